Source: an optimization exercise on an open RTL-to-GDS flow (aim: small area, a short achievable clock period and few clock cycles per item). Production flows keep margins and buffers that such runs may drop.
Where RTL was checked, it was by simulation tests only, not by an equivalence proof against the original.
The runs stand in the order in which they began. Some may have run side by side, so a run need not build on the results above it, and the first need not be the original design.
Some runs may be left out. An edit can pass the tests and still lose a function that they never use.
Only the layout flow was run in runs 5 to 9 and 12; the RTL was not checked for function there.
Power and IR drop assume default switching activity.

==> flow/config.mk <==
export PLATFORM = sky130hd
export DESIGN_NAME = circular_deque
export DESIGN_NICKNAME = circular_deque
export VERILOG_FILES = /design/flow/design.v
export SDC_FILE = /design/flow/constraint.sdc
export NUM_CORES = 4
export LEC_CHECK = 0
export CAP_MARGIN = 20
export CORE_MARGIN = 2
export CORE_UTILIZATION = 40
export SLEW_MARGIN = 20
==> flow/constraint.sdc <==
create_clock -name core_clock -period 4.5 [get_ports {clk}]
set_input_delay 0.9000 -clock core_clock [delete_from_list [all_inputs] [get_ports {clk}]]
set_output_delay 0.9000 -clock core_clock [all_outputs]
set_load 0.01 [all_outputs]
==> flow/run.sh <==
#!/bin/bash
# synth_recipe.tcl (not shown) runs the flow's synth.tcl, then flattens the netlist and writes it again
# the make line also repeats each setting of config.mk as NAME=value (left out here)
make -C /OpenROAD-flow-scripts/flow DESIGN_CONFIG=/design/flow/config.mk WORK_HOME=/design/flow/orfs CLKGATE_MAP_FILE= SYNTH_SCRIPT=/design/flow/synth_recipe.tcl finish
==> flow/design.v <==
package dq_pkg;
  localparam int VALUE_W     = 32;
  localparam int STATUS_W    = 2;
  localparam int OPCODE_W    = 3;
  localparam int CAP_W       = 5;
  localparam int MODE_W      = 2;
  localparam int CFG_INDEX_W = 1;
  localparam int CFG_DATA_W  = CAP_W;
  localparam logic [OPCODE_W-1:0] OP_PUSH_REAR  = 3'd0;
  localparam logic [OPCODE_W-1:0] OP_PUSH_FRONT = 3'd1;
  localparam logic [OPCODE_W-1:0] OP_POP_FRONT  = 3'd2;
  localparam logic [OPCODE_W-1:0] OP_POP_REAR   = 3'd3;
  localparam logic [OPCODE_W-1:0] OP_PEEK_FRONT = 3'd4;
  localparam logic [OPCODE_W-1:0] OP_PEEK_REAR  = 3'd5;
  localparam logic [OPCODE_W-1:0] OP_STATUS     = 3'd6;
  localparam logic [STATUS_W-1:0] ST_OK          = 2'd0;
  localparam logic [STATUS_W-1:0] ST_FULL        = 2'd1;
  localparam logic [STATUS_W-1:0] ST_EMPTY       = 2'd2;
  localparam logic [STATUS_W-1:0] ST_NOT_ALLOWED = 2'd3;
  localparam logic [MODE_W-1:0] MODE_INPUT_RESTRICTED  = 2'd0;
  localparam logic [MODE_W-1:0] MODE_OUTPUT_RESTRICTED = 2'd1;
  localparam logic [MODE_W-1:0] MODE_UNRESTRICTED      = 2'd2;
  localparam logic [CFG_INDEX_W-1:0] CFG_CAPACITY         = 1'd0;
  localparam logic [CFG_INDEX_W-1:0] CFG_RESTRICTION_MODE = 1'd1;
  localparam logic [CAP_W-1:0]   CAPACITY_RESET = 5'd16;
  localparam logic [VALUE_W-1:0] EMPTY_READ     = '1;
  typedef struct packed {
    logic [OPCODE_W-1:0]       opcode;
    logic signed [VALUE_W-1:0] push_value;
  } in_item_t;
  typedef struct packed {
    logic signed [VALUE_W-1:0] read_value;
    logic [STATUS_W-1:0]       status;
    logic                      is_empty;
    logic                      is_full;
  } out_item_t;
  typedef enum logic {
    S_IDLE,
    S_EXEC
  } state_t;
  typedef struct packed {
    logic accept;
    logic exec;
  } ctrl_cmd_t;
endpackage
module dq_ctrl (
  input  logic              clk,
  input  logic              rst,
  input  logic              in_valid,
  output logic              in_stall,
  output logic              out_valid,
  input  logic              out_stall,
  output dq_pkg::ctrl_cmd_t cmd
);
  dq_pkg::state_t state;
  dq_pkg::state_t state_next;
  logic           room;
  assign room = !out_valid || !out_stall;
  always_comb begin
    state_next = state;
    case (state)
      dq_pkg::S_IDLE: begin
        if (in_valid && room) state_next = dq_pkg::S_EXEC;
      end
      dq_pkg::S_EXEC: begin
        state_next = dq_pkg::S_IDLE;
      end
      default: begin
        state_next = dq_pkg::S_IDLE;
      end
    endcase
  end
  always_comb begin
    in_stall   = 1'b1;
    cmd.accept = 1'b0;
    cmd.exec   = 1'b0;
    case (state)
      dq_pkg::S_IDLE: begin
        in_stall   = !room;
        cmd.accept = in_valid && room;
      end
      dq_pkg::S_EXEC: begin
        cmd.exec = 1'b1;
      end
      default: begin
        in_stall = 1'b1;
      end
    endcase
  end
  always_ff @(posedge clk) begin
    if (rst) begin
      state <= dq_pkg::S_IDLE;
    end else begin
      state <= state_next;
    end
  end
  always_ff @(posedge clk) begin
    if (rst) begin
      out_valid <= 1'b0;
    end else if (cmd.exec) begin
      out_valid <= 1'b1;
    end else if (!out_stall) begin
      out_valid <= 1'b0;
    end
  end
endmodule
module dq_datapath #(
  parameter int DEPTH = 16
) (
  input  logic                          clk,
  input  logic                          rst,
  input  dq_pkg::ctrl_cmd_t             cmd,
  input  dq_pkg::in_item_t              in_data,
  input  logic                          cfg_write,
  input  logic [dq_pkg::CFG_INDEX_W-1:0] cfg_index,
  input  logic [dq_pkg::CFG_DATA_W-1:0] cfg_data,
  output dq_pkg::out_item_t             out_data
);
  localparam int IDX_W = $clog2(DEPTH);
  localparam int EXT_W = (IDX_W + 1 > dq_pkg::CAP_W) ? IDX_W + 1 : dq_pkg::CAP_W;
  localparam logic [EXT_W-1:0] DEPTH_EXT = EXT_W'(DEPTH);
  localparam int RESET_EFF =
    (int'(dq_pkg::CAPACITY_RESET) > DEPTH) ? DEPTH : int'(dq_pkg::CAPACITY_RESET);
  localparam logic [IDX_W-1:0] LAST_RESET = IDX_W'(RESET_EFF - 1);
  function automatic logic [IDX_W-1:0] wrap_inc(input logic [IDX_W-1:0] i,
                                                input logic [IDX_W-1:0] last);
    wrap_inc = (i == last) ? '0 : i + IDX_W'(1);
  endfunction
  function automatic logic [IDX_W-1:0] wrap_dec(input logic [IDX_W-1:0] i,
                                                input logic [IDX_W-1:0] last);
    wrap_dec = (i == '0) ? last : i - IDX_W'(1);
  endfunction
  logic [dq_pkg::VALUE_W-1:0] mem [DEPTH];
  logic [dq_pkg::VALUE_W-1:0] rdata;
  logic [IDX_W-1:0]           raddr;
  logic [IDX_W-1:0]          last;        
  logic [dq_pkg::MODE_W-1:0] mode;
  logic [IDX_W-1:0]          front;
  logic [IDX_W-1:0]          rear;
  logic                      empty;
  dq_pkg::in_item_t          item;
  logic [IDX_W-1:0]           front_next;
  logic [IDX_W-1:0]           rear_next;
  logic                       empty_next;
  logic                       full_now;
  logic                       we;
  logic [IDX_W-1:0]           waddr;
  dq_pkg::out_item_t          result;
  logic [EXT_W-1:0] cap_ext;
  logic [IDX_W-1:0] last_wr;
  always_comb begin
    cap_ext = EXT_W'(cfg_data[dq_pkg::CAP_W-1:0]);
    if (cap_ext == '0) begin
      last_wr = '0;
    end else if (cap_ext > DEPTH_EXT) begin
      last_wr = IDX_W'(DEPTH - 1);
    end else begin
      last_wr = IDX_W'(cap_ext - EXT_W'(1));
    end
  end
  always_comb begin
    case (in_data.opcode)
      dq_pkg::OP_POP_FRONT, dq_pkg::OP_PEEK_FRONT: raddr = front;
      default:                                     raddr = rear;
    endcase
  end
  assign full_now = !empty && (wrap_inc(rear, last) == front);
  always_comb begin
    front_next        = front;
    rear_next         = rear;
    empty_next        = empty;
    we                = 1'b0;
    waddr             = front;
    result.read_value = '0;
    result.status     = dq_pkg::ST_OK;
    if ((item.opcode == dq_pkg::OP_PUSH_FRONT && mode == dq_pkg::MODE_INPUT_RESTRICTED) ||
        (item.opcode == dq_pkg::OP_POP_REAR && mode == dq_pkg::MODE_OUTPUT_RESTRICTED)) begin
      result.status = dq_pkg::ST_NOT_ALLOWED;
    end else begin
      case (item.opcode)
        dq_pkg::OP_PUSH_REAR, dq_pkg::OP_PUSH_FRONT: begin
          if (full_now) begin
            result.status = dq_pkg::ST_FULL;
          end else if (empty) begin
            front_next = '0;
            rear_next  = '0;
            empty_next = 1'b0;
            we         = 1'b1;
            waddr      = '0;
          end else if (item.opcode == dq_pkg::OP_PUSH_REAR) begin
            rear_next = wrap_inc(rear, last);
            we        = 1'b1;
            waddr     = rear_next;
          end else begin
            front_next = wrap_dec(front, last);
            we         = 1'b1;
            waddr      = front_next;
          end
        end
        dq_pkg::OP_POP_FRONT, dq_pkg::OP_POP_REAR,
        dq_pkg::OP_PEEK_FRONT, dq_pkg::OP_PEEK_REAR: begin
          if (empty) begin
            result.status     = dq_pkg::ST_EMPTY;
            result.read_value = dq_pkg::EMPTY_READ;
          end else begin
            result.read_value = rdata;
            if (item.opcode == dq_pkg::OP_POP_FRONT || item.opcode == dq_pkg::OP_POP_REAR) begin
              if (front == rear) begin
                front_next = '0;
                rear_next  = '0;
                empty_next = 1'b1;
              end else if (item.opcode == dq_pkg::OP_POP_FRONT) begin
                front_next = wrap_inc(front, last);
              end else begin
                rear_next = wrap_dec(rear, last);
              end
            end
          end
        end
        default: begin
        end
      endcase
    end
    result.is_empty = empty_next;
    result.is_full  = !empty_next && (wrap_inc(rear_next, last) == front_next);
  end
  always_ff @(posedge clk) begin
    if (cmd.exec && we) begin
      mem[waddr] <= item.push_value;
    end
  end
  always_ff @(posedge clk) begin
    if (cmd.accept) begin
      rdata <= mem[raddr];
    end
  end
  always_ff @(posedge clk) begin
    if (cmd.accept) begin
      item <= in_data;
    end
    if (cmd.exec) begin
      out_data <= result;
    end
  end
  always_ff @(posedge clk) begin
    if (rst) begin
      front <= '0;
      rear  <= '0;
      empty <= 1'b1;
      last  <= LAST_RESET;
      mode  <= dq_pkg::MODE_UNRESTRICTED;
    end else begin
      if (cmd.exec) begin
        front <= front_next;
        rear  <= rear_next;
        empty <= empty_next;
      end
      if (cfg_write) begin
        case (cfg_index)
          dq_pkg::CFG_CAPACITY: begin
            last  <= last_wr;
            front <= '0;
            rear  <= '0;
            empty <= 1'b1;
          end
          dq_pkg::CFG_RESTRICTION_MODE: begin
            mode <= cfg_data[dq_pkg::MODE_W-1:0];
          end
          default: begin
          end
        endcase
      end
    end
  end
endmodule
module circular_deque #(
  parameter int DEPTH = 16
) (
  input  logic                           clk,
  input  logic                           rst,
  input  logic                           in_valid,
  output logic                           in_stall,
  input  dq_pkg::in_item_t               in_data,
  output logic                           out_valid,
  input  logic                           out_stall,
  output dq_pkg::out_item_t              out_data,
  input  logic                           cfg_write,
  input  logic [dq_pkg::CFG_INDEX_W-1:0] cfg_index,
  input  logic [dq_pkg::CFG_DATA_W-1:0]  cfg_data
);
  dq_pkg::ctrl_cmd_t cmd;
  dq_ctrl u_ctrl (
    .clk       (clk),
    .rst       (rst),
    .in_valid  (in_valid),
    .in_stall  (in_stall),
    .out_valid (out_valid),
    .out_stall (out_stall),
    .cmd       (cmd)
  );
  dq_datapath #(
    .DEPTH (DEPTH)
  ) u_datapath (
    .clk       (clk),
    .rst       (rst),
    .cmd       (cmd),
    .in_data   (in_data),
    .cfg_write (cfg_write),
    .cfg_index (cfg_index),
    .cfg_data  (cfg_data),
    .out_data  (out_data)
  );
endmodule
==> notes.md, run 1 <==
hold buffers post-CTS 0; final setup TNS 0 ns; ratio of cells with drive above 1 in the final layout 22.39%; Area Growth Syn to Fin 18.55%; Remaining DRCs 0; CTS Buf Count 70; Max transition margin 37.32%; Max Slew Vio Count 0; static leakage 9.624 nW; vias in the first global route 13460; Tcrit/Tclk final 87.54%; Synthesis Warnings 2; CP Launch Type flop; total global routing track utilization 18.44%; Unique masters post-synth 68; DR pass1 iterations 5; diode count 0; Std-Cell Core Area 61830 µm²; CP most frequent cell xor2_1; Slew @ Worst Pin 0.9330 ns; worst vdd ir 0.2446 mV; I/O pin count 84; Setup crit end kind flop; Critical Path Max Stage Delay 0.73 ns; Die Area 64720 µm²; synthesized area 25080 µm²; Syn Inst Count 1346; initial core utilization 40.56%; CTS tree built; Critical Path AT 4.37 ns; prevailing post-synth register cell edfxtp_1; H-Tree Depth 3; I/O Buffers 83; Setup Skew 0.02371 ns; clk sink count 632; Post-synth EDFFs 615; DR iter-0 viols 1197; clock latency on the worst-skew pair 0.61 ns; Cell Rows 91; #FFs+latches synth 632; most used cells in the layout excluding fill and tap cells edfxtp_1 (615), mux4_2 (128), nor2_1 (94), nand2_1 (86), clkdlybuf4s50_1 (83); sequential-to-total area share from yosys stat 75.00%; clk slew on worst S/H paths 0.06 ns; Cell Count, Final, Fillers Out 2382; total power 12.93 mW; worst path cell trace nand3_1 > xor2_1 > o22a_2 > o211a_1 > a211o_1 > a2bb2oi_4 > inv_2 > ha_1 > xor2_1 > or2_2 > a2111oi_1 > a31oi_1 > a221oi_1; syn nets 1398; critical-path maximum fanout 13; Post-Place Cells 2258; initial antenna violation count 1; Crit Path Class flop to flop; Post-CTS Setup Bufs 0; post-layout min period 3.939 ns; die height 254.4 µm; CP top delay family compound AO/OA/AOI/OAI gates; Syn Area/Cell 18.63 µm²; total grt overflow 0; WL/cell 24.41 µm; status timing/DRC/antenna clean; hpwl dp 32.33 mm; Final Hold Fails 0; max cap viols 0; antenna-violating nets left 0; WHS 0.4654 ns; worst hold path class flop to flop; Resized Gates After CTS 0; commonest non-fill, non-tap cell in the layout edfxtp_1; CP Data Required Time 4.93 ns; CTS Root Cell clkbuf_16; asr flop ratio synth 0%; die extent in x 254.4 µm; routability congestion estimate 0.8134; Critical-path top delay cell dfxtp_1; final setup fails 0; RSZ-0062 raised after global routing no; Reg2Reg Setup Slack 0.56 ns; first-pass GRT wire length 86.70 mm; pin count of the biggest net entering global routing 36; vias 12950; final wirelength 58.15 mm; f_max 253.8 MHz; power per cell area 434.9 nW/µm²; Clock Path Buffers 3; via-per-instance ratio 5.437; Worst Path Buf+Inv 1; # nets final 1545
[path summary, 6_finish.rpt]
check,startpoint,end,depth (start not counted)
max,u_datapath.rear[2],u_datapath.out_data[0],13
min,u_datapath.mode[1],u_datapath.mode[1],1
max reg2reg,u_datapath.rear[2],u_datapath.out_data[0],13
min reg2reg,u_datapath.mode[1],u_datapath.mode[1],1
[report_power, final]
group | switching (mW) | total, mW | internal (mW) | leakage (nW)
Sequential | 0.122 | 6.70 | 6.58 | 5.72
Clock | 2.32 | 5.49 | 3.17 | 1.07
Combinational | 0.399 | 0.735 | 0.336 | 2.83
Total | 2.84 | 12.9 | 10.1 | 9.62
[layout make-up]
cell class / instances / area (µm²)
fill: 5129 / 32090
sequential: 632 / 18810
multi-input combinational: 623 / 6042
clock buffer: 80 / 1789
timing repair buffer: 149 / 1564
tap: 837 / 1047
clock inverter: 44 / 414.1
inverter: 17 / 63.81
[sequential cells by signal (all words and copies together), names as in the netlist]
signal,cells
u_datapath.mem,512
u_datapath.out_data,36
u_datapath.item,35
u_datapath.rdata,32
u_datapath.front,4
u_datapath.last,4
u_datapath.rear,4
u_datapath.mode,2
u_ctrl.out_valid,1
u_ctrl.state,1
u_datapath.empty,1
[through the flow]
stage / utilization, % / setup slack (ns) / instance area (µm²)
3_3_place_gp: 44.52 / 0.5351 / 27530
5_1_grt: 48.09 / 0.2648 / 29730
2_1_floorplan: - / 0.1875 / 25080
6_report: 48.09 / 0.5606 / 29730
3_5_place_dp: 44.52 / 0.5096 / 27530
4_1_cts: 48.09 / 0.6032 / 29730
[synth_stat cells, drive strengths merged, types with 21 or more instances]
library cell	count	area share, %
a31oi	35	0.87
nor2	110	1.6
xnor2	21	0.94
a21oi	24	0.48
buf	34	0.75
and2	37	0.94
mux4	128	11
edfxtp	615	74
clkbuf	40	0.60
a211oi	47	1.4
nand2	87	1.3
o21ai	23	0.49
[cell families after synthesis]
| group | share of synthesized area, % |
|---|---|
| simple gates | 5.293 |
| compound gates | 4.924 |
| buf+inv | 1.606 |
| flops | 75.00 |
| mux | 11.76 |
| xor+xnor | 1.083 |
| fa+ha+maj | 0.3392 |
[per-layer routing]
layer	vias to the layer above	share of wire (%)	track usage, %
li1	5698	-	-
met2	355	48	29.96
met1	6789	44	25.56
met4	0	2.8	6.000
met5	-	0	0
met3	109	4.8	2.970
Testbench counts, summed over its fixed seeds: cycles 38,432, items 19,200.
==> inputs of run 2 (changes only) <==
==> flow/design.v (replaced) <==
package dq_pkg;
  localparam int VALUE_W     = 32;
  localparam int STATUS_W    = 2;
  localparam int OPCODE_W    = 3;
  localparam int CAP_W       = 5;
  localparam int MODE_W      = 2;
  localparam int CFG_INDEX_W = 1;
  localparam int CFG_DATA_W  = CAP_W;
  localparam int DEPTH       = 16;
  localparam int IDX_W       = 4;
  localparam logic [OPCODE_W-1:0] OP_PUSH_REAR  = 3'd0;
  localparam logic [OPCODE_W-1:0] OP_PUSH_FRONT = 3'd1;
  localparam logic [OPCODE_W-1:0] OP_POP_FRONT  = 3'd2;
  localparam logic [OPCODE_W-1:0] OP_POP_REAR   = 3'd3;
  localparam logic [OPCODE_W-1:0] OP_PEEK_FRONT = 3'd4;
  localparam logic [OPCODE_W-1:0] OP_PEEK_REAR  = 3'd5;
  localparam logic [OPCODE_W-1:0] OP_STATUS     = 3'd6;
  localparam logic [STATUS_W-1:0] ST_OK          = 2'd0;
  localparam logic [STATUS_W-1:0] ST_FULL        = 2'd1;
  localparam logic [STATUS_W-1:0] ST_EMPTY       = 2'd2;
  localparam logic [STATUS_W-1:0] ST_NOT_ALLOWED = 2'd3;
  localparam logic [MODE_W-1:0] MODE_INPUT_RESTRICTED  = 2'd0;
  localparam logic [MODE_W-1:0] MODE_OUTPUT_RESTRICTED = 2'd1;
  localparam logic [MODE_W-1:0] MODE_UNRESTRICTED      = 2'd2;
  localparam logic [CFG_INDEX_W-1:0] CFG_CAPACITY         = 1'd0;
  localparam logic [CFG_INDEX_W-1:0] CFG_RESTRICTION_MODE = 1'd1;
  localparam logic [CAP_W-1:0]   CAPACITY_RESET = 5'd16;
  localparam logic [VALUE_W-1:0] EMPTY_READ     = '1;
  typedef struct packed {
    logic [OPCODE_W-1:0]       opcode;
    logic signed [VALUE_W-1:0] push_value;
  } in_item_t;
  typedef struct packed {
    logic signed [VALUE_W-1:0] read_value;
    logic [STATUS_W-1:0]       status;
    logic                      is_empty;
    logic                      is_full;
  } out_item_t;
  typedef struct packed {
    logic accept;    
    logic fire;      
    logic r_load;    
    logic o_load;    
    logic o_from_s;  
    logic s_load;    
  } ctrl_cmd_t;
endpackage
module dq_ctrl (
  input  logic              clk,
  input  logic              rst,
  input  logic              in_valid,
  output logic              in_stall,
  output logic              out_valid,
  input  logic              out_stall,
  output dq_pkg::ctrl_cmd_t cmd
);
  logic i_v, r_v, s_v;
  logic adv;
  assign adv      = !out_valid || !out_stall;
  assign in_stall = i_v && r_v && s_v;
  always_comb begin
    cmd.accept   = in_valid && !in_stall;
    cmd.fire     = i_v && !(r_v && s_v);
    cmd.r_load   = cmd.fire;
    cmd.o_load   = adv;
    cmd.o_from_s = s_v;
    cmd.s_load   = !s_v && !adv;
  end
  always_ff @(posedge clk) begin
    if (rst) begin
      i_v       <= 1'b0;
      r_v       <= 1'b0;
      s_v       <= 1'b0;
      out_valid <= 1'b0;
    end else begin
      i_v <= cmd.accept || (i_v && !cmd.fire);
      r_v <= cmd.fire || (r_v && s_v);
      if (adv) begin
        out_valid <= s_v || r_v;
        s_v       <= 1'b0;
      end else begin
        s_v <= s_v || r_v;
      end
    end
  end
endmodule
module dq_datapath (
  input  logic                           clk,
  input  logic                           rst,
  input  dq_pkg::ctrl_cmd_t              cmd,
  input  dq_pkg::in_item_t               in_data,
  input  logic                           cfg_write,
  input  logic [dq_pkg::CFG_INDEX_W-1:0] cfg_index,
  input  logic [dq_pkg::CFG_DATA_W-1:0]  cfg_data,
  output dq_pkg::out_item_t              out_data
);
  localparam int DEPTH = dq_pkg::DEPTH;
  localparam int IDX_W = dq_pkg::IDX_W;
  localparam int VW    = dq_pkg::VALUE_W;
  dq_pkg::in_item_t          item;         
  logic [VW-1:0]             mem [DEPTH];
  logic [IDX_W-1:0]          front, front_m1;    
  logic [IDX_W-1:0]          tail, tail_m1;      
  logic [4:0]                count;
  logic [4:0]                room;
  logic                      empty, full;
  logic [dq_pkg::MODE_W-1:0] mode;
  logic [DEPTH-1:0]          r_sel;        
  logic                      r_ones;       
  logic [3:0]                r_flags;      
  dq_pkg::out_item_t         skid;
  logic op_push_rear, op_push_front, op_pop_front, op_pop_rear;
  logic op_peek_front, op_peek_rear;
  logic refused;
  logic do_push_rear, do_push_front, do_pop_front, do_pop_rear;
  logic rd_front, rd_rear, rd_empty;
  logic inc, dec;
  logic [1:0] status;
  logic empty_n, full_n;
  logic [DEPTH-1:0] dec_front, dec_front_m1, dec_tail, dec_tail_m1;
  logic [DEPTH-1:0] we;
  always_comb begin
    op_push_rear  = item.opcode == dq_pkg::OP_PUSH_REAR;
    op_push_front = item.opcode == dq_pkg::OP_PUSH_FRONT;
    op_pop_front  = item.opcode == dq_pkg::OP_POP_FRONT;
    op_pop_rear   = item.opcode == dq_pkg::OP_POP_REAR;
    op_peek_front = item.opcode == dq_pkg::OP_PEEK_FRONT;
    op_peek_rear  = item.opcode == dq_pkg::OP_PEEK_REAR;
    refused = (op_push_front && mode == dq_pkg::MODE_INPUT_RESTRICTED) ||
              (op_pop_rear && mode == dq_pkg::MODE_OUTPUT_RESTRICTED);
    do_push_rear  = op_push_rear && !full;
    do_push_front = op_push_front && !refused && !full;
    do_pop_front  = op_pop_front && !empty;
    do_pop_rear   = op_pop_rear && !refused && !empty;
    rd_front      = (op_pop_front || op_peek_front) && !empty;
    rd_rear       = ((op_pop_rear && !refused) || op_peek_rear) && !empty;
    rd_empty      = (op_pop_front || op_peek_front || op_peek_rear ||
                     (op_pop_rear && !refused)) && empty;
    inc = do_push_rear || do_push_front;
    dec = do_pop_front || do_pop_rear;
    if (refused) begin
      status = dq_pkg::ST_NOT_ALLOWED;
    end else if ((op_push_rear || op_push_front) && full) begin
      status = dq_pkg::ST_FULL;
    end else if (rd_empty) begin
      status = dq_pkg::ST_EMPTY;
    end else begin
      status = dq_pkg::ST_OK;
    end
    empty_n = inc ? 1'b0 : (dec ? (count == 5'd1) : empty);
    full_n  = dec ? 1'b0 : (inc ? (room == 5'd1) : full);
    for (int i = 0; i < DEPTH; i++) begin
      dec_front[i]    = front == IDX_W'(i);
      dec_front_m1[i] = front_m1 == IDX_W'(i);
      dec_tail[i]     = tail == IDX_W'(i);
      dec_tail_m1[i]  = tail_m1 == IDX_W'(i);
    end
    we = ({DEPTH{cmd.fire && do_push_rear}} & dec_tail) |
         ({DEPTH{cmd.fire && do_push_front}} & dec_front_m1);
  end
  always_ff @(posedge clk) begin
    for (int i = 0; i < DEPTH; i++) begin
      if (we[i]) mem[i] <= item.push_value;
    end
  end
  always_ff @(posedge clk) begin
    if (cmd.accept) item <= in_data;
  end
  always_ff @(posedge clk) begin
    if (cmd.r_load) begin
      r_sel   <= ({DEPTH{rd_front}} & dec_front) | ({DEPTH{rd_rear}} & dec_tail_m1);
      r_ones  <= rd_empty;
      r_flags <= {status, empty_n, full_n};
    end
  end
  logic [4:0] cap_wr;
  always_comb begin
    if (cfg_data == 5'd0)      cap_wr = 5'd1;
    else if (cfg_data > 5'd16) cap_wr = 5'd16;
    else                       cap_wr = cfg_data;
  end
  always_ff @(posedge clk) begin
    if (rst) begin
      front    <= '0;
      front_m1 <= '1;
      tail     <= '0;
      tail_m1  <= '1;
      count    <= '0;
      room     <= dq_pkg::CAPACITY_RESET;
      empty    <= 1'b1;
      full     <= 1'b0;
      mode     <= dq_pkg::MODE_UNRESTRICTED;
    end else begin
      if (cmd.fire) begin
        if (do_push_rear) begin
          tail    <= tail + 1'b1;
          tail_m1 <= tail;
        end
        if (do_push_front) begin
          front    <= front_m1;
          front_m1 <= front_m1 - 1'b1;
        end
        if (do_pop_front) begin
          front    <= front + 1'b1;
          front_m1 <= front;
        end
        if (do_pop_rear) begin
          tail    <= tail_m1;
          tail_m1 <= tail_m1 - 1'b1;
        end
        if (inc) begin
          count <= count + 1'b1;
          room  <= room - 1'b1;
        end
        if (dec) begin
          count <= count - 1'b1;
          room  <= room + 1'b1;
        end
        empty <= empty_n;
        full  <= full_n;
      end
      if (cfg_write) begin
        if (cfg_index == dq_pkg::CFG_CAPACITY) begin
          front    <= '0;
          front_m1 <= '1;
          tail     <= '0;
          tail_m1  <= '1;
          count    <= '0;
          room     <= cap_wr;
          empty    <= 1'b1;
          full     <= 1'b0;
        end else begin
          mode <= cfg_data[dq_pkg::MODE_W-1:0];
        end
      end
    end
  end
  dq_pkg::out_item_t rres;
  always_comb begin
    rres.read_value = {VW{r_ones}};
    for (int i = 0; i < DEPTH; i++) begin
      rres.read_value = rres.read_value | ({VW{r_sel[i]}} & mem[i]);
    end
    {rres.status, rres.is_empty, rres.is_full} = r_flags;
  end
  always_ff @(posedge clk) begin
    if (cmd.s_load) skid <= rres;
    if (cmd.o_load) out_data <= cmd.o_from_s ? skid : rres;
  end
endmodule
module circular_deque #(
  parameter int DEPTH = 16
) (
  input  logic                           clk,
  input  logic                           rst,
  input  logic                           in_valid,
  output logic                           in_stall,
  input  dq_pkg::in_item_t               in_data,
  output logic                           out_valid,
  input  logic                           out_stall,
  output dq_pkg::out_item_t              out_data,
  input  logic                           cfg_write,
  input  logic [dq_pkg::CFG_INDEX_W-1:0] cfg_index,
  input  logic [dq_pkg::CFG_DATA_W-1:0]  cfg_data
);
  dq_pkg::ctrl_cmd_t cmd;
  dq_ctrl u_ctrl (
    .clk       (clk),
    .rst       (rst),
    .in_valid  (in_valid),
    .in_stall  (in_stall),
    .out_valid (out_valid),
    .out_stall (out_stall),
    .cmd       (cmd)
  );
  dq_datapath u_datapath (
    .clk       (clk),
    .rst       (rst),
    .cmd       (cmd),
    .in_data   (in_data),
    .cfg_write (cfg_write),
    .cfg_index (cfg_index),
    .cfg_data  (cfg_data),
    .out_data  (out_data)
  );
endmodule
==> notes.md, run 2 <==
CTS Root Cell clkbuf_16; Final Hold Fails 0 (unchanged); Remaining DRCs 0 (unchanged); Synthesis Warnings 3 (+1); Unique masters post-synth 65 (-4.4%); hpwl dp 35.21 mm (+8.9%); Setup Skew 0.01697 ns (-0.006746 ns); I/O pin count 84 (unchanged); Top reg by flops u_datapath.mem; total grt overflow 0 (unchanged); Clock Path Buffers 3 (unchanged); first-pass GRT wire length 92.12 mm (+6.2%); f_max 298.3 MHz (+18%); initial core utilization 40.51% (-0.051 points); I/O Buffers 83 (unchanged); Max Slew Vio Count 0 (unchanged); CP Launch Type flop; Post-CTS Setup Bufs 0 (unchanged); Std-Cell Core Area 61710 µm² (-0.18%); hold buffers post-CTS 0 (unchanged); pin count of the biggest net entering global routing 41 (+14%); final setup TNS 0 ns (unchanged); via-per-instance ratio 5.777 (+6.3%); initial antenna violation count 0 (-1); DR pass1 iterations 8 (+3); static leakage 9.004 nW (-6.4%); Setup crit end kind flop; die height 254.0 µm (-0.15%); status timing/DRC/antenna clean; ranking of synthesized cells by area edfxtp_1 (77%), a22oi_1 (5.9%), dfxtp_1 (2.7%); clk sink count 674 (+6.6%); most common cell in the netlist edfxtp_1; total power 12.59 mW (-2.6%); H-Tree Depth 3 (unchanged); Syn Inst Count 1398 (+3.9%); CTS Buf Count 69 (-1.4%); Yosys top cell by area edfxtp_1; Die Area 64520 µm² (-0.31%); final setup fails 0 (unchanged); dpl ws 1.158 ns (+0.6481 ns); Final WS setup 1.147 ns (+0.5868 ns); vias in the first global route 14110 (+4.8%); Cell Rows 91 (unchanged); diode count 0 (unchanged); FILL cells 5261 (+2.6%); post-layout instance area 29190 µm² (-1.8%); sequential-to-total area share from yosys stat 79.59% (+4.6 points); top-area cell type share of the netlist area 76.87% (+3.2 points); prevailing post-synth register cell edfxtp_1; critical-path maximum fanout 21 (+8); Placed Area 27140 µm² (-1.4%); Tcrit/Tclk final 74.50% (-13 points); DR iter-0 viols 1451 (+21%); top cell types by occurrence after synthesis edfxtp_1 (640), a22oi_1 (197), clkbuf_1 (52); total global routing track utilization 19.52% (+1.1 points); max reg flops 512 (unchanged); asr flop ratio synth 0% (unchanged); worst path cell trace nor3_4 > o211ai_1 > nor2_1 > nand2_1 > o22ai_4 > buf_4; Area Growth Syn to Fin 16.76%; Max transition margin 26.74% (-11 points); syn nets 1468 (+5.0%); Post-synth EDFFs 640 (+4.1%); Resized Gates After CTS 0 (unchanged); commonest non-fill, non-tap cell in the layout edfxtp_1; Worst Path Buf+Inv 1 (unchanged); antenna-violating nets left 0 (unchanged); Critical Path Max Stage Delay 0.89 ns (+0.16 ns); leading registers by flop count u_datapath.mem x512, u_datapath.out_data x36, u_datapath.skid x36; power per cell area 431.5 nW/µm² (-0.79%); WL/cell 25.96 µm (+6.3%); RSZ-0062 raised after global routing no; Reg2Reg Setup Slack 1.15 ns (+0.59 ns); max cap viols 0 (unchanged); clk slew on worst S/H paths 0.06 ns (about the same); Critical-path top delay cell o22ai_4; worst vdd ir 0.2334 mV (-4.6%); CP top delay family compound AO/OA/AOI/OAI gates; ratio of cells with drive above 1 in the final layout 12.95% (-9.4 points); worst hold path class flop to flop; routability congestion estimate 0.8542 (+5.0%); #FFs+latches synth 674 (+6.6%); # nets final 1597 (+3.4%); Critical Path AT 3.63 ns (-0.74 ns); most used cells in the layout excluding fill and tap cells edfxtp_1 (640), a22oi_1 (197), clkdlybuf4s50_1 (83), clkbuf_16 (71), buf_4 (45); Slew @ Worst Pin 1.099 ns (+0.1660 ns); CP Data Required Time 4.78 ns (-0.15 ns); CTS tree built; synthesized area 25000 µm² (-0.31%); Syn Area/Cell 17.88 µm² (-4.0%); clock latency on the worst-skew pair 0.59 ns (-0.02 ns); post-layout min period 3.353 ns (-0.5868 ns); final wirelength 62.61 mm (+7.7%); vias 13930 (+7.6%); Crit Path Class flop to flop; die extent in x 254.0 µm (-0.15%)
[run 2: cell types whose count changed after synthesis, moves of 33 or more]
cell	change
nand2_1	-41
nand4_1	+38
a31oi_1	-33
a211oi_1	-44
nor2_1	-89
mux4_2	-128
o22ai_1	+43
mux2_2	+35
a22oi_1	+196
[run 2: per-stage QoR]
stage	util [%]	hold slack, ns	instances
after detailed placement	43.97	0.4355	2293
after global placement	43.97	0.4329	2293
final	47.30	0.4510	2412
after floorplan	-	0.4222	1398
after global routing	47.30	0.4650	2412
after CTS	47.29	0.4479	2412
[run 2: logic make-up after synthesis]
kind of cell	share of synthesized area (%)
flops	79.59
compound gates	11.67
simple gates	4.099
buf+inv	1.576
mux	1.621
fa+ha+maj	1.201
xor+xnor	0.2452
[run 2: layout make-up]
type	count	area [µm²]	share of cell area, %
clock buffers	91	1862	6.378
flip-flops and latches	674	19900	68.17
repair buffers	128	1169	4.003
inverters	20	75.07	0.2572
well taps	837	1047	3.588
multi-input cells	634	4951	16.96
clock inverters	28	186.4	0.6387
[run 2: report_power, final]
part | switching, mW | total (mW) | internal [mW]
clock network | 2.27 | 5.28 | 3.02
logic | 0.192 | 0.303 | 0.111
registers | 0.0992 | 7.01 | 6.91
total | 2.56 | 12.6 | 10.0
[run 2: final timing paths]
kind | startpoint | to | cells after the start
hold / removal | u_datapath.r_flags[3] | u_datapath.skid[3] | 0
setup reg to reg | u_datapath.item[33] | u_datapath.mem[14][18] | 6
setup / recovery | u_datapath.item[33] | u_datapath.mem[14][18] | 6
hold reg to reg | u_datapath.r_flags[3] | u_datapath.skid[3] | 0
[run 2: metal layers]
metal / GRT usage [%] / share of wire [%] / wire length (µm)
met5: 0 / 0 / 0
met4: 6.487 / 2.6 / 1649
met3: 2.807 / 7.3 / 4569
met2: 31.54 / 48 / 29990
met1: 27.25 / 42 / 26400
Testbench counts for the RTL of run 2, summed over its fixed seeds: cycles 19,296, items 19,200.
==> inputs of run 3 (changes only) <==
--- a/flow/config.mk
+++ b/flow/config.mk
@@ -9,3 +9,4 @@
 export CORE_MARGIN = 2
 export CORE_UTILIZATION = 40
+export SETUP_SLACK_MARGIN = 2.5
 export SLEW_MARGIN = 20
==> notes.md, run 3 <==
status timing/DRC/antenna clean; critical-path maximum fanout 8 (-62%); NetSw 2.716 mW (+6.2%); top cell types by occurrence after synthesis edfxtp_1 (640), a22oi_1 (197), clkbuf_1 (52); post-layout min period 2.402 ns (-0.9506 ns); top-area cell type share of the netlist area 76.87% (unchanged); synthesized area 25000 µm² (unchanged); Seq pwr share 54.0% (-1.6 points); crit path capture u_datapath.mem[14][23]; clk slew on worst S/H paths 0.06 ns (about the same); switching fraction of total power 20.94% (+0.63 points); Cell Rows 91 (unchanged); total grt overflow 0 (unchanged); Sequential Area 19910 µm² (about the same); Max Slew Vio Count 0 (unchanged); pin count of the biggest net entering global routing 40 (-2.4%); CTS Buf Count 70 (+1.4%); die height 254.0 µm (unchanged); worst hold path class flop to flop; Worst Min Path Start u_datapath.r_flags[2]; Post-synth EDFFs 640 (unchanged); Final Hold Fails 0 (unchanged); multi-input logic area 5404 µm² (+9.1%); final setup fails 0 (unchanged); DR iter-0 viols 2583 (+78%); die extent in x 254.0 µm (unchanged); Std-Cell Core Area 61710 µm² (unchanged); hold buffers post-CTS 0 (unchanged); clk sink count 674 (unchanged); #FFs+latches synth 674 (unchanged); initial core utilization 40.51% (unchanged); max cap viols 0 (unchanged); Crit Path Class flop to flop; CP top delay family simple AND/OR/NAND/NOR gates; f_max 416.3 MHz (+40%); final setup TNS 0 ns (unchanged); Setup crit end kind flop; final wirelength 79.69 mm (+27%); I/O Buffers 83 (unchanged); internal power 10.26 mW (+2.2%); initial antenna violation count 0 (unchanged); Placed Area 27170 µm² (+0.14%); ratio of cells with drive above 1 in the final layout 27.85% (+15 points); # nets final 1775 (+11%); routability congestion estimate 0.8160 (-4.5%); CTS Root Cell clkbuf_16; vias in the first global route 14860 (+5.4%); RSZ-0062 raised after global routing yes; asr flop ratio synth 0% (unchanged); leading registers by flop count u_datapath.mem x512, u_datapath.out_data x36, u_datapath.skid x36; Slew @ Worst Pin 0.7021 ns (-0.3969 ns); H-Tree Depth 3 (unchanged); Area Growth Syn to Fin 32.28%; Tcrit/Tclk final 53.38% (-21 points); WL/cell 30.78 µm (+19%); Critical Path Max Stage Delay 0.59 ns (-0.30 ns); Remaining DRCs 0 (unchanged); Clock power frac 42.7% (+0.7 points); Worst Path Buf+Inv 4 (+3); Unique masters post-synth 65 (unchanged); syn nets 1468 (unchanged); clock latency on the worst-skew pair 0.62 ns (+0.03 ns); Max transition margin 53.19% (+26 points); Critical-path top delay cell or4_4; Syn Inst Count 1398 (unchanged); Yosys top cell by area edfxtp_1; Clock Path Buffers 3 (unchanged); worst path cell trace or4_4 > nor2_4 > buf_6 > nand2_4 > o22ai_4 > buf_12 > buf_12 > buf_16; Critical Path AT 2.72 ns (-0.91 ns); prevailing post-synth register cell edfxtp_1; most used cells in the layout excluding fill and tap cells edfxtp_1 (640), a22oi_1 (161), clkbuf_16 (95), buf_12 (78), buf_6 (55); sequential-to-total area share from yosys stat 79.59% (unchanged); Syn Area/Cell 17.88 µm² (unchanged); R2R Path End u_datapath.mem[14][23]; r2r worst-path depth 8 (+2); vias 15810 (+13%); hpwl dp 34.93 mm (-0.78%); I/O pin count 84 (unchanged); max reg flops 512 (unchanged); combinational group share of total power 3.3% (+0.9 points); Setup Skew 0.02868 ns (+0.01171 ns); CTS tree built; worst vdd ir 0.2618 mV (+12%); ranking of synthesized cells by area edfxtp_1 (77%), a22oi_1 (5.9%), dfxtp_1 (2.7%); diode count 0 (unchanged); Die Area 64520 µm² (unchanged); static leakage 10.69 nW (+19%); total global routing track utilization 22.47% (+2.9 points); Critical Path Source u_datapath.item[32]; DR pass1 iterations 6 (-2); Synthesis Warnings 3 (unchanged); antenna-violating nets left 0 (unchanged); post-layout instance area 33070 µm² (+13%); Reg2Reg Setup Slack 2.10 ns (+0.95 ns); CP Launch Type flop; commonest non-fill, non-tap cell in the layout edfxtp_1; CP most frequent cell buf_12; first-pass GRT wire length 103.4 mm (+12%); power per cell area 392.2 nW/µm² (-9.1%); most common cell in the netlist edfxtp_1; critical path depth in cells 8 (+2); CP Data Required Time 4.82 ns (+0.04 ns); Top reg by flops u_datapath.mem; via-per-instance ratio 6.108 (+5.7%); Crit Reg-Reg Startpoint u_datapath.item[32]; FILL cells 4714 (-10%)
## run 3: cell families (layout without fill, tap and decap cells)
group | Yosys count | count (layout) | share of synthesized area, %
muxes | 36 | 36 | 1.621
AOI/OAI and AO/OA | 375 | 376 | 11.67
DFF | 674 | 674 | 79.59
buffers and inverters | 90 | 442 | 1.576
and+or+nand+nor | 192 | 193 | 4.099
xor gates and xnor gates | 7 | 7 | 0.2452
adders and majority gates | 24 | 24 | 1.201
## run 3: per-layer routing
| layer | wire, µm | up-vias | track usage [%] | share of wire [%] |
|---|---|---|---|---|
| met5 | 0 | - | 0 | 0 |
| met4 | 3639 | 0 | 8.891 | 4.6 |
| met3 | 8775 | 176 | 3.749 | 11 |
| met2 | 37710 | 1099 | 35.74 | 47 |
| met1 | 29570 | 8043 | 30.92 | 37 |
| li1 | - | 6496 | - | - |
## run 3: area by class of cell
cell class                 count  share of cell area, %
sequential                   674                  60.19
multi-input combinational    636                  16.34
timing repair buffer         303                  13.56
clock buffer                  80                  5.603
tap                          837                  3.167
clock inverter                39                 0.8853
inverter                      20                 0.2497
## run 3: worst min path at each step
stage	to	slack [ns]	cells after the start
after floorplan	u_datapath.skid[0]	0.42	0
after global placement	u_datapath.skid[3]	0.43	0
after detailed placement	u_datapath.skid[2]	0.44	0
after CTS	u_datapath.skid[2]	0.45	0
after global routing	u_datapath.skid[2]	0.46	0
final	u_datapath.skid[2]	0.46	0
## run 3: per-stage QoR
step / setup slack (ns) / cells / hold slack, ns / total power [mW] / utilization (%)
CTS: 2.213 / 2533 / 0.4512 / 12.96 / 51.53
detailed placement: 1.197 / 2286 / 0.4424 / 7.447 / 44.04
finish: 2.098 / 2589 / 0.4554 / 12.97 / 53.59
global placement: 1.304 / 2286 / 0.4319 / 7.439 / 44.04
floorplan: 2.042 / 1398 / 0.4222 / 7.261 / -
global route: 2.073 / 2589 / 0.4608 / 13.29 / 53.59
## run 3: power groups by stage
stage / registers [mW] / clock network [mW] / logic (mW)
global route: 7.01 / 5.84 / 0.444
global placement: 7.13 / 0 / 0.308
CTS: 7.00 / 5.57 / 0.387
finish: 7.01 / 5.54 / 0.424
floorplan: 7.09 / 0 / 0.169
detailed placement: 7.14 / 0 / 0.310
## run 3: what timing repair did
item                       4_1_cts  5_1_grt
setup endpoints to repair      661      629
pin swaps                       73       72
cloned                          27       30
gates resized for setup        367       75
setup buffers                  101       26
==> inputs of run 4 (changes only) <==
--- a/flow/config.mk
+++ b/flow/config.mk
@@ -6,7 +6,8 @@
 export NUM_CORES = 4
 export LEC_CHECK = 0
+export ABC_CLOCK_PERIOD_IN_PS = 2000
 export CAP_MARGIN = 20
 export CORE_MARGIN = 2
-export CORE_UTILIZATION = 40
+export CORE_UTILIZATION = 60
 export SETUP_SLACK_MARGIN = 2.5
 export SLEW_MARGIN = 20
==> notes.md, run 4 <==
post-layout instance area 32690 µm² (-1.2%); initial core utilization 60.95% (+20 points); final setup fails 0 (unchanged); CP Launch Type flop; status timing/DRC/antenna clean; hold buffers post-CTS 0 (unchanged); Setup crit end kind flop; sequential-to-total area share from yosys stat 79.59% (unchanged); first-pass GRT wire length 106.0 mm (+2.5%); synthesized area 25000 µm² (unchanged); max reg flops 512 (unchanged); Tcrit/Tclk final 55.54% (+2.2 points); Critical Path AT 2.85 ns (+0.13 ns); Unique masters post-synth 65 (unchanged); Seq pwr share 54.4% (+0.4 points); Crit Path Class flop to flop; top-area cell type share of the netlist area 76.87% (unchanged); DR pass1 iterations 6 (unchanged); ratio of cells with drive above 1 in the final layout 30.10% (+2.2 points); worst vdd ir 0.3648 mV (+39%); die height 208.1 µm (-18%); # nets final 1806 (+1.7%); #FFs+latches synth 674 (unchanged); dpl ws 1.232 ns (+0.03521 ns); Final WS setup 2.001 ns (-0.09739 ns); pin count of the biggest net entering global routing 39 (-2.5%); clk sink count 674 (unchanged); clock latency on the worst-skew pair 0.62 ns (about the same); Yosys top cell by area edfxtp_1; Synthesis Warnings 3 (unchanged); ranking of synthesized cells by area edfxtp_1 (77%), a22oi_1 (5.9%), dfxtp_1 (2.7%); final wirelength 77.90 mm (-2.2%); H-Tree Depth 3 (unchanged); critical-path maximum fanout 16 (+8); leading registers by flop count u_datapath.mem x512, u_datapath.out_data x36, u_datapath.skid x36; Max Slew Vio Count 0 (unchanged); static leakage 10.74 nW (+0.44%); WHS 0.4670 ns (+0.01161 ns); Critical Path Source u_datapath.r_sel[10]; Std-Cell Core Area 41020 µm² (-34%); NetSw 2.764 mW (+1.8%); asr flop ratio synth 0% (unchanged); Worst Min Path Start u_datapath.r_flags[1]; top cell types by occurrence after synthesis edfxtp_1 (640), a22oi_1 (197), clkbuf_1 (52); Post-synth EDFFs 640 (unchanged); Top reg by flops u_datapath.mem; power per cell area 394.3 nW/µm² (+0.53%); Cell Count, Final, Fillers Out 2317 (-11%); Placed Area 26820 µm² (-1.3%); DR iter-0 viols 2775 (+7.4%); Clock Path Buffers 3 (unchanged); Setup Skew 0.03036 ns (+0.001686 ns); max cap viols 0 (unchanged); CTS Buf Count 68 (-2.9%); via-per-instance ratio 7.027 (+15%); Crit Reg-Reg Startpoint u_datapath.r_sel[10]; vias 16280 (+3.0%); hpwl dp 36.82 mm (+5.4%); internal power 10.12 mW (-1.3%); Remaining DRCs 0 (unchanged); Max transition margin 42.72% (-10 points); switching fraction of total power 21.44% (+0.51 points); Area Growth Syn to Fin 30.74%; antenna-violating nets left 0 (unchanged); I/O Buffers 83 (unchanged); Reg2Reg Setup Slack 2.00 ns (-0.10 ns); CTS Root Cell clkbuf_16; WL/cell 33.62 µm (+9.2%); Clock power frac 42.3% (-0.4 points); initial antenna violation count 1 (+1); total power 12.89 mW (-0.64%); total grt overflow 0 (unchanged); CP Data Required Time 4.86 ns (+0.04 ns); CTS tree built; I/O pin count 84 (unchanged); most used cells in the layout excluding fill and tap cells edfxtp_1 (640), a22oi_1 (163), clkbuf_16 (80), buf_6 (79), buf_4 (68); Core Util, Final 79.69% (+26 points); prevailing post-synth register cell edfxtp_1; RSZ-0062 raised after global routing yes; Slew @ Worst Pin 0.8592 ns (+0.1571 ns); total global routing track utilization 34.46% (+12 points); Final Hold Fails 0 (unchanged); Cell Rows 74 (-19%); clk slew on worst S/H paths 0.07 ns (about the same); Die Area 43320 µm² (-33%); die extent in x 208.1 µm (-18%); most common cell in the netlist edfxtp_1; Syn Inst Count 1398 (unchanged); routability congestion estimate 0.8938 (+9.5%); syn nets 1468 (unchanged); Post-Place Cells 1986 (-13%); f_max 400.1 MHz (-3.9%); Syn Area/Cell 17.88 µm² (unchanged); commonest non-fill, non-tap cell in the layout edfxtp_1; vias in the first global route 15330 (+3.2%); final setup TNS 0 ns (unchanged); combinational group share of total power 3.3% (about the same); worst hold path class flop to flop; post-layout min period 2.499 ns (+0.09739 ns)
## run 4: worst max-delay path, cell delays in order, from the launching register on
cell      delay [ns]
edfxtp_1        0.47
buf_12          0.20
a222oi_1        0.55
nand3_1         0.26
a2111o_1        0.45
mux2_2          0.28
## run 4: logic make-up (layout without fill, tap and decap cells)
family / after synthesis / count (layout) / share of synthesized area (%)
mux: 36 / 36 / 1.621
other cells: 0 / 1 / 0
compound gates: 375 / 379 / 11.67
simple gates: 192 / 193 / 4.099
flops: 674 / 674 / 79.59
xor+xnor: 7 / 7 / 0.2452
buf+inv: 90 / 471 / 1.576
fa+ha+maj: 24 / 24 / 1.201
## run 4: repair_timing
action,in CTS,in global routing
resized for setup,384,102
setup buffers,133,30
pin swaps,65,71
gates cloned,36,13
setup endpoints to repair,676,679
## run 4: power by group through the flow
| stage | Sequential, mW | Clock [mW] | Combinational (mW) |
|---|---|---|---|
| global placement | 7.15 | 0 | 0.294 |
| finish | 7.01 | 5.45 | 0.423 |
| detailed placement | 7.15 | 0 | 0.297 |
| global route | 7.02 | 5.70 | 0.440 |
| floorplan | 7.09 | 0 | 0.169 |
| CTS | 7.01 | 5.42 | 0.379 |
## run 4: area by class of cell
type	instances	area [µm²]
Timing Repair Buffer	333	4368
Sequential cell	674	19910
Multi-Input combinational cell	639	5557
Fill cell	2122	8330
Clock inverter	37	351.6
Inverter	20	82.58
Antenna cell	1	2.502
Clock buffer	81	1750
Tap cell	532	665.6
## run 4: final timing paths
| check | to | cells after the start |
|---|---|---|
| max | u_datapath.out_data[10] | 5 |
| min | u_datapath.skid[1] | 0 |
| max reg2reg | u_datapath.out_data[10] | 5 |
| min reg2reg | u_datapath.skid[1] | 0 |
## run 4: metal layers
layer	global-route usage (%)	up-vias	wire length (µm)
li1	-	6559	-
met1	47.41	8237	28750
met2	54.21	1263	37080
met3	6.672	223	8302
met4	15.80	0	3771
met5	0	-	0
==> inputs of run 5 (changes only) <==
--- a/flow/design.v
+++ b/flow/design.v
@@ -41,4 +41,5 @@
     logic fire;      
     logic r_load;    
+    logic hold_next;  
     logic o_load;    
     logic o_from_s;  
@@ -55,12 +56,13 @@
   output dq_pkg::ctrl_cmd_t cmd
 );
-  logic i_v, r_v, s_v;
+  logic r_v, s_v;
+  logic r_v_next, s_v_next;
   logic adv;
-  assign adv      = !out_valid || !out_stall;
-  assign in_stall = i_v && r_v && s_v;
+  assign adv = !out_valid || !out_stall;
   always_comb begin
     cmd.accept   = in_valid && !in_stall;
-    cmd.fire     = i_v && !(r_v && s_v);
-    cmd.r_load   = cmd.fire;
+    cmd.fire     = cmd.accept;
+    cmd.r_load   = !in_stall;
+    cmd.hold_next = r_v_next && s_v_next;
     cmd.o_load   = adv;
     cmd.o_from_s = s_v;
@@ -69,19 +71,17 @@
   always_ff @(posedge clk) begin
     if (rst) begin
-      i_v       <= 1'b0;
       r_v       <= 1'b0;
       s_v       <= 1'b0;
+      in_stall  <= 1'b0;
       out_valid <= 1'b0;
     end else begin
-      i_v <= cmd.accept || (i_v && !cmd.fire);
-      r_v <= cmd.fire || (r_v && s_v);
-      if (adv) begin
-        out_valid <= s_v || r_v;
-        s_v       <= 1'b0;
-      end else begin
-        s_v <= s_v || r_v;
-      end
-    end
-  end
+      r_v       <= r_v_next;
+      s_v       <= s_v_next;
+      in_stall  <= cmd.hold_next;
+      if (adv) out_valid <= s_v || r_v;
+    end
+  end
+  assign r_v_next = cmd.fire || (r_v && s_v);
+  assign s_v_next = !adv && (s_v || r_v);
 endmodule
 module dq_datapath (
@@ -98,6 +98,6 @@
   localparam int IDX_W = dq_pkg::IDX_W;
   localparam int VW    = dq_pkg::VALUE_W;
-  dq_pkg::in_item_t          item;         
   logic [VW-1:0]             mem [DEPTH];
+  logic [DEPTH-1:0]          wmask;              
   logic [IDX_W-1:0]          front, front_m1;    
   logic [IDX_W-1:0]          tail, tail_m1;      
@@ -118,13 +118,12 @@
   logic [1:0] status;
   logic empty_n, full_n;
-  logic [DEPTH-1:0] dec_front, dec_front_m1, dec_tail, dec_tail_m1;
-  logic [DEPTH-1:0] we;
+  logic [DEPTH-1:0] dec_front, dec_tail_m1;
   always_comb begin
-    op_push_rear  = item.opcode == dq_pkg::OP_PUSH_REAR;
-    op_push_front = item.opcode == dq_pkg::OP_PUSH_FRONT;
-    op_pop_front  = item.opcode == dq_pkg::OP_POP_FRONT;
-    op_pop_rear   = item.opcode == dq_pkg::OP_POP_REAR;
-    op_peek_front = item.opcode == dq_pkg::OP_PEEK_FRONT;
-    op_peek_rear  = item.opcode == dq_pkg::OP_PEEK_REAR;
+    op_push_rear  = in_data.opcode == dq_pkg::OP_PUSH_REAR;
+    op_push_front = in_data.opcode == dq_pkg::OP_PUSH_FRONT;
+    op_pop_front  = in_data.opcode == dq_pkg::OP_POP_FRONT;
+    op_pop_rear   = in_data.opcode == dq_pkg::OP_POP_REAR;
+    op_peek_front = in_data.opcode == dq_pkg::OP_PEEK_FRONT;
+    op_peek_rear  = in_data.opcode == dq_pkg::OP_PEEK_REAR;
     refused = (op_push_front && mode == dq_pkg::MODE_INPUT_RESTRICTED) ||
               (op_pop_rear && mode == dq_pkg::MODE_OUTPUT_RESTRICTED);
@@ -151,32 +150,70 @@
     full_n  = dec ? 1'b0 : (inc ? (room == 5'd1) : full);
     for (int i = 0; i < DEPTH; i++) begin
-      dec_front[i]    = front == IDX_W'(i);
-      dec_front_m1[i] = front_m1 == IDX_W'(i);
-      dec_tail[i]     = tail == IDX_W'(i);
-      dec_tail_m1[i]  = tail_m1 == IDX_W'(i);
-    end
-    we = ({DEPTH{cmd.fire && do_push_rear}} & dec_tail) |
-         ({DEPTH{cmd.fire && do_push_front}} & dec_front_m1);
-  end
-  always_ff @(posedge clk) begin
-    for (int i = 0; i < DEPTH; i++) begin
-      if (we[i]) mem[i] <= item.push_value;
-    end
-  end
-  always_ff @(posedge clk) begin
-    if (cmd.accept) item <= in_data;
-  end
-  always_ff @(posedge clk) begin
-    if (cmd.r_load) begin
-      r_sel   <= ({DEPTH{rd_front}} & dec_front) | ({DEPTH{rd_rear}} & dec_tail_m1);
-      r_ones  <= rd_empty;
-      r_flags <= {status, empty_n, full_n};
-    end
-  end
-  logic [4:0] cap_wr;
+      dec_front[i]   = front == IDX_W'(i);
+      dec_tail_m1[i] = tail_m1 == IDX_W'(i);
+    end
+  end
+  logic [4:0]       cap_wr;
+  logic             cfg_cap, cfg_mode;
+  logic [IDX_W-1:0] front_n, front_m1_n, tail_n, tail_m1_n;
+  logic [4:0]       count_n, room_n;
+  logic             empty_nx, full_nx;
+  logic [DEPTH-1:0] wmask_n;
   always_comb begin
     if (cfg_data == 5'd0)      cap_wr = 5'd1;
     else if (cfg_data > 5'd16) cap_wr = 5'd16;
     else                       cap_wr = cfg_data;
+    cfg_cap  = cfg_write && cfg_index == dq_pkg::CFG_CAPACITY;
+    cfg_mode = cfg_write && cfg_index == dq_pkg::CFG_RESTRICTION_MODE;
+    front_n    = front;
+    front_m1_n = front_m1;
+    tail_n     = tail;
+    tail_m1_n  = tail_m1;
+    count_n    = count;
+    room_n     = room;
+    empty_nx   = empty;
+    full_nx    = full;
+    if (cmd.fire) begin
+      if (do_push_rear) begin
+        tail_n    = tail + 1'b1;
+        tail_m1_n = tail;
+      end
+      if (do_push_front) begin
+        front_n    = front_m1;
+        front_m1_n = front_m1 - 1'b1;
+      end
+      if (do_pop_front) begin
+        front_n    = front + 1'b1;
+        front_m1_n = front;
+      end
+      if (do_pop_rear) begin
+        tail_n    = tail_m1;
+        tail_m1_n = tail_m1 - 1'b1;
+      end
+      if (inc) begin
+        count_n = count + 1'b1;
+        room_n  = room - 1'b1;
+      end
+      if (dec) begin
+        count_n = count - 1'b1;
+        room_n  = room + 1'b1;
+      end
+      empty_nx = empty_n;
+      full_nx  = full_n;
+    end
+    if (cfg_cap) begin
+      front_n    = '0;
+      front_m1_n = '1;
+      tail_n     = '0;
+      tail_m1_n  = '1;
+      count_n    = '0;
+      room_n     = cap_wr;
+      empty_nx   = 1'b1;
+      full_nx    = 1'b0;
+    end
+    for (int i = 0; i < DEPTH; i++) begin
+      wmask_n[i] = (tail_n == IDX_W'(i)) || (front_m1_n == IDX_W'(i));
+    end
+    if (count_n[4] || cmd.hold_next) wmask_n = '0;
   end
   always_ff @(posedge clk) begin
@@ -191,47 +228,28 @@
       full     <= 1'b0;
       mode     <= dq_pkg::MODE_UNRESTRICTED;
+      wmask    <= DEPTH'(1) | (DEPTH'(1) << (DEPTH - 1));
     end else begin
-      if (cmd.fire) begin
-        if (do_push_rear) begin
-          tail    <= tail + 1'b1;
-          tail_m1 <= tail;
-        end
-        if (do_push_front) begin
-          front    <= front_m1;
-          front_m1 <= front_m1 - 1'b1;
-        end
-        if (do_pop_front) begin
-          front    <= front + 1'b1;
-          front_m1 <= front;
-        end
-        if (do_pop_rear) begin
-          tail    <= tail_m1;
-          tail_m1 <= tail_m1 - 1'b1;
-        end
-        if (inc) begin
-          count <= count + 1'b1;
-          room  <= room - 1'b1;
-        end
-        if (dec) begin
-          count <= count - 1'b1;
-          room  <= room + 1'b1;
-        end
-        empty <= empty_n;
-        full  <= full_n;
-      end
-      if (cfg_write) begin
-        if (cfg_index == dq_pkg::CFG_CAPACITY) begin
-          front    <= '0;
-          front_m1 <= '1;
-          tail     <= '0;
-          tail_m1  <= '1;
-          count    <= '0;
-          room     <= cap_wr;
-          empty    <= 1'b1;
-          full     <= 1'b0;
-        end else begin
-          mode <= cfg_data[dq_pkg::MODE_W-1:0];
-        end
-      end
+      front    <= front_n;
+      front_m1 <= front_m1_n;
+      tail     <= tail_n;
+      tail_m1  <= tail_m1_n;
+      count    <= count_n;
+      room     <= room_n;
+      empty    <= empty_nx;
+      full     <= full_nx;
+      wmask    <= wmask_n;
+      if (cfg_mode) mode <= cfg_data[dq_pkg::MODE_W-1:0];
+    end
+  end
+  always_ff @(posedge clk) begin
+    for (int i = 0; i < DEPTH; i++) begin
+      if (wmask[i]) mem[i] <= in_data.push_value;
+    end
+  end
+  always_ff @(posedge clk) begin
+    if (cmd.r_load) begin
+      r_sel   <= ({DEPTH{rd_front}} & dec_front) | ({DEPTH{rd_rear}} & dec_tail_m1);
+      r_ones  <= rd_empty;
+      r_flags <= {status, empty_n, full_n};
     end
   end
--- a/flow/config.mk
+++ b/flow/config.mk
@@ -6,8 +6,7 @@
 export NUM_CORES = 4
 export LEC_CHECK = 0
-export ABC_CLOCK_PERIOD_IN_PS = 2000
 export CAP_MARGIN = 20
 export CORE_MARGIN = 2
-export CORE_UTILIZATION = 60
-export SETUP_SLACK_MARGIN = 2.5
+export CORE_UTILIZATION = 55
+export SETUP_SLACK_MARGIN = 2.4
 export SLEW_MARGIN = 20
==> notes.md, run 5 <==
Die Area 46070 µm² (+6.3%); Placed Area 26210 µm² (-2.3%); Max transition margin 36.77% (-5.9 points); FILL cells 3078 (+45%); Critical Path Max Stage Delay 0.39 ns (-0.16 ns); adder-cell area share of the yosys netlist 0.9127% (-0.29 points); final setup fails 0 (unchanged); ranking of synthesized cells by area edfxtp_1 (74%), a22oi_1 (6.6%), dfxtp_1 (4.1%); Cell Rows 77 (+4.1%); Seq pwr share 54.8% (+0.4 points); Critical-path top delay cell a2111o_1; Syn Inst Count 1409 (+0.79%); RSZ-0062 raised after global routing yes; ratio of cells with drive above 1 in the final layout 26.17% (-3.9 points); Core Util, Final 67.63% (-12 points); leading registers by flop count u_datapath.mem x512, u_datapath.out_data x36, u_datapath.skid x36; CP Data Required Time 4.84 ns (-0.02 ns); Top reg by flops u_datapath.mem; max reg flops 512 (unchanged); Yosys top cell by area edfxtp_1; Std-Cell Core Area 44030 µm² (+7.3%); power per cell area 423.0 nW/µm² (+7.3%); r2r worst-path depth 7 (+2); WL/cell 29.85 µm (-11%); hold path depth 0 (unchanged); Tcrit/Tclk final 50.04% (-5.5 points); total global routing track utilization 28.89% (-5.6 points); f_max 444.1 MHz (+11%); antenna-violating nets left 0 (unchanged); via-per-instance ratio 6.485 (-7.7%); H-Tree Depth 3 (unchanged); CP Launch Type flop; status timing/DRC/antenna clean; Compound-Gate Fraction of Synth Area 12.20% (+0.53 points); Setup crit end kind flop; Post-synth EDFFs 605 (-5.5%); Final Hold Fails 0 (unchanged); Cell Count, Final, Fillers Out 2278 (-1.7%); asr flop ratio synth 0% (unchanged); Max Slew Vio Count 0 (unchanged); die extent in x 214.6 µm (+3.1%); vias 14770 (-9.3%); DR iter-0 viols 1819 (-34%); simple-gate portion of the synthesized area 4.681% (+0.58 points); synthesized area 24400 µm² (-2.4%); Worst Path Buf+Inv 3 (+2); top-area cell type share of the netlist area 74.45% (-2.4 points); most used cells in the layout excluding fill and tap cells edfxtp_1 (605), a22oi_1 (179), buf_4 (94), clkbuf_16 (71), nor2_1 (39); combinational group share of total power 5.1% (+1.8 points); worst hold path class flop to flop; Post-Place Cells 2052 (+3.3%); final setup TNS 0 ns (unchanged); Synthesis Warnings 3 (unchanged); hpwl dp 32.09 mm (-13%); Clock Path Buffers 3 (unchanged); Crit Path Class flop to flop; I/O Buffers 83 (unchanged); CTS Root Cell clkbuf_16; post-layout min period 2.252 ns (-0.2474 ns); commonest non-fill, non-tap cell in the layout edfxtp_1; clk sink count 655 (-2.8%); Remaining DRCs 0 (unchanged); Unique masters post-synth 68 (+4.6%); I/O pin count 84 (unchanged); largest family of logic cells by synthesized area compound AO/OA/AOI/OAI gates; Critical Path AT 2.59 ns (-0.26 ns); CTS tree built; Clock power frac 40.1% (-2.2 points); Setup Skew 0.02510 ns (-0.005262 ns); Syn Area/Cell 17.32 µm² (-3.2%); NetSw 2.674 mW (-3.3%); clk slew on worst S/H paths 0.06 ns (about the same); max cap viols 0 (unchanged); vias in the first global route 14490 (-5.5%); Sequential Area 19200 µm² (-3.6%); post-layout instance area 29780 µm² (-8.9%); CTS Buf Count 68 (unchanged); CP top delay family compound AO/OA/AOI/OAI gates; Final WS setup 2.248 ns (+0.2474 ns); total grt overflow 0 (unchanged); xor-xnor portion of the synthesized cell area 0.3589% (+0.11 points); DR pass1 iterations 6 (unchanged); top cell types by occurrence after synthesis edfxtp_1 (605), a22oi_1 (214), clkbuf_1 (63); die height 214.6 µm (+3.1%); internal power 9.923 mW (-2.0%); critical path depth in cells 7 (+2); worst vdd ir 0.2786 mV (-24%); clock latency on the worst-skew pair 0.59 ns (-0.03 ns); first-pass GRT wire length 95.88 mm (-9.5%); pin count of the biggest net entering global routing 40 (+2.6%); Area Growth Syn to Fin 22.03%; initial core utilization 55.42% (-5.5 points); initial antenna violation count 1 (unchanged); critical-path maximum fanout 8 (-8); static leakage 10.03 nW (-6.6%); mux cell area share after synthesis 1.743% (+0.12 points); sequential-to-total area share from yosys stat 78.55% (-1.0 points); final wirelength 68.01 mm (-13%); syn nets 1472 (+0.27%); most common cell in the netlist edfxtp_1; dpl ws 0.6885 ns (-0.5440 ns); worst path cell trace buf_6 > buf_12 > buf_4 > a222oi_1 > nand3_1 > a2111o_1 > mux2_2; prevailing post-synth register cell edfxtp_1; switching fraction of total power 21.23% (-0.22 points); Slew @ Worst Pin 0.9485 ns (+0.08924 ns); multi-input logic area 5492 µm² (-1.2%); routability congestion estimate 0.8232 (-7.9%); #FFs+latches synth 655 (-2.8%); # nets final 1700 (-5.9%)
-- run 5: changes by cell type after synthesis, moves of 7 or more --
cell,delta
a22oi_1,+17
clkbuf_1,+11
dfxtp_1,+16
edfxtp_1,-35
ha_1,-7
nor2_1,+27
nor2b_1,+7
o21ai_0,+9
o22ai_1,-23
-- run 5: repair_timing --
action	in CTS	in global routing
setup buffers	71	27
pin swaps	50	81
endpoints found under the hold margin	0	0
cloned	6	3
endpoints found under the setup margin	199	84
gates resized for setup	232	93
hold buffers	0	0
-- run 5: per-layer routing --
layer	track usage (%)	wire, µm	up-vias
li1	-	-	6322
met1	40.93	27750	7630
met2	46.47	32900	733
met3	4.766	5796	84
met4	8.912	1451	4
met5	0.7292	107	-
-- run 5: cell type report --
| type | instances | area share (%) |
|---|---|---|
| antenna | 1 | 0.008404 |
| clock inverter | 33 | 0.5504 |
| sequential | 655 | 64.47 |
| tap | 592 | 2.487 |
| clock buffer | 85 | 6.034 |
| timing repair buffer | 230 | 7.794 |
| inverter | 17 | 0.2143 |
| multi-input combinational | 665 | 18.44 |
-- run 5: worst paths after layout --
| kind | startpoint | slack [ns] | end |
|---|---|---|---|
| setup reg to reg | u_datapath.r_sel[4] | 2.25 | u_datapath.out_data[9] |
| setup / recovery | u_datapath.r_sel[4] | 2.25 | u_datapath.out_data[9] |
| hold reg to reg | u_datapath.r_flags[2] | 0.45 | u_datapath.skid[2] |
| hold / removal | u_datapath.r_flags[2] | 0.45 | u_datapath.skid[2] |
-- run 5: power by group through the flow --
| stage | registers [mW] | clock network [mW] | logic, mW |
|---|---|---|---|
| final | 6.91 | 5.05 | 0.640 |
| after global routing | 6.92 | 5.34 | 0.682 |
| after CTS | 6.91 | 5.11 | 0.612 |
| after detailed placement | 7.04 | 0 | 0.590 |
| after global placement | 7.03 | 0 | 0.583 |
| after floorplan | 7.07 | 0 | 0.233 |
-- run 5: logic make-up (layout without fill, tap and decap cells) --
logic type | count (synthesis) | count (layout)
AO/OA/AOI/OAI | 380 | 380
XOR/XNOR | 10 | 10
adder cells (fa/ha/maj) | 18 | 18
buffers and inverters | 91 | 365
flip-flops | 655 | 655
multiplexers | 38 | 38
other | 0 | 1
AND/OR/NAND/NOR | 217 | 219
-- run 5: per-stage QoR --
| stage | hold WS [ns] | power (mW) |
|---|---|---|
| after floorplan | 0.4222 | 7.298 |
| after global placement | 0.4306 | 7.616 |
| after detailed placement | 0.4362 | 7.628 |
| after CTS | 0.4465 | 12.63 |
| after global routing | 0.4538 | 12.94 |
| final | 0.4464 | 12.60 |
==> inputs of run 6 (changes only) <==
--- a/flow/design.v
+++ b/flow/design.v
@@ -212,8 +212,28 @@
       full_nx    = 1'b0;
     end
+  end
+  logic [DEPTH-1:0] dec_tail, dec_front_m1;
+  logic             t_keep, t_up, t_down, f_keep, f_up, f_down, w_on;
+  always_comb begin
+    for (int i = 0; i < DEPTH; i++) begin
+      dec_tail[i]     = tail == IDX_W'(i);
+      dec_front_m1[i] = front_m1 == IDX_W'(i);
+    end
+    t_up   = cmd.fire && do_push_rear;
+    t_down = cmd.fire && do_pop_rear;
+    t_keep = !t_up && !t_down;
+    f_down = cmd.fire && do_push_front;
+    f_up   = cmd.fire && do_pop_front;
+    f_keep = !f_up && !f_down;
+    w_on   = !count_n[4] && !cmd.hold_next;
     for (int i = 0; i < DEPTH; i++) begin
-      wmask_n[i] = (tail_n == IDX_W'(i)) || (front_m1_n == IDX_W'(i));
+      wmask_n[i] = w_on && (cfg_cap ? (i == 0 || i == DEPTH - 1) :
+                   ((t_keep && dec_tail[i]) ||
+                    (t_up   && dec_tail[(i + DEPTH - 1) % DEPTH]) ||
+                    (t_down && dec_tail[(i + 1) % DEPTH]) ||
+                    (f_keep && dec_front_m1[i]) ||
+                    (f_up   && dec_front_m1[(i + DEPTH - 1) % DEPTH]) ||
+                    (f_down && dec_front_m1[(i + 1) % DEPTH])));
     end
-    if (count_n[4] || cmd.hold_next) wmask_n = '0;
   end
   always_ff @(posedge clk) begin
@@ -255,14 +275,18 @@
   end
   dq_pkg::out_item_t rres;
+  logic [DEPTH-1:0]  r_sel_q;
   always_comb begin
-    rres.read_value = {VW{r_ones}};
+    r_sel_q         = r_sel & {DEPTH{!cmd.o_from_s}};
+    rres.read_value = {VW{r_ones && !cmd.o_from_s}} |
+                      ({VW{cmd.o_from_s}} & skid.read_value);
     for (int i = 0; i < DEPTH; i++) begin
-      rres.read_value = rres.read_value | ({VW{r_sel[i]}} & mem[i]);
+      rres.read_value = rres.read_value | ({VW{r_sel_q[i]}} & mem[i]);
     end
-    {rres.status, rres.is_empty, rres.is_full} = r_flags;
+    {rres.status, rres.is_empty, rres.is_full} =
+      cmd.o_from_s ? {skid.status, skid.is_empty, skid.is_full} : r_flags;
   end
   always_ff @(posedge clk) begin
     if (cmd.s_load) skid <= rres;
-    if (cmd.o_load) out_data <= cmd.o_from_s ? skid : rres;
+    if (cmd.o_load) out_data <= rres;
   end
 endmodule
==> notes.md, run 6 <==
diode count 0 (-1); top cell types by occurrence after synthesis edfxtp_1 (605), a22oi_1 (154), clkbuf_1 (68); final wirelength 73.36 mm (+7.9%); prevailing post-synth register cell edfxtp_1; worst hold path class flop to flop; synthesized area 25090 µm² (+2.8%); Yosys top cell by area edfxtp_1; I/O Buffers 83 (unchanged); hold buffers post-CTS 0 (unchanged); Worst Path Buf+Inv 1 (-2); status timing/DRC/antenna clean; Max Slew Vio Count 0 (unchanged); Sequential Area 19210 µm² (about the same); routability congestion estimate 0.9245 (+12%); static leakage 9.751 nW (-2.8%); critical-path maximum fanout 7 (-1); Std-Cell Core Area 45190 µm² (+2.6%); commonest non-fill, non-tap cell in the layout edfxtp_1; Top reg by flops u_datapath.mem; f_max 442.4 MHz (-0.38%); Critical-path top delay cell a311o_2; ratio of cells with drive above 1 in the final layout 19.46% (-6.7 points); H-Tree Depth 3 (unchanged); most common cell in the netlist edfxtp_1; post-layout instance area 29470 µm² (-1.0%); FILL cells 3212 (+4.4%); CP Data Required Time 5.02 ns (+0.18 ns); Cell Rows 78 (+1.3%); WHS 0.5375 ns (+0.09113 ns); Setup Skew 0.02624 ns (+0.001140 ns); WL/cell 30.79 µm (+3.1%); #FFs+latches synth 655 (unchanged); RSZ-0062 raised after global routing yes; Slew @ Worst Pin 0.9460 ns (-0.002422 ns); top-area cell type share of the netlist area 72.42% (-2.0 points); clk slew on worst S/H paths 0.06 ns (about the same); power per cell area 439.4 nW/µm² (+3.9%); die extent in x 217.6 µm (+1.4%); Critical Path Source u_datapath.count[1]; ranking of synthesized cells by area edfxtp_1 (72%), a22oi_1 (4.6%), dfxtp_1 (4.0%); CTS Root Cell clkbuf_16; Tcrit/Tclk final 50.24% (+0.19 points); vias 15680 (+6.1%); CP Launch Type flop; final setup fails 0 (unchanged); clk sink count 655 (unchanged); Remaining DRCs 0 (unchanged); antenna-violating nets left 0 (unchanged); die height 217.6 µm (+1.4%); most used cells in the layout excluding fill and tap cells edfxtp_1 (605), a22oi_1 (154), buf_4 (91), clkbuf_16 (72), a21oi_1 (61); total grt overflow 0 (unchanged); # nets final 1798 (+5.8%); pin count of the biggest net entering global routing 38 (-5.0%); max cap viols 0 (unchanged); M2 GR Usage 47.82% (+1.4 points); multi-input logic area 5777 µm² (+5.2%); grt met3 use 7.350% (+2.6 points); dpl ws 0.9786 ns (+0.2901 ns); via-per-instance ratio 6.580 (+1.5%); leading registers by flop count u_datapath.mem x512, u_datapath.out_data x36, u_datapath.skid x36; total global routing track utilization 31.42% (+2.5 points); initial antenna violation count 2 (+1); Unique masters post-synth 74 (+8.8%); Post-Place Cells 2205 (+7.5%); clock latency on the worst-skew pair 0.62 ns (+0.03 ns); CTS Buf Count 68 (unchanged); vias in the first global route 15110 (+4.3%); syn nets 1629 (+11%); Core Util, Final 65.23% (-2.4 points); Placed Area 26780 µm² (+2.2%); Worst Min Path Start u_ctrl.r_v; sequential-to-total area share from yosys stat 76.41% (-2.1 points); Crit Reg-Reg Startpoint u_datapath.count[1]; worst vdd ir 0.3372 mV (+21%); Critical Path Max Stage Delay 0.45 ns (+0.06 ns); Final Hold Fails 0 (unchanged); Top Usage Layer GRT met2; total power 12.95 mW (+2.8%); Die Area 47340 µm² (+2.8%); post-layout min period 2.261 ns (+0.008660 ns); Critical Path AT 2.78 ns (+0.19 ns); hpwl dp 39.11 mm (+22%); Syn Area/Cell 16.09 µm² (-7.1%); Final WS setup 2.239 ns (-0.008660 ns); Clock Path Buffers 3 (unchanged); Max transition margin 36.86% (+0.092 points); CP top delay family compound AO/OA/AOI/OAI gates; Crit Path Class flop to flop; DR pass1 iterations 8 (+2); Area Growth Syn to Fin 17.49%; Cell Count, Final, Fillers Out 2383 (+4.6%); final setup TNS 0 ns (unchanged); Syn Inst Count 1559 (+11%); I/O pin count 84 (unchanged); Setup crit end kind flop; CTS tree built; max reg flops 512 (unchanged); Synthesis Warnings 3 (unchanged); worst path cell trace inv_4 > ha_4 > or3b_4 > mux2_4 > a32o_2 > a311o_2 > a41oi_2; DR iter-0 viols 2256 (+24%); initial core utilization 55.52% (+0.098 points); M1 GR Usage 45.12% (+4.2 points); Post-synth EDFFs 605 (unchanged); asr flop ratio synth 0% (unchanged); first-pass GRT wire length 104.9 mm (+9.4%)
-- run 6: changes by cell type after synthesis, moves of 23 or more --
cell      previous run  this run
a2111o_1            32         2
a21oi_1             22        66
a22o_1               2        26
a22oi_1            214       154
mux2_2              36         7
nor2b_1              9        32
o21ai_0             16        46
-- run 6: report_power, final --
| group | switching, mW | internal [mW] | total, mW |
|---|---|---|---|
| clock network | 2.32 | 3.16 | 5.48 |
| logic | 0.381 | 0.208 | 0.589 |
| registers | 0.0604 | 6.82 | 6.88 |
-- run 6: metal layers --
| layer | vias to the layer above | share of wire (%) |
|---|---|---|
| met2 | 904 | 46 |
| met3 | 134 | 11 |
| met4 | 4 | 2.8 |
| li1 | 6698 | - |
| met5 | - | 0.038 |
| met1 | 7940 | 40 |
-- run 6: timing repair --
action | CTS | global route
endpoints found under the hold margin | 0 | 0
endpoints found under the setup margin | 194 | 96
pin swaps | 6 | 11
setup buffers | 32 | 18
cloned | 3 | 0
resized for setup | 208 | 45
-- run 6: tightest hold or removal path, delay by kind of cell, from the launching register on --
family          cells  cell delay (ns)
compound gates      1             0.07
simple gates        1             0.07
flops               1             0.34
-- run 6: cell type report --
| type | count | area share (%) |
|---|---|---|
| inverter | 16 | 0.2123 |
| tap | 600 | 2.547 |
| clock inverter | 38 | 1.023 |
| timing repair buffer | 187 | 5.153 |
| clock buffer | 87 | 6.304 |
| multi-input combinational | 800 | 19.60 |
| sequential | 655 | 65.16 |
-- run 6: kinds of logic after synthesis --
| kind of cell | share of synthesized area (%) |
|---|---|
| compound gates | 12.64 |
| xor+xnor | 0.2793 |
| fa+ha+maj | 1.237 |
| buf+inv | 1.995 |
| flops | 76.41 |
| mux | 0.9725 |
| simple gates | 6.474 |
-- run 6: final timing paths --
check	cells past startpoint	slack [ns]	endpoint
setup / recovery	7	2.24	u_datapath.wmask[12]
hold / removal	2	0.54	u_ctrl.r_v
setup reg to reg	7	2.24	u_datapath.wmask[12]
hold reg to reg	2	0.54	u_ctrl.r_v
==> inputs of run 7 (changes only) <==
--- a/flow/config.mk
+++ b/flow/config.mk
@@ -9,4 +9,6 @@
 export CORE_MARGIN = 2
 export CORE_UTILIZATION = 55
+export CTS_CLUSTER_DIAMETER = 70
+export CTS_CLUSTER_SIZE = 24
 export SETUP_SLACK_MARGIN = 2.4
 export SLEW_MARGIN = 20
==> notes.md, run 7 <==
leading registers by flop count u_datapath.mem x512, u_datapath.out_data x36, u_datapath.skid x36; syn nets 1629 (unchanged); routability congestion estimate 0.9245 (unchanged); CTS tree built; final setup fails 0 (unchanged); Max transition margin 35.20% (-1.7 points); Std-Cell Core Area 45190 µm² (unchanged); final setup TNS 0 ns (unchanged); H-Tree Depth 2 (-1); Unique masters post-synth 74 (unchanged); DR iter-0 viols 2356 (+4.4%); Slew @ Worst Pin 0.9700 ns (+0.02391 ns); worst vdd ir 0.3770 mV (+12%); clk slew on worst S/H paths 0.09 ns (+0.03 ns); final wirelength 72.46 mm (-1.2%); most used cells in the layout excluding fill and tap cells edfxtp_1 (605), a22oi_1 (154), buf_4 (90), a21oi_1 (61), nand2_1 (54); Area Growth Syn to Fin 13.22%; ranking of synthesized cells by area edfxtp_1 (72%), a22oi_1 (4.6%), dfxtp_1 (4.0%); CP Data Required Time 4.99 ns (-0.03 ns); synthesized area 25090 µm² (unchanged); first-pass GRT wire length 103.7 mm (-1.2%); Final Hold Fails 0 (unchanged); vias 15490 (-1.2%); top cell types by occurrence after synthesis edfxtp_1 (605), a22oi_1 (154), clkbuf_1 (68); Remaining DRCs 0 (unchanged); Critical Path AT 2.74 ns (-0.04 ns); RSZ-0062 raised after global routing yes; clock latency on the worst-skew pair 0.58 ns (-0.04 ns); Syn Area/Cell 16.09 µm² (unchanged); pin count of the biggest net entering global routing 38 (unchanged); # nets final 1766 (-1.8%); Top reg by flops u_datapath.mem; #FFs+latches synth 655 (unchanged); NetSw 2.386 mW (-14%); max cap viols 0 (unchanged); top-area cell type share of the netlist area 72.42% (unchanged); R2R Path End u_datapath.wmask[12]; Die Area 47340 µm² (unchanged); hpwl dp 39.11 mm (unchanged); Clock power frac 32.6% (-9.7 points); switching fraction of total power 21.56% (+0.27 points); I/O pin count 84 (unchanged); asr flop ratio synth 0% (unchanged); DR pass1 iterations 6 (-2); via-per-instance ratio 6.692 (+1.7%); internal power 8.677 mW (-15%); CTS Root Cell clkbuf_16; Hold Path Sink u_ctrl.r_v; commonest non-fill, non-tap cell in the layout edfxtp_1; hold path depth 2 (unchanged); max reg flops 512 (unchanged); total grt overflow 0 (unchanged); CTS Buf Count 36 (-47%); Syn Inst Count 1559 (unchanged); most common cell in the netlist edfxtp_1; die height 217.6 µm (unchanged); clk sink count 655 (unchanged); vias in the first global route 14670 (-2.9%); diode count 0 (unchanged); antenna-violating nets left 0 (unchanged); critical-path maximum fanout 7 (unchanged); Setup Skew 0.02520 ns (-0.001041 ns); prevailing post-synth register cell edfxtp_1; Reg2Reg Setup Slack 2.25 ns (+0.02 ns); Sequential Area 19210 µm² (about the same); multi-input logic area 5763 µm² (-0.24%); Tcrit/Tclk final 49.90% (-0.33 points); hold buffers post-CTS 0 (unchanged); Crit Reg-Reg Startpoint u_datapath.count[1]; static leakage 9.205 nW (-5.6%); ratio of cells with drive above 1 in the final layout 17.33% (-2.1 points); r2r worst-path depth 7 (unchanged); WHS 0.5399 ns (+0.002392 ns); power per cell area 389.5 nW/µm² (-11%); Synthesis Warnings 3 (unchanged); Cell Rows 78 (unchanged); Worst Min Path Start u_ctrl.r_v; Max Slew Vio Count 0 (unchanged); FILL cells 3335 (+3.8%); initial antenna violation count 1 (-1); worst hold path class flop to flop; status timing/DRC/antenna clean; WL/cell 31.31 µm (+1.7%); sequential-to-total area share from yosys stat 76.41% (unchanged); Crit Path Class flop to flop; Setup crit end kind flop; f_max 445.3 MHz (+0.67%); die extent in x 217.6 µm (unchanged); Clock Path Buffers 3 (unchanged); Post-synth EDFFs 605 (unchanged); I/O Buffers 83 (unchanged); Seq pwr share 62.1% (+9.0 points); combinational group share of total power 5.3% (+0.7 points); CP Launch Type flop; post-layout min period 2.246 ns (-0.01504 ns); total global routing track utilization 30.80% (-0.62 points); Yosys top cell by area edfxtp_1; initial core utilization 55.52% (unchanged)
[run 7: how the worst max path moves through the flow]
stage | end | cells past startpoint | start
after floorplan | u_datapath.skid[0] | 3 | out_stall
after global placement | u_datapath.wmask[15] | 6 | in_data[34]
after detailed placement | u_datapath.wmask[15] | 6 | in_data[34]
after CTS | u_datapath.wmask[12] | 7 | u_datapath.count[0]
after global routing | u_datapath.wmask[11] | 7 | u_datapath.count[0]
final | u_datapath.wmask[12] | 7 | u_datapath.count[1]
[run 7: repair_timing]
action                     CTS  global route
setup buffers               34            16
resized for setup          200            47
cloned                       3             0
pin swaps                    6            12
setup endpoints to repair  194            79
[run 7: power groups by stage]
stage	Clock, mW	Sequential [mW]	Combinational [mW]
after global placement	0	7.01	0.586
after global routing	3.86	6.88	0.632
final	3.60	6.87	0.589
after floorplan	0	7.04	0.236
after detailed placement	0	7.02	0.590
after CTS	3.65	6.87	0.584
[run 7: per-stage QoR]
step                      util (%)  instance area, µm²  setup slack (ns)  power (mW)  instances
final                        62.86               28400             2.254       11.06       2314
after global routing         62.86               28400             2.230       11.38       2314
after CTS                    62.44               28220             2.271       11.10       2298
after detailed placement     59.26               26780            0.9786       7.606       2205
after global placement       59.23               26770             1.050       7.595       2205
after floorplan                  -               25250             1.867       7.274       1559
[run 7: final cells by class]
cell class | instances | area share, %
sequential | 655 | 67.62
clock inverter | 14 | 0.5594
tap | 600 | 2.643
timing repair buffer | 187 | 5.339
clock buffer | 42 | 3.326
multi-input combinational | 800 | 20.29
inverter | 16 | 0.2203
[run 7: worst max-delay path, stage by stage (launching register included)]
cell and delay, ns:
dfxtp_4 0.36, inv_4 0.07, ha_4 0.12, or3b_4 0.39, mux2_4 0.30, a32o_2 0.30
a311o_2 0.45, a41oi_2 0.19
[run 7: logic make-up (layout without fill, tap and decap cells)]
kind of cell | after synthesis | count (layout) | synth area share, %
xor+xnor | 8 | 8 | 0.2793
flops | 655 | 655 | 76.41
compound gates | 439 | 440 | 12.64
simple gates | 302 | 304 | 6.474
buf+inv | 107 | 259 | 1.995
fa+ha+maj | 25 | 25 | 1.237
mux | 23 | 23 | 0.9725
[run 7: per-layer routing]
metal	vias up	track usage (%)	part of all wire, %
met4	2	6.142	1.8
met2	784	48.46	47
li1	6589	-	-
met1	8032	46.07	42
met3	79	4.979	9.9
met5	-	0	0.019
==> inputs of run 8 (changes only) <==
--- a/flow/design.v
+++ b/flow/design.v
@@ -99,10 +99,11 @@
   localparam int VW    = dq_pkg::VALUE_W;
   logic [VW-1:0]             mem [DEPTH];
-  logic [DEPTH-1:0]          wmask;              
+  logic [DEPTH-1:0]          wslot;              
+  logic                      w_en;               
   logic [IDX_W-1:0]          front, front_m1;    
   logic [IDX_W-1:0]          tail, tail_m1;      
-  logic [4:0]                count;
   logic [4:0]                room;
   logic                      empty, full;
+  logic                      cap_all;            
   logic [dq_pkg::MODE_W-1:0] mode;
   logic [DEPTH-1:0]          r_sel;        
@@ -147,5 +148,5 @@
       status = dq_pkg::ST_OK;
     end
-    empty_n = inc ? 1'b0 : (dec ? (count == 5'd1) : empty);
+    empty_n = inc ? 1'b0 : (dec ? (tail_m1 == front) : empty);
     full_n  = dec ? 1'b0 : (inc ? (room == 5'd1) : full);
     for (int i = 0; i < DEPTH; i++) begin
@@ -157,7 +158,8 @@
   logic             cfg_cap, cfg_mode;
   logic [IDX_W-1:0] front_n, front_m1_n, tail_n, tail_m1_n;
-  logic [4:0]       count_n, room_n;
+  logic [4:0]       room_n;
   logic             empty_nx, full_nx;
-  logic [DEPTH-1:0] wmask_n;
+  logic [DEPTH-1:0] wslot_n;
+  logic             w_en_n;
   always_comb begin
     if (cfg_data == 5'd0)      cap_wr = 5'd1;
@@ -170,5 +172,4 @@
     tail_n     = tail;
     tail_m1_n  = tail_m1;
-    count_n    = count;
     room_n     = room;
     empty_nx   = empty;
@@ -191,12 +192,6 @@
         tail_m1_n = tail_m1 - 1'b1;
       end
-      if (inc) begin
-        count_n = count + 1'b1;
-        room_n  = room - 1'b1;
-      end
-      if (dec) begin
-        count_n = count - 1'b1;
-        room_n  = room + 1'b1;
-      end
+      if (inc) room_n = room - 1'b1;
+      if (dec) room_n = room + 1'b1;
       empty_nx = empty_n;
       full_nx  = full_n;
@@ -207,5 +202,4 @@
       tail_n     = '0;
       tail_m1_n  = '1;
-      count_n    = '0;
       room_n     = cap_wr;
       empty_nx   = 1'b1;
@@ -214,5 +208,5 @@
   end
   logic [DEPTH-1:0] dec_tail, dec_front_m1;
-  logic             t_keep, t_up, t_down, f_keep, f_up, f_down, w_on;
+  logic             t_keep, t_up, t_down, f_keep, f_up, f_down;
   always_comb begin
     for (int i = 0; i < DEPTH; i++) begin
@@ -226,7 +220,7 @@
     f_up   = cmd.fire && do_pop_front;
     f_keep = !f_up && !f_down;
-    w_on   = !count_n[4] && !cmd.hold_next;
+    w_en_n = !(full_nx && cap_all) && !cmd.hold_next;
     for (int i = 0; i < DEPTH; i++) begin
-      wmask_n[i] = w_on && (cfg_cap ? (i == 0 || i == DEPTH - 1) :
+      wslot_n[i] = cfg_cap ? (i == 0 || i == DEPTH - 1) :
                    ((t_keep && dec_tail[i]) ||
                     (t_up   && dec_tail[(i + DEPTH - 1) % DEPTH]) ||
@@ -234,5 +228,5 @@
                     (f_keep && dec_front_m1[i]) ||
                     (f_up   && dec_front_m1[(i + DEPTH - 1) % DEPTH]) ||
-                    (f_down && dec_front_m1[(i + 1) % DEPTH])));
+                    (f_down && dec_front_m1[(i + 1) % DEPTH]));
     end
   end
@@ -243,10 +237,11 @@
       tail     <= '0;
       tail_m1  <= '1;
-      count    <= '0;
       room     <= dq_pkg::CAPACITY_RESET;
+      cap_all  <= 1'b1;
       empty    <= 1'b1;
       full     <= 1'b0;
       mode     <= dq_pkg::MODE_UNRESTRICTED;
-      wmask    <= DEPTH'(1) | (DEPTH'(1) << (DEPTH - 1));
+      wslot    <= DEPTH'(1) | (DEPTH'(1) << (DEPTH - 1));
+      w_en     <= 1'b1;
     end else begin
       front    <= front_n;
@@ -254,9 +249,10 @@
       tail     <= tail_n;
       tail_m1  <= tail_m1_n;
-      count    <= count_n;
       room     <= room_n;
+      if (cfg_cap) cap_all <= cap_wr == 5'(DEPTH);
       empty    <= empty_nx;
       full     <= full_nx;
-      wmask    <= wmask_n;
+      wslot    <= wslot_n;
+      w_en     <= w_en_n;
       if (cfg_mode) mode <= cfg_data[dq_pkg::MODE_W-1:0];
     end
@@ -264,5 +260,5 @@
   always_ff @(posedge clk) begin
     for (int i = 0; i < DEPTH; i++) begin
-      if (wmask[i]) mem[i] <= in_data.push_value;
+      if (w_en && wslot[i]) mem[i] <= in_data.push_value;
     end
   end
==> notes.md, run 8 <==
max reg flops 512 (unchanged); mux cell area share after synthesis 0.2209% (-0.75 points); simple-gate portion of the synthesized area 5.246% (-1.2 points); hold path depth 1 (-1); hold buffers post-CTS 0 (unchanged); post-layout min period 2.372 ns (+0.1260 ns); total grt overflow 0 (unchanged); Std-Cell Core Area 44510 µm² (-1.5%); largest family of logic cells by synthesized area compound AO/OA/AOI/OAI gates; sequential-to-total area share from yosys stat 76.67% (+0.26 points); Top reg by flops u_datapath.mem; DR pass1 iterations 6 (unchanged); routability congestion estimate 0.8632 (-6.6%); worst vdd ir 0.3127 mV (-17%); I/O pin count 84 (unchanged); Tcrit/Tclk final 52.70% (+2.8 points); CTS Buf Count 36 (unchanged); final wirelength 69.82 mm (-3.6%); worst hold path class flop to flop; static leakage 9.283 nW (+0.85%); Compound-Gate Fraction of Synth Area 14.20% (+1.6 points); ranking of synthesized cells by area edfxtp_1 (73%), a22oi_1 (5.1%), dfxtp_1 (3.8%); Clock Path Buffers 3 (unchanged); Unique masters post-synth 61 (-18%); Synthesis Warnings 3 (unchanged); RSZ-0062 raised after global routing yes; # nets final 1728 (-2.2%); Syn Area/Cell 16.12 µm² (+0.18%); CP Launch Type flop; total global routing track utilization 29.57% (-1.2 points); clk slew on worst S/H paths 0.08 ns (about the same); most used cells in the layout excluding fill and tap cells edfxtp_1 (605), a22oi_1 (166), buf_4 (70), nand3_1 (57), nand2_1 (53); Final WS setup 2.128 ns (-0.1260 ns); most common cell in the netlist edfxtp_1; vias in the first global route 14580 (-0.63%); vias 15310 (-1.1%); r2r worst-path depth 2 (-5); DR iter-0 viols 2031 (-14%); power per cell area 388.5 nW/µm² (-0.25%); post-layout instance area 28550 µm² (+0.50%); Slew @ Worst Pin 1.039 ns (+0.06913 ns); Syn Inst Count 1546 (-0.83%); FILL cells 3227 (-3.2%); critical-path maximum fanout 23 (+16); max cap viols 0 (unchanged); Yosys top cell by area edfxtp_1; Cell Rows 77 (-1.3%); I/O Buffers 83 (unchanged); Die Area 47030 µm² (-0.64%); dpl ws 1.257 ns (+0.2783 ns); Cell Count, Final, Fillers Out 2273 (-1.8%); Reg2Reg Setup Slack 2.13 ns (-0.13 ns); final setup TNS 0 ns (unchanged); WHS 0.4672 ns (-0.07269 ns); Max Slew Vio Count 0 (unchanged); Critical Path AT 2.64 ns (-0.10 ns); via-per-instance ratio 6.736 (+0.66%); CP Data Required Time 4.77 ns (-0.22 ns); synthesized area 24920 µm² (-0.65%); Setup crit end kind flop; Post-synth EDFFs 605 (unchanged); Final Hold Fails 0 (unchanged); prevailing post-synth register cell edfxtp_1; syn nets 1613 (-0.98%); f_max 421.7 MHz (-5.3%); multi-input logic area 5846 µm² (+1.4%); top cell types by occurrence after synthesis edfxtp_1 (605), a22oi_1 (169), clkbuf_1 (72); Placed Area 26590 µm² (-0.71%); commonest non-fill, non-tap cell in the layout edfxtp_1; #FFs+latches synth 652 (-0.46%); status timing/DRC/antenna clean; adder-cell area share of the yosys netlist 1.054% (-0.18 points); Core Util, Final 64.13% (+1.3 points); diode count 0 (unchanged); die extent in x 216.9 µm (-0.32%); Sequential Area 19120 µm² (-0.47%); pin count of the biggest net entering global routing 41 (+7.9%); top-area cell type share of the netlist area 72.89% (+0.48 points); total power 11.09 mW (+0.25%); antenna-violating nets left 0 (unchanged); Area Growth Syn to Fin 14.53%; leading registers by flop count u_datapath.mem x512, u_datapath.out_data x36, u_datapath.skid x36; Max transition margin 30.73% (-4.5 points); clk sink count 652 (-0.46%); clock latency on the worst-skew pair 0.58 ns (about the same); WL/cell 30.72 µm (-1.9%); ratio of cells with drive above 1 in the final layout 16.36% (-0.97 points); xor-xnor portion of the synthesized cell area 0.2460% (-0.033 points); H-Tree Depth 2 (unchanged); CTS Root Cell clkbuf_16; Setup Skew 0.02170 ns (-0.003499 ns); initial antenna violation count 1 (unchanged); Crit Path Class flop to flop; final setup fails 0 (unchanged); first-pass GRT wire length 100.3 mm (-3.2%); Remaining DRCs 0 (unchanged); Post-Place Cells 2174 (-1.4%); hpwl dp 37.34 mm (-4.5%); CTS tree built; asr flop ratio synth 0% (unchanged); die height 216.9 µm (-0.32%); initial core utilization 56.00% (+0.47 points)
[run 8: cell count changes after synthesis, sizes merged, moves of 12 or more]
cell	before	now
mux2i	15	1
nor2b	32	12
a311oi	1	13
o31ai	14	2
a2111oi	1	33
nand4	42	10
a22oi	154	169
a21oi	68	28
inv	16	45
a221oi	20	1
nor3	22	41
a41o	1	26
and2	8	20
[run 8: kinds of logic (layout without fill, tap and decap cells)]
kind of cell | after synthesis | after routing
flip-flops | 652 | 652
adder cells (fa/ha/maj) | 21 | 21
XOR/XNOR | 7 | 7
buffers and inverters | 144 | 278
multiplexers | 5 | 5
AO/OA/AOI/OAI | 461 | 461
AND/OR/NAND/NOR | 256 | 257
[run 8: layer usage]
layer / up-vias / global-route usage (%) / part of all wire (%) / wire, µm
li1: 6545 / - / - / -
met1: 7846 / 43.21 / 41 / 28830
met2: 810 / 47.96 / 48 / 33360
met3: 109 / 4.067 / 8.8 / 6137
met4: 2 / 6.667 / 2.1 / 1476
met5: - / 0 / 0.019 / 13
[run 8: path summary, 6_finish.rpt]
path                                         start                     to
worst min register to register  u_datapath.cap_all        u_datapath.w_en
worst min-delay path            u_datapath.cap_all        u_datapath.w_en
worst max-delay path               u_datapath.w_en  u_datapath.mem[4][12]
worst max register to register     u_datapath.w_en  u_datapath.mem[4][12]
[run 8: power breakdown]
part	internal (mW)	switching, mW	leakage, nW	total, mW
logic	0.242	0.383	2.69	0.625
clock network	1.70	1.93	0.549	3.63
registers	6.77	0.0594	6.04	6.83
[run 8: cell type report]
| cell class | instances | area share (%) |
|---|---|---|
| flip-flops and latches | 652 | 66.97 |
| multi-input cells | 751 | 20.48 |
| repair buffers | 175 | 5.396 |
| clock buffers | 46 | 3.432 |
| well taps | 592 | 2.595 |
| inverters | 45 | 0.5917 |
| clock inverters | 12 | 0.5391 |
[run 8: what timing repair did]
action | 4_1_cts | 5_1_grt
endpoints found under the setup margin | 430 | 358
setup buffers | 32 | 7
gates resized for setup | 224 | 70
pin swaps | 3 | 9
gates cloned | 1 | 1
[run 8: worst max-delay path, stage by stage, from the launching register on]
cell and delay, ns:
dfxtp_1 0.69, and2_2 0.94, buf_4 0.38
==> inputs of run 9 (changes only) <==
--- a/flow/config.mk
+++ b/flow/config.mk
@@ -9,6 +9,6 @@
 export CORE_MARGIN = 2
 export CORE_UTILIZATION = 55
-export CTS_CLUSTER_DIAMETER = 70
-export CTS_CLUSTER_SIZE = 24
+export CTS_CLUSTER_DIAMETER = 80
+export CTS_CLUSTER_SIZE = 30
 export SETUP_SLACK_MARGIN = 2.4
 export SLEW_MARGIN = 20
==> notes.md, run 9 <==
status timing/DRC/antenna clean; I/O Buffers 83 (unchanged); leading registers by flop count u_datapath.mem x512, u_datapath.out_data x36, u_datapath.skid x36; DR iter-0 viols 2122 (+4.5%); Worst Path Buf+Inv 1 (unchanged); worst vdd ir 0.3106 mV (-0.66%); CP top delay family flip-flops; syn nets 1613 (unchanged); via-per-instance ratio 6.765 (+0.42%); most used cells in the layout excluding fill and tap cells edfxtp_1 (605), a22oi_1 (169), buf_4 (69), nand3_1 (59), nand2_1 (53); Remaining DRCs 0 (unchanged); Top reg by flops u_datapath.mem; synthesized area 24920 µm² (unchanged); diode count 0 (unchanged); hold buffers post-CTS 0 (unchanged); max cap viols 0 (unchanged); routed length on met2 33.89 mm (+1.6%); Max Slew Vio Count 0 (unchanged); Clock Path Buffers 3 (unchanged); static leakage 9.136 nW (-1.6%); DRT met1 WL 28.76 mm (-0.24%); RSZ-0062 raised after global routing yes; asr flop ratio synth 0% (unchanged); r2r worst-path depth 2 (unchanged); FILL cells 3250 (+0.71%); hold path depth 1 (unchanged); top cell types by occurrence after synthesis edfxtp_1 (605), a22oi_1 (169), clkbuf_1 (72); DR pass1 iterations 7 (+1); final setup TNS 0 ns (unchanged); antenna-violating nets left 0 (unchanged); Post-synth EDFFs 605 (unchanged); worst hold path class flop to flop; #FFs+latches synth 652 (unchanged); # nets final 1713 (-0.87%); most common cell in the netlist edfxtp_1; prevailing post-synth register cell edfxtp_1; Cell Rows 77 (unchanged); Slew @ Worst Pin 0.9759 ns (-0.06317 ns); Yosys top cell by area edfxtp_1; Reg2Reg Setup Slack 2.36 ns (+0.23 ns); total power 10.76 mW (-3.0%); worst path cell trace buf_2; Crit Path Class flop to primary output; clock latency on the worst-skew pair 0.62 ns (+0.04 ns); Final Hold Fails 0 (unchanged); final setup fails 0 (unchanged); clk slew on worst S/H paths 0.11 ns (+0.03 ns); CTS tree built; max reg flops 512 (unchanged); vias in the first global route 14600 (+0.13%); critical-path maximum fanout 1 (-96%); CTS Root Cell clkbuf_16; commonest non-fill, non-tap cell in the layout edfxtp_1; Setup crit end kind primary output; Critical Path Max Stage Delay 0.47 ns (-0.47 ns); met3 routed WL 5.453 mm (-11%); Syn Area/Cell 16.12 µm² (unchanged); I/O pin count 84 (unchanged); routability congestion estimate 0.8632 (unchanged); dpl ws 1.257 ns (unchanged); hpwl dp 37.34 mm (unchanged); CTS Buf Count 29 (-19%); final wirelength 69.46 mm (-0.52%); Worst Min Path Start u_datapath.cap_all; Area Growth Syn to Fin 13.15%; top-area cell type share of the netlist area 72.89% (unchanged); Tcrit/Tclk final 48.03% (-4.7 points); Final WS setup 2.339 ns (+0.2104 ns); highest routed metal layer met5; Crit Reg-Reg Startpoint u_datapath.w_en; Critical-path top delay cell edfxtp_1; power per cell area 381.5 nW/µm² (-1.8%); ranking of synthesized cells by area edfxtp_1 (73%), a22oi_1 (5.1%), dfxtp_1 (3.8%); pin count of the biggest net entering global routing 41 (unchanged); R2R Path End u_datapath.mem[8][4]; first-pass GRT wire length 99.86 mm (-0.44%); sequential-to-total area share from yosys stat 76.67% (unchanged); Hold Path Sink u_datapath.w_en; initial core utilization 56.00% (unchanged); CP Launch Type flop; Max transition margin 34.94% (+4.2 points); die height 216.9 µm (unchanged); ratio of cells with drive above 1 in the final layout 15.94% (-0.41 points); Core Util, Final 63.36% (-0.78 points); Critical Path AT 1.26 ns (-1.38 ns); f_max 462.7 MHz (+9.7%); Std-Cell Core Area 44510 µm² (unchanged); clk sink count 652 (unchanged); Unique masters post-synth 61 (unchanged); Die Area 47030 µm² (unchanged); H-Tree Depth 1 (-1); CP Data Required Time 3.60 ns (-1.17 ns); initial antenna violation count 1 (unchanged); total grt overflow 0 (unchanged); Syn Inst Count 1546 (unchanged); die extent in x 216.9 µm (unchanged); Synthesis Warnings 3 (unchanged); WL/cell 30.81 µm (+0.32%); total global routing track utilization 29.26% (-0.31 points); vias 15250 (-0.42%); Cell Count, Final, Fillers Out 2254 (-0.84%); post-layout min period 2.161 ns (-0.2104 ns); Post-Place Cells 2174 (unchanged); Setup Skew 0.02478 ns (+0.003085 ns)
[run 9: worst max path at each step]
stage,cells past startpoint,from,to,slack (ns)
6_report,1,u_datapath.out_data[15],out_data[15],2.34
5_1_grt,2,u_datapath.w_en,u_datapath.mem[8][20],2.31
4_1_cts,2,u_datapath.w_en,u_datapath.mem[11][10],2.15
3_5_place_dp,5,in_data[32],u_datapath.wslot[10],1.26
3_3_place_gp,5,in_data[32],u_datapath.wslot[0],1.31
2_1_floorplan,6,in_data[32],u_datapath.wslot[5],2.17
[run 9: cell type report]
cell class	instances	area, µm²	area share, %
sequential	652	19120	67.78
multi-input combinational	751	5816	20.62
timing repair buffer	167	1398	4.956
tap	592	740.7	2.627
clock buffer	29	725.7	2.573
clock inverter	18	236.5	0.8385
inverter	45	168.9	0.5990
[run 9: metal layers]
metal,vias to the layer above,track usage (%)
met5,-,0
met4,2,5.571
met3,76,3.075
met2,756,48.46
met1,7891,42.93
li1,6523,-
[run 9: kinds of logic after synthesis]
family	Yosys count	synth area share, %
multiplexers	5	0.2209
AO/OA/AOI/OAI	461	14.20
adder cells (fa/ha/maj)	21	1.054
buffers and inverters	144	2.369
flip-flops	652	76.67
AND/OR/NAND/NOR	256	5.246
XOR/XNOR	7	0.2460
[run 9: repair_timing]
item	CTS	global route
setup buffers	29	3
setup endpoints to repair	438	364
cloned	1	0
gates resized for setup	237	58
pin swaps	2	6
[run 9: where the power goes]
part | internal [mW] | switching (mW) | total (mW) | leakage (nW)
sequential | 6.78 | 0.0588 | 6.83 | 6.04
clock | 1.41 | 1.91 | 3.32 | 0.474
combinational | 0.230 | 0.379 | 0.609 | 2.62
[run 9: per-stage QoR]
stage / cell area (µm²) / hold WS [ns]
final: 28200 / 0.4654
after global placement: 26590 / 0.4232
after global routing: 28200 / 0.5045
after floorplan: 25000 / 0.4082
after detailed placement: 26590 / 0.4343
after CTS: 27840 / 0.4654
==> inputs of run 10 (changes only) <==
--- a/flow/design.v
+++ b/flow/design.v
@@ -41,8 +41,6 @@
     logic fire;      
     logic r_load;    
-    logic hold_next;  
+    logic hold;      
     logic o_load;    
-    logic o_from_s;  
-    logic s_load;    
   } ctrl_cmd_t;
 endpackage
@@ -56,32 +54,24 @@
   output dq_pkg::ctrl_cmd_t cmd
 );
-  logic r_v, s_v;
-  logic r_v_next, s_v_next;
+  logic r_v;
   logic adv;
-  assign adv = !out_valid || !out_stall;
+  assign adv      = !out_valid || !out_stall;
+  assign in_stall = r_v && !adv;
   always_comb begin
-    cmd.accept   = in_valid && !in_stall;
-    cmd.fire     = cmd.accept;
-    cmd.r_load   = !in_stall;
-    cmd.hold_next = r_v_next && s_v_next;
-    cmd.o_load   = adv;
-    cmd.o_from_s = s_v;
-    cmd.s_load   = !s_v && !adv;
+    cmd.accept = in_valid && !in_stall;
+    cmd.fire   = cmd.accept;
+    cmd.r_load = !in_stall;
+    cmd.hold   = in_stall;
+    cmd.o_load = adv;
   end
   always_ff @(posedge clk) begin
     if (rst) begin
       r_v       <= 1'b0;
-      s_v       <= 1'b0;
-      in_stall  <= 1'b0;
       out_valid <= 1'b0;
     end else begin
-      r_v       <= r_v_next;
-      s_v       <= s_v_next;
-      in_stall  <= cmd.hold_next;
-      if (adv) out_valid <= s_v || r_v;
+      r_v <= cmd.fire || in_stall;
+      if (adv) out_valid <= r_v;
     end
   end
-  assign r_v_next = cmd.fire || (r_v && s_v);
-  assign s_v_next = !adv && (s_v || r_v);
 endmodule
 module dq_datapath (
@@ -110,5 +100,4 @@
   logic                      r_ones;       
   logic [3:0]                r_flags;      
-  dq_pkg::out_item_t         skid;
   logic op_push_rear, op_push_front, op_pop_front, op_pop_rear;
   logic op_peek_front, op_peek_rear;
@@ -220,5 +209,5 @@
     f_up   = cmd.fire && do_pop_front;
     f_keep = !f_up && !f_down;
-    w_en_n = !(full_nx && cap_all) && !cmd.hold_next;
+    w_en_n = !(full_nx && cap_all);
     for (int i = 0; i < DEPTH; i++) begin
       wslot_n[i] = cfg_cap ? (i == 0 || i == DEPTH - 1) :
@@ -260,5 +249,5 @@
   always_ff @(posedge clk) begin
     for (int i = 0; i < DEPTH; i++) begin
-      if (w_en && wslot[i]) mem[i] <= in_data.push_value;
+      if (w_en && !cmd.hold && wslot[i]) mem[i] <= in_data.push_value;
     end
   end
@@ -271,17 +260,12 @@
   end
   dq_pkg::out_item_t rres;
-  logic [DEPTH-1:0]  r_sel_q;
   always_comb begin
-    r_sel_q         = r_sel & {DEPTH{!cmd.o_from_s}};
-    rres.read_value = {VW{r_ones && !cmd.o_from_s}} |
-                      ({VW{cmd.o_from_s}} & skid.read_value);
+    rres.read_value = {VW{r_ones}};
     for (int i = 0; i < DEPTH; i++) begin
-      rres.read_value = rres.read_value | ({VW{r_sel_q[i]}} & mem[i]);
+      rres.read_value = rres.read_value | ({VW{r_sel[i]}} & mem[i]);
     end
-    {rres.status, rres.is_empty, rres.is_full} =
-      cmd.o_from_s ? {skid.status, skid.is_empty, skid.is_full} : r_flags;
+    {rres.status, rres.is_empty, rres.is_full} = r_flags;
   end
   always_ff @(posedge clk) begin
-    if (cmd.s_load) skid <= rres;
     if (cmd.o_load) out_data <= rres;
   end
--- a/flow/config.mk
+++ b/flow/config.mk
@@ -11,4 +11,4 @@
 export CTS_CLUSTER_DIAMETER = 80
 export CTS_CLUSTER_SIZE = 30
-export SETUP_SLACK_MARGIN = 2.4
+export SETUP_SLACK_MARGIN = 2.55
 export SLEW_MARGIN = 20
==> notes.md, run 10 <==
status timing/DRC/antenna clean; CTS tree built; top-area cell type share of the netlist area 73.56% (+0.67 points); Setup Skew 0.02636 ns (+0.001580 ns); routability congestion estimate 0.7973 (-7.6%); post-layout instance area 27130 µm² (-3.8%); static leakage 8.901 nW (-2.6%); initial antenna violation count 3 (+2); clk sink count 614 (-5.8%); Remaining DRCs 0 (unchanged); CP Launch Type flop; initial core utilization 55.50% (-0.50 points); Post-synth EDFFs 569 (-6.0%); first-pass GRT wire length 95.69 mm (-4.2%); leading registers by flop count u_datapath.mem x512, u_datapath.out_data x36; Yosys top cell by area edfxtp_1; via-per-instance ratio 6.860 (+1.4%); Hold Path Sink u_datapath.w_en; Area Growth Syn to Fin 16.78%; r2r worst-path depth 5 (+3); commonest non-fill, non-tap cell in the layout edfxtp_1; synthesized area 23230 µm² (-6.8%); # nets final 1625 (-5.1%); Max Slew Vio Count 0 (unchanged); ranking of synthesized cells by area edfxtp_1 (74%), a22oi_1 (6.2%), dfxtp_1 (3.9%); Critical Path AT 1.23 ns (-0.03 ns); Placed Area 24640 µm² (-7.3%); antenna-violating nets left 0 (unchanged); most used cells in the layout excluding fill and tap cells edfxtp_1 (569), a22oi_1 (192), nand3_1 (50), buf_12 (50), nand2_1 (49); Crit Path Class flop to primary output; Top reg by flops u_datapath.mem; pin count of the biggest net entering global routing 52 (+27%); Cell Rows 75 (-2.6%); Setup crit end kind primary output; Final Hold Fails 0 (unchanged); worst hold path class flop to flop; Syn Inst Count 1406 (-9.1%); final setup TNS 0 ns (unchanged); die height 209.5 µm (-3.4%); max reg flops 512 (unchanged); clock latency on the worst-skew pair 0.63 ns (about the same); final setup fails 0 (unchanged); #FFs+latches synth 614 (-5.8%); DR iter-0 viols 2261 (+6.6%); f_max 468.9 MHz (+1.3%); ratio of cells with drive above 1 in the final layout 17.50% (+1.6 points); Unique masters post-synth 59 (-3.3%); Tcrit/Tclk final 47.39% (-0.64 points); CTS Buf Count 31 (+6.9%); Syn Area/Cell 16.52 µm² (+2.5%); I/O Buffers 83 (unchanged); total global routing track utilization 30.52% (+1.3 points); Reg2Reg Setup Slack 2.49 ns (+0.13 ns); Slew @ Worst Pin 0.7825 ns (-0.1934 ns); vias 14570 (-4.4%); CP top delay family flip-flops; CP Data Required Time 3.60 ns (about the same); hold buffers post-CTS 0 (unchanged); max cap viols 0 (unchanged); syn nets 1473 (-8.7%); final wirelength 67.51 mm (-2.8%); Die Area 43890 µm² (-6.7%); vias in the first global route 13600 (-6.8%); I/O pin count 84 (unchanged); worst path cell trace buf_2; Critical Path Max Stage Delay 0.44 ns (-0.03 ns); Crit Reg-Reg Startpoint u_ctrl.out_valid; Critical-path top delay cell edfxtp_1; RSZ-0062 raised after global routing yes; asr flop ratio synth 0% (unchanged); Worst Path Buf+Inv 1 (unchanged); clk slew on worst S/H paths 0.10 ns (about the same); prevailing post-synth register cell edfxtp_1; worst vdd ir 0.2611 mV (-16%); DR pass1 iterations 5 (-2); total grt overflow 0 (unchanged); hpwl dp 29.56 mm (-21%); Worst Min Path Start u_datapath.cap_all; post-layout min period 2.133 ns (-0.02861 ns); Max transition margin 47.83% (+13 points); WL/cell 31.78 µm (+3.1%); power per cell area 382.1 nW/µm² (+0.15%); CTS Root Cell clkbuf_16; hold path depth 1 (unchanged); Std-Cell Core Area 41850 µm² (-6.0%); H-Tree Depth 1 (unchanged); die extent in x 209.5 µm (-3.4%); top cell types by occurrence after synthesis edfxtp_1 (569), a22oi_1 (192), clkbuf_1 (71); Synthesis Warnings 3 (unchanged); R2R Path End u_datapath.mem[15][2]; most common cell in the netlist edfxtp_1; critical-path maximum fanout 1 (unchanged); Clock Path Buffers 3 (unchanged); sequential-to-total area share from yosys stat 77.44% (+0.77 points)
==> run 10: worst max-delay path by stage <==
stage                            start                  end  slack [ns]  depth (start not counted)
5_1_grt        u_datapath.out_data[19]         out_data[19]        2.34                          1
6_report       u_datapath.out_data[19]         out_data[19]        2.37                          1
4_1_cts               u_ctrl.out_valid             in_stall        2.35                          3
2_1_floorplan              in_data[33]  u_datapath.wslot[0]        2.05                          8
3_3_place_gp               in_data[34]  u_datapath.wslot[0]        0.96                          6
3_5_place_dp               in_data[34]  u_datapath.wslot[0]        0.93                          6
==> run 10: metal layers <==
metal | vias up | global-route usage [%] | share of wire (%)
li1 | 6167 | - | -
met1 | 7473 | 44.32 | 40
met2 | 840 | 49.26 | 48
met3 | 85 | 4.474 | 10
met4 | 6 | 7.924 | 2.2
met5 | - | 0 | 0.061
==> run 10: kinds of logic (layout without fill, tap and decap cells) <==
family	after synthesis	in the layout	share of synthesized area [%]
DFF	614	614	77.44
AOI/OAI and AO/OA	427	429	13.89
and+or+nand+nor	236	253	5.376
buffers and inverters	100	258	1.858
adders and majority gates	21	21	1.131
xor gates and xnor gates	7	7	0.2639
muxes	1	1	0.04309
other	0	2	0
==> run 10: what timing repair did <==
action,CTS,global route
setup buffers,38,42
endpoints found under the setup margin,658,356
gates resized for setup,211,31
cloned,20,0
pin swaps,27,26
==> run 10: cell type report <==
cell class / count / area [µm²]
fillers: 2990 / 14730
clock buffers: 36 / 794.5
clock inverters: 22 / 276.5
well taps: 539 / 674.4
flip-flops and latches: 614 / 18000
repair buffers: 186 / 2106
inverters: 14 / 55.05
diodes: 2 / 5.005
multi-input cells: 711 / 5216
==> run 10: through the flow <==
step / total power [mW] / util, % / std cells / hold slack [ns] / worst slack, ns
after floorplan: 6.789 / - / 1406 / 0.3583 / 2.045
after global placement: 7.093 / 58.88 / 1964 / 0.3817 / 0.9614
after detailed placement: 7.102 / 58.88 / 1964 / 0.3831 / 0.9257
after CTS: 10.37 / 62.83 / 2080 / 0.4052 / 2.349
after global routing: 10.65 / 64.80 / 2122 / 0.4178 / 2.341
final: 10.36 / 64.82 / 2124 / 0.3960 / 2.367
==> run 10: report_power, final <==
group / total (mW) / switching [mW] / internal, mW
sequential: 6.42 / 0.0527 / 6.37
combinational: 0.557 / 0.349 / 0.208
clock: 3.38 / 1.98 / 1.40
total: 10.4 / 2.38 / 7.98
Testbench counts for the RTL of run 10, summed over its fixed seeds: cycles 19,264, items 19,200.
==> inputs of run 11 (changes only) <==
--- a/flow/config.mk
+++ b/flow/config.mk
@@ -11,4 +11,4 @@
 export CTS_CLUSTER_DIAMETER = 80
 export CTS_CLUSTER_SIZE = 30
-export SETUP_SLACK_MARGIN = 2.55
+export SETUP_SLACK_MARGIN = 2.4
 export SLEW_MARGIN = 20
==> notes.md, run 11 <==
RSZ-0062 raised after global routing yes; Post-synth EDFFs 569 (unchanged); via-per-instance ratio 6.756 (-1.5%); Final Hold Fails 0 (unchanged); max reg flops 512 (unchanged); initial antenna violation count 1 (-2); Remaining DRCs 0 (unchanged); Top reg by flops u_datapath.mem; Sequential Area 18000 µm² (about the same); WL/cell 30.47 µm (-4.1%); Setup Skew 0.02634 ns (-0.00002820 ns); CTS tree built; ranking of synthesized cells by area edfxtp_1 (74%), a22oi_1 (6.2%), dfxtp_1 (3.9%); die height 209.5 µm (unchanged); clk sink count 614 (unchanged); post-layout instance area 25810 µm² (-4.8%); Unique masters post-synth 59 (unchanged); Critical Path AT 1.26 ns (+0.03 ns); post-layout min period 2.164 ns (+0.03180 ns); Clock Path Buffers 3 (unchanged); worst path cell trace nand3_4 > inv_4 > buf_6; #FFs+latches synth 614 (unchanged); Die Area 43890 µm² (unchanged); I/O Buffers 83 (unchanged); static leakage 8.346 nW (-6.2%); initial core utilization 55.50% (unchanged); multi-input logic area 5069 µm² (-2.8%); Syn Inst Count 1406 (unchanged); # nets final 1564 (-3.8%); dpl ws 0.9396 ns (+0.01385 ns); ratio of cells with drive above 1 in the final layout 13.28% (-4.2 points); antenna-violating nets left 0 (unchanged); Std-Cell Core Area 41850 µm² (unchanged); routability congestion estimate 0.8598 (+7.8%); Post-Place Cells 1977 (+0.66%); Max Slew Vio Count 0 (unchanged); Tcrit/Tclk final 48.10% (+0.71 points); clock latency on the worst-skew pair 0.61 ns (-0.02 ns); total global routing track utilization 28.54% (-2.0 points); asr flop ratio synth 0% (unchanged); vias 13870 (-4.8%); most used cells in the layout excluding fill and tap cells edfxtp_1 (569), a22oi_1 (192), nand3_1 (50), nand2_1 (49), o22ai_1 (48); simple-gate portion of the synthesized area 5.376% (unchanged); synthesized area 23230 µm² (unchanged); Slew @ Worst Pin 0.7567 ns (-0.02586 ns); die extent in x 209.5 µm (unchanged); Area Growth Syn to Fin 11.13%; hpwl dp 30.72 mm (+3.9%); CTS Buf Count 28 (-9.7%); Cell Rows 75 (unchanged); H-Tree Depth 1 (unchanged); Cell Count, Final, Fillers Out 2053 (-3.3%); Syn Area/Cell 16.52 µm² (unchanged); Core Util, Final 61.68% (-3.1 points); max cap viols 0 (unchanged); power per cell area 388.4 nW/µm² (+1.7%); mux cell area share after synthesis 0.04309% (unchanged); final setup fails 0 (unchanged); sequential-to-total area share from yosys stat 77.44% (unchanged); vias in the first global route 13500 (-0.76%); critical-path maximum fanout 3 (+2); commonest non-fill, non-tap cell in the layout edfxtp_1; CP Launch Type flop; hold buffers post-CTS 0 (unchanged); FILL cells 3067 (+2.6%); adder-cell area share of the yosys netlist 1.131% (unchanged); f_max 462.0 MHz (-1.5%); CP Data Required Time 3.60 ns (about the same); Critical Path Max Stage Delay 0.39 ns (-0.05 ns); clk slew on worst S/H paths 0.10 ns (about the same); worst hold path class flop to flop; CTS Root Cell clkbuf_16; Crit Path Class flop to primary output; largest family of logic cells by synthesized area compound AO/OA/AOI/OAI gates; top-area cell type share of the netlist area 73.56% (unchanged); worst vdd ir 0.2137 mV (-18%); Critical-path top delay cell dfxtp_4; DR iter-0 viols 1624 (-28%); prevailing post-synth register cell edfxtp_1; leading registers by flop count u_datapath.mem x512, u_datapath.out_data x36; xor-xnor portion of the synthesized cell area 0.2639% (unchanged); Yosys top cell by area edfxtp_1; final setup TNS 0 ns (unchanged); I/O pin count 84 (unchanged); Max transition margin 49.55% (+1.7 points); top cell types by occurrence after synthesis edfxtp_1 (569), a22oi_1 (192), clkbuf_1 (71); DR pass1 iterations 7 (+2); most common cell in the netlist edfxtp_1; total grt overflow 0 (unchanged); Placed Area 24700 µm² (+0.25%); Final WS setup 2.336 ns (-0.03180 ns); pin count of the biggest net entering global routing 35 (-33%); Setup crit end kind primary output; first-pass GRT wire length 91.16 mm (-4.7%); Compound-Gate Fraction of Synth Area 13.89% (unchanged); final wirelength 62.56 mm (-7.3%); Synthesis Warnings 3 (unchanged); syn nets 1473 (unchanged); status timing/DRC/antenna clean
-- run 11: cell families (layout without fill, tap and decap cells) --
kind of cell | Yosys count | count (layout)
XOR/XNOR | 7 | 7
multiplexers | 1 | 1
adder cells (fa/ha/maj) | 21 | 21
flip-flops | 614 | 614
AO/OA/AOI/OAI | 427 | 429
other | 0 | 1
AND/OR/NAND/NOR | 236 | 244
buffers and inverters | 100 | 197
-- run 11: critical path, delay by kind of cell, from the launching register on --
family | cells | cell delay (ns)
buffers and inverters | 2 | 0.15
DFF | 1 | 0.39
and+or+nand+nor | 1 | 0.11
-- run 11: final timing paths --
path	end	from	slack, ns	depth (start not counted)
setup / recovery	in_stall	u_ctrl.r_v	2.34	3
hold / removal	u_datapath.w_en	u_datapath.cap_all	0.40	1
setup reg to reg	u_datapath.mem[8][19]	u_ctrl.r_v	2.40	5
hold reg to reg	u_datapath.w_en	u_datapath.cap_all	0.40	1
-- run 11: routing by layer --
| layer | global-route usage, % | vias up | wire length (µm) |
|---|---|---|---|
| met4 | 6.628 | 0 | 1302 |
| met5 | 0 | - | 0 |
| met2 | 47.40 | 632 | 30360 |
| met3 | 3.172 | 85 | 4752 |
| met1 | 41.22 | 7153 | 26140 |
| li1 | - | 6001 | - |
-- run 11: area by class of cell --
| class | instances | area share [%] |
|---|---|---|
| inverters | 14 | 0.2133 |
| repair buffers | 137 | 4.314 |
| diodes | 1 | 0.009694 |
| clock inverters | 14 | 0.6495 |
| multi-input cells | 702 | 19.63 |
| clock buffers | 32 | 2.855 |
| well taps | 539 | 2.612 |
| flip-flops and latches | 614 | 69.71 |
-- run 11: what timing repair did --
item                       CTS  global route
gates resized for setup    185            25
pin swaps                   13             4
cloned                       9             1
setup buffers               14             5
setup endpoints to repair  612           105
-- run 11: where the power goes --
| group | leakage, nW | internal (mW) | switching [mW] |
|---|---|---|---|
| combinational | 2.21 | 0.190 | 0.343 |
| clock | 0.440 | 1.25 | 1.82 |
| sequential | 5.70 | 6.37 | 0.0532 |
-- run 11: per-stage QoR --
step	power (mW)	hold slack, ns
floorplan	6.787	0.3583
global placement	7.100	0.3774
detailed placement	7.110	0.3795
CTS	10.05	0.4048
global route	10.29	0.4202
finish	10.03	0.4005
==> inputs of run 12 (changes only) <==
--- a/flow/design.v
+++ b/flow/design.v
@@ -86,11 +86,9 @@
 );
   localparam int DEPTH = dq_pkg::DEPTH;
-  localparam int IDX_W = dq_pkg::IDX_W;
   localparam int VW    = dq_pkg::VALUE_W;
   logic [VW-1:0]             mem [DEPTH];
-  logic [DEPTH-1:0]          wslot;              
+  logic [DEPTH-1:0]          tail;               
+  logic [DEPTH-1:0]          front_m1;           
   logic                      w_en;               
-  logic [IDX_W-1:0]          front, front_m1;    
-  logic [IDX_W-1:0]          tail, tail_m1;      
   logic [4:0]                room;
   logic                      empty, full;
@@ -109,4 +107,5 @@
   logic empty_n, full_n;
   logic [DEPTH-1:0] dec_front, dec_tail_m1;
+  logic             one_left;
   always_comb begin
     op_push_rear  = in_data.opcode == dq_pkg::OP_PUSH_REAR;
@@ -137,17 +136,19 @@
       status = dq_pkg::ST_OK;
     end
-    empty_n = inc ? 1'b0 : (dec ? (tail_m1 == front) : empty);
+    one_left = 1'b0;
+    for (int i = 0; i < DEPTH; i++) begin
+      one_left = one_left || (tail[i] && front_m1[(i + DEPTH - 2) % DEPTH]);
+    end
+    empty_n = inc ? 1'b0 : (dec ? one_left : empty);
     full_n  = dec ? 1'b0 : (inc ? (room == 5'd1) : full);
     for (int i = 0; i < DEPTH; i++) begin
-      dec_front[i]   = front == IDX_W'(i);
-      dec_tail_m1[i] = tail_m1 == IDX_W'(i);
+      dec_front[i]   = front_m1[(i + DEPTH - 1) % DEPTH];
+      dec_tail_m1[i] = tail[(i + 1) % DEPTH];
     end
   end
   logic [4:0]       cap_wr;
   logic             cfg_cap, cfg_mode;
-  logic [IDX_W-1:0] front_n, front_m1_n, tail_n, tail_m1_n;
   logic [4:0]       room_n;
   logic             empty_nx, full_nx;
-  logic [DEPTH-1:0] wslot_n;
   logic             w_en_n;
   always_comb begin
@@ -157,28 +158,8 @@
     cfg_cap  = cfg_write && cfg_index == dq_pkg::CFG_CAPACITY;
     cfg_mode = cfg_write && cfg_index == dq_pkg::CFG_RESTRICTION_MODE;
-    front_n    = front;
-    front_m1_n = front_m1;
-    tail_n     = tail;
-    tail_m1_n  = tail_m1;
     room_n     = room;
     empty_nx   = empty;
     full_nx    = full;
     if (cmd.fire) begin
-      if (do_push_rear) begin
-        tail_n    = tail + 1'b1;
-        tail_m1_n = tail;
-      end
-      if (do_push_front) begin
-        front_n    = front_m1;
-        front_m1_n = front_m1 - 1'b1;
-      end
-      if (do_pop_front) begin
-        front_n    = front + 1'b1;
-        front_m1_n = front;
-      end
-      if (do_pop_rear) begin
-        tail_n    = tail_m1;
-        tail_m1_n = tail_m1 - 1'b1;
-      end
       if (inc) room_n = room - 1'b1;
       if (dec) room_n = room + 1'b1;
@@ -187,8 +168,4 @@
     end
     if (cfg_cap) begin
-      front_n    = '0;
-      front_m1_n = '1;
-      tail_n     = '0;
-      tail_m1_n  = '1;
       room_n     = cap_wr;
       empty_nx   = 1'b1;
@@ -196,11 +173,9 @@
     end
   end
-  logic [DEPTH-1:0] dec_tail, dec_front_m1;
+  localparam logic [DEPTH-1:0] TAIL_RESET     = DEPTH'(1);
+  localparam logic [DEPTH-1:0] FRONT_M1_RESET = DEPTH'(1) << (DEPTH - 1);
+  logic [DEPTH-1:0] tail_n, front_m1_n;
   logic             t_keep, t_up, t_down, f_keep, f_up, f_down;
   always_comb begin
-    for (int i = 0; i < DEPTH; i++) begin
-      dec_tail[i]     = tail == IDX_W'(i);
-      dec_front_m1[i] = front_m1 == IDX_W'(i);
-    end
     t_up   = cmd.fire && do_push_rear;
     t_down = cmd.fire && do_pop_rear;
@@ -211,19 +186,18 @@
     w_en_n = !(full_nx && cap_all);
     for (int i = 0; i < DEPTH; i++) begin
-      wslot_n[i] = cfg_cap ? (i == 0 || i == DEPTH - 1) :
-                   ((t_keep && dec_tail[i]) ||
-                    (t_up   && dec_tail[(i + DEPTH - 1) % DEPTH]) ||
-                    (t_down && dec_tail[(i + 1) % DEPTH]) ||
-                    (f_keep && dec_front_m1[i]) ||
-                    (f_up   && dec_front_m1[(i + DEPTH - 1) % DEPTH]) ||
-                    (f_down && dec_front_m1[(i + 1) % DEPTH]));
+      tail_n[i]     = cfg_cap ? TAIL_RESET[i] :
+                      ((t_keep && tail[i]) ||
+                       (t_up   && tail[(i + DEPTH - 1) % DEPTH]) ||
+                       (t_down && tail[(i + 1) % DEPTH]));
+      front_m1_n[i] = cfg_cap ? FRONT_M1_RESET[i] :
+                      ((f_keep && front_m1[i]) ||
+                       (f_up   && front_m1[(i + DEPTH - 1) % DEPTH]) ||
+                       (f_down && front_m1[(i + 1) % DEPTH]));
     end
   end
   always_ff @(posedge clk) begin
     if (rst) begin
-      front    <= '0;
-      front_m1 <= '1;
-      tail     <= '0;
-      tail_m1  <= '1;
+      tail     <= TAIL_RESET;
+      front_m1 <= FRONT_M1_RESET;
       room     <= dq_pkg::CAPACITY_RESET;
       cap_all  <= 1'b1;
@@ -231,16 +205,12 @@
       full     <= 1'b0;
       mode     <= dq_pkg::MODE_UNRESTRICTED;
-      wslot    <= DEPTH'(1) | (DEPTH'(1) << (DEPTH - 1));
       w_en     <= 1'b1;
     end else begin
-      front    <= front_n;
+      tail     <= tail_n;
       front_m1 <= front_m1_n;
-      tail     <= tail_n;
-      tail_m1  <= tail_m1_n;
       room     <= room_n;
       if (cfg_cap) cap_all <= cap_wr == 5'(DEPTH);
       empty    <= empty_nx;
       full     <= full_nx;
-      wslot    <= wslot_n;
       w_en     <= w_en_n;
       if (cfg_mode) mode <= cfg_data[dq_pkg::MODE_W-1:0];
@@ -249,5 +219,5 @@
   always_ff @(posedge clk) begin
     for (int i = 0; i < DEPTH; i++) begin
-      if (w_en && !cmd.hold && wslot[i]) mem[i] <= in_data.push_value;
+      if (w_en && !cmd.hold && (tail[i] || front_m1[i])) mem[i] <= in_data.push_value;
     end
   end
==> notes.md, run 12 <==
DR pass1 iterations 6 (-1); hold buffers post-CTS 0 (unchanged); Setup Skew 0.03096 ns (+0.004627 ns); Crit Path Class input pin to primary output; die extent in x 205.6 µm (-1.9%); CTS tree built; Critical Path Source out_stall; CP Launch Type input pin; CP Data Required Time 3.60 ns (about the same); r2r worst-path depth 5 (unchanged); I/O Buffers 83 (unchanged); Critical Path Max Stage Delay 0.11 ns (-0.28 ns); hpwl dp 29.45 mm (-4.1%); top cell types by occurrence after synthesis edfxtp_1 (569), a22oi_1 (223), clkbuf_1 (57); Std-Cell Core Area 39910 µm² (-4.6%); worst vdd ir 0.3125 mV (+46%); commonest non-fill, non-tap cell in the layout edfxtp_1; #FFs+latches synth 614 (unchanged); Synthesis Warnings 3 (unchanged); initial core utilization 56.01% (+0.51 points); Slew @ Worst Pin 0.6964 ns (-0.06025 ns); status timing/DRC/antenna clean; asr flop ratio synth 0% (unchanged); Final WS setup 2.332 ns (-0.003800 ns); most common cell in the netlist edfxtp_1; Setup crit end kind primary output; clk slew on worst S/H paths 0.09 ns (about the same); CTS Buf Count 31 (+11%); leading registers by flop count u_datapath.mem x512, u_datapath.out_data x36; initial antenna violation count 2 (+1); I/O pin count 84 (unchanged); crit path capture in_stall; sequential-to-total area share from yosys stat 80.46% (+3.0 points); first-pass GRT wire length 82.78 mm (-9.2%); Cell Rows 73 (-2.7%); top-area cell type share of the netlist area 76.43% (+2.9 points); Remaining DRCs 0 (unchanged); Syn Area/Cell 17.59 µm² (+6.5%); Top reg by flops u_datapath.mem; RSZ-0062 raised after global routing yes; most used cells in the layout excluding fill and tap cells edfxtp_1 (569), a22oi_1 (223), buf_4 (53), a21oi_1 (45); Unique masters post-synth 49 (-17%); total global routing track utilization 27.27% (-1.3 points); Yosys top cell by area edfxtp_1; f_max 461.2 MHz (-0.18%); max cap viols 0 (unchanged); Critical-path top delay cell buf_6; final wirelength 57.04 mm (-8.8%); Max transition margin 53.57% (+4.0 points); worst path cell trace buf_8 > nand3_4 > clkinv_4 > buf_6; CTS Root Cell clkbuf_16; final setup fails 0 (unchanged); Max Slew Vio Count 0 (unchanged); ratio of cells with drive above 1 in the final layout 15.02% (+1.7 points); prevailing post-synth register cell edfxtp_1; synthesized area 22360 µm² (-3.8%); routability congestion estimate 0.8149 (-5.2%); antenna-violating nets left 0 (unchanged); critical-path maximum fanout 3 (unchanged); Crit Reg-Reg Startpoint u_ctrl.out_valid; clock latency on the worst-skew pair 0.63 ns (+0.02 ns); WL/cell 29.34 µm (-3.7%); Core Util, Final 63.93% (+2.3 points); H-Tree Depth 1 (unchanged); power per cell area 403.2 nW/µm² (+3.8%); # nets final 1447 (-7.5%); clk sink count 614 (unchanged); Area Growth Syn to Fin 14.15%; dpl ws 1.160 ns (+0.2202 ns); final setup TNS 0 ns (unchanged); DR iter-0 viols 1756 (+8.1%); Critical Path AT 1.27 ns (about the same); Post-synth EDFFs 569 (unchanged); max reg flops 512 (unchanged); Clock Path Buffers 3 (unchanged); pin count of the biggest net entering global routing 37 (+5.7%); static leakage 8.267 nW (-0.95%); die height 205.6 µm (-1.9%); via-per-instance ratio 6.620 (-2.0%); Tcrit/Tclk final 48.18% (+0.084 points); Syn Inst Count 1271 (-9.6%); vias in the first global route 12460 (-7.7%); worst hold path class flop to flop; Final Hold Fails 0 (unchanged); syn nets 1320 (-10%); Die Area 42280 µm² (-3.7%); post-layout min period 2.168 ns (+0.003800 ns); ranking of synthesized cells by area edfxtp_1 (76%), a22oi_1 (7.5%), dfxtp_1 (4.0%); vias 12870 (-7.2%); total grt overflow 0 (unchanged); Reg2Reg Setup Slack 2.43 ns (+0.03 ns); R2R Path End u_datapath.mem[10][14]
-- run 12: cell count changes after synthesis, sizes merged, moves of 14 or more --
cell | before | now
and3 | 18 | 1
o22ai | 49 | 1
o21ai | 35 | 6
clkbuf | 71 | 57
nand3 | 52 | 36
a22oi | 192 | 223
ha | 21 | 3
nor2 | 23 | 48
o22a | 16 | 0
a22o | 1 | 20
-- run 12: layer usage --
layer | global-route usage (%) | share of wire [%] | vias up
met5 | 0 | 0.019 | -
met4 | 4.779 | 1.8 | 2
met3 | 4.102 | 7.8 | 62
met2 | 43.96 | 48 | 573
met1 | 40.38 | 42 | 6655
li1 | - | - | 5578
-- run 12: how the worst min path moves through the flow --
stage                             startpoint              end  slack, ns  cells after the start
after global routing      u_datapath.cap_all  u_datapath.w_en       0.43                      1
after CTS                 u_datapath.cap_all  u_datapath.w_en       0.41                      1
after global placement    u_datapath.cap_all  u_datapath.w_en       0.39                      1
after detailed placement  u_datapath.cap_all  u_datapath.w_en       0.39                      1
after floorplan           u_datapath.cap_all  u_datapath.w_en       0.36                      1
final                     u_datapath.cap_all  u_datapath.w_en       0.41                      1
-- run 12: timing repair --
item | CTS | global route
pin swaps | 14 | 2
gates resized for setup | 186 | 7
endpoints found under the setup margin | 631 | 119
setup buffers | 34 | 5
-- run 12: power breakdown --
group / internal, mW / switching (mW) / total (mW) / leakage (nW)
combinational: 0.183 / 0.309 / 0.492 / 2.04
sequential: 6.36 / 0.0440 / 6.40 / 5.70
clock: 1.44 / 1.95 / 3.40 / 0.522
-- run 12: area by class of cell --
class / instances / area (µm²)
multi-input cells: 582 / 4269
diodes: 1 / 2.502
fillers: 2822 / 14400
inverters: 6 / 27.53
repair buffers: 163 / 1493
flip-flops and latches: 614 / 17990
well taps: 525 / 656.9
clock buffers: 31 / 775.7
clock inverters: 22 / 301.5
-- run 12: critical path: cells and delay by family --
kind	cells	cell delay (ns)
and+or+nand+nor	1	0.09
buffers and inverters	3	0.27
-- run 12: cell families (layout without fill, tap and decap cells) --
| logic type | after synthesis | in the layout | share of synthesized area, % |
|---|---|---|---|
| fa+ha+maj | 3 | 3 | 0.1679 |
| xor+xnor | 2 | 2 | 0.07837 |
| buf+inv | 75 | 222 | 1.382 |
| flops | 614 | 614 | 80.46 |
| compound gates | 381 | 381 | 13.31 |
| simple gates | 196 | 196 | 4.601 |
| other cells | 0 | 1 | 0 |
-- run 12: metrics by stage --
step	cells	instance area [µm²]	hold slack [ns]	total power, mW
finish	1944	25520	0.4126	10.29
global route	1943	25520	0.4289	10.57
CTS	1938	25450	0.4083	10.34
detailed placement	1851	24130	0.3860	7.057
global placement	1851	24130	0.3900	7.049
floorplan	1271	22550	0.3583	6.746
==> inputs of run 13 (changes only) <==
--- a/flow/design.v
+++ b/flow/design.v
@@ -57,10 +57,10 @@
   logic adv;
   assign adv      = !out_valid || !out_stall;
-  assign in_stall = r_v && !adv;
-  always_comb begin
-    cmd.accept = in_valid && !in_stall;
+  assign in_stall = out_stall;
+  always_comb begin
+    cmd.accept = in_valid && !out_stall;
     cmd.fire   = cmd.accept;
-    cmd.r_load = !in_stall;
-    cmd.hold   = in_stall;
+    cmd.r_load = !out_stall;
+    cmd.hold   = out_stall;
     cmd.o_load = adv;
   end
@@ -70,5 +70,5 @@
       out_valid <= 1'b0;
     end else begin
-      r_v <= cmd.fire || in_stall;
+      r_v <= cmd.fire || (r_v && !adv);
       if (adv) out_valid <= r_v;
     end
--- a/flow/config.mk
+++ b/flow/config.mk
@@ -11,4 +11,4 @@
 export CTS_CLUSTER_DIAMETER = 80
 export CTS_CLUSTER_SIZE = 30
-export SETUP_SLACK_MARGIN = 2.4
+export SETUP_SLACK_MARGIN = 2.3
 export SLEW_MARGIN = 20
==> notes.md, run 13 <==
initial core utilization 56.01% (unchanged); antenna-violating nets left 0 (unchanged); CTS tree built; top-area cell type share of the netlist area 76.43% (unchanged); power per cell area 387.1 nW/µm² (-4.0%); total grt overflow 0 (unchanged); # nets final 1422 (-1.7%); Cell Count, Final, Fillers Out 1918 (-1.3%); total global routing track utilization 26.51% (-0.76 points); Cell Rows 73 (unchanged); Critical Path AT 1.33 ns (+0.06 ns); Unique masters post-synth 49 (unchanged); hpwl dp 29.49 mm (+0.15%); CTS Buf Count 27 (-13%); CP Launch Type input pin; Max transition margin 50.32% (-3.3 points); status timing/DRC/antenna clean; Final Hold Fails 0 (unchanged); max reg flops 512 (unchanged); f_max 449.0 MHz (-2.7%); post-layout instance area 25160 µm² (-1.4%); Setup crit end kind primary output; clock latency on the worst-skew pair 0.62 ns (about the same); CP top delay family buffers and inverters; final setup TNS 0 ns (unchanged); worst vdd ir 0.2978 mV (-4.7%); Post-synth EDFFs 569 (unchanged); via-per-instance ratio 6.569 (-0.77%); Critical-path top delay cell clkdlybuf4s15_1; clk slew on worst S/H paths 0.10 ns (about the same); ranking of synthesized cells by area edfxtp_1 (76%), a22oi_1 (7.5%), dfxtp_1 (4.0%); Syn Area/Cell 17.53 µm² (-0.31%); Area Growth Syn to Fin 12.55%; ratio of cells with drive above 1 in the final layout 10.41% (-4.6 points); prevailing post-synth register cell edfxtp_1; dpl ws 1.226 ns (+0.06653 ns); Std-Cell Core Area 39910 µm² (unchanged); Clock power frac 30.6% (-2.4 points); top cell types by occurrence after synthesis edfxtp_1 (569), a22oi_1 (222), clkbuf_1 (63); NetSw 2.110 mW (-8.5%); Worst Path Buf+Inv 2 (-1); vias 12600 (-2.1%); internal power 7.628 mW (-4.4%); most common cell in the netlist edfxtp_1; die extent in x 205.6 µm (unchanged); Syn Inst Count 1275 (+0.31%); WHS 0.4241 ns (+0.01144 ns); Tcrit/Tclk final 49.50% (+1.3 points); worst path cell trace buf_2 > clkdlybuf4s15_1; Max Slew Vio Count 0 (unchanged); combinational group share of total power 4.5% (-0.3 points); Final WS setup 2.273 ns (-0.05918 ns); max cap viols 0 (unchanged); total power 9.739 mW (-5.4%); Die Area 42280 µm² (unchanged); Crit Path Class input pin to primary output; FILL cells 2896 (+2.6%); final setup fails 0 (unchanged); Core Util, Final 63.04% (-0.90 points); Seq pwr share 64.9% (+2.7 points); most used cells in the layout excluding fill and tap cells edfxtp_1 (569), a22oi_1 (222), buf_4 (52), dfxtp_1 (44); Setup Skew 0.04374 ns (+0.01278 ns); Clock Path Buffers 3 (unchanged); first-pass GRT wire length 81.03 mm (-2.1%); die height 205.6 µm (unchanged); pin count of the biggest net entering global routing 33 (-11%); static leakage 7.697 nW (-6.9%); post-layout min period 2.227 ns (+0.05918 ns); Top reg by flops u_datapath.mem; worst hold path class flop to flop; DR pass1 iterations 8 (+2); routability congestion estimate 0.8165 (+0.20%); H-Tree Depth 1 (unchanged); syn nets 1324 (+0.30%); vias in the first global route 12390 (-0.53%); diode count 0 (-1); Post-Place Cells 1849 (-0.11%); I/O Buffers 83 (unchanged); commonest non-fill, non-tap cell in the layout edfxtp_1; Placed Area 24100 µm² (-0.15%); CTS Root Cell clkbuf_16; Critical Path Max Stage Delay 0.26 ns (+0.15 ns); Synthesis Warnings 3 (unchanged); leading registers by flop count u_datapath.mem x512, u_datapath.out_data x36; sequential-to-total area share from yosys stat 80.46% (unchanged); RSZ-0062 raised after global routing yes; I/O pin count 84 (unchanged); #FFs+latches synth 614 (unchanged); initial antenna violation count 0 (-2); CP Data Required Time 3.60 ns (about the same); synthesized area 22360 µm² (unchanged); Remaining DRCs 0 (unchanged); final wirelength 55.44 mm (-2.8%); WL/cell 28.91 µm (-1.5%); Slew @ Worst Pin 0.7435 ns (+0.04708 ns); DR iter-0 viols 1424 (-19%); asr flop ratio synth 0% (unchanged); switching fraction of total power 21.67% (-0.75 points); Yosys top cell by area edfxtp_1; clk sink count 614 (unchanged); critical-path maximum fanout 7 (+4)
run 13: power by group through the flow:
stage                     Clock (mW)  Sequential, mW  Combinational [mW]
after global routing            3.22            6.33               0.473
after global placement             0            6.46               0.415
after CTS                       3.03            6.32               0.427
after floorplan                    0            6.44               0.210
after detailed placement           0            6.46               0.421
final                           2.98            6.32               0.437
run 13: area by class of cell:
class	count	area (µm²)	area share [%]
Timing Repair Buffer	144	1365	5.425
Multi-Input combinational cell	579	4263	16.94
Sequential cell	614	17990	71.50
Tap cell	525	656.9	2.611
Clock buffer	39	730.7	2.904
Inverter	7	30.03	0.1193
Clock inverter	10	126.4	0.5023
run 13: path summary, 6_finish.rpt:
check             slack (ns)           startpoint  cells past startpoint                      end
setup / recovery        2.27            out_stall                      2                 in_stall
hold / removal          0.42   u_datapath.cap_all                      1          u_datapath.w_en
setup reg to reg        2.37  u_datapath.r_sel[2]                      4  u_datapath.out_data[24]
hold reg to reg         0.42   u_datapath.cap_all                      1          u_datapath.w_en
run 13: what timing repair did:
action                                 4_1_cts  5_1_grt
endpoints found under the hold margin        0        0
resized for setup                           65       23
setup endpoints to repair                  548       66
setup buffers                               12        7
pin swaps                                    4        0
hold buffers                                 0        0
run 13: kinds of logic after synthesis:
| group | after synthesis | synth area share, % |
|---|---|---|
| xor gates and xnor gates | 4 | 0.1567 |
| adders and majority gates | 3 | 0.1679 |
| DFF | 614 | 80.46 |
| AOI/OAI and AO/OA | 380 | 13.44 |
| and+or+nand+nor | 192 | 4.231 |
| buffers and inverters | 82 | 1.545 |
run 13: per-layer routing:
metal  GRT usage (%)  up-vias  part of all wire [%]
met5               0        -                     0
met1           38.63     6464                    42
met2           42.78      554                    48
met3           3.738       71                   8.5
met4           6.423        0                   2.1
li1                -     5511                     -
Testbench counts for the RTL of run 13, summed over its fixed seeds: cycles 19,264, items 19,200.
==> inputs of run 14 (changes only) <==
--- a/flow/config.mk
+++ b/flow/config.mk
@@ -11,4 +11,4 @@
 export CTS_CLUSTER_DIAMETER = 80
 export CTS_CLUSTER_SIZE = 30
-export SETUP_SLACK_MARGIN = 2.3
+export SETUP_SLACK_MARGIN = 2.4
 export SLEW_MARGIN = 20
==> notes.md, run 14 <==
final setup fails 0 (unchanged); Placed Area 24060 µm² (-0.14%); Slew @ Worst Pin 1.010 ns (+0.2664 ns); final setup TNS 0 ns (unchanged); routability congestion estimate 0.8585 (+5.1%); Area Growth Syn to Fin 11.44%; die height 205.6 µm (unchanged); most used cells in the layout excluding fill and tap cells edfxtp_1 (569), a22oi_1 (222), buf_4 (49), dfxtp_1 (44); H-Tree Depth 1 (unchanged); Setup Skew 0.02456 ns (-0.01918 ns); hold buffers post-CTS 0 (unchanged); post-layout instance area 24910 µm² (-0.98%); most common cell in the netlist edfxtp_1; Critical Path Max Stage Delay 0.15 ns (-0.11 ns); final wirelength 55.71 mm (+0.49%); status timing/DRC/antenna clean; CP Launch Type input pin; DR pass1 iterations 6 (-2); max reg flops 512 (unchanged); initial core utilization 56.01% (unchanged); static leakage 7.591 nW (-1.4%); CTS tree built; vias 12650 (+0.37%); clk slew on worst S/H paths 0.10 ns (about the same); syn nets 1324 (unchanged); top-area cell type share of the netlist area 76.43% (unchanged); CTS Root Cell clkbuf_16; DR iter-0 viols 1609 (+13%); WL/cell 29.12 µm (+0.75%); clk sink count 614 (unchanged); #FFs+latches synth 614 (unchanged); Std-Cell Core Area 39910 µm² (unchanged); largest family of logic cells by synthesized area compound AO/OA/AOI/OAI gates; Compound-Gate Fraction of Synth Area 13.44% (unchanged); top cell types by occurrence after synthesis edfxtp_1 (569), a22oi_1 (222), clkbuf_1 (63); ratio of cells with drive above 1 in the final layout 13.18% (+2.8 points); post-layout min period 2.105 ns (-0.1220 ns); ranking of synthesized cells by area edfxtp_1 (76%), a22oi_1 (7.5%), dfxtp_1 (4.0%); vias in the first global route 12380 (-0.10%); die extent in x 205.6 µm (unchanged); diode count 0 (unchanged); Syn Area/Cell 17.53 µm² (unchanged); CTS Buf Count 27 (unchanged); critical-path maximum fanout 8 (+1); Post-synth EDFFs 569 (unchanged); # nets final 1416 (-0.42%); first-pass GRT wire length 80.54 mm (-0.60%); Syn Inst Count 1275 (unchanged); WHS 0.4284 ns (+0.004350 ns); via-per-instance ratio 6.611 (+0.64%); Yosys top cell by area edfxtp_1; antenna-violating nets left 0 (unchanged); power per cell area 389.8 nW/µm² (+0.70%); Unique masters post-synth 49 (unchanged); worst path cell trace buf_4 > clkbuf_2; Critical Path AT 1.21 ns (-0.12 ns); Max Slew Vio Count 0 (unchanged); initial antenna violation count 0 (unchanged); Final Hold Fails 0 (unchanged); CP Data Required Time 3.60 ns (about the same); leading registers by flop count u_datapath.mem x512, u_datapath.out_data x36; RSZ-0062 raised after global routing yes; total global routing track utilization 26.43% (-0.084 points); max cap viols 0 (unchanged); simple-gate portion of the synthesized area 4.231% (unchanged); Setup crit end kind primary output; Cell Rows 73 (unchanged); sequential-to-total area share from yosys stat 80.46% (unchanged); switching fraction of total power 21.63% (-0.041 points); total power 9.710 mW (-0.29%); pin count of the biggest net entering global routing 37 (+12%); I/O pin count 84 (unchanged); Remaining DRCs 0 (unchanged); asr flop ratio synth 0% (unchanged); hpwl dp 28.58 mm (-3.1%); mux cell area share after synthesis 0% (unchanged); clock latency on the worst-skew pair 0.60 ns (-0.02 ns); Top reg by flops u_datapath.mem; combinational group share of total power 4.5% (about the same); Clock power frac 30.5% (about the same); I/O Buffers 83 (unchanged); xor-xnor portion of the synthesized cell area 0.1567% (unchanged); Tcrit/Tclk final 46.79% (-2.7 points); Die Area 42280 µm² (unchanged); f_max 475.0 MHz (+5.8%); internal power 7.610 mW (-0.24%); CP top delay family buffers and inverters; prevailing post-synth register cell edfxtp_1; adder-cell area share of the yosys netlist 0.1679% (unchanged); Crit Path Class input pin to primary output; total grt overflow 0 (unchanged); commonest non-fill, non-tap cell in the layout edfxtp_1; Critical-path top delay cell buf_4; worst vdd ir 0.2471 mV (-17%); Synthesis Warnings 3 (unchanged); Seq pwr share 65.0% (about the same); Clock Path Buffers 3 (unchanged); NetSw 2.100 mW (-0.48%); Worst Path Buf+Inv 2 (unchanged); worst hold path class flop to flop; Max transition margin 32.31% (-18 points); synthesized area 22360 µm² (unchanged)
==> run 14: area by class of cell <==
class                   instances  area [µm²]
inverters                       7       30.03
well taps                     525       656.9
repair inverters                1       5.005
clock buffers                  38       716.9
fillers                      2917       15000
multi-input cells             579        4287
flip-flops and latches        614       17990
repair buffers                137        1092
clock inverters                12       136.4
==> run 14: per-layer routing <==
metal / up-vias / part of all wire [%] / global-route usage [%]
met2: 538 / 49 / 43.83
met3: 86 / 7.7 / 3.833
met1: 6529 / 41 / 37.14
li1: 5494 / - / -
met5: - / 0 / 0
met4: 0 / 2.2 / 6.886
==> run 14: logic make-up (layout without fill, tap and decap cells) <==
family / Yosys count / in the layout
flops: 614 / 614
compound gates: 380 / 380
simple gates: 192 / 192
buf+inv: 82 / 195
xor+xnor: 4 / 4
fa+ha+maj: 3 / 3
==> run 14: worst reg2reg max path, delay by kind of cell (launching register included) <==
family,cells,cell delay [ns]
buffers and inverters,1,0.32
flip-flops,1,0.39
AND/OR/NAND/NOR,1,0.14
AO/OA/AOI/OAI,2,0.89
==> run 14: final timing paths <==
kind	startpoint	end	slack, ns	depth (start not counted)
min reg2reg	u_datapath.cap_all	u_datapath.w_en	0.43	1
max reg2reg	u_datapath.r_sel[1]	u_datapath.out_data[9]	2.51	4
min	u_datapath.cap_all	u_datapath.w_en	0.43	1
max	out_stall	in_stall	2.39	2
==> run 14: power groups by stage <==
| stage | combinational [mW] | clock, mW | sequential [mW] |
|---|---|---|---|
| after floorplan | 0.212 | 0 | 6.44 |
| after global placement | 0.434 | 0 | 6.44 |
| after detailed placement | 0.442 | 0 | 6.44 |
| after CTS | 0.439 | 3.00 | 6.31 |
| after global routing | 0.471 | 3.19 | 6.32 |
| final | 0.439 | 2.96 | 6.31 |
==> run 14: timing repair <==
item | in CTS | in global routing
setup buffers | 10 | 4
setup endpoints to repair | 606 | 44
resized for setup | 170 | 9
pin swaps | 5 | 4
gates cloned | 1 | 0
==> run 14: stage by stage <==
stage / cells / utilization [%] / setup WS [ns]
after detailed placement: 1848 / 60.29 / 1.028
after global routing: 1913 / 62.42 / 2.367
after global placement: 1848 / 60.29 / 1.106
after floorplan: 1275 / - / 2.070
after CTS: 1909 / 62.36 / 2.290
final: 1913 / 62.42 / 2.395
==> inputs of run 15 (changes only) <==
--- a/flow/config.mk
+++ b/flow/config.mk
@@ -9,6 +9,7 @@
 export CORE_MARGIN = 2
 export CORE_UTILIZATION = 55
-export CTS_CLUSTER_DIAMETER = 80
-export CTS_CLUSTER_SIZE = 30
+export CTS_BUF_LIST = sky130_fd_sc_hd__clkbuf_8
+export CTS_CLUSTER_DIAMETER = 60
+export CTS_CLUSTER_SIZE = 20
 export SETUP_SLACK_MARGIN = 2.4
 export SLEW_MARGIN = 20
==> notes.md, run 15 <==
r2r worst-path depth 6 (+2); #FFs+latches synth 614 (unchanged); most used cells in the layout excluding fill and tap cells edfxtp_1 (569), a22oi_1 (222), dfxtp_1 (44), clkbuf_8 (43); crit path capture in_stall; diode count 0 (unchanged); CTS tree built; Area Growth Syn to Fin 11.43% (about the same); RSZ-0062 raised after global routing yes; max reg flops 512 (unchanged); Clock power frac 30.2% (-0.3 points); CP Data Required Time 3.60 ns (about the same); Max transition margin 32.80% (+0.49 points); FILL cells 2915 (-0.069%); Worst Min Path Start u_datapath.r_flags[0]; final setup TNS 0 ns (unchanged); Syn Area/Cell 17.53 µm² (unchanged); most common cell in the netlist edfxtp_1; Top Usage Layer GRT met2; Setup Skew 0.02579 ns (+0.001227 ns); pin count of the biggest net entering global routing 37 (unchanged); ranking of synthesized cells by area edfxtp_1 (76%), a22oi_1 (7.5%), dfxtp_1 (4.0%); M2 GR Usage 43.90% (+0.072 points); Crit Path Class input pin to primary output; WHS 0.4224 ns (-0.006039 ns); vias in the first global route 12550 (+1.4%); Max Slew Vio Count 0 (unchanged); final setup fails 0 (unchanged); Syn Inst Count 1275 (unchanged); vias 12690 (+0.36%); Worst Path Buf+Inv 2 (unchanged); grt met3 use 4.751% (+0.92 points); asr flop ratio synth 0% (unchanged); Clock Path Buffers 3 (unchanged); I/O pin count 84 (unchanged); R2R Path End u_datapath.w_en; NetSw 2.092 mW (-0.41%); die extent in x 205.6 µm (unchanged); status timing/DRC/antenna clean; sequential-to-total area share from yosys stat 80.46% (unchanged); synthesized area 22360 µm² (unchanged); DR pass1 iterations 6 (unchanged); critical-path maximum fanout 8 (unchanged); clk slew on worst S/H paths 0.11 ns (about the same); leading registers by flop count u_datapath.mem x512, u_datapath.out_data x36; Synthesis Warnings 3 (unchanged); die height 205.6 µm (unchanged); hold buffers post-CTS 0 (unchanged); Top reg by flops u_datapath.mem; worst hold path class flop to flop; top cell types by occurrence after synthesis edfxtp_1 (569), a22oi_1 (222), clkbuf_1 (63); Critical Path Max Stage Delay 0.20 ns (+0.05 ns); CTS Buf Count 41 (+52%); f_max 464.1 MHz (-2.3%); Cell Rows 73 (unchanged); clock latency on the worst-skew pair 0.64 ns (+0.04 ns); clk sink count 614 (unchanged); static leakage 7.601 nW (+0.12%); syn nets 1324 (unchanged); post-layout min period 2.155 ns (+0.04931 ns); first-pass GRT wire length 81.39 mm (+1.1%); Slew @ Worst Pin 1.003 ns (-0.007254 ns); Critical-path top delay cell clkbuf_4; I/O Buffers 83 (unchanged); Unique masters post-synth 49 (unchanged); Post-synth EDFFs 569 (unchanged); dpl ws 1.028 ns (unchanged); total grt overflow 0 (unchanged); DR iter-0 viols 1561 (-3.0%); Final Hold Fails 0 (unchanged); prevailing post-synth register cell edfxtp_1; combinational group share of total power 4.5% (about the same); commonest non-fill, non-tap cell in the layout edfxtp_1; CP Launch Type input pin; Seq pwr share 65.3% (+0.3 points); Reg2Reg Setup Slack 2.49 ns (-0.02 ns); power per cell area 388.1 nW/µm² (-0.42%); Critical Path Source out_stall; final wirelength 56.20 mm (+0.87%); hpwl dp 28.58 mm (unchanged); Yosys top cell by area edfxtp_1; ratio of cells with drive above 1 in the final layout 14.08% (+0.90 points); Sequential Area 17990 µm² (unchanged); H-Tree Depth 2 (+1); switching fraction of total power 21.63% (about the same); WL/cell 29.21 µm (+0.29%); top-area cell type share of the netlist area 76.43% (unchanged); critical path depth in cells 2 (unchanged); total global routing track utilization 26.89% (+0.46 points); multi-input logic area 4277 µm² (-0.23%); worst path cell trace clkbuf_4 > clkbuf_2; Setup crit end kind primary output; internal power 7.577 mW (-0.43%); worst vdd ir 0.2231 mV (-9.7%); M1 GR Usage 37.58% (+0.45 points); antenna-violating nets left 0 (unchanged); Remaining DRCs 0 (unchanged); Std-Cell Core Area 39910 µm² (unchanged); total power 9.668 mW (-0.43%); # nets final 1427 (+0.78%); Critical Path AT 1.25 ns (+0.04 ns); Tcrit/Tclk final 47.88% (+1.1 points); Post-Place Cells 1848 (unchanged); initial core utilization 56.01% (unchanged); CTS Root Cell clkbuf_8; initial antenna violation count 0 (unchanged); Final WS setup 2.345 ns (-0.04931 ns); Die Area 42280 µm² (unchanged); CP top delay family buffers and inverters; via-per-instance ratio 6.597 (-0.22%); Cell Count, Final, Fillers Out 1924 (+0.58%); Crit Reg-Reg Startpoint u_datapath.room[0]; max cap viols 0 (unchanged); routability congestion estimate 0.8585 (unchanged)
[run 15: cell counts after synthesis]
Identical to the previous run, type by type.
[run 15: cells by family after synthesis]
logic type	count (synthesis)	synth area share, %
simple gates	192	4.231
xor+xnor	4	0.1567
buf+inv	82	1.545
flops	614	80.46
fa+ha+maj	3	0.1679
compound gates	380	13.44
[run 15: layout make-up]
cell class / count / area share [%]
clock buffer: 43 / 2.376
clock inverter: 21 / 1.020
inverter: 7 / 0.1205
multi-input combinational: 579 / 17.17
sequential: 614 / 72.21
tap: 525 / 2.637
timing repair buffer: 134 / 4.450
timing repair inverter: 1 / 0.02009
[run 15: per-stage QoR]
stage               utilization, %  area [µm²]
CTS                          62.41       24910
global placement             60.29       24060
detailed placement           60.29       24060
finish                       62.41       24910
global route                 62.41       24910
floorplan                        -       22670
[run 15: worst min-delay path by stage]
stage | depth (start not counted) | to | slack (ns)
global placement | 0 | u_datapath.out_data[1] | 0.40
floorplan | 1 | u_datapath.w_en | 0.37
global route | 0 | u_datapath.out_data[3] | 0.44
detailed placement | 1 | u_datapath.w_en | 0.41
finish | 0 | u_datapath.out_data[0] | 0.42
CTS | 1 | u_datapath.w_en | 0.43
[run 15: routing by layer]
layer / part of all wire, % / vias up
met4: 2.3 / 0
met1: 41 / 6537
met3: 7.6 / 85
met2: 49 / 561
li1: - / 5509
met5: 0 / -
[run 15: timing repair]
action / in CTS / in global routing
gates cloned: 0 / 1
setup endpoints to repair: 606 / 538
resized for setup: 174 / 11
pin swaps: 6 / 0
setup buffers: 11 / 0
[run 15: power groups by stage]
| stage | clock network, mW | registers [mW] | logic, mW |
|---|---|---|---|
| 2_1_floorplan | 0 | 6.44 | 0.212 |
| 3_3_place_gp | 0 | 6.44 | 0.434 |
| 3_5_place_dp | 0 | 6.44 | 0.442 |
| 4_1_cts | 2.98 | 6.31 | 0.438 |
| 5_1_grt | 3.17 | 6.32 | 0.470 |
| 6_report | 2.92 | 6.31 | 0.439 |
==> inputs of run 16 (changes only) <==
--- a/flow/config.mk
+++ b/flow/config.mk
@@ -8,8 +8,7 @@
 export CAP_MARGIN = 20
 export CORE_MARGIN = 2
-export CORE_UTILIZATION = 55
-export CTS_BUF_LIST = sky130_fd_sc_hd__clkbuf_8
-export CTS_CLUSTER_DIAMETER = 60
-export CTS_CLUSTER_SIZE = 20
+export CORE_UTILIZATION = 65
+export CTS_CLUSTER_DIAMETER = 80
+export CTS_CLUSTER_SIZE = 30
 export SETUP_SLACK_MARGIN = 2.4
 export SLEW_MARGIN = 20
==> notes.md, run 16 <==
post-layout min period 2.092 ns (-0.06276 ns); post-layout instance area 24890 µm² (-0.10%); max reg flops 512 (unchanged); worst vdd ir 0.3649 mV (+64%); CTS Root Cell clkbuf_16; xor-xnor portion of the synthesized cell area 0.1567% (unchanged); combinational group share of total power 4.5% (about the same); WL/cell 29.05 µm (-0.53%); via-per-instance ratio 7.075 (+7.2%); Core Util, Final 73.85% (+11 points); final wirelength 53.17 mm (-5.4%); Clock Path Buffers 3 (unchanged); # nets final 1417 (-0.70%); Crit Path Class input pin to primary output; clock latency on the worst-skew pair 0.59 ns (-0.05 ns); H-Tree Depth 1 (-1); worst path cell trace clkbuf_4 > buf_6; Critical-path top delay cell clkbuf_4; CTS Buf Count 26 (-37%); clk slew on worst S/H paths 0.11 ns (about the same); antenna-violating nets left 0 (unchanged); total grt overflow 0 (unchanged); Remaining DRCs 0 (unchanged); Unique masters post-synth 49 (unchanged); I/O pin count 84 (unchanged); #FFs+latches synth 614 (unchanged); initial antenna violation count 3 (+3); adder-cell area share of the yosys netlist 0.1679% (unchanged); DR iter-0 viols 1826 (+17%); Cell Count, Final, Fillers Out 1830 (-4.9%); CP Data Required Time 3.60 ns (about the same); die height 189.5 µm (-7.9%); Setup crit end kind primary output; NetSw 2.009 mW (-3.9%); Area Growth Syn to Fin 11.32%; Compound-Gate Fraction of Synth Area 13.44% (unchanged); Top reg by flops u_datapath.mem; Max transition margin 38.46% (+5.7 points); Critical Path AT 1.19 ns (-0.06 ns); simple-gate portion of the synthesized area 4.231% (unchanged); Setup Skew 0.02330 ns (-0.002491 ns); pin count of the biggest net entering global routing 33 (-11%); initial core utilization 66.34% (+10 points); Post-Place Cells 1771 (-4.2%); CP Launch Type input pin; Seq pwr share 65.6% (+0.3 points); DR pass1 iterations 6 (unchanged); final setup fails 0 (unchanged); critical-path maximum fanout 7 (-1); vias 12950 (+2.0%); Synthesis Warnings 3 (unchanged); power per cell area 386.8 nW/µm² (-0.35%); Syn Area/Cell 17.53 µm² (unchanged); Std-Cell Core Area 33700 µm² (-16%); clk sink count 614 (unchanged); CTS tree built; internal power 7.616 mW (+0.52%); f_max 478.0 MHz (+3.0%); ranking of synthesized cells by area edfxtp_1 (76%), a22oi_1 (7.5%), dfxtp_1 (4.0%); Slew @ Worst Pin 0.9181 ns (-0.08455 ns); max cap viols 0 (unchanged); RSZ-0062 raised after global routing yes; commonest non-fill, non-tap cell in the layout edfxtp_1; die extent in x 189.5 µm (-7.9%); most common cell in the netlist edfxtp_1; asr flop ratio synth 0% (unchanged); final setup TNS 0 ns (unchanged); mux cell area share after synthesis 0% (unchanged); largest family of logic cells by synthesized area compound AO/OA/AOI/OAI gates; leading registers by flop count u_datapath.mem x512, u_datapath.out_data x36; Worst Path Buf+Inv 2 (unchanged); Yosys top cell by area edfxtp_1; total global routing track utilization 29.94% (+3.1 points); Syn Inst Count 1275 (unchanged); synthesized area 22360 µm² (unchanged); I/O Buffers 83 (unchanged); CP top delay family buffers and inverters; first-pass GRT wire length 78.66 mm (-3.4%); ratio of cells with drive above 1 in the final layout 12.91% (-1.2 points); Clock power frac 29.9% (-0.3 points); Max Slew Vio Count 0 (unchanged); status timing/DRC/antenna clean; prevailing post-synth register cell edfxtp_1; static leakage 7.603 nW (about the same); vias in the first global route 12410 (-1.1%); hpwl dp 28.53 mm (-0.18%); Final Hold Fails 0 (unchanged); top cell types by occurrence after synthesis edfxtp_1 (569), a22oi_1 (222), clkbuf_1 (63); switching fraction of total power 20.87% (-0.76 points); sequential-to-total area share from yosys stat 80.46% (unchanged); Post-synth EDFFs 569 (unchanged); most used cells in the layout excluding fill and tap cells edfxtp_1 (569), a22oi_1 (222), buf_4 (46), dfxtp_1 (44); Cell Rows 67 (-8.2%); syn nets 1324 (unchanged); Placed Area 24080 µm² (about the same); Die Area 35890 µm² (-15%); Tcrit/Tclk final 46.49% (-1.4 points); routability congestion estimate 0.8357 (-2.7%); Critical Path Max Stage Delay 0.16 ns (-0.04 ns); top-area cell type share of the netlist area 76.43% (unchanged); worst hold path class flop to flop
[run 16: cell counts after synthesis]
Identical to the previous run, type by type.
[run 16: cell type report]
| type | count | area (µm²) |
|---|---|---|
| Antenna cell | 3 | 7.507 |
| Multi-Input combinational cell | 579 | 4274 |
| Clock buffer | 31 | 690.7 |
| Tap cell | 448 | 560.5 |
| Sequential cell | 614 | 17990 |
| Inverter | 7 | 30.03 |
| Clock inverter | 8 | 123.9 |
| Fill cell | 2104 | 8813 |
| Timing Repair Buffer | 140 | 1211 |
[run 16: through the flow]
| step | power, mW | hold slack (ns) | setup slack [ns] |
|---|---|---|---|
| floorplan | 6.655 | 0.3656 | 2.070 |
| global placement | 6.862 | 0.4018 | 1.338 |
| detailed placement | 6.871 | 0.4065 | 1.276 |
| CTS | 9.629 | 0.4309 | 2.274 |
| global route | 9.861 | 0.4377 | 2.373 |
| finish | 9.625 | 0.4366 | 2.408 |
[run 16: logic make-up after synthesis]
| kind of cell | count (synthesis) |
|---|---|
| simple gates | 192 |
| flops | 614 |
| xor+xnor | 4 |
| compound gates | 380 |
| fa+ha+maj | 3 |
| buf+inv | 82 |
[run 16: power by group through the flow]
stage	Combinational (mW)	Clock, mW	Sequential [mW]
6_report	0.434	2.88	6.31
5_1_grt	0.466	3.07	6.32
4_1_cts	0.426	2.89	6.31
3_5_place_dp	0.418	0	6.45
3_3_place_gp	0.412	0	6.45
2_1_floorplan	0.212	0	6.44
[run 16: final timing paths]
check	from	end	slack, ns	cells after the start
setup / recovery	out_stall	in_stall	2.41	2
hold / removal	u_datapath.cap_all	u_datapath.w_en	0.44	1
setup reg to reg	u_datapath.r_sel[4]	u_datapath.out_data[31]	2.49	4
hold reg to reg	u_datapath.cap_all	u_datapath.w_en	0.44	1
[run 16: per-layer routing]
| layer | wire length, µm | track usage [%] | vias up |
|---|---|---|---|
| li1 | - | - | 5498 |
| met1 | 21180 | 44.04 | 6626 |
| met2 | 25880 | 48.84 | 750 |
| met3 | 4846 | 3.763 | 73 |
| met4 | 1262 | 7.305 | 0 |
| met5 | 0 | 0 | - |
[run 16: repair_timing]
action,CTS,global route
hold buffers,0,0
setup buffers,10,7
setup endpoints to repair,579,52
pin swaps,2,2
hold endpoints to repair,0,0
gates resized for setup,141,22
==> inputs of run 17 (changes only) <==
--- a/flow/config.mk
+++ b/flow/config.mk
@@ -8,5 +8,5 @@
 export CAP_MARGIN = 20
 export CORE_MARGIN = 2
-export CORE_UTILIZATION = 65
+export CORE_UTILIZATION = 75
 export CTS_CLUSTER_DIAMETER = 80
 export CTS_CLUSTER_SIZE = 30
==> notes.md, run 17 <==
status timing/DRC/antenna clean; CTS tree built; initial core utilization 75.83% (+9.5 points); worst vdd ir 0.4712 mV (+29%); f_max 469.7 MHz (-1.7%); clock latency on the worst-skew pair 0.58 ns (about the same); DR pass1 iterations 6 (unchanged); final setup TNS 0 ns (unchanged); static leakage 7.593 nW (-0.14%); Critical Path Max Stage Delay 0.47 ns (+0.31 ns); via-per-instance ratio 7.562 (+6.9%); post-layout min period 2.129 ns (+0.03707 ns); Top reg by flops u_datapath.mem; WL/cell 31.55 µm (+8.6%); most used cells in the layout excluding fill and tap cells edfxtp_1 (569), a22oi_1 (222), buf_4 (56), dfxtp_1 (44); # nets final 1420 (+0.21%); Post-synth EDFFs 569 (unchanged); total global routing track utilization 36.44% (+6.5 points); diode count 0 (-3); I/O pin count 84 (unchanged); worst hold path class flop to flop; switching fraction of total power 20.77% (-0.10 points); vias 13460 (+4.0%); H-Tree Depth 1 (unchanged); Syn Inst Count 1275 (unchanged); Max Slew Vio Count 0 (unchanged); hpwl dp 29.34 mm (+2.8%); initial antenna violation count 1 (-2); Seq pwr share 66.4% (+0.8 points); NetSw 1.978 mW (-1.6%); hold buffers post-CTS 0 (unchanged); Clock power frac 29.0% (-0.9 points); synthesized area 22360 µm² (unchanged); #FFs+latches synth 614 (unchanged); Crit Path Class flop to primary output; ratio of cells with drive above 1 in the final layout 12.95% (+0.042 points); RSZ-0062 raised after global routing yes; vias in the first global route 13270 (+7.0%); asr flop ratio synth 0% (unchanged); top cell types by occurrence after synthesis edfxtp_1 (569), a22oi_1 (222), clkbuf_1 (63); Syn Area/Cell 17.53 µm² (unchanged); post-layout instance area 24720 µm² (-0.68%); prevailing post-synth register cell edfxtp_1; Die Area 31200 µm² (-13%); Critical-path top delay cell edfxtp_1; syn nets 1324 (unchanged); Setup Skew 0.02657 ns (+0.003268 ns); Setup crit end kind primary output; Slew @ Worst Pin 1.038 ns (+0.1197 ns); FILL cells 1380 (-34%); combinational group share of total power 4.6% (about the same); CP top delay family flip-flops; leading registers by flop count u_datapath.mem x512, u_datapath.out_data x36; Remaining DRCs 0 (unchanged); max reg flops 512 (unchanged); max cap viols 0 (unchanged); final setup fails 0 (unchanged); CP Launch Type flop; Max transition margin 30.44% (-8.0 points); die extent in x 176.6 µm (-6.8%); worst path cell trace buf_2; antenna-violating nets left 0 (unchanged); Tcrit/Tclk final 47.31% (+0.82 points); clk sink count 614 (unchanged); power per cell area 385.2 nW/µm² (-0.40%); internal power 7.543 mW (-0.96%); Final Hold Fails 0 (unchanged); Unique masters post-synth 49 (unchanged); top-area cell type share of the netlist area 76.43% (unchanged); die height 176.6 µm (-6.8%); Std-Cell Core Area 29480 µm² (-13%); Yosys top cell by area edfxtp_1; Critical Path AT 1.23 ns (+0.04 ns); Cell Rows 63 (-6.0%); sequential-to-total area share from yosys stat 80.46% (unchanged); Clock Path Buffers 3 (unchanged); Placed Area 23860 µm² (-0.91%); total grt overflow 0 (unchanged); routability congestion estimate 0.8708 (+4.2%); critical-path maximum fanout 1 (-6); CTS Buf Count 25 (-3.8%); ranking of synthesized cells by area edfxtp_1 (76%), a22oi_1 (7.5%), dfxtp_1 (4.0%); pin count of the biggest net entering global routing 33 (unchanged); Synthesis Warnings 3 (unchanged); CTS Root Cell clkbuf_16; I/O Buffers 83 (unchanged); commonest non-fill, non-tap cell in the layout edfxtp_1; CP Data Required Time 3.60 ns (about the same); DR iter-0 viols 2380 (+30%); Worst Path Buf+Inv 1 (-1); clk slew on worst S/H paths 0.11 ns (about the same); final wirelength 56.15 mm (+5.6%); first-pass GRT wire length 81.98 mm (+4.2%); Area Growth Syn to Fin 10.56%; most common cell in the netlist edfxtp_1
-- run 17: changes by cell type in the layout (fill, tap and decap cells not counted), moves of 3 or more --
cell,before,now
clkbuf_1,4,15
diode_2,3,0
buf_4,46,56
clkinv_8,4,1
buf_12,11,3
-- run 17: kinds of logic after synthesis --
logic type,synth area share [%]
compound gates,13.44
xor+xnor,0.1567
fa+ha+maj,0.1679
buf+inv,1.545
flops,80.46
simple gates,4.231
-- run 17: what timing repair did --
item                       in CTS  in global routing
setup endpoints to repair     626                 70
pin swaps                       8                  2
setup buffers                  21                  3
resized for setup             141                 27
-- run 17: metal layers --
layer | routed length [µm] | part of all wire [%] | track usage (%)
met5 | 13 | 0.023 | 0
met2 | 27960 | 50 | 60.32
met4 | 1498 | 2.7 | 11.19
met1 | 19310 | 34 | 51.06
met3 | 7370 | 13 | 6.078
-- run 17: cell type report --
| cell class | instances | area, µm² | area share (%) |
|---|---|---|---|
| sequential | 614 | 17990 | 72.78 |
| multi-input combinational | 579 | 4282 | 17.32 |
| timing repair buffer | 144 | 1157 | 4.683 |
| clock buffer | 40 | 681.9 | 2.759 |
| tap | 390 | 488.0 | 1.974 |
| clock inverter | 6 | 88.84 | 0.3594 |
| inverter | 7 | 30.03 | 0.1215 |
-- run 17: power by group through the flow --
stage          Sequential [mW]  Clock [mW]  Combinational (mW)
3_3_place_gp              6.45           0               0.397
5_1_grt                   6.33        2.92               0.467
4_1_cts                   6.32        2.75               0.432
2_1_floorplan             6.44           0               0.212
6_report                  6.32        2.76               0.441
3_5_place_dp              6.46           0               0.415
-- run 17: worst paths after layout --
check	endpoint	slack (ns)	depth (start not counted)	start
hold / removal	u_datapath.w_en	0.43	1	u_datapath.cap_all
setup reg to reg	u_datapath.out_data[13]	2.43	4	u_datapath.r_sel[5]
setup / recovery	out_data[5]	2.37	1	u_datapath.out_data[5]
hold reg to reg	u_datapath.w_en	0.43	1	u_datapath.cap_all
-- run 17: worst reg2reg max path: cells and delay by family, from the launching register on --
family / cells / cell delay [ns]
AO/OA/AOI/OAI: 2 / 0.70
flip-flops: 1 / 0.58
buffers and inverters: 1 / 0.38
AND/OR/NAND/NOR: 1 / 0.16
-- run 17: through the flow --
| stage | total power [mW] | instances | setup WS [ns] | hold WS [ns] | util (%) |
|---|---|---|---|---|---|
| 2_1_floorplan | 6.655 | 1275 | 2.070 | 0.3656 | - |
| 3_3_place_gp | 6.850 | 1710 | 1.291 | 0.3795 | 80.93 |
| 3_5_place_dp | 6.873 | 1710 | 1.237 | 0.3827 | 80.93 |
| 4_1_cts | 9.502 | 1777 | 2.290 | 0.4286 | 84.08 |
| 5_1_grt | 9.715 | 1780 | 2.346 | 0.4499 | 83.84 |
| 6_report | 9.521 | 1780 | 2.371 | 0.4322 | 83.84 |
==> inputs of run 18 (changes only) <==
--- a/flow/config.mk
+++ b/flow/config.mk
@@ -8,7 +8,8 @@
 export CAP_MARGIN = 20
 export CORE_MARGIN = 2
-export CORE_UTILIZATION = 75
+export CORE_UTILIZATION = 65
 export CTS_CLUSTER_DIAMETER = 80
 export CTS_CLUSTER_SIZE = 30
-export SETUP_SLACK_MARGIN = 2.4
+export PLACE_DENSITY = 0.8
+export SETUP_SLACK_MARGIN = 2.5
 export SLEW_MARGIN = 20
==> notes.md, run 18 <==
status timing/DRC/antenna clean; routability congestion estimate 0.8998 (+3.3%); WL/cell 29.32 µm (-7.1%); die height 189.5 µm (+7.2%); Syn Inst Count 1275 (unchanged); CTS Root Cell clkbuf_16; worst path cell trace buf_2; initial antenna violation count 2 (+1); Crit Path Class flop to primary output; Top reg by flops u_datapath.mem; Yosys top cell by area edfxtp_1; vias in the first global route 12690 (-4.4%); hpwl dp 26.47 mm (-9.8%); total global routing track utilization 29.76% (-6.7 points); Placed Area 23930 µm² (+0.29%); CP Data Required Time 3.60 ns (about the same); max cap viols 0 (unchanged); critical-path maximum fanout 1 (unchanged); Critical Path Max Stage Delay 0.47 ns (about the same); die extent in x 189.5 µm (+7.2%); Hold Path Sink u_datapath.w_en; f_max 472.8 MHz (+0.65%); Setup Skew 0.03390 ns (+0.007336 ns); final wirelength 53.53 mm (-4.7%); worst vdd ir 0.2838 mV (-40%); Cell Rows 67 (+6.3%); Slew @ Worst Pin 0.8919 ns (-0.1459 ns); Post-synth EDFFs 569 (unchanged); CTS tree built; FILL cells 1986 (+44%); asr flop ratio synth 0% (unchanged); Crit Reg-Reg Startpoint u_datapath.r_sel[0]; syn nets 1324 (unchanged); first-pass GRT wire length 78.10 mm (-4.7%); power per cell area 382.7 nW/µm² (-0.64%); Die Area 35890 µm² (+15%); Synthesis Warnings 3 (unchanged); initial core utilization 66.34% (-9.5 points); I/O pin count 84 (unchanged); ranking of synthesized cells by area edfxtp_1 (76%), a22oi_1 (7.5%), dfxtp_1 (4.0%); Critical-path top delay cell edfxtp_1; Tcrit/Tclk final 47.00% (-0.31 points); final setup fails 0 (unchanged); worst hold path class flop to flop; Critical Path AT 1.22 ns (about the same); r2r worst-path depth 4 (unchanged); Final Hold Fails 0 (unchanged); clk sink count 614 (unchanged); R2R Path End u_datapath.out_data[34]; I/O Buffers 83 (unchanged); clk slew on worst S/H paths 0.11 ns (about the same); Area Growth Syn to Fin 11.06%; vias 13130 (-2.4%); sequential-to-total area share from yosys stat 80.46% (unchanged); top cell types by occurrence after synthesis edfxtp_1 (569), a22oi_1 (222), clkbuf_1 (63); via-per-instance ratio 7.192 (-4.9%); RSZ-0062 raised after global routing yes; CTS Buf Count 25 (unchanged); pin count of the biggest net entering global routing 37 (+12%); top-area cell type share of the netlist area 76.43% (unchanged); Unique masters post-synth 49 (unchanged); total grt overflow 0 (unchanged); static leakage 7.574 nW (-0.24%); Clock Path Buffers 3 (unchanged); prevailing post-synth register cell edfxtp_1; post-layout min period 2.115 ns (-0.01383 ns); Worst Min Path Start u_datapath.cap_all; final setup TNS 0 ns (unchanged); most used cells in the layout excluding fill and tap cells edfxtp_1 (569), a22oi_1 (222), dfxtp_1 (44); CP Launch Type flop; ratio of cells with drive above 1 in the final layout 12.72% (-0.23 points); most common cell in the netlist edfxtp_1; CP top delay family flip-flops; #FFs+latches synth 614 (unchanged); synthesized area 22360 µm² (unchanged); hold path depth 1 (unchanged); Max transition margin 40.22% (+9.8 points); max reg flops 512 (unchanged); Reg2Reg Setup Slack 2.58 ns (+0.15 ns); # nets final 1416 (-0.28%); Remaining DRCs 0 (unchanged); clock latency on the worst-skew pair 0.58 ns (about the same); commonest non-fill, non-tap cell in the layout edfxtp_1; leading registers by flop count u_datapath.mem x512, u_datapath.out_data x36; antenna-violating nets left 0 (unchanged); Setup crit end kind primary output; Std-Cell Core Area 33700 µm² (+14%); Syn Area/Cell 17.53 µm² (unchanged); post-layout instance area 24830 µm² (+0.45%); DR iter-0 viols 2020 (-15%); Worst Path Buf+Inv 1 (unchanged); DR pass1 iterations 6 (unchanged); Max Slew Vio Count 0 (unchanged); H-Tree Depth 1 (unchanged); total power 9.503 mW (-0.19%)
==> run 18: logic make-up (layout without fill, tap and decap cells) <==
logic type | after synthesis | in the layout | share of synthesized area (%)
flip-flops | 614 | 614 | 80.46
AO/OA/AOI/OAI | 380 | 380 | 13.44
AND/OR/NAND/NOR | 192 | 192 | 4.231
buffers and inverters | 82 | 183 | 1.545
XOR/XNOR | 4 | 4 | 0.1567
adder cells (fa/ha/maj) | 3 | 3 | 0.1679
other | 0 | 2 | 0
==> run 18: final cells by class <==
| type | count | area [µm²] | share of cell area (%) |
|---|---|---|---|
| clock inverter | 3 | 76.32 | 0.3074 |
| tap | 448 | 560.5 | 2.258 |
| timing repair inverter | 1 | 5.005 | 0.02016 |
| sequential | 614 | 17990 | 72.45 |
| clock buffer | 33 | 676.9 | 2.726 |
| antenna | 2 | 5.005 | 0.02016 |
| inverter | 7 | 35.03 | 0.1411 |
| timing repair buffer | 139 | 1185 | 4.772 |
| multi-input combinational | 579 | 4295 | 17.30 |
==> run 18: timing repair <==
item,CTS,global route
gates resized for setup,187,19
hold buffers,0,0
cloned,1,0
setup buffers,14,6
pin swaps,4,10
endpoints found under the setup margin,635,186
==> run 18: worst max path at each step <==
| stage | slack (ns) | to | startpoint | depth (start not counted) |
|---|---|---|---|---|
| floorplan | 2.07 | u_datapath.mem[0][0] | out_stall | 4 |
| global placement | 1.27 | u_datapath.tail[5] | in_data[34] | 6 |
| detailed placement | 1.21 | u_datapath.tail[6] | in_data[34] | 6 |
| CTS | 2.37 | out_data[34] | u_datapath.out_data[34] | 1 |
| global route | 2.33 | out_data[34] | u_datapath.out_data[34] | 1 |
| finish | 2.38 | out_data[29] | u_datapath.out_data[29] | 1 |
==> run 18: report_power, final <==
group	switching, mW	internal [mW]
logic	0.300	0.141
clock network	1.60	1.14
registers	0.0287	6.29
total	1.93	7.57
==> run 18: metrics by stage <==
stage,util (%),hold WS (ns),cells,setup slack (ns)
2_1_floorplan,-,0.3656,1275,2.070
5_1_grt,73.66,0.3863,1824,2.332
3_3_place_gp,71.01,0.3929,1767,1.274
4_1_cts,73.33,0.3796,1818,2.371
6_report,73.67,0.3877,1826,2.385
3_5_place_dp,71.01,0.3932,1767,1.208
==> run 18: metal layers <==
layer  vias to the layer above  global-route usage (%)  share of wire [%]
met1                      6580                   40.72                 36
met5                         -                       0              0.052
li1                       5490                       -                  -
met3                       117                   5.635                 12
met4                         4                   8.795                2.8
met2                       942                   49.62                 50
==> inputs of run 19 (changes only) <==
--- a/flow/config.mk
+++ b/flow/config.mk
@@ -11,5 +11,6 @@
 export CTS_CLUSTER_DIAMETER = 80
 export CTS_CLUSTER_SIZE = 30
+export GPL_TIMING_DRIVEN = 0
 export PLACE_DENSITY = 0.8
-export SETUP_SLACK_MARGIN = 2.5
+export SETUP_SLACK_MARGIN = 2.4
 export SLEW_MARGIN = 20
==> notes.md, run 19 <==
vias in the first global route 13140 (+3.6%); H-Tree Depth 1 (unchanged); combinational group share of total power 5.0% (+0.4 points); static leakage 7.968 nW (+5.2%); ratio of cells with drive above 1 in the final layout 15.22% (+2.5 points); ranking of synthesized cells by area edfxtp_1 (76%), a22oi_1 (7.5%), dfxtp_1 (4.0%); Remaining DRCs 0 (unchanged); dpl ws 0.9169 ns (-0.2911 ns); WL/cell 30.87 µm (+5.3%); Std-Cell Core Area 33700 µm² (unchanged); internal power 7.537 mW (-0.44%); worst vdd ir 0.3577 mV (+26%); first-pass GRT wire length 84.27 mm (+7.9%); f_max 469.0 MHz (-0.79%); switching fraction of total power 20.60% (+0.27 points); Max transition margin 22.74% (-17 points); top cell types by occurrence after synthesis edfxtp_1 (569), a22oi_1 (222), clkbuf_1 (63); Syn Area/Cell 17.53 µm² (unchanged); Clock Path Buffers 3 (unchanged); Setup Skew 0.01462 ns (-0.01929 ns); DR iter-0 viols 2323 (+15%); final setup TNS 0 ns (unchanged); Max Slew Vio Count 0 (unchanged); NetSw 1.955 mW (+1.2%); Seq pwr share 66.6% (about the same); Yosys top cell by area edfxtp_1; total grt overflow 0 (unchanged); via-per-instance ratio 7.150 (-0.59%); initial core utilization 66.34% (unchanged); total global routing track utilization 32.70% (+2.9 points); Die Area 35890 µm² (unchanged); Critical Path AT 1.23 ns (about the same); Cell Rows 67 (unchanged); max reg flops 512 (unchanged); # nets final 1483 (+4.7%); antenna-violating nets left 0 (unchanged); post-layout min period 2.132 ns (+0.01681 ns); status timing/DRC/antenna clean; CTS tree built; critical-path maximum fanout 8 (+7); final wirelength 58.69 mm (+9.6%); #FFs+latches synth 614 (unchanged); Setup crit end kind primary output; Syn Inst Count 1275 (unchanged); CP Launch Type input pin; asr flop ratio synth 0% (unchanged); CP Data Required Time 3.60 ns (about the same); routability congestion estimate 0.8994 (about the same); max cap viols 0 (unchanged); Unique masters post-synth 49 (unchanged); Post-synth EDFFs 569 (unchanged); worst hold path class flop to flop; prevailing post-synth register cell edfxtp_1; initial antenna violation count 1 (-1); hpwl dp 36.47 mm (+38%); clock latency on the worst-skew pair 0.58 ns (about the same); Crit Path Class input pin to primary output; leading registers by flop count u_datapath.mem x512, u_datapath.out_data x36; clk sink count 614 (unchanged); I/O Buffers 80 (-3.6%); Area Growth Syn to Fin 14.13%; I/O pin count 84 (unchanged); die extent in x 189.5 µm (unchanged); synthesized area 22360 µm² (unchanged); vias 13590 (+3.5%); final setup fails 0 (unchanged); top-area cell type share of the netlist area 76.43% (unchanged); most used cells in the layout excluding fill and tap cells edfxtp_1 (569), a22oi_1 (222), clkbuf_2 (60), dfxtp_1 (44); CTS Buf Count 24 (-4.0%); syn nets 1324 (unchanged); most common cell in the netlist edfxtp_1; power per cell area 372.1 nW/µm² (-2.8%); sequential-to-total area share from yosys stat 80.46% (unchanged); Final Hold Fails 0 (unchanged); Slew @ Worst Pin 1.159 ns (+0.2670 ns); CTS Root Cell clkbuf_16; Final WS setup 2.368 ns (-0.01681 ns); pin count of the biggest net entering global routing 32 (-14%); DR pass1 iterations 8 (+2); commonest non-fill, non-tap cell in the layout edfxtp_1; Synthesis Warnings 3 (unchanged); Tcrit/Tclk final 47.38% (+0.37 points); die height 189.5 µm (unchanged); RSZ-0062 raised after global routing yes; Top reg by flops u_datapath.mem; Clock power frac 28.4% (-0.5 points); clk slew on worst S/H paths 0.11 ns (about the same)
[run 19: final cells by class]
cell class / count / area [µm²]
sequential: 614 / 17990
fill: 1880 / 8187
multi-input combinational: 579 / 4255
timing repair buffer: 132 / 1468
clock buffer: 41 / 706.9
tap: 448 / 560.5
buffer: 75 / 479.2
inverter: 7 / 30.03
clock inverter: 3 / 17.52
timing repair inverter: 1 / 5.005
antenna: 1 / 2.502
[run 19: repair_timing]
action | 4_1_cts | 5_1_grt
resized for setup | 130 | 91
hold buffers | 0 | 0
pin swaps | 11 | 7
gates cloned | 1 | 0
endpoints found under the setup margin | 614 | 110
setup buffers | 17 | 12
[run 19: power by group through the flow]
stage	clock [mW]	combinational, mW	sequential (mW)
2_1_floorplan	0	0.212	6.44
4_1_cts	2.69	0.459	6.32
5_1_grt	2.86	0.498	6.33
3_5_place_dp	0	0.453	6.45
3_3_place_gp	0	0.429	6.45
6_report	2.70	0.472	6.32
[run 19: worst paths after layout]
kind	startpoint	to	slack [ns]	depth (start not counted)
worst min-delay path	u_datapath.cap_all	u_datapath.w_en	0.44	1
worst max-delay path	out_stall	in_stall	2.37	3
worst min register to register	u_datapath.cap_all	u_datapath.w_en	0.44	1
worst max register to register	u_datapath.r_sel[1]	u_datapath.out_data[19]	2.40	4
[run 19: per-stage QoR]
step	hold WS [ns]	utilization (%)	area [µm²]	power [mW]	cells
floorplan	0.3656	-	22670	6.655	1275
global placement	0.3981	71.30	24030	6.878	1803
detailed placement	0.3990	72.91	24570	6.906	1826
CTS	0.4348	75.69	25510	9.475	1888
global route	0.4441	75.71	25510	9.688	1901
finish	0.4377	75.71	25510	9.492	1901
[run 19: layer usage]
| metal | up-vias | GRT usage (%) | wire (µm) |
|---|---|---|---|
| met1 | 6706 | 42.94 | 20220 |
| li1 | 5634 | - | - |
| met2 | 1086 | 54.73 | 28590 |
| met3 | 166 | 6.710 | 7412 |
| met4 | 0 | 12.31 | 2462 |
| met5 | - | 0 | 0 |
[run 19: critical path: stages]
cell	delay [ns]
buf_12	0.12
buf_6	0.11
buf_6	0.11
[run 19: logic make-up after synthesis]
| logic type | Yosys count | share of synthesized area (%) |
|---|---|---|
| buf+inv | 82 | 1.545 |
| xor+xnor | 4 | 0.1567 |
| compound gates | 380 | 13.44 |
| flops | 614 | 80.46 |
| fa+ha+maj | 3 | 0.1679 |
| simple gates | 192 | 4.231 |
==> inputs of run 20 (changes only) <==
--- a/flow/config.mk
+++ b/flow/config.mk
@@ -11,5 +11,4 @@
 export CTS_CLUSTER_DIAMETER = 80
 export CTS_CLUSTER_SIZE = 30
-export GPL_TIMING_DRIVEN = 0
 export PLACE_DENSITY = 0.8
 export SETUP_SLACK_MARGIN = 2.4
==> notes.md, run 20 <==
power per cell area 381.1 nW/µm² (+2.4%); routability congestion estimate 0.8810 (-2.0%); static leakage 7.506 nW (-5.8%); max cap viols 0 (unchanged); final setup TNS 0 ns (unchanged); diode count 0 (-1); top cell types by occurrence after synthesis edfxtp_1 (569), a22oi_1 (222), clkbuf_1 (63); die extent in x 189.5 µm (unchanged); Max Slew Vio Count 0 (unchanged); Reg2Reg Setup Slack 2.51 ns (+0.11 ns); Syn Area/Cell 17.53 µm² (unchanged); Setup crit end kind primary output; commonest non-fill, non-tap cell in the layout edfxtp_1; total grt overflow 0 (unchanged); Max transition margin 52.77% (+30 points); Clock Path Buffers 3 (unchanged); most common cell in the netlist edfxtp_1; die height 189.5 µm (unchanged); clk slew on worst S/H paths 0.11 ns (about the same); Yosys top cell by area edfxtp_1; Crit Path Class input pin to primary output; DR iter-0 viols 2044 (-12%); Synthesis Warnings 3 (unchanged); leading registers by flop count u_datapath.mem x512, u_datapath.out_data x36; total global routing track utilization 29.54% (-3.2 points); final wirelength 52.79 mm (-10%); post-layout min period 2.110 ns (-0.02161 ns); sequential-to-total area share from yosys stat 80.46% (unchanged); syn nets 1324 (unchanged); Critical Path AT 1.21 ns (-0.02 ns); antenna-violating nets left 0 (unchanged); worst hold path class flop to flop; I/O pin count 84 (unchanged); RSZ-0062 raised after global routing yes; Post-synth EDFFs 569 (unchanged); DR pass1 iterations 8 (unchanged); Remaining DRCs 0 (unchanged); asr flop ratio synth 0% (unchanged); top-area cell type share of the netlist area 76.43% (unchanged); most used cells in the layout excluding fill and tap cells edfxtp_1 (569), a22oi_1 (222), dfxtp_1 (44), buf_4 (42); Tcrit/Tclk final 46.90% (-0.48 points); Critical Path Max Stage Delay 0.17 ns (+0.05 ns); Setup Skew 0.01947 ns (+0.004856 ns); Area Growth Syn to Fin 10.05%; Std-Cell Core Area 33700 µm² (unchanged); synthesized area 22360 µm² (unchanged); I/O Buffers 83 (+3.8%); # nets final 1406 (-5.2%); worst path cell trace clkbuf_4 > buf_2; #FFs+latches synth 614 (unchanged); dpl ws 1.224 ns (+0.3067 ns); Cell Count, Final, Fillers Out 1814 (-4.6%); critical-path maximum fanout 7 (-1); Worst Path Buf+Inv 2 (-1); clk sink count 614 (unchanged); vias 12960 (-4.7%); Post-Place Cells 1767 (-3.2%); max reg flops 512 (unchanged); f_max 473.8 MHz (+1.0%); vias in the first global route 12640 (-3.8%); CP top delay family buffers and inverters; total power 9.375 mW (-1.2%); CTS Buf Count 25 (+4.2%); hold buffers post-CTS 0 (unchanged); Critical-path top delay cell clkbuf_4; Die Area 35890 µm² (unchanged); Top reg by flops u_datapath.mem; ranking of synthesized cells by area edfxtp_1 (76%), a22oi_1 (7.5%), dfxtp_1 (4.0%); pin count of the biggest net entering global routing 37 (+16%); CP Launch Type input pin; via-per-instance ratio 7.143 (about the same); H-Tree Depth 1 (unchanged); initial core utilization 66.34% (unchanged); final setup fails 0 (unchanged); clock latency on the worst-skew pair 0.58 ns (about the same); Final WS setup 2.390 ns (+0.02161 ns); Unique masters post-synth 49 (unchanged); prevailing post-synth register cell edfxtp_1; hpwl dp 26.19 mm (-28%); Syn Inst Count 1275 (unchanged); ratio of cells with drive above 1 in the final layout 12.01% (-3.2 points); CP Data Required Time 3.60 ns (about the same); Final Hold Fails 0 (unchanged); initial antenna violation count 0 (-1); WL/cell 29.10 µm (-5.7%); first-pass GRT wire length 77.55 mm (-8.0%); Slew @ Worst Pin 0.7085 ns (-0.4504 ns); worst vdd ir 0.3575 mV (about the same); CTS Root Cell clkbuf_16; CTS tree built; Cell Rows 67 (unchanged); status timing/DRC/antenna clean
run 20: cell counts after synthesis:
Identical to the previous run, type by type.
run 20: where the power goes:
part	internal (mW)	switching, mW	total (mW)
Clock	1.05	1.58	2.63
Sequential	6.29	0.0276	6.31
Combinational	0.133	0.299	0.432
run 20: metal layers:
metal	part of all wire [%]	routed length [µm]	up-vias	global-route usage (%)
met3	11	6036	144	5.097
met2	49	25890	917	48.58
met4	3.8	1984	0	10.44
met1	36	18890	6426	40.66
li1	-	-	5470	-
met5	0	0	-	0
run 20: cell type report:
type | instances | area, µm²
clock buffer | 30 | 644.4
clock inverter | 6 | 57.56
fill | 1998 | 9097
inverter | 7 | 30.03
multi-input combinational | 579 | 4285
sequential | 614 | 17990
tap | 448 | 560.5
timing repair buffer | 130 | 1033
run 20: what timing repair did:
item	in CTS	in global routing
resized for setup	125	35
setup buffers	9	2
pin swaps	3	1
endpoints found under the setup margin	624	65
endpoints found under the hold margin	0	0
run 20: through the flow:
| stage | util, % | hold slack [ns] | area (µm²) |
|---|---|---|---|
| after floorplan | - | 0.3656 | 22670 |
| after global placement | 71.03 | 0.3847 | 23940 |
| after detailed placement | 71.03 | 0.3862 | 23940 |
| after CTS | 73.33 | 0.4120 | 24710 |
| after global routing | 73.00 | 0.4422 | 24600 |
| final | 73.00 | 0.4106 | 24600 |
run 20: final timing paths:
check        depth (start not counted)                       to                start
min                                  1          u_datapath.w_en   u_datapath.cap_all
min reg2reg                          1          u_datapath.w_en   u_datapath.cap_all
max                                  2                 in_stall            out_stall
max reg2reg                          4  u_datapath.out_data[14]  u_datapath.r_sel[3]
run 20: cell families (layout without fill, tap and decap cells):
logic type,after synthesis,after routing,share of synthesized area (%)
flip-flops,614,614,80.46
XOR/XNOR,4,4,0.1567
buffers and inverters,82,173,1.545
AO/OA/AOI/OAI,380,380,13.44
AND/OR/NAND/NOR,192,192,4.231
adder cells (fa/ha/maj),3,3,0.1679
==> inputs of run 21 (changes only) <==
--- a/flow/config.mk
+++ b/flow/config.mk
@@ -8,8 +8,8 @@
 export CAP_MARGIN = 20
 export CORE_MARGIN = 2
-export CORE_UTILIZATION = 65
+export CORE_UTILIZATION = 70
 export CTS_CLUSTER_DIAMETER = 80
 export CTS_CLUSTER_SIZE = 30
-export PLACE_DENSITY = 0.8
+export PLACE_DENSITY = 0.9
 export SETUP_SLACK_MARGIN = 2.4
 export SLEW_MARGIN = 20
==> notes.md, run 21 <==
status timing/DRC/antenna clean; Final WS setup 2.349 ns (-0.04055 ns); DR iter-0 viols 2242 (+9.7%); first-pass GRT wire length 81.91 mm (+5.6%); die extent in x 182.7 µm (-3.6%); initial antenna violation count 1 (+1); Std-Cell Core Area 31470 µm² (-6.6%); internal power 7.520 mW (+0.70%); H-Tree Depth 1 (unchanged); clk slew on worst S/H paths 0.11 ns (about the same); worst hold path class flop to flop; f_max 464.9 MHz (-1.9%); NetSw 1.951 mW (+2.3%); max cap viols 0 (unchanged); CTS tree built; Crit Reg-Reg Startpoint u_datapath.r_sel[7]; total grt overflow 0 (unchanged); sequential-to-total area share from yosys stat 80.46% (unchanged); Crit Path Class flop to flop; commonest non-fill, non-tap cell in the layout edfxtp_1; Seq pwr share 66.7% (-0.6 points); clk sink count 614 (unchanged); final wirelength 56.81 mm (+7.6%); Top reg by flops u_datapath.mem; total global routing track utilization 33.78% (+4.2 points); worst vdd ir 0.2740 mV (-23%); hold buffers post-CTS 0 (unchanged); leading registers by flop count u_datapath.mem x512, u_datapath.out_data x36; Unique masters post-synth 49 (unchanged); final setup fails 0 (unchanged); Placed Area 23870 µm² (-0.27%); # nets final 1405 (-0.071%); pin count of the biggest net entering global routing 37 (unchanged); static leakage 7.507 nW (about the same); I/O Buffers 83 (unchanged); Cell Rows 65 (-3.0%); routability congestion estimate 0.8346 (-5.3%); total power 9.470 mW (+1.0%); Clock Path Buffers 3 (unchanged); vias 13590 (+4.8%); initial core utilization 71.03% (+4.7 points); Reg2Reg Setup Slack 2.35 ns (-0.16 ns); Syn Inst Count 1275 (unchanged); Critical Path AT 2.46 ns (+1.25 ns); combinational group share of total power 4.7% (about the same); #FFs+latches synth 614 (unchanged); Critical Path Source u_datapath.r_sel[7]; CTS Root Cell clkbuf_16; ratio of cells with drive above 1 in the final layout 11.64% (-0.36 points); critical-path maximum fanout 32 (+25); most common cell in the netlist edfxtp_1; via-per-instance ratio 7.649 (+7.1%); most used cells in the layout excluding fill and tap cells edfxtp_1 (569), a22oi_1 (222), dfxtp_1 (44); Remaining DRCs 0 (unchanged); Post-synth EDFFs 569 (unchanged); max reg flops 512 (unchanged); diode count 0 (unchanged); Syn Area/Cell 17.53 µm² (unchanged); Max Slew Vio Count 0 (unchanged); hpwl dp 27.56 mm (+5.2%); final setup TNS 0 ns (unchanged); r2r worst-path depth 4 (unchanged); R2R Path End u_datapath.out_data[9]; DR pass1 iterations 6 (-2); FILL cells 1514 (-24%); prevailing post-synth register cell edfxtp_1; vias in the first global route 13420 (+6.1%); Post-Place Cells 1720 (-2.7%); synthesized area 22360 µm² (unchanged); Setup crit end kind flop; Max transition margin 22.78% (-30 points); I/O pin count 84 (unchanged); Clock power frac 28.6% (+0.6 points); Cell Count, Final, Fillers Out 1776 (-2.1%); WL/cell 31.99 µm (+9.9%); post-layout min period 2.151 ns (+0.04055 ns); Area Growth Syn to Fin 9.957% (about the same); syn nets 1324 (unchanged); Hold Path Sink u_datapath.out_data[1]; Die Area 33380 µm² (-7.0%); clock latency on the worst-skew pair 0.58 ns (about the same); switching fraction of total power 20.60% (+0.25 points); Core Util, Final 78.10% (+5.1 points); asr flop ratio synth 0% (unchanged); Setup Skew 0.02034 ns (+0.0008673 ns); post-layout instance area 24580 µm² (about the same); RSZ-0062 raised after global routing yes; CP Launch Type flop; WHS 0.4218 ns (+0.01124 ns); Final Hold Fails 0 (unchanged); CP Data Required Time 4.81 ns (+1.21 ns); top-area cell type share of the netlist area 76.43% (unchanged); Synthesis Warnings 3 (unchanged); die height 182.7 µm (-3.6%); Tcrit/Tclk final 47.80% (+0.90 points); top cell types by occurrence after synthesis edfxtp_1 (569), a22oi_1 (222), clkbuf_1 (63); Worst Min Path Start u_datapath.r_flags[1]; Yosys top cell by area edfxtp_1; antenna-violating nets left 0 (unchanged); Slew @ Worst Pin 1.154 ns (+0.4457 ns); ranking of synthesized cells by area edfxtp_1 (76%), a22oi_1 (7.5%), dfxtp_1 (4.0%); hold path depth 0 (-1); power per cell area 385.3 nW/µm² (+1.1%); CTS Buf Count 24 (-4.0%); dpl ws 1.149 ns (-0.07480 ns)
run 21: cell counts after synthesis:
Identical to the previous run, type by type.
run 21: worst max-delay path: stages (launching register included):
cell and delay, ns:
edfxtp_1 0.40, buf_4 0.34, a222oi_1 0.51, nand3_1 0.20
a2111o_1 0.43
run 21: how the worst max path moves through the flow:
stage | end | slack (ns) | cells after the start
detailed placement | u_datapath.tail[7] | 1.15 | 7
global placement | u_datapath.tail[5] | 1.25 | 7
global route | out_data[34] | 2.38 | 1
floorplan | u_datapath.mem[0][0] | 2.07 | 4
CTS | in_stall | 2.33 | 2
finish | u_datapath.out_data[9] | 2.35 | 4
run 21: timing repair:
action                                  in CTS  in global routing
pin swaps                                    5                  3
endpoints found under the setup margin     646                 77
resized for setup                          128                 33
setup buffers                                6                  5
run 21: cell type report:
type / count / area [µm²] / area share (%)
multi-input cells: 579 / 4280 / 17.41
inverters: 7 / 30.03 / 0.1222
clock inverters: 2 / 33.78 / 0.1374
flip-flops and latches: 614 / 17990 / 73.19
well taps: 402 / 503.0 / 2.046
clock buffers: 42 / 689.4 / 2.805
repair buffers: 130 / 1054 / 4.286
run 21: power groups by stage:
| stage | clock network [mW] | logic (mW) | registers (mW) |
|---|---|---|---|
| after floorplan | 0 | 0.212 | 6.44 |
| after detailed placement | 0 | 0.424 | 6.44 |
| after global routing | 2.85 | 0.462 | 6.32 |
| after global placement | 0 | 0.404 | 6.44 |
| after CTS | 2.70 | 0.428 | 6.32 |
| final | 2.71 | 0.442 | 6.32 |
run 21: logic make-up (layout without fill, tap and decap cells):
kind of cell,after synthesis,in the layout,share of synthesized area [%]
buffers and inverters,82,181,1.545
AO/OA/AOI/OAI,380,380,13.44
XOR/XNOR,4,4,0.1567
adder cells (fa/ha/maj),3,3,0.1679
flip-flops,614,614,80.46
AND/OR/NAND/NOR,192,192,4.231
run 21: per-layer routing:
layer | part of all wire, % | routed length (µm) | up-vias | track usage, %
met2 | 49 | 28090 | 1318 | 56.65
met3 | 14 | 7730 | 217 | 5.707
met4 | 4.6 | 2585 | 2 | 15.87
li1 | - | - | 5470 | -
met5 | 0.023 | 13 | - | 0
met1 | 32 | 18380 | 6578 | 43.88
==> inputs of run 22 (changes only) <==
--- a/flow/config.mk
+++ b/flow/config.mk
@@ -8,8 +8,8 @@
 export CAP_MARGIN = 20
 export CORE_MARGIN = 2
-export CORE_UTILIZATION = 70
-export CTS_CLUSTER_DIAMETER = 80
-export CTS_CLUSTER_SIZE = 30
-export PLACE_DENSITY = 0.9
+export CORE_UTILIZATION = 65
+export CTS_CLUSTER_DIAMETER = 70
+export CTS_CLUSTER_SIZE = 24
+export PLACE_DENSITY = 0.8
 export SETUP_SLACK_MARGIN = 2.4
 export SLEW_MARGIN = 20
==> notes.md, run 22 <==
status timing/DRC/antenna clean; Remaining DRCs 0 (unchanged); vias 13130 (-3.4%); syn nets 1324 (unchanged); clk sink count 614 (unchanged); die height 189.5 µm (+3.7%); synthesized area 22360 µm² (unchanged); Post-synth EDFFs 569 (unchanged); worst hold path class flop to flop; most common cell in the netlist edfxtp_1; pin count of the biggest net entering global routing 37 (unchanged); Tcrit/Tclk final 47.12% (-0.68 points); worst vdd ir 0.4193 mV (+53%); vias in the first global route 12710 (-5.2%); clk slew on worst S/H paths 0.09 ns (-0.02 ns); RSZ-0062 raised after global routing yes; Setup Skew 0.01872 ns (-0.001616 ns); critical-path maximum fanout 1 (-97%); met3 routed WL 6.071 mm (-21%); CTS Buf Count 30 (+25%); max cap viols 0 (unchanged); Max transition margin 53.40% (+31 points); mux cell area share after synthesis 0% (unchanged); CP top delay family flip-flops; # nets final 1412 (+0.50%); H-Tree Depth 1 (unchanged); highest routed metal layer met4; Die Area 35890 µm² (+7.5%); Setup crit end kind primary output; Top reg by flops u_datapath.mem; static leakage 7.572 nW (+0.87%); Critical Path Max Stage Delay 0.46 ns (-0.05 ns); final setup TNS 0 ns (unchanged); adder-cell area share of the yosys netlist 0.1679% (unchanged); clock latency on the worst-skew pair 0.59 ns (about the same); first-pass GRT wire length 77.98 mm (-4.8%); final wirelength 53.01 mm (-6.7%); hpwl dp 26.19 mm (-5.0%); xor-xnor portion of the synthesized cell area 0.1567% (unchanged); initial antenna violation count 0 (-1); simple-gate portion of the synthesized area 4.231% (unchanged); sequential-to-total area share from yosys stat 80.46% (unchanged); die extent in x 189.5 µm (+3.7%); routed length on met2 26.52 mm (-5.6%); ratio of cells with drive above 1 in the final layout 12.30% (+0.66 points); total power 9.692 mW (+2.3%); DR iter-0 viols 1926 (-14%); antenna-violating nets left 0 (unchanged); leading registers by flop count u_datapath.mem x512, u_datapath.out_data x36; Syn Area/Cell 17.53 µm² (unchanged); I/O Buffers 83 (unchanged); ranking of synthesized cells by area edfxtp_1 (76%), a22oi_1 (7.5%), dfxtp_1 (4.0%); asr flop ratio synth 0% (unchanged); I/O pin count 84 (unchanged); Worst Path Buf+Inv 1 (unchanged); via-per-instance ratio 7.173 (-6.2%); Area Growth Syn to Fin 10.90%; worst path cell trace buf_2; commonest non-fill, non-tap cell in the layout edfxtp_1; f_max 471.6 MHz (+1.4%); top cell types by occurrence after synthesis edfxtp_1 (569), a22oi_1 (222), clkbuf_1 (63); DRT met1 WL 19.03 mm (+3.5%); total global routing track utilization 29.62% (-4.2 points); Clock Path Buffers 3 (unchanged); Std-Cell Core Area 33700 µm² (+7.1%); max reg flops 512 (unchanged); Cell Rows 67 (+3.1%); Unique masters post-synth 49 (unchanged); initial core utilization 66.34% (-4.7 points); most used cells in the layout excluding fill and tap cells edfxtp_1 (569), a22oi_1 (222), dfxtp_1 (44), buf_4 (43); top-area cell type share of the netlist area 76.43% (unchanged); Compound-Gate Fraction of Synth Area 13.44% (unchanged); Synthesis Warnings 3 (unchanged); post-layout min period 2.120 ns (-0.03051 ns); final setup fails 0 (unchanged); CTS Root Cell clkbuf_16; Crit Path Class flop to primary output; Critical Path AT 1.22 ns (-1.24 ns); Yosys top cell by area edfxtp_1; prevailing post-synth register cell edfxtp_1; routability congestion estimate 0.8810 (+5.6%); Final WS setup 2.380 ns (+0.03051 ns); dpl ws 1.224 ns (+0.07480 ns); CTS tree built; power per cell area 390.9 nW/µm² (+1.5%); largest family of logic cells by synthesized area compound AO/OA/AOI/OAI gates; Max Slew Vio Count 0 (unchanged); Syn Inst Count 1275 (unchanged); Slew @ Worst Pin 0.6990 ns (-0.4552 ns); diode count 0 (unchanged); CP Launch Type flop; Final Hold Fails 0 (unchanged); CP Data Required Time 3.60 ns (-1.21 ns); Critical-path top delay cell edfxtp_1; #FFs+latches synth 614 (unchanged); Core Util, Final 73.57% (-4.5 points); hold buffers post-CTS 0 (unchanged); WL/cell 28.97 µm (-9.4%); total grt overflow 0 (unchanged); DR pass1 iterations 6 (unchanged)
[run 22: cell counts after synthesis]
No cell type changed its count.
[run 22: logic make-up after synthesis]
logic type                 count (synthesis)
AOI/OAI and AO/OA                        380
xor gates and xnor gates                   4
adders and majority gates                  3
buffers and inverters                     82
DFF                                      614
and+or+nand+nor                          192
[run 22: routing by layer]
metal / vias up / GRT usage [%]
met3: 125 / 4.356
met2: 984 / 49.69
met1: 6535 / 41.01
met4: 0 / 9.064
li1: 5483 / -
met5: - / 0
[run 22: final timing paths]
kind                                start                 endpoint  slack, ns  cells after the start
setup / recovery  u_datapath.out_data[30]             out_data[30]       2.38                      1
hold / removal         u_datapath.cap_all          u_datapath.w_en       0.40                      1
setup reg to reg      u_datapath.r_sel[3]  u_datapath.out_data[14]       2.49                      4
hold reg to reg        u_datapath.cap_all          u_datapath.w_en       0.40                      1
[run 22: timing repair]
item	4_1_cts	5_1_grt
endpoints found under the setup margin	621	60
cloned	0	0
setup buffers	9	3
pin swaps	3	1
resized for setup	143	30
[run 22: per-stage QoR]
step | hold WS [ns] | instance area (µm²) | cells
after floorplan | 0.3656 | 22670 | 1275
after global placement | 0.3847 | 23940 | 1767
after detailed placement | 0.3862 | 23940 | 1767
after CTS | 0.4039 | 24870 | 1827
after global routing | 0.4310 | 24790 | 1830
final | 0.4010 | 24790 | 1830
[run 22: report_power, final]
group | switching (mW) | internal (mW)
logic | 0.301 | 0.133
clock network | 1.63 | 1.31
registers | 0.0272 | 6.29
[run 22: area by class of cell]
| class | count | area (µm²) |
|---|---|---|
| inverter | 7 | 30.03 |
| sequential | 614 | 17990 |
| clock buffer | 43 | 842.1 |
| fill | 1971 | 8907 |
| clock inverter | 8 | 45.04 |
| timing repair buffer | 131 | 1039 |
| multi-input combinational | 579 | 4285 |
| tap | 448 | 560.5 |
==> inputs of run 23 (changes only) <==
--- a/flow/config.mk
+++ b/flow/config.mk
@@ -6,10 +6,10 @@
 export NUM_CORES = 4
 export LEC_CHECK = 0
-export CAP_MARGIN = 20
+export CAP_MARGIN = 0
 export CORE_MARGIN = 2
 export CORE_UTILIZATION = 65
-export CTS_CLUSTER_DIAMETER = 70
-export CTS_CLUSTER_SIZE = 24
+export CTS_CLUSTER_DIAMETER = 80
+export CTS_CLUSTER_SIZE = 30
 export PLACE_DENSITY = 0.8
 export SETUP_SLACK_MARGIN = 2.4
-export SLEW_MARGIN = 20
+export SLEW_MARGIN = 0
==> notes.md, run 23 <==
worst path cell trace buf_2; Cell Count, Final, Fillers Out 1813 (-0.93%); #FFs+latches synth 614 (unchanged); critical-path maximum fanout 1 (unchanged); Tcrit/Tclk final 46.61% (-0.51 points); commonest non-fill, non-tap cell in the layout edfxtp_1; Syn Inst Count 1275 (unchanged); met3 routed WL 6.196 mm (+2.1%); max cap viols 0 (unchanged); Unique masters post-synth 49 (unchanged); diode count 0 (unchanged); syn nets 1324 (unchanged); Setup crit end kind primary output; initial core utilization 66.34% (unchanged); CP top delay family flip-flops; top-area cell type share of the netlist area 76.43% (unchanged); dpl ws 1.224 ns (unchanged); CTS Root Cell clkbuf_16; Post-synth EDFFs 569 (unchanged); Clock Path Buffers 3 (unchanged); max reg flops 512 (unchanged); Cell Rows 67 (unchanged); Setup Skew 0.01973 ns (+0.001005 ns); CTS Buf Count 25 (-17%); power per cell area 381.4 nW/µm² (-2.4%); CP Launch Type flop; most common cell in the netlist edfxtp_1; sequential-to-total area share from yosys stat 80.46% (unchanged); first-pass GRT wire length 77.55 mm (-0.56%); Synthesis Warnings 3 (unchanged); vias 12900 (-1.7%); Crit Path Class flop to primary output; clock latency on the worst-skew pair 0.58 ns (about the same); H-Tree Depth 1 (unchanged); Top reg by flops u_datapath.mem; worst hold path class flop to flop; via-per-instance ratio 7.117 (-0.78%); I/O Buffers 83 (unchanged); Yosys top cell by area edfxtp_1; vias in the first global route 12640 (-0.57%); DRT met1 WL 18.74 mm (-1.6%); antenna-violating nets left 0 (unchanged); hpwl dp 26.19 mm (unchanged); RSZ-0062 raised after global routing yes; routability congestion estimate 0.8810 (unchanged); leading registers by flop count u_datapath.mem x512, u_datapath.out_data x36; post-layout min period 2.098 ns (-0.02281 ns); Placed Area 23940 µm² (unchanged); Worst Path Buf+Inv 1 (unchanged); worst vdd ir 0.3608 mV (-14%); Final WS setup 2.402 ns (+0.02281 ns); ranking of synthesized cells by area edfxtp_1 (76%), a22oi_1 (7.5%), dfxtp_1 (4.0%); Remaining DRCs 0 (unchanged); status timing/DRC/antenna clean; Syn Area/Cell 17.53 µm² (unchanged); routed length on met2 26.04 mm (-1.8%); highest routed metal layer met4; Critical-path top delay cell edfxtp_1; DR iter-0 viols 1959 (+1.7%); WL/cell 29.09 µm (+0.42%); DR pass1 iterations 6 (unchanged); static leakage 7.493 nW (-1.1%); pin count of the biggest net entering global routing 37 (unchanged); FILL cells 1999 (+1.4%); I/O pin count 84 (unchanged); Critical Path AT 1.20 ns (-0.02 ns); Slew @ Worst Pin 1.133 ns (+0.4335 ns); # nets final 1405 (-0.50%); post-layout instance area 24590 µm² (-0.83%); ratio of cells with drive above 1 in the final layout 11.94% (-0.36 points); Max Slew Vio Count 0 (unchanged); most used cells in the layout excluding fill and tap cells edfxtp_1 (569), a22oi_1 (222), dfxtp_1 (44); die height 189.5 µm (unchanged); total global routing track utilization 29.54% (-0.076 points); synthesized area 22360 µm² (unchanged); initial antenna violation count 0 (unchanged); Final Hold Fails 0 (unchanged); Max transition margin 24.23% (-29 points); Area Growth Syn to Fin 9.985%; f_max 476.7 MHz (+1.1%); CP Data Required Time 3.60 ns (about the same); total grt overflow 0 (unchanged); Std-Cell Core Area 33700 µm² (unchanged); asr flop ratio synth 0% (unchanged); final setup fails 0 (unchanged); prevailing post-synth register cell edfxtp_1; Core Util, Final 72.96% (-0.61 points); CTS tree built; Post-Place Cells 1767 (unchanged); clk slew on worst S/H paths 0.11 ns (+0.02 ns); die extent in x 189.5 µm (unchanged); Critical Path Max Stage Delay 0.45 ns (about the same); final setup TNS 0 ns (unchanged); top cell types by occurrence after synthesis edfxtp_1 (569), a22oi_1 (222), clkbuf_1 (63); clk sink count 614 (unchanged); final wirelength 52.74 mm (-0.51%); Die Area 35890 µm² (unchanged)
[run 23: report_power, final]
part,switching (mW),internal (mW)
logic,0.298,0.132
registers,0.0275,6.29
clock network,1.58,1.05
[run 23: final cells by class]
cell class	count	area, µm²	area share (%)
Clock buffer	30	644.4	2.621
Multi-Input combinational cell	579	4280	17.41
Timing Repair Buffer	129	1026	4.173
Clock inverter	6	57.56	0.2341
Tap cell	448	560.5	2.280
Sequential cell	614	17990	73.16
Inverter	7	30.03	0.1221
[run 23: timing repair]
action                                  4_1_cts  5_1_grt
cloned                                        0        0
pin swaps                                     3        1
hold buffers                                  0        0
endpoints found under the setup margin      624       65
gates resized for setup                     125       34
setup buffers                                 9        1
[run 23: cell families after synthesis]
group	Yosys count	synth area share (%)
XOR/XNOR	4	0.1567
AO/OA/AOI/OAI	380	13.44
AND/OR/NAND/NOR	192	4.231
buffers and inverters	82	1.545
flip-flops	614	80.46
adder cells (fa/ha/maj)	3	0.1679
[run 23: metal layers]
metal | GRT usage (%) | vias up
li1 | - | 5467
met1 | 40.66 | 6381
met2 | 48.58 | 924
met3 | 5.097 | 132
met4 | 10.44 | 0
met5 | 0 | -
[run 23: worst paths after layout]
check | slack (ns) | from | cells past startpoint | end
worst max-delay path | 2.40 | u_datapath.out_data[30] | 1 | out_data[30]
worst min-delay path | 0.41 | u_datapath.cap_all | 1 | u_datapath.w_en
worst max register to register | 2.51 | u_datapath.room[1] | 7 | u_datapath.w_en
worst min register to register | 0.41 | u_datapath.cap_all | 1 | u_datapath.w_en
[run 23: metrics by stage]
| step | power, mW | hold slack [ns] |
|---|---|---|
| 2_1_floorplan | 6.655 | 0.3656 |
| 3_3_place_gp | 6.854 | 0.3847 |
| 3_5_place_dp | 6.869 | 0.3862 |
| 4_1_cts | 9.396 | 0.4120 |
| 5_1_grt | 9.602 | 0.4422 |
| 6_report | 9.378 | 0.4127 |
[run 23: worst register-to-register path, delay by kind of cell, from the launching register on]
family	cells	cell delay [ns]
compound gates	2	0.37
simple gates	3	0.94
fa+ha+maj	1	0.14
flops	1	0.35
buf+inv	1	0.10

==> static timing again, ports no longer ideal <==
Ports are ideal in the flow. The routed layouts listed here were re-timed in OpenROAD. Step 1: set_driving_cell puts a clkbuf_16 on clk and a buf_2 on each other input, an assumption about the parent block. Step 2 adds t to the input delays and takes it off the output delays; t is the mean of the earliest and latest rising clock arrival at the registers after step 1. Input paths then give back, and output paths get back, about the clock's delay inside the block. Slacks: ideal ports / drivers / drivers and shift; pairs: ideal ports / drivers.
run	shift t [ns]	slack for setup (ns)	latest minus earliest clock arrival (ns)	slew at the worst register clock pin (ns)
run 1	0.661	0.561 / 0.561 / 0.477	0.026 / 0.025	0.06 / 0.06
run 2	0.637	1.147 / 1.147 / 1.147	0.018 / 0.017	0.06 / 0.06
run 3	0.665	2.098 / 2.098 / 1.978	0.028 / 0.029	0.07 / 0.07
run 4	0.665	2.001 / 2.001 / 1.902	0.033 / 0.033	0.07 / 0.07
run 5	0.637	2.248 / 2.248 / 1.644	0.026 / 0.026	0.06 / 0.06
run 6	0.669	2.239 / 2.239 / 1.689	0.030 / 0.029	0.07 / 0.07
run 7	0.621	2.254 / 2.254 / 1.676	0.030 / 0.031	0.10 / 0.10
run 8	0.626	2.128 / 2.128 / 1.843	0.024 / 0.024	0.10 / 0.10
run 9	0.672	2.339 / 2.278 / 1.826	0.026 / 0.026	0.11 / 0.11
run 10	0.674	2.367 / 2.309 / 1.811	0.031 / 0.031	0.11 / 0.11
run 11	0.655	2.336 / 2.278 / 1.770	0.027 / 0.027	0.11 / 0.11
run 12	0.675	2.332 / 2.291 / 1.751	0.035 / 0.035	0.11 / 0.11
run 13	0.654	2.273 / 2.251 / 1.797	0.044 / 0.044	0.11 / 0.11
run 14	0.648	2.395 / 2.348 / 1.832	0.025 / 0.024	0.11 / 0.11
run 15	0.678	2.345 / 2.313 / 1.797	0.028 / 0.029	0.12 / 0.12
run 16	0.631	2.408 / 2.388 / 1.863	0.024 / 0.023	0.11 / 0.11
run 17	0.625	2.371 / 2.314 / 1.822	0.028 / 0.029	0.11 / 0.11
run 18	0.616	2.385 / 2.329 / 1.923	0.034 / 0.034	0.11 / 0.11
run 19	0.625	2.368 / 2.322 / 1.848	0.017 / 0.017	0.11 / 0.11
run 20	0.625	2.390 / 2.349 / 1.874	0.020 / 0.019	0.11 / 0.11
run 21	0.623	2.349 / 2.339 / 1.851	0.022 / 0.021	0.12 / 0.12
run 22	0.638	2.380 / 2.325 / 1.866	0.018 / 0.018	0.09 / 0.09
run 23	0.625	2.402 / 2.347 / 1.874	0.020 / 0.020	0.11 / 0.11
After both steps setup and hold are still met in every run listed. For run 5, which loses most, drivers alone change the setup slack by 0.000 ns; drivers and shift together by -0.604 ns.
